Context: an optimization exercise on an open-source flow, tuned for small area, a short achievable clock period and few clock cycles. The choices shown serve that exercise and are no tape-out recipe. At most, simulation tests tie the RTL to the original design; equivalence was not proved. Order is by start time. A run may have started before the one above it ended, and the first run may already hold edits. Some runs may be left out. An edit can pass the tests and still lose a function that they never use. The RTL of runs 6, 7, 13 and 16 was laid out without a check of its function. Power figures rest on the tool's default switching activity, not on a simulated workload.

==> flow/design.v <==
`default_nettype none
`default_nettype wire
`default_nettype none
package mpls_pkg;
   typedef struct packed {
      logic [8-1:0] ctrl;
      logic [64-1:0] data;
   } pkt_word_t;
   typedef struct packed {
      logic       unicast;    
      logic [7:0] dst_port;   
   } route_t;
   typedef struct packed {
      logic [3:0]  cmd;
      logic [19:0] swap_label;
      logic [2:0]  out_port;
   } mpls_cmd_t;
   function automatic mpls_cmd_t decode_cmd(input logic [72-1:0] word);
      decode_cmd = {word[71:68], word[49:30], word[60:58]};   
   endfunction
endpackage
`default_nettype wire
`timescale 1ns/1ps
`default_nettype none
module word_fifo (
   input  logic      clk,
   input  logic      reset,
   input  mpls_pkg::pkt_word_t din,
   input  logic      wr_en,
   input  logic      rd_en,
   output mpls_pkg::pkt_word_t dout,
   output logic      empty,
   output logic      nearly_full
);
   localparam int AW = 5;
   localparam logic [AW:0] FULL_LVL = AW'(0) + (AW+1)'(1 << AW);
   localparam logic [AW:0] NF_LVL   = FULL_LVL - (AW+1)'(2);   
   logic [8+64-1:0] mem [0:(1 << AW)-1];
   logic [AW-1:0] wr_ptr;
   logic [AW-1:0] rd_ptr;
   logic [AW:0]   count;
   logic          full;
   assign dout        = mem[rd_ptr];    
   assign empty       = (count == '0);
   assign full        = (count == FULL_LVL);
   assign nearly_full = (count >= NF_LVL);
   always_ff @(posedge clk) begin
      if (wr_en) begin
         mem[wr_ptr] <= din;
      end
   end
   always_ff @(posedge clk) begin
      if (reset) begin
         wr_ptr <= '0;
         rd_ptr <= '0;
         count  <= '0;
      end else begin
         if (wr_en) wr_ptr <= wr_ptr + AW'(1);
         if (rd_en) rd_ptr <= rd_ptr + AW'(1);
         case ({wr_en, rd_en})
            2'b10:   count <= count + (AW+1)'(1);
            2'b01:   count <= count - (AW+1)'(1);
            default: count <= count;     
         endcase
      end
   end
endmodule
`default_nettype wire
`timescale 1ns/1ps
`default_nettype none
module route_select (
   input  logic       clk,
   input  logic       reset,
   input  mpls_pkg::pkt_word_t  head,
   input  logic       hdr_take,
   input  logic       unicast_out,
   input  logic [7:0] ttl_stat_out,
   input  logic [2:0] out_port,
   output mpls_pkg::route_t     route
);
   mpls_pkg::route_t     route_q;      
   mpls_pkg::route_t     route_hdr;
   logic       to_cpu;
   logic [2:0] cpu_port;
   assign to_cpu   = !unicast_out || (ttl_stat_out <= 8'd1);
   assign cpu_port = head.data[16 +: 3] + 3'd1;   
   always_comb begin
      route_hdr.unicast = !to_cpu;
      if (to_cpu) begin
         route_hdr.dst_port = 8'b1 << cpu_port;
      end else begin
         route_hdr.dst_port = 8'b1 << out_port;
      end
   end
   always_ff @(posedge clk) begin
      if (reset) begin
         route_q <= '0;
      end else if (hdr_take) begin
         route_q <= route_hdr;
      end
   end
   assign route = hdr_take ? route_hdr : route_q;
endmodule
`default_nettype wire
`timescale 1ns/1ps
`default_nettype none
module label_rewrite (
   input  logic                   clk,
   input  logic                   reset,
   input  mpls_pkg::pkt_word_t              head,
   input  logic [1:0]             word_idx,
   input  logic                   hdr_take,
   input  mpls_pkg::route_t                 route,
   input  logic [72-1:0] mplsword,
   input  logic [48-1:0]      bram_dst_mac,
   output mpls_pkg::pkt_word_t              edit_word
);
   mpls_pkg::mpls_cmd_t cmd_q;
   logic      mpls_q;      
   logic      mpls_now;
   logic      swap;
   assign mpls_now = (head.data[31:16] == 16'h8847);
   assign swap     = (cmd_q.cmd == 4'd1);    
   always_ff @(posedge clk) begin
      if (reset) begin
         cmd_q  <= '0;
         mpls_q <= 1'b0;
      end else begin
         if (hdr_take) begin
            cmd_q <= mpls_pkg::decode_cmd(mplsword);   
         end
         if (word_idx == 2'd2) begin
            mpls_q <= mpls_now;     
         end
      end
   end
   always_comb begin
      edit_word = head;
      if (route.unicast) begin
         case (word_idx)
            2'd1: begin
               edit_word.data[64-1 -: 48] = bram_dst_mac;
            end
            2'd2: begin
               if (mpls_now && swap) begin
                  edit_word.data[15:0] = cmd_q.swap_label[19:4];   
               end
            end
            2'd3: begin
               if (mpls_q) begin
                  if (swap) begin
                     edit_word.data[63:60] = cmd_q.swap_label[3:0];
                  end
                  edit_word.data[55:48] = head.data[55:48] - 8'd1;   
               end
            end
            default: begin
               edit_word = head;    
            end
         endcase
      end
   end
endmodule
`default_nettype wire
`timescale 1ns/1ps
`default_nettype none
module egress_sequencer (
   input  logic       clk,
   input  logic       reset,
   input  mpls_pkg::pkt_word_t  head,
   input  logic       empty,
   input  mpls_pkg::route_t     route,
   input  mpls_pkg::pkt_word_t  edit_word,
   input  logic       out_rdy,
   output logic       pop,
   output logic       hdr_take,
   output logic [1:0] word_idx,
   output mpls_pkg::pkt_word_t  out_word,
   output logic       out_wr
);
   logic      is_hdr;
   logic      is_end;
   logic      past_w3;     
   mpls_pkg::pkt_word_t next_word;
   assign is_hdr   = (head.ctrl == 8'hff);
   assign is_end   = (head.ctrl != '0) && !is_hdr;
   assign pop      = out_rdy && !empty;       
   assign hdr_take = pop && is_hdr;
   always_comb begin
      next_word = edit_word;
      if (is_hdr) begin
         next_word = head;
         next_word.data[48 +: 8] = route.dst_port;
      end else if (past_w3) begin
         next_word = head;
      end
   end
   always_ff @(posedge clk) begin
      if (reset) begin
         word_idx <= 2'd0;
         past_w3  <= 1'b0;
      end else if (pop) begin
         if (is_end) begin
            word_idx <= 2'd0;
            past_w3  <= 1'b0;
         end else if (word_idx == 2'd3) begin
            past_w3 <= 1'b1;         
         end else begin
            word_idx <= word_idx + 2'd1;
         end
      end
   end
   always_ff @(posedge clk) begin
      if (reset) begin
         out_wr <= 1'b0;
      end else begin
         out_wr <= pop;
      end
   end
   always_ff @(posedge clk) begin
      if (pop) begin
         out_word <= next_word;
      end
   end
endmodule
`default_nettype wire
`timescale 1ns/1ps
`default_nettype none
module mpls_proc (
   input  logic                   clk,
   input  logic                   reset,
   input  logic [8+64-1:0]  in_word,     
   input  logic                   in_wr,
   output logic                   in_rdy,
   output logic [8+64-1:0]  out_word,    
   output logic                   out_wr,
   input  logic                   out_rdy,
   input  logic [48-1:0]      bram_dst_mac,
   input  logic [72-1:0] mplsword,
   input  logic                   unicast_out,
   input  logic [7:0]             ttl_stat_out
);
   mpls_pkg::pkt_word_t  head;
   mpls_pkg::pkt_word_t  edit_word;
   mpls_pkg::route_t     route;
   mpls_pkg::mpls_cmd_t  cmd_now;
   logic       fifo_empty;
   logic       fifo_nearly_full;
   logic       pop;
   logic       hdr_take;
   logic [1:0] word_idx;
   assign in_rdy  = !fifo_nearly_full;
   assign cmd_now = mpls_pkg::decode_cmd(mplsword);
   word_fifo u_fifo (
      .clk(clk), .reset(reset), .din(in_word), .wr_en(in_wr), .rd_en(pop),
      .dout(head), .empty(fifo_empty), .nearly_full(fifo_nearly_full)
   );
   route_select u_route (
      .clk(clk), .reset(reset), .head(head), .hdr_take(hdr_take),
      .unicast_out(unicast_out), .ttl_stat_out(ttl_stat_out),
      .out_port(cmd_now.out_port), .route(route)
   );
   label_rewrite u_rewrite (
      .clk(clk), .reset(reset), .head(head), .word_idx(word_idx),
      .hdr_take(hdr_take), .route(route), .mplsword(mplsword),
      .bram_dst_mac(bram_dst_mac), .edit_word(edit_word)
   );
   egress_sequencer u_egress (
      .clk(clk), .reset(reset), .head(head), .empty(fifo_empty), .route(route),
      .edit_word(edit_word), .out_rdy(out_rdy), .pop(pop), .hdr_take(hdr_take),
      .word_idx(word_idx), .out_word(out_word), .out_wr(out_wr)
   );
endmodule
`default_nettype wire
==> flow/run.sh <==
#!/bin/bash
# synth_recipe.tcl (not shown) runs the flow's synth.tcl, then flattens the netlist and writes it again
# the make line also repeats each setting of config.mk as NAME=value (left out here)
make -C /OpenROAD-flow-scripts/flow DESIGN_CONFIG=/design/flow/config.mk WORK_HOME=/design/flow/orfs CLKGATE_MAP_FILE= SYNTH_SCRIPT=/design/flow/synth_recipe.tcl finish
==> flow/config.mk <==
export PLATFORM = sky130hd
export DESIGN_NAME = mpls_proc
export DESIGN_NICKNAME = mpls_proc
export VERILOG_FILES = /design/flow/design.v
export SDC_FILE = /design/flow/constraint.sdc
export NUM_CORES = 4
export LEC_CHECK = 0
export CAP_MARGIN = 20
export CORE_MARGIN = 2
export CORE_UTILIZATION = 40
export SLEW_MARGIN = 20
==> flow/constraint.sdc <==
create_clock -name core_clock -period 5.0 [get_ports {clk}]
set_input_delay 1.0000 -clock core_clock [delete_from_list [all_inputs] [get_ports {clk}]]
set_output_delay 1.0000 -clock core_clock [all_outputs]
set_load 0.01 [all_outputs]
==> impl_metrics.tcl, run 1 <==
set metrics [dict create \
    status "no timing/DRC/antenna violations" \
    maxSlewViolCount 0 \
    cts_buffer_depth 4 \
    grt-ovfl-total 0 \
    yosysTopAreaCellShare 0.762 \
    holdPathStages 2 \
    ys_top_cells_by_area "edfxtp_1, mux4_2, mux2i_1" \
    p_int_uw 38600 \
    cap_violations 0 \
    max_slew_margin 0.154 \
    numClockSinks 2435 \
    vdd_drop_max_v 0.000546 \
    cp_max_fo 33 \
    dp.cells 7520 \
    p_leak_uw 0.0333 \
    finalHoldViolations 0 \
    min_to "u_route.route_q[8]$_SDFF_PP0_" \
    holdCritStartpoint "reset" \
    post_cts_buffers 0 \
    first_iter_violations 4916 \
    synth-async-reset-ratio 0 \
    timing.final.crit_share 0.937 \
    cts_root_buf "clkbuf_16" \
    wire_per_inst_microns 30.6 \
    final_util 0.470 \
    synth_fp_nets 4419 \
    r2r-end "u_egress.out_word[6]$_DFFE_PP_" \
    synth_edf_count 2376 \
    switching_share 0.244 \
    vias 45900 \
    grt_max_degree 122 \
    dr.pass1.iters 5 \
    cts_resized 0 \
    cp_data_arrival_time_ps 5300 \
    yosysWarnings 5 \
    yosys.area.top_type "edfxtp_1" \
    pwr-share-clk 0.371 \
    htreeDepth 5 \
    setup_violations 0 \
    mostFrequentLayoutCell "edfxtp_1" \
    die_h_microns 488 \
    detail-route-antenna-nets 0 \
    grt_setup_unrepaired "no" \
    track_usage 0.204 \
    holdBufCountCts 0 \
    clock_skew_ps 87.0 \
    n_fill_cell 18900 \
    coreArea_sq_um 233000 \
    hp-class "in2reg" \
    port_buffers 232 \
    stdcell_count 7988 \
    antenna_found_initial 35 \
    numCtsBuffers 277 \
    grt_pass1_vias 45900 \
    ys_seq_elements 2435 \
    max_freq_mhz 213 \
    fp.dieArea_sq_um 238000 \
    initial_core_util 0.402 \
    critPathKind "reg2reg" \
    seqCellArea_sq_um 72500 \
    drt_wl_total_microns 244000 \
    area_growth_pct 16.9 \
    synth.avg_cell_area_sq_um 22.3 \
    route.detailed.drc 0 \
    r2r_slack_ps 310 \
    min_period_ps 4690 \
    final_cell_mix "edfxtp_1, mux4_2, clkbuf_16, clkdlybuf4s50_1, mux2i_1" \
    ys_seq_area_frac 0.774 \
    num_io_pins 279 \
    end_kind "register" \
    r2r_cells 8 \
    vias_per_cell 5.74 \
    pwr-share-seq 0.456 \
    gp_congestion 0.757 \
    syn-cell-area_sq_um 93700 \
    power.density_nw_per_um2 467 \
    synthFlopType "edfxtp_1" \
    multiInputGateArea_sq_um 20200 \
    grt_pass1_wl_microns 343000 \
    tightest_slew_ps 1260 \
    clock_latency_ps 930 \
    cts_tree "done" \
    clkTransAtPathRegs_ps 60 \
    critPathRequiredTime_ps 5610 \
    synth.distinct_cells 71 \
    hpwl_microns 127000 \
    die_w_microns 488 \
    nNetsFinal 4888 \
    switchingPower_uw 12400 \
    layout-drive-gt1-share 0.253 \
    syn_inst 4198 \
    start_kind "register" \
    combPwrFrac 0.173 \
    rows 177 \
]
## area by class of cell
class / instances / area share
Sequential cell: 2435 / 0.663
Multi-Input combinational cell: 1522 / 0.184
Clock buffer: 356 / 0.0672
Timing Repair Buffer: 405 / 0.0400
Tap cell: 3132 / 0.0358
Clock inverter: 103 / 0.00903
Inverter: 26 / 0.000983
Antenna cell: 9 / 0.000206
## sequential cells by signal, indices dropped and copies added (netlist names), named ones only
signal	cells
u_egress.out_word	72
u_egress.out_wr	1
u_egress.past_w3	1
u_egress.word_idx	2
u_fifo.count	6
u_fifo.mem	2304
u_fifo.rd_ptr	5
u_fifo.wr_ptr	5
u_rewrite.cmd_q	24
u_rewrite.mpls_q	1
u_route.route_q	9
## logic make-up (layout without fill, tap and decap cells)
family / after synthesis / in the layout / synth area share
other: 0 / 9 / 0
AO/OA/AOI/OAI: 249 / 249 / 0.0183
adder cells (fa/ha/maj): 16 / 16 / 0.00222
AND/OR/NAND/NOR: 399 / 399 / 0.0207
buffers and inverters: 241 / 890 / 0.0132
flip-flops: 2435 / 2435 / 0.774
multiplexers: 842 / 842 / 0.170
XOR/XNOR: 16 / 16 / 0.00150
## critical path, stage by stage (launching register included)
cell	delay (ps)
dfxtp_4	680
nor2b_2	1040
a22oi_1	250
nand3_1	170
nand4_1	210
or4_1	830
or4_1	620
buf_12	190
mux2_4	320
## power groups by stage
stage,clock network (uW),logic [uW],registers [uW]
global placement,0,8950,23700
CTS,19300,9020,23300
global route,20100,9490,23300
finish,18900,8860,23300
detailed placement,0,9000,23700
floorplan,0,5910,23700
## metrics by stage
step	setup slack (ps)	total power [uW]	hold slack [ps]	TNS, ps	area, sq um
floorplan	-2080	29700	436	-1853990	93700
global route	280	52900	319	0	109000
global placement	453	32600	448	0	101000
detailed placement	413	32700	460	0	101000
finish	313	51100	340	0	109000
CTS	372	51600	260	0	109000
## how the worst max path moves through the flow
stage                     cells after the start                               to  slack [ps]     start
after floorplan                               3      u_fifo.mem[14][0]$_DFFE_PP_       -2080     in_wr
after global placement                        8  u_egress.out_word[14]$_DFFE_PP_         450  register
after detailed placement                      8  u_egress.out_word[13]$_DFFE_PP_         410  register
after CTS                                     8   u_egress.out_word[6]$_DFFE_PP_         370  register
after global routing                          8   u_egress.out_word[6]$_DFFE_PP_         280  register
final                                         8   u_egress.out_word[6]$_DFFE_PP_         310  register
## synth_stat cells (all sizes together), types with 5 or more instances
cell type / n
a32o: 5
nand2: 101
nor3: 21
a21oi: 46
ha: 15
nand2b: 11
and3: 15
a31oi: 13
a221oi: 11
or4: 5
nor4: 10
nor2b: 18
a22o: 5
mux2: 51
nand4: 21
a211oi: 20
inv: 24
o21ai: 23
and2: 13
nand3: 36
xnor2: 7
mux4: 589
nor2: 118
edfxtp: 2376
a22oi: 58
o22ai: 29
xor2: 9
mux2i: 202
clkbuf: 54
dfxtp: 59
buf: 161
## metal layers
layer / vias to the layer above / global-route usage / part of all wire / routed length (microns)
met3: 468 / 0.0390 / 0.075 / 18400
met1: 24800 / 0.284 / 0.42 / 101000
met2: 1907 / 0.326 / 0.48 / 117000
met4: 22 / 0.0610 / 0.028 / 6860
li1: 18700 / - / - / -
met5: - / 0 / 0.00057 / 138
Testbench counts, summed over its fixed seeds: cycles 29,147.
==> run 2, diff against run 1 <==
==> flow/design.v (replaced) <==
`default_nettype none
`default_nettype wire
`default_nettype none
package mpls_pkg;
   typedef struct packed {
      logic [8-1:0] ctrl;
      logic [64-1:0] data;
   } pkt_word_t;
   typedef struct packed {
      logic       unicast;    
      logic [7:0] dst_port;   
   } route_t;
   typedef struct packed {
      logic [3:0]  cmd;
      logic [19:0] swap_label;
      logic [2:0]  out_port;
   } mpls_cmd_t;
   function automatic mpls_cmd_t decode_cmd(input logic [72-1:0] word);
      decode_cmd = {word[71:68], word[49:30], word[60:58]};   
   endfunction
endpackage
`default_nettype wire
`timescale 1ns/1ps
`default_nettype none
module mpls_proc (
   input  logic                   clk,
   input  logic                   reset,
   input  logic [8+64-1:0]  in_word,     
   input  logic                   in_wr,
   output logic                   in_rdy,
   output logic [8+64-1:0]  out_word,    
   output logic                   out_wr,
   input  logic                   out_rdy,
   input  logic [48-1:0]      bram_dst_mac,
   input  logic [72-1:0] mplsword,
   input  logic                   unicast_out,
   input  logic [7:0]             ttl_stat_out
);
   localparam int DEPTH = 29;           
   localparam int AW    = 5;
   logic [2:0]  widx;                   
   logic        mpls_q;                 
   logic [7:0]  in_ctrl;
   logic        in_end;
   logic        cpu;
   logic        swp;
   logic        mpls_now;
   logic [63:0] ed;
   assign in_ctrl  = in_word[71:64];
   assign in_end   = (in_ctrl != 8'h00) && (in_ctrl != 8'hff);
   assign cpu      = !unicast_out || (ttl_stat_out <= 8'd1);
   assign swp      = (mplsword[71:68] == 4'd1);
   assign mpls_now = (in_word[31:16] == 16'h8847);
   always_comb begin
      ed = in_word[63:0];
      if (widx == 3'd0) begin
         if (cpu) ed[55:48] = 8'h01 << (in_word[18:16] + 3'd1);
         else     ed[55:48] = 8'h01 << mplsword[60:58];
      end
      if (!cpu && widx == 3'd1) begin
         ed[63:16] = bram_dst_mac;
      end
      if (!cpu && widx == 3'd2 && mpls_now && swp) begin
         ed[15:0] = mplsword[49:34];
      end
      if (!cpu && widx == 3'd3 && mpls_q) begin
         if (swp) ed[63:60] = mplsword[33:30];
         ed[55:48] = in_word[55:48] - 8'd1;
      end
   end
   always_ff @(posedge clk) begin
      if (reset) begin
         widx <= 3'd0;
      end else if (in_wr) begin
         if (in_end)              widx <= 3'd0;
         else if (widx != 3'd4)   widx <= widx + 3'd1;
      end
   end
   always_ff @(posedge clk) begin
      if (in_wr && widx == 3'd2) mpls_q <= mpls_now;
   end
   logic [63:0]   mem [0:DEPTH-1];
   logic [AW-1:0] wp, rp, cnt;
   logic          fempty;               
   logic          hv;                   
   logic          owr;
   logic          rdy_q;
   logic          end_in;               
   logic [7:0]    endc;
   logic          nxt_hdr;              
   logic [63:0]   out_d;
   logic [7:0]    out_c;
   logic          hfree;
   logic          frd;
   logic          fwr;
   logic          hv_n;
   logic [AW-1:0] cnt_n;
   logic          last_rd;
   logic          head_end;
   assign hfree    = !hv || owr;
   assign frd      = hfree && !fempty;
   assign fwr      = in_wr && !(hfree && fempty);
   assign hv_n     = hfree ? (!fempty || in_wr) : 1'b1;
   assign last_rd  = end_in && (cnt == AW'(1));
   assign head_end = fempty ? in_end : last_rd;
   always_comb begin
      cnt_n = cnt;
      if (fwr && !frd) cnt_n = cnt + AW'(1);
      if (!fwr && frd) cnt_n = cnt - AW'(1);
   end
   always_ff @(posedge clk) begin
      if (fwr) mem[wp] <= ed;
   end
   always_ff @(posedge clk) begin
      if (reset) begin
         wp      <= '0;
         rp      <= '0;
         cnt     <= '0;
         fempty  <= 1'b1;
         hv      <= 1'b0;
         owr     <= 1'b0;
         rdy_q   <= 1'b1;
         end_in  <= 1'b0;
         nxt_hdr <= 1'b1;
      end else begin
         if (fwr) wp <= (wp == AW'(DEPTH-1)) ? '0 : wp + AW'(1);
         if (frd) rp <= (rp == AW'(DEPTH-1)) ? '0 : rp + AW'(1);
         cnt    <= cnt_n;
         fempty <= (cnt_n == '0);
         hv     <= hv_n;
         owr    <= out_rdy && hv_n;
         rdy_q  <= !(hv_n && cnt_n == AW'(DEPTH));
         if (fwr && in_end) end_in <= 1'b1;
         else if (frd && last_rd) end_in <= 1'b0;
         if (hfree && hv_n) nxt_hdr <= head_end;
      end
   end
   always_ff @(posedge clk) begin
      if (fwr && in_end) endc <= in_ctrl;
   end
   always_ff @(posedge clk) begin
      if (hfree) begin
         if (fempty) begin
            out_d <= ed;
            out_c <= in_ctrl;
         end else begin
            out_d <= mem[rp];
            out_c <= nxt_hdr ? 8'hff : (last_rd ? endc : 8'h00);
         end
      end
   end
   assign out_word = {out_c, out_d};
   assign out_wr   = owr;
   assign in_rdy   = rdy_q;
endmodule
`default_nettype wire
==> run 2 against run 1 <==
  * Final area shrank 18%
  * Synthesized cell count shrank 18%
  * Area after synthesis shrank 18%
  * Critical path type is now in2reg
  * Critical endpoint is now out_d[9]$_DFFE_PN_
  * Largest power group unchanged
==> impl_metrics.tcl, run 2 <==
set metrics [dict create \
    grt_max_degree 84 \
    critPathRequiredTime_ps 5550 \
    htreeDepth 4 \
    synth_compound_area_frac 0.0266 \
    synthXorXnorAreaFrac 0.00103 \
    r2r_cells 7 \
    critPathKind "in2reg" \
    grt_setup_unrepaired "no" \
    top_regs "mem: 1856 flops, out_d: 64 flops" \
    crit_buf_inv 3 \
    route.detailed.drc 0 \
    crit_slowest_cell "clkdlybuf4s50_1" \
    synth_fp_nets 3669 \
    cts_tree "done" \
    numClockSinks 1966 \
    initial_core_util 0.402 \
    max_freq_mhz 276 \
    critical_path.cell_chain "clkdlybuf4s50_1, ha_1, nor4bb_1, and4_1, buf_4, and4_4, buf_12, mux2_4, o2bb2ai_1" \
    vias_per_cell 5.79 \
    yosysTopAreaCellShare 0.760 \
    numCtsBuffers 192 \
    clock_latency_ps 830 \
    tightest_slew_ps 1010 \
    cts_buffer_depth 3 \
    min_to "end_in$_SDFFE_PP0P_" \
    num_io_pins 279 \
    ys_top_cells_by_area "edfxtp_1, mux4_2, mux2i_1" \
    synthFlopType "edfxtp_1" \
    regToRegStartpoint "hv$_SDFF_PP0_" \
    synth-simple-area-share 0.0186 \
    synth_edf_count 1937 \
    yosys.area.top_type "edfxtp_1" \
    clkTransAtPathRegs_ps 60 \
    die_w_microns 441 \
    timing.setup.tns_ps 0 \
    vias 37600 \
    fp.dieArea_sq_um 195000 \
    start_kind "primary input" \
    coreArea_sq_um 190000 \
    synth_mux_area_frac 0.171 \
    cap_violations 0 \
    finalInstanceArea_sq_um 89200 \
    synth-async-reset-ratio 0 \
    crit_cells 9 \
    final_util 0.469 \
    track_usage 0.200 \
    r2r_slack_ps 1600 \
    status "no timing/DRC/antenna violations" \
    first_iter_violations 3892 \
    grt-ovfl-total 0 \
    largest-register "mem" \
    max_slew_margin 0.327 \
    hpwl_microns 104000 \
    grt_pass1_wl_microns 276000 \
    holdCritStartpoint "end_in$_SDFFE_PP0P_" \
    holdPathStages 2 \
    rows 160 \
    antenna_cells 0 \
    syn_inst 3448 \
    end_kind "register" \
    maxSlewViolCount 0 \
    nNetsFinal 4042 \
    hp-class "reg2reg" \
    setup_violations 0 \
    synth-adder-area-share 0.00262 \
    mostFrequentLayoutCell "edfxtp_1" \
    ys_seq_elements 1966 \
    vdd_drop_max_v 0.000273 \
    largest_reg_flops 1856 \
    seqCellArea_sq_um 58800 \
    gp_congestion 0.783 \
    antenna_found_initial 5 \
    n_fill_cell 15600 \
    post_dp_cell_area_sq_um 83100 \
    wire_per_inst_microns 30.1 \
    multiInputGateArea_sq_um 17100 \
    ys_seq_area_frac 0.768 \
    dp.cells 6138 \
    port_buffers 232 \
    die_h_microns 441 \
    synth.avg_cell_area_sq_um 22.2 \
    synth.distinct_cells 73 \
    post_cts_buffers 0 \
    clock_skew_ps 33.2 \
    max_stage_delay_ps 620 \
    cts_root_buf "clkbuf_16" \
    area_growth_pct 16.6 \
    detail-route-antenna-nets 0 \
    cp_max_fo 30 \
    yosysMostFrequentCell "edfxtp_1" \
    critPathTopFamily "buffers and inverters" \
    stdcell_count 6489 \
    timing.final.crit_share 0.725 \
    p_leak_uw 0.0271 \
    holdBufCountCts 0 \
    yosysWarnings 1 \
    syn-cell-area_sq_um 76500 \
    synth_commonest_cells "edfxtp_1, mux4_2, nand2_1" \
    r2r-end "mem[25][55]$_DFFE_PP_" \
    min_period_ps 3630 \
    drt_wl_total_microns 195000 \
    finalHoldViolations 0 \
    cts_resized 0 \
    synth_comb_area_leader "multiplexers" \
    final_cell_mix "edfxtp_1, mux4_2, clkdlybuf4s50_1, clkbuf_16, nand2_1" \
    power.density_nw_per_um2 432 \
    cp_data_arrival_time_ps 4180 \
    dr.pass1.iters 5 \
    layout-drive-gt1-share 0.262 \
    grt_pass1_vias 37500 \
]
==> run 2: through the flow <==
step                      setup slack [ps]  hold WS, ps  power [uW]
after detailed placement               534          469       24700
after floorplan                       -439          449       22800
after global routing                  1300          510       39800
final                                 1370          477       38500
after CTS                             1430          477       38900
after global placement                 607          463       24700
==> run 2: how the worst max path moves through the flow <==
stage                        start                    to
finish                 in_word[16]    out_d[9]$_DFFE_PN_
floorplan           owr$_SDFF_PP0_  mem[25][0]$_DFFE_PP_
detailed placement     in_word[16]   out_d[10]$_DFFE_PN_
global placement       in_word[16]   out_d[10]$_DFFE_PN_
CTS                    in_word[16]    out_d[9]$_DFFE_PN_
global route           in_word[16]   out_d[15]$_DFFE_PN_
==> run 2: where the power goes <==
part | total [uW] | internal, uW | switching (uW) | leakage [uW]
Sequential | 18900 | 18600 | 280 | 0.0178
Clock | 14200 | 8170 | 6060 | 0.00301
Combinational | 5400 | 2750 | 2660 | 0.00631
Total | 38500 | 29500 | 9000 | 0.0271
==> run 2: metal layers <==
metal | track usage | share of wire | up-vias
met2 | 0.322 | 0.49 | 1486
met1 | 0.279 | 0.42 | 20400
met4 | 0.0644 | 0.029 | 4
met5 | 0 | 0.00014 | -
met3 | 0.0349 | 0.069 | 290
li1 | - | - | 15400
==> run 2: kinds of logic after synthesis <==
kind of cell,Yosys count
buffers and inverters,206
and+or+nand+nor,301
muxes,661
adders and majority gates,16
xor gates and xnor gates,9
DFF,1966
AOI/OAI and AO/OA,289
==> run 2: final cells by class <==
type | instances | area share
clock inverters | 107 | 0.0120
inverters | 19 | 0.000827
clock buffers | 244 | 0.0570
multi-input cells | 1276 | 0.192
repair buffers | 366 | 0.0447
well taps | 2511 | 0.0352
flip-flops and latches | 1966 | 0.659
==> run 2: worst min-delay path: cells and delay by family (launching register included) <==
kind / cells / cell delay [ps]
DFF: 1 / 300
AOI/OAI and AO/OA: 2 / 120
Testbench counts for the RTL of run 2, summed over its fixed seeds: cycles 27,614.
==> run 3, diff against run 2 <==
--- a/flow/design.v
+++ b/flow/design.v
@@ -81,4 +81,4 @@
    end
-   logic [63:0]   mem [0:DEPTH-1];
-   logic [AW-1:0] wp, rp, cnt;
+   logic [63:0]   q [0:DEPTH];         
+   logic [AW-1:0] cnt;
    logic          fempty;               
@@ -110,4 +110,11 @@
    end
-   always_ff @(posedge clk) begin
-      if (fwr) mem[wp] <= ed;
+   assign q[DEPTH] = '0;
+   for (genvar i = 0; i < DEPTH; i++) begin : g_q
+      logic ld, sh, hd;
+      assign ld = frd ? (cnt == AW'(i+1)) : (cnt == AW'(i));
+      assign sh = frd && !ld;
+      assign hd = !frd && !ld;
+      always_ff @(posedge clk) begin
+         q[i] <= ({64{sh}} & q[i+1]) | ({64{ld}} & ed) | ({64{hd}} & q[i]);
+      end
    end
@@ -115,4 +122,2 @@
       if (reset) begin
-         wp      <= '0;
-         rp      <= '0;
          cnt     <= '0;
@@ -125,4 +130,2 @@
       end else begin
-         if (fwr) wp <= (wp == AW'(DEPTH-1)) ? '0 : wp + AW'(1);
-         if (frd) rp <= (rp == AW'(DEPTH-1)) ? '0 : rp + AW'(1);
          cnt    <= cnt_n;
@@ -146,3 +149,3 @@
          end else begin
-            out_d <= mem[rp];
+            out_d <= q[0];
             out_c <= nxt_hdr ? 8'hff : (last_rd ? endc : 8'h00);
==> run 3 against run 2 <==
  * Total power rose by 57%
  * Final area decreased by 9.2%
  * Clock skew down 11 ps
  * Die area fell by 8.5%
  * Fmax fell by 0.55%
  * Worst setup slack worse by 20 ps
  * Worst hold slack worse by 23 ps
  * First-iteration DRC count increased by 22%
  * Final cell count is 43% higher
  * Non-clock buffer count increased by 48
  * Combinational power rose to 3.3 times the previous value
  * Core utilization is 0.30 points lower
  * Critical endpoint is now q[2][14]$_DFF_P_
==> impl_metrics.tcl, run 3 <==
set metrics [dict create \
    yosysMostFrequentCell "dfxtp_1" \
    nNetsFinal 6992 \
    post_cts_buffers 0 \
    area_growth_pct 15.9 \
    critical_path.cell_chain "nor2b_1, nor2_4, buf_4, a21oi_4, buf_4, or2_2, buf_4, o21ai_0" \
    first_iter_violations 4731 \
    numCtsBuffers 188 \
    synthFlopType "dfxtp_1" \
    synth.avg_cell_area_sq_um 9.95 \
    power_uw 60500 \
    vias 55500 \
    syn_inst 7031 \
    holdBufCountCts 0 \
    grt_max_degree 76 \
    synth_commonest_cells "dfxtp_1, a22oi_1, o21ai_0" \
    die_h_microns 422 \
    start_kind "register" \
    yosysTopAreaCellShare 0.535 \
    yosys.area.top_type "dfxtp_1" \
    end_kind "register" \
    detail-route-antenna-nets 0 \
    grt_pass1_vias 52000 \
    track_usage 0.222 \
    crit_slowest_cell "buf_4" \
    critPathTopFamily "buffers and inverters" \
    synth_edf_count 81 \
    pwr-share-clk 0.235 \
    mostFrequentLayoutCell "dfxtp_1" \
    p_leak_uw 0.0293 \
    max_freq_mhz 274 \
    switchingPower_uw 20800 \
    max_slew_margin 0.228 \
    min_period_ps 3650 \
    p_int_uw 39700 \
    stdcell_count 9253 \
    timing.critical_path.mode_cell "buf_4" \
    cap_violations 0 \
    route.detailed.drc 0 \
    numClockSinks 1951 \
    cp_data_arrival_time_ps 4310 \
    pwr-share-seq 0.470 \
    synth.distinct_cells 60 \
    critPathRequiredTime_ps 5660 \
    maxSlewViolCount 0 \
    power.density_nw_per_um2 746 \
    hpwl_microns 124000 \
    wire_per_inst_microns 22.1 \
    switching_share 0.344 \
    vias_per_cell 6.00 \
    yosysWarnings 2 \
    largest-register "q" \
    antenna_found_initial 1 \
    hp-class "reg2reg" \
    status "no timing/DRC/antenna violations" \
    dp.cells 8907 \
    die_w_microns 422 \
    coreArea_sq_um 174000 \
    clock_skew_ps 22.6 \
    syn-cell-area_sq_um 69900 \
    clkTransAtPathRegs_ps 60 \
    htreeDepth 4 \
    cp_max_fo 65 \
    layout-drive-gt1-share 0.0935 \
    crit_buf_inv 3 \
    vdd_drop_max_v 0.000514 \
    grt_pass1_wl_microns 321000 \
    final_cell_mix "dfxtp_1, a22oi_1, o21ai_0, o31ai_1, clkdlybuf4s50_1" \
    clock_latency_ps 830 \
    timing.setup.tns_ps 0 \
    port_buffers 232 \
    max_stage_delay_ps 740 \
    tightest_slew_ps 1160 \
    initial_core_util 0.402 \
    combPwrFrac 0.295 \
    cts_root_buf "clkbuf_16" \
    gp_congestion 0.840 \
    grt_setup_unrepaired "no" \
    timing.final.crit_share 0.729 \
    ys_seq_elements 1951 \
    top_regs "q: 1856 flops, out_d: 64 flops" \
    cts_buffer_depth 3 \
    synth-async-reset-ratio 0 \
    cts_resized 0 \
    critPathKind "reg2reg" \
    fp.dieArea_sq_um 178000 \
    setup_violations 0 \
    final_util 0.466 \
    cts_tree "done" \
    ys_seq_area_frac 0.570 \
    dr.pass1.iters 6 \
    grt-ovfl-total 0 \
    rows 153 \
    num_io_pins 279 \
    largest_reg_flops 1856 \
    drt_wl_total_microns 204000 \
    ys_top_cells_by_area "dfxtp_1, a22oi_1, o21ai_0" \
    finalHoldViolations 0 \
    synth_fp_nets 7249 \
]
## run 3: changes by cell type after synthesis, moves of 507 or more
cell,change
mux4_2,-507
a22oi_1,+1772
edfxtp_1,-1856
dfxtp_1,+1841
clkbuf_1,+671
o21ai_0,+1569
## run 3: cells by family (layout without fill, tap and decap cells)
logic type               Yosys count  after routing  share of synthesized area
AO/OA/AOI/OAI                   3815           3815                      0.349
flip-flops                      1951           1951                      0.570
buffers and inverters            873            769                     0.0481
AND/OR/NAND/NOR                  304            304                     0.0201
multiplexers                      67             67                    0.00973
adder cells (fa/ha/maj)           13             13                    0.00233
XOR/XNOR                           8              8                    0.00100
other                              0              1                          0
## run 3: path summary, 6_finish.rpt
path / slack (ps) / cells after the start / from / to
min reg2reg: 450 / 2 / q[28][32]$_DFF_P_ / q[28][32]$_DFF_P_
min: 450 / 2 / q[28][32]$_DFF_P_ / q[28][32]$_DFF_P_
max: 1350 / 8 / hv$_SDFF_PP0_ / q[2][14]$_DFF_P_
max reg2reg: 1350 / 8 / hv$_SDFF_PP0_ / q[2][14]$_DFF_P_
## run 3: worst register-to-register path, delay by kind of cell, from the launching register on
family / cells / cell delay [ps]
AO/OA/AOI/OAI: 2 / 410
AND/OR/NAND/NOR: 3 / 1070
buffers and inverters: 3 / 1670
flip-flops: 1 / 350
## run 3: metal layers
layer	GRT usage	share of wire	vias to the layer above
met5	0	0	-
met4	0.0725	0.029	0
met3	0.0283	0.049	292
met2	0.371	0.47	1470
met1	0.295	0.45	27400
li1	-	-	26300
## run 3: power groups by stage
stage	clock network [uW]	registers (uW)	logic (uW)
global route	15100	29200	20200
finish	14200	28400	17800
global placement	0	28300	17100
floorplan	0	27100	13200
detailed placement	0	28600	17800
CTS	14500	28300	17900
## run 3: layout make-up
cell class	instances	area, sq um
fillers	16000	92800
flip-flops and latches	1951	39900
multi-input cells	4207	28100
clock buffers	286	5600
repair buffers	414	3840
well taps	2325	2910
clock inverters	57	624
inverters	12	46.3
diodes	1	2.50
## run 3: per-stage QoR
step / instance area [sq um] / hold slack [ps] / setup WS, ps
detailed placement: 74700 / 443 / 783
global route: 81000 / 474 / 1080
finish: 81000 / 454 / 1350
floorplan: 69900 / 426 / 1520
global placement: 74700 / 435 / 760
CTS: 81000 / 458 / 1240
Testbench counts for the RTL of run 3, summed over its fixed seeds: cycles 27,614.
==> run 4, diff against run 3 <==
--- a/flow/config.mk
+++ b/flow/config.mk
@@ -9,3 +9,5 @@
 export CORE_MARGIN = 2
-export CORE_UTILIZATION = 40
+export CORE_UTILIZATION = 55
+export PLACE_DENSITY = 0.7
+export SETUP_SLACK_MARGIN = 2.4
 export SLEW_MARGIN = 20
==> run 4 against run 3 <==
  * Fmax grew 35%
  * Core utilization grew 19 points
  * Final area grew 2.6%
  * Non-clock buffer count grew 73
  * Still clean on timing, DRC and antenna
  * Total power grew 3.8%
  * Final cell count shrank 5.8%
  * Sequential share of layout area shrank 1.2 points
==> impl_metrics.tcl, run 4 <==
set metrics [dict create \
    synth.avg_cell_area_sq_um 9.95 \
    vdd_drop_max_v 0.000514 \
    dp_slack_ps 814 \
    dp.cells 8210 \
    tightest_slew_ps 995 \
    hpwl_microns 116000 \
    numCtsBuffers 187 \
    top_regs "q: 1856 flops, out_d: 64 flops" \
    largest-register "q" \
    max_stage_delay_ps 570 \
    yosysTopAreaCellShare 0.535 \
    cts_buffer_depth 3 \
    yosysMostFrequentCell "dfxtp_1" \
    finalHoldViolations 0 \
    cp_data_arrival_time_ps 3360 \
    coreArea_sq_um 126000 \
    dr.pass1.iters 7 \
    clock_skew_ps 26.1 \
    holdPathStages 2 \
    gp_congestion 0.864 \
    rows 130 \
    numClockSinks 1951 \
    timing.setup.tns_ps 0 \
    syn-cell-area_sq_um 69900 \
    grt_pass1_vias 54200 \
    syn_inst 7031 \
    vias 58300 \
    timing.final.crit_share 0.540 \
    max_slew_margin 0.336 \
    detail-route-antenna-nets 0 \
    max_freq_mhz 370 \
    synth_edf_count 81 \
    die_h_microns 361 \
    initial_core_util 0.556 \
    r2r_cells 8 \
    clkTransAtPathRegs_ps 60 \
    port_buffers 232 \
    antenna_cells 0 \
    cap_violations 0 \
    grt_pass1_wl_microns 329000 \
    synth-async-reset-ratio 0 \
    p_leak_uw 0.0307 \
    first_iter_violations 6185 \
    maxSlewViolCount 0 \
    crit_slowest_cell "or4_4" \
    area_growth_pct 18.9 \
    die_w_microns 361 \
    grt_max_degree 69 \
    grt_setup_unrepaired "yes" \
    timing.critical_path.mode_cell "buf_12" \
    track_usage 0.315 \
    end_kind "register" \
    cp_max_fo 8 \
    ys_seq_elements 1951 \
    antenna_found_initial 1 \
    ys_seq_area_frac 0.570 \
    final_cell_mix "dfxtp_1, a22oi_1, o21ai_1, o21ai_0, o31ai_1" \
    fp.dieArea_sq_um 130000 \
    critical_path.cell_chain "buf_6, or4_4, o21ai_4, buf_12, mux2_4, a222oi_1, buf_4, buf_8, buf_12, o31ai_1" \
    drt_wl_total_microns 216000 \
    stdcell_count 8716 \
    synth_fp_nets 7249 \
    mostFrequentLayoutCell "dfxtp_1" \
    route.detailed.drc 0 \
    largest_reg_flops 1856 \
    critPathRequiredTime_ps 5660 \
    critPathKind "in2reg" \
    layout-drive-gt1-share 0.127 \
    wire_per_inst_microns 24.8 \
    nNetsFinal 7129 \
    synth.distinct_cells 60 \
    fin_ws_ps 2300 \
    yosys.area.top_type "dfxtp_1" \
    ys_top_cells_by_area "dfxtp_1, a22oi_1, o21ai_0" \
    status "no timing/DRC/antenna violations" \
    synthFlopType "dfxtp_1" \
    htreeDepth 4 \
    vias_per_cell 6.68 \
    power_uw 62800 \
    grt-ovfl-total 0 \
    synth_commonest_cells "dfxtp_1, a22oi_1, o21ai_0" \
    min_period_ps 2700 \
    start_kind "primary input" \
    power.density_nw_per_um2 755 \
    setup_violations 0 \
    cts_tree "done" \
    clock_latency_ps 820 \
    hp-class "reg2reg" \
    cts_root_buf "clkbuf_16" \
    yosysWarnings 2 \
    num_io_pins 279 \
]
[run 4: path summary, 6_finish.rpt]
path                           from           endpoint  slack [ps]
setup / recovery    ttl_stat_out[6]  q[18][49]$_DFF_P_        2300
hold / removal    q[28][10]$_DFF_P_  q[28][10]$_DFF_P_         450
setup reg to reg  cnt[2]$_SDFF_PP0_  q[23][49]$_DFF_P_        2400
hold reg to reg   q[28][10]$_DFF_P_  q[28][10]$_DFF_P_         450
[run 4: cell families (layout without fill, tap and decap cells)]
family	count (synthesis)	count (layout)	share of synthesized area
simple gates	304	367	0.0201
mux	67	68	0.00973
xor+xnor	8	8	0.00100
flops	1951	1951	0.570
fa+ha+maj	13	13	0.00233
compound gates	3815	3815	0.349
buf+inv	873	844	0.0481
[run 4: area by class of cell]
class	count	area [sq um]
clock buffers	287	5670
repair buffers	487	5570
well taps	1650	2060
repair inverters	1	5.00
clock inverters	57	542
flip-flops and latches	1951	39900
multi-input cells	4271	29300
inverters	12	52.6
fillers	9544	42800
[run 4: metal layers]
| layer | GRT usage | routed length, microns | vias up |
|---|---|---|---|
| li1 | - | - | 26700 |
| met3 | 0.0512 | 15300 | 508 |
| met4 | 0.128 | 8970 | 0 |
| met5 | 0 | 0 | - |
| met2 | 0.525 | 102000 | 2465 |
| met1 | 0.408 | 89900 | 28500 |
[run 4: report_power, final]
group	internal, uW	leakage, uW	switching [uW]
Clock	8100	0.00308	6040
Sequential	23900	0.0165	4600
Combinational	8580	0.0111	11500
[run 4: through the flow]
step           hold slack [ps]  instance area (sq um)   util
6_report                   449                  83100  0.660
5_1_grt                    466                  83100  0.660
4_1_cts                    449                  82300  0.654
3_5_place_dp               441                  74000  0.588
3_3_place_gp               434                  74000  0.588
2_1_floorplan              426                  74000      -
[run 4: critical path, delay by kind of cell]
kind | cells | cell delay, ps
buffers and inverters | 5 | 800
AND/OR/NAND/NOR | 1 | 570
multiplexers | 1 | 310
AO/OA/AOI/OAI | 3 | 670
[run 4: what timing repair did]
item	CTS	global route
cloned	68	14
endpoints found under the setup margin	2006	1572
hold buffers	0	0
resized for setup	354	135
pin swaps	44	38
setup buffers	61	19
hold endpoints to repair	0	0
==> run 5, diff against run 4 <==
--- a/flow/config.mk
+++ b/flow/config.mk
@@ -11,3 +11,3 @@
 export PLACE_DENSITY = 0.7
-export SETUP_SLACK_MARGIN = 2.4
+export SETUP_SLACK_MARGIN = 2.8
 export SLEW_MARGIN = 20
==> run 5 against run 4 <==
  * The flow now stops in global routing
  * Synthesized cell count is the same
  * Area after synthesis is the same
==> impl_metrics.tcl, run 5 <==
set metrics [dict create \
    error "[ERROR GRT-0232] Routing congestion too high. Check the congestion heatmap in the GUI." \
    synth_fp_nets 7249 \
    endpoint_type "sequential cell input" \
    antenna_found_initial 49 \
    htreeDepth 4 \
    ys_seq_elements 1951 \
    syn-cell-area_sq_um 69900 \
    synth.distinct_cells 60 \
    yosysMostFrequentCell "dfxtp_1" \
    ys_seq_area_frac 0.570 \
    synthFlopType "dfxtp_1" \
    die_w_microns 361 \
    numCtsBuffers 186 \
    synth_commonest_cells "dfxtp_1, a22oi_1, o21ai_0" \
    grt_max_degree 72 \
    port_buffers 232 \
    initial_core_util 0.556 \
    track_usage 0.817 \
    hpwl_microns 117000 \
    yosysWarnings 2 \
    dp.cells 8214 \
    numClockSinks 1951 \
    crit_endpoint "out_d[6]$_DFFE_PN_/D" \
    cts_root_buf "clkbuf_16" \
    synth-async-reset-ratio 0 \
    num_io_pins 279 \
    status "did not finish" \
    gp_congestion 0.838 \
    die_h_microns 361 \
    ys_top_cells_by_area "dfxtp_1, a22oi_1, o21ai_0" \
    synth_edf_count 81 \
    yosys.area.top_type "dfxtp_1" \
    syn_inst 7031 \
    rows 130 \
    cts_buffer_depth 3 \
    grt-ovfl-total 205 \
    stop_stage "global routing" \
    synth.avg_cell_area_sq_um 9.95 \
    yosysTopAreaCellShare 0.535 \
]
-- run 5: worst max path at each step --
stage	from	to	slack, ps	depth (start not counted)
floorplan	ttl_stat_out[4]	out_d[49]$_DFFE_PN_	1950	6
global placement	in_word[26]	out_d[5]$_DFFE_PN_	770	8
detailed placement	in_word[26]	out_d[5]$_DFFE_PN_	730	8
CTS	ttl_stat_out[4]	out_d[6]$_DFFE_PN_	2230	14
-- run 5: logic make-up after synthesis --
kind of cell | share of synthesized area
AO/OA/AOI/OAI | 0.349
flip-flops | 0.570
buffers and inverters | 0.0481
AND/OR/NAND/NOR | 0.0201
multiplexers | 0.00973
adder cells (fa/ha/maj) | 0.00233
XOR/XNOR | 0.00100
-- run 5: what timing repair did --
item                       in CTS
gates resized for setup      1903
hold buffers                    0
cloned                        265
setup buffers                 460
pin swaps                     958
setup endpoints to repair    2008
-- run 5: metrics by stage --
step | cell area, sq um | total power [uW] | util | setup slack (ps) | hold slack [ps]
2_1_floorplan | 74100 | 43000 | - | 1950 | 426
3_3_place_gp | 74200 | 46000 | 0.590 | 768 | 434
3_5_place_dp | 74200 | 47200 | 0.590 | 728 | 443
4_1_cts | 96700 | 66900 | 0.768 | 2230 | 446
-- run 5: power groups by stage --
stage               combinational (uW)  clock, uW  sequential [uW]
floorplan                        15800          0            27100
global placement                 17700          0            28300
detailed placement               18500          0            28600
CTS                              24400      14100            28300
-- run 5: routing by layer --
metal,GRT usage,GRT overflow
met5,0.632,0
met2,0.926,109
met4,0.813,87
met3,0.737,6
met1,0.793,3
==> run 6, diff against run 5 <==
==> flow/design.v (replaced) <==
`default_nettype none
`default_nettype wire
`default_nettype none
package mpls_pkg;
   typedef struct packed {
      logic [8-1:0] ctrl;
      logic [64-1:0] data;
   } pkt_word_t;
   typedef struct packed {
      logic       unicast;    
      logic [7:0] dst_port;   
   } route_t;
   typedef struct packed {
      logic [3:0]  cmd;
      logic [19:0] swap_label;
      logic [2:0]  out_port;
   } mpls_cmd_t;
   function automatic mpls_cmd_t decode_cmd(input logic [72-1:0] word);
      decode_cmd = {word[71:68], word[49:30], word[60:58]};   
   endfunction
endpackage
`default_nettype wire
`timescale 1ns/1ps
`default_nettype none
module mpls_proc (
   input  logic                   clk,
   input  logic                   reset,
   input  logic [8+64-1:0]  in_word,     
   input  logic                   in_wr,
   output logic                   in_rdy,
   output logic [8+64-1:0]  out_word,    
   output logic                   out_wr,
   input  logic                   out_rdy,
   input  logic [48-1:0]      bram_dst_mac,
   input  logic [72-1:0] mplsword,
   input  logic                   unicast_out,
   input  logic [7:0]             ttl_stat_out
);
   localparam int DEPTH = 29;           
   logic [63:0]    q [0:DEPTH];         
   logic [DEPTH:0] oh;                  
   logic           hv;                  
   logic           owr;
   logic           frd;                 
   logic           rdy_q;
   logic           end_in;              
   logic [7:0]     endc;
   logic [63:0]    out_d;
   logic [7:0]     out_c;
   logic [7:0]     in_ctrl;
   logic           in_end;
   logic           fempty;
   logic           hfree;
   logic           fwr;
   logic           hv_n;
   logic           owr_n;
   logic [DEPTH:0] oh_n;
   logic           last_rd;
   logic           head_end;
   assign in_ctrl  = in_word[71:64];
   assign in_end   = (in_ctrl != 8'h00) && (in_ctrl != 8'hff);
   assign fempty   = oh[0];
   assign hfree    = !hv || owr;
   assign fwr      = in_wr && !(hfree && fempty);
   assign hv_n     = hfree ? (!fempty || in_wr) : 1'b1;
   assign owr_n    = out_rdy && hv_n;
   assign last_rd  = end_in && oh[1];
   assign head_end = fempty ? in_end : last_rd;
   always_comb begin
      oh_n = oh;
      if (fwr && !frd) oh_n = {oh[DEPTH-1:0], 1'b0};
      if (!fwr && frd) oh_n = {1'b0, oh[DEPTH:1]};
   end
   assign q[DEPTH] = '0;
   for (genvar i = 0; i < DEPTH; i++) begin : g_q
      logic ld, sh, hd;
      assign ld = frd ? oh[i+1] : oh[i];
      assign sh = frd && !ld;
      assign hd = !frd && !ld;
      always_ff @(posedge clk) begin
         q[i] <= ({64{sh}} & q[i+1]) | ({64{ld}} & ~in_word[63:0]) | ({64{hd}} & q[i]);
      end
   end
   always_ff @(posedge clk) begin
      if (reset) begin
         oh      <= (DEPTH+1)'(1);
         hv      <= 1'b0;
         owr     <= 1'b0;
         frd     <= 1'b0;
         rdy_q   <= 1'b1;
         end_in  <= 1'b0;
      end else begin
         oh     <= oh_n;
         hv     <= hv_n;
         owr    <= owr_n;
         frd    <= (!hv_n || owr_n) && !oh_n[0];
         rdy_q  <= !(hv_n && oh_n[DEPTH]);
         if (fwr && in_end) end_in <= 1'b1;
         else if (frd && last_rd) end_in <= 1'b0;
      end
   end
   always_ff @(posedge clk) begin
      if (fwr && in_end) endc <= in_ctrl;
   end
   logic [3:0]  ridx;                   
   logic        past3;                  
   logic        uni_q;                  
   logic        mpls_q;                 
   logic        cpu;
   logic        swp;
   logic        mpls_now;
   logic [63:0] src;
   logic [63:0] ed;
   assign src      = fempty ? in_word[63:0] : ~q[0];    
   assign cpu      = !unicast_out || (ttl_stat_out <= 8'd1);
   assign swp      = (mplsword[71:68] == 4'd1);
   assign mpls_now = (src[31:16] == 16'h8847);
   always_comb begin
      ed = src;
      if (ridx[0]) begin
         if (cpu) ed[55:48] = 8'h01 << (src[18:16] + 3'd1);
         else     ed[55:48] = 8'h01 << mplsword[60:58];
      end
      if (uni_q && ridx[1]) begin
         ed[63:16] = bram_dst_mac;
      end
      if (uni_q && ridx[2] && mpls_now && swp) begin
         ed[15:0] = mplsword[49:34];
      end
      if (uni_q && ridx[3] && !past3 && mpls_q) begin
         if (swp) ed[63:60] = mplsword[33:30];
         ed[55:48] = src[55:48] - 8'd1;
      end
   end
   always_ff @(posedge clk) begin
      if (reset) begin
         ridx  <= 4'b0001;
         past3 <= 1'b0;
      end else if (hfree && hv_n) begin
         if (head_end) begin
            ridx  <= 4'b0001;
            past3 <= 1'b0;
         end else if (ridx[3]) begin
            past3 <= 1'b1;
         end else begin
            ridx  <= {ridx[2:0], 1'b0};
         end
      end
   end
   always_ff @(posedge clk) begin
      if (hfree && hv_n && ridx[0]) uni_q  <= !cpu;
      if (hfree && hv_n && ridx[2]) mpls_q <= mpls_now;
   end
   always_ff @(posedge clk) begin
      if (hfree) begin
         out_d <= ed;
         if (fempty)       out_c <= in_ctrl;
         else if (ridx[0]) out_c <= 8'hff;
         else              out_c <= last_rd ? endc : 8'h00;
      end
   end
   assign out_word = {out_c, out_d};
   assign out_wr   = owr;
   assign in_rdy   = rdy_q;
endmodule
`default_nettype wire
--- a/flow/config.mk
+++ b/flow/config.mk
@@ -11,3 +11,3 @@
 export PLACE_DENSITY = 0.7
-export SETUP_SLACK_MARGIN = 2.8
+export SETUP_SLACK_MARGIN = 2.7
 export SLEW_MARGIN = 20
==> run 6 against run 5 <==
  * The run now finishes clean
  * Synthesized cell count is 2.1% higher
  * Area after synthesis is 0.15% higher
==> impl_metrics.tcl, run 6 <==
set metrics [dict create \
    status "no timing/DRC/antenna violations" \
    grt_setup_unrepaired "yes" \
    yosys.area.top_type "dfxtp_1" \
    grt_pass1_wl_microns 315000 \
    n_fill_cell 9997 \
    yosysMostFrequentCell "dfxtp_1" \
    antenna_found_initial 14 \
    p_leak_uw 0.0301 \
    pwr-share-clk 0.262 \
    die_w_microns 361 \
    grt_pass1_vias 53000 \
    first_iter_violations 5706 \
    route.detailed.drc 0 \
    die_h_microns 361 \
    syn_inst 7181 \
    ys_seq_area_frac 0.577 \
    grt_max_degree 75 \
    critPathKind "reg2reg" \
    post_dp_cell_area_sq_um 72700 \
    power.density_nw_per_um2 679 \
    vias 57300 \
    rows 130 \
    max_slew_margin 0.267 \
    finalHoldViolations 0 \
    hold_ws_ps 452 \
    cp_max_fo 8 \
    synth.avg_cell_area_sq_um 9.75 \
    timing.setup.tns_ps 0 \
    cts_root_buf "clkbuf_16" \
    nNetsFinal 7193 \
    cp_data_arrival_time_ps 2960 \
    finalInstanceArea_sq_um 80600 \
    hp-class "reg2reg" \
    synth_edf_count 82 \
    drt_wl_total_microns 205000 \
    switching_share 0.301 \
    numCtsBuffers 187 \
    maxSlewViolCount 0 \
    clock_skew_ps 21.3 \
    combPwrFrac 0.222 \
    detail-route-antenna-nets 0 \
    fin_ws_ps 2580 \
    largest_reg_flops 1856 \
    port_buffers 232 \
    grt-ovfl-total 0 \
    area_growth_pct 15.0 \
    largest-register "q" \
    clkTransAtPathRegs_ps 60 \
    vdd_drop_max_v 0.000304 \
    synth-adder-area-share 0.000715 \
    synth_comb_area_leader "compound AO/OA/AOI/OAI gates" \
    max_freq_mhz 413 \
    yosysTopAreaCellShare 0.542 \
    wire_per_inst_microns 23.4 \
    synth.distinct_cells 67 \
    critPathRequiredTime_ps 5540 \
    synth_commonest_cells "dfxtp_1, o21ai_0, a22oi_1" \
    switchingPower_uw 16500 \
    hpwl_microns 113000 \
    timing.final.crit_share 0.484 \
    numClockSinks 1978 \
    layout-drive-gt1-share 0.113 \
    synthXorXnorAreaFrac 0.000750 \
    track_usage 0.300 \
    top_regs "q: 1856 flops, out_d: 64 flops, oh: 30 flops" \
    cap_violations 0 \
    htreeDepth 4 \
    dr.pass1.iters 6 \
    setup_violations 0 \
    synthFlopType "dfxtp_1" \
    synth-simple-area-share 0.0285 \
    syn-cell-area_sq_um 70000 \
    p_int_uw 38200 \
    ys_top_cells_by_area "dfxtp_1, a22oi_1, o21ai_0" \
    fp.dieArea_sq_um 130000 \
    ys_seq_elements 1978 \
    coreArea_sq_um 126000 \
    min_period_ps 2420 \
    num_io_pins 279 \
    gp_congestion 0.867 \
    start_kind "register" \
    synth_fp_nets 7390 \
    initial_core_util 0.556 \
    synth_mux_area_frac 0.00391 \
    pwr-share-seq 0.517 \
    end_kind "register" \
    dp_slack_ps 940 \
    cts_buffer_depth 3 \
    final_cell_mix "dfxtp_1, o21ai_0, a22oi_1, clkbuf_16, a21oi_1" \
    mostFrequentLayoutCell "dfxtp_1" \
    tightest_slew_ps 1100 \
    yosysWarnings 2 \
    synth-async-reset-ratio 0 \
    clock_latency_ps 810 \
    vias_per_cell 6.51 \
    cts_tree "done" \
    synth_compound_area_frac 0.343 \
]
run 6: per-stage QoR:
step	power, uW	utilization	std cells
2_1_floorplan	36300	-	7181
3_3_place_gp	38700	0.577	8326
3_5_place_dp	39800	0.577	8326
4_1_cts	54500	0.636	8767
5_1_grt	57900	0.639	8792
6_report	54700	0.639	8792
run 6: layer usage:
layer  vias up  global-route usage  wire, microns
met5         -                   0              0
met2      2004               0.532         101000
met4         0               0.117           7620
met1     28100               0.370          85400
met3       434              0.0383          11000
li1      26700                   -              -
run 6: power groups by stage:
stage          Combinational, uW  Sequential [uW]  Clock [uW]
2_1_floorplan               9230            27000           0
3_3_place_gp               10600            28100           0
3_5_place_dp               11400            28400           0
4_1_cts                    12000            28100       14400
5_1_grt                    13800            29000       15100
6_report                   12100            28300       14300
run 6: worst paths after layout:
path,from,endpoint,slack [ps],cells past startpoint
worst min-delay path,end_in$_SDFFE_PP0P_,end_in$_SDFFE_PP0P_,450,2
worst min register to register,end_in$_SDFFE_PP0P_,end_in$_SDFFE_PP0P_,450,2
worst max register to register,oh[0]$_SDFF_PP1_,out_d[7]$_DFFE_PN_,2580,8
worst max-delay path,oh[0]$_SDFF_PP1_,out_d[7]$_DFFE_PN_,2580,8
run 6: worst max-delay path, stage by stage (launching register included):
cell	delay, ps
dfxtp_4	440
buf_12	170
and4bb_2	260
nand3_4	120
a211oi_4	300
buf_12	160
nand4_4	160
buf_12	210
mux2_4	300
run 6: cell families after synthesis:
| family | after synthesis |
|---|---|
| buffers and inverters | 863 |
| adders and majority gates | 4 |
| and+or+nand+nor | 432 |
| muxes | 25 |
| DFF | 1978 |
| xor gates and xnor gates | 6 |
| AOI/OAI and AO/OA | 3873 |
run 6: area by class of cell:
cell class | count | area (sq um) | area share
multi-input combinational | 4408 | 27900 | 0.346
sequential | 1978 | 40400 | 0.502
clock inverter | 38 | 433 | 0.00537
tap | 1650 | 2060 | 0.0256
clock buffer | 305 | 5830 | 0.0723
inverter | 14 | 80.1 | 0.000994
timing repair buffer | 395 | 3830 | 0.0476
antenna | 4 | 10.0 | 0.000124
run 6: timing repair:
action	in CTS	in global routing
gates resized for setup	528	93
pin swaps	31	19
hold buffers	0	0
cloned	67	5
endpoints found under the setup margin	1998	741
hold endpoints to repair	0	0
setup buffers	31	15
==> run 7, diff against run 6 <==
--- a/flow/config.mk
+++ b/flow/config.mk
@@ -9,4 +9,4 @@
 export CORE_MARGIN = 2
-export CORE_UTILIZATION = 55
-export PLACE_DENSITY = 0.7
+export CORE_UTILIZATION = 65
+export PLACE_DENSITY = 0.78
 export SETUP_SLACK_MARGIN = 2.7
==> run 7 against run 6 <==
  * Still clean on timing, DRC and antenna
  * Worst hold slack improved by 2.6 ps
  * Clock-buffer cell count decreased by 18
  * Critical path type is now reg2out
  * Critical path depth decreased by 7
  * Final cell count decreased by 3.7%
  * Core utilization increased by 10 points
  * Synthesized cell count unchanged
  * Clock power decreased by 3%
==> impl_metrics.tcl, run 7 <==
set metrics [dict create \
    clkTransAtPathRegs_ps 60 \
    hp-class "reg2reg" \
    detail-route-antenna-nets 0 \
    gp_congestion 0.876 \
    synthFlopType "dfxtp_1" \
    final_util 0.742 \
    grt_pass1_vias 54300 \
    yosys.area.top_type "dfxtp_1" \
    power_uw 54200 \
    cts_root_buf "clkbuf_16" \
    synth_edf_count 82 \
    min_to "q[28][52]$_DFF_P_" \
    coreArea_sq_um 107000 \
    max_stage_delay_ps 620 \
    synth.distinct_cells 67 \
    status "no timing/DRC/antenna violations" \
    r2r_slack_ps 2650 \
    synth_fp_nets 7390 \
    route.detailed.drc 0 \
    dp.cells 8076 \
    vdd_drop_max_v 0.000341 \
    rows 120 \
    numClockSinks 1978 \
    numCtsBuffers 186 \
    start_kind "register" \
    critical_path.cell_chain "buf_2" \
    die_w_microns 332 \
    grt_max_degree 75 \
    holdCritStartpoint "q[28][52]$_DFF_P_" \
    num_io_pins 279 \
    track_usage 0.334 \
    grt.met1_usage 0.427 \
    nNetsFinal 7132 \
    synth.avg_cell_area_sq_um 9.75 \
    ys_seq_elements 1978 \
    n_fill_cell 7314 \
    drt_wl_total_microns 195000 \
    setup_violations 0 \
    grt_busiest_layer "met2" \
    htreeDepth 4 \
    cap_violations 0 \
    ys_seq_area_frac 0.577 \
    ys_top_cells_by_area "dfxtp_1, a22oi_1, o21ai_0" \
    holdPathStages 2 \
    grt_setup_unrepaired "yes" \
    finalHoldViolations 0 \
    max_slew_margin 0.269 \
    syn_inst 7181 \
    mostFrequentLayoutCell "dfxtp_1" \
    fp.dieArea_sq_um 110000 \
    die_h_microns 332 \
    yosysTopAreaCellShare 0.542 \
    first_iter_violations 6206 \
    synth_commonest_cells "dfxtp_1, o21ai_0, a22oi_1" \
    syn-cell-area_sq_um 70000 \
    tightest_slew_ps 1090 \
    r2r_cells 8 \
    largest_reg_flops 1856 \
    crit_buf_inv 1 \
    yosysMostFrequentCell "dfxtp_1" \
    grt_pass1_wl_microns 303000 \
    yosysWarnings 2 \
    cp_data_arrival_time_ps 1630 \
    layout-drive-gt1-share 0.104 \
    cts_buffer_depth 3 \
    dr.pass1.iters 7 \
    clock_skew_ps 16.5 \
    critPathKind "reg2out" \
    vias 57500 \
    dp_slack_ps 883 \
    grt_util_met3 0.0529 \
    wire_per_inst_microns 23.0 \
    final_cell_mix "dfxtp_1, o21ai_0, a22oi_1, clkbuf_16, a21oi_1" \
    largest-register "q" \
    cp_max_fo 1 \
    initial_core_util 0.655 \
    clock_latency_ps 800 \
    r2r-end "out_d[9]$_DFFE_PN_" \
    critPathRequiredTime_ps 4000 \
    end_kind "output port" \
    met2_usage 0.563 \
    cts_tree "done" \
    port_buffers 232 \
    area_growth_pct 13.2 \
    vias_per_cell 6.79 \
    fin_ws_ps 2370 \
    antenna_found_initial 14 \
    timing.final.crit_share 0.526 \
    stdcell_count 8471 \
    max_freq_mhz 381 \
    grt-ovfl-total 0 \
    hpwl_microns 112000 \
    crit_slowest_cell "edfxtp_1" \
    top_regs "q: 1856 flops, out_d: 64 flops, oh: 30 flops" \
    synth-async-reset-ratio 0 \
    power.density_nw_per_um2 683 \
    timing.setup.tns_ps 0 \
    critPathTopFamily "flip-flops" \
    p_leak_uw 0.0298 \
    regToRegStartpoint "oh[0]$_SDFF_PP1_" \
    min_period_ps 2630 \
    maxSlewViolCount 0 \
]
==> run 7: cell counts after synthesis <==
No cell type changed its count.
==> run 7: layout make-up <==
cell class	instances	area [sq um]	share of cell area
Sequential cell	1978	40400	0.510
Multi-Input combinational cell	4361	27400	0.345
Clock buffer	287	5600	0.0705
Timing Repair Buffer	382	3650	0.0460
Tap cell	1403	1760	0.0221
Clock inverter	36	430	0.00543
Inverter	14	61.3	0.000773
Antenna cell	10	25.0	0.000315
==> run 7: cell families after synthesis <==
logic type	synth area share
compound gates	0.343
xor+xnor	0.000750
fa+ha+maj	0.000715
buf+inv	0.0465
flops	0.577
mux	0.00391
simple gates	0.0285
==> run 7: routing by layer <==
metal,vias to the layer above,part of all wire
li1,26500,-
met1,28100,0.41
met2,2553,0.48
met3,400,0.079
met4,0,0.035
met5,-,0
==> run 7: what timing repair did <==
action,in CTS,in global routing
setup endpoints to repair,1798,872
setup buffers,19,14
hold buffers,0,0
cloned,23,6
resized for setup,458,75
pin swaps,28,19
==> run 7: worst max path at each step <==
stage / start / to / slack (ps) / cells past startpoint
6_report: out_d[14]$_DFFE_PN_ / out_word[14] / 2370 / 1
3_5_place_dp: in_word[27] / out_d[9]$_DFFE_PN_ / 880 / 7
5_1_grt: out_d[14]$_DFFE_PN_ / out_word[14] / 2390 / 1
2_1_floorplan: ttl_stat_out[4] / out_d[54]$_DFFE_PN_ / 2280 / 5
4_1_cts: out_d[14]$_DFFE_PN_ / out_word[14] / 2390 / 1
3_3_place_gp: in_word[27] / out_d[7]$_DFFE_PN_ / 1010 / 7
==> run 7: through the flow <==
stage | instance area, sq um | hold WS, ps
2_1_floorplan | 70300 | 426
3_3_place_gp | 72400 | 435
3_5_place_dp | 72400 | 443
4_1_cts | 79000 | 456
5_1_grt | 79300 | 475
6_report | 79300 | 455
==> run 7: power by group <==
group	internal (uW)	total [uW]	switching, uW
clock network	8070	13900	5860
logic	5910	11900	6010
registers	23800	28300	4500
total	37800	54200	16400
==> run 8, diff against run 7 <==
--- a/flow/design.v
+++ b/flow/design.v
@@ -44,2 +44,4 @@
    logic           frd;                 
+   logic           ld_o;                
+   logic           hold_o;              
    logic           rdy_q;
@@ -89,2 +91,4 @@
          frd     <= 1'b0;
+         ld_o    <= 1'b1;
+         hold_o  <= 1'b0;
          rdy_q   <= 1'b1;
@@ -96,2 +100,4 @@
          frd    <= (!hv_n || owr_n) && !oh_n[0];
+         ld_o   <= !hv_n || owr_n;
+         hold_o <= hv_n && !owr_n;
          rdy_q  <= !(hv_n && oh_n[DEPTH]);
@@ -116,3 +122,3 @@
    assign swp      = (mplsword[71:68] == 4'd1);
-   assign mpls_now = (src[31:16] == 16'h8847);
+   assign mpls_now = fempty ? (in_word[31:16] == 16'h8847) : (q[0][31:16] == ~16'h8847);
    always_comb begin
@@ -153,9 +159,7 @@
    end
+   logic [7:0] nxt_c;
+   assign nxt_c = fempty ? in_ctrl : (ridx[0] ? 8'hff : (last_rd ? endc : 8'h00));
    always_ff @(posedge clk) begin
-      if (hfree) begin
-         out_d <= ed;
-         if (fempty)       out_c <= in_ctrl;
-         else if (ridx[0]) out_c <= 8'hff;
-         else              out_c <= last_rd ? endc : 8'h00;
-      end
+      out_d <= ({64{ld_o}} & ed) | ({64{hold_o}} & out_d);
+      out_c <= ({8{ld_o}} & nxt_c) | ({8{hold_o}} & out_c);
    end
--- a/flow/config.mk
+++ b/flow/config.mk
@@ -9,5 +9,7 @@
 export CORE_MARGIN = 2
-export CORE_UTILIZATION = 65
-export PLACE_DENSITY = 0.78
-export SETUP_SLACK_MARGIN = 2.7
+export CORE_UTILIZATION = 55
+export CTS_CLUSTER_DIAMETER = 100
+export CTS_CLUSTER_SIZE = 25
+export PLACE_DENSITY = 0.7
+export SETUP_SLACK_MARGIN = 2.6
 export SLEW_MARGIN = 20
==> run 8 against run 7 <==
  * Still clean on timing, DRC and antenna
  * Register-to-register slack improved by 50 ps
  * Core utilization fell by 15 points
  * Global-route usage fell by 9.0 points
  * Clock-buffer cell count fell by 194
  * Die area rose by 19%
  * Critical path depth rose by 7
  * Synthesized cell count rose by 3.2%
  * Final area fell by 4.4%
  * First-iteration DRC count fell by 30%
  * Via count fell by 6.0%
  * Critical path type is now in2reg
  * Largest power group unchanged
==> impl_metrics.tcl, run 8 <==
set metrics [dict create \
    synth_compound_area_frac 0.344 \
    fp.dieArea_sq_um 131000 \
    syn_inst 7414 \
    layout-drive-gt1-share 0.0577 \
    finalInstanceArea_sq_um 75800 \
    drt_wl_total_microns 166000 \
    synth.avg_cell_area_sq_um 9.51 \
    area_growth_pct 7.51 \
    grt_setup_unrepaired "yes" \
    cts_buffer_depth 3 \
    clkTransAtPathRegs_ps 100 \
    initial_core_util 0.554 \
    grt_pass1_wl_microns 274000 \
    clock_latency_ps 710 \
    timing.setup.tns_ps 0 \
    ys_seq_elements 1980 \
    detail-route-antenna-nets 0 \
    htreeDepth 3 \
    status "no timing/DRC/antenna violations" \
    numCtsBuffers 89 \
    largest_reg_flops 1856 \
    wire_per_inst_microns 19.1 \
    top_regs "q: 1856 flops, out_d: 64 flops, oh: 30 flops" \
    tightest_slew_ps 1090 \
    mostFrequentLayoutCell "dfxtp_1" \
    maxSlewViolCount 0 \
    vias_per_cell 6.22 \
    finalHoldViolations 0 \
    final_util 0.595 \
    synth_comb_area_leader "compound AO/OA/AOI/OAI gates" \
    synthFlopType "dfxtp_1" \
    num_io_pins 279 \
    synth-adder-area-share 0.000710 \
    max_slew_margin 0.269 \
    post_dp_cell_area_sq_um 73100 \
    ys_top_cells_by_area "dfxtp_1, a22oi_1, o21ai_0" \
    largest-register "q" \
    grt-ovfl-total 0 \
    end_kind "register" \
    min_period_ps 2410 \
    synth-async-reset-ratio 0 \
    die_h_microns 362 \
    grt_max_degree 84 \
    ys_seq_area_frac 0.563 \
    n_fill_cell 10600 \
    cts_tree "done" \
    cp_data_arrival_time_ps 3050 \
    first_iter_violations 4328 \
    start_kind "primary input" \
    syn-cell-area_sq_um 70500 \
    critPathKind "in2reg" \
    vias 54100 \
    coreArea_sq_um 127000 \
    hpwl_microns 110000 \
    critPathRequiredTime_ps 5640 \
    synth_commonest_cells "dfxtp_1, o21ai_0, a22oi_1" \
    track_usage 0.244 \
    yosys.area.top_type "dfxtp_1" \
    vdd_drop_max_v 0.000316 \
    hp-class "reg2reg" \
    synth_edf_count 10 \
    die_w_microns 362 \
    timing.final.crit_share 0.482 \
    holdBufCountCts 0 \
    power.density_nw_per_um2 626 \
    gp_congestion 0.814 \
    cts_root_buf "clkbuf_16" \
    yosysMostFrequentCell "dfxtp_1" \
    route.detailed.drc 0 \
    dr.pass1.iters 8 \
    synth.distinct_cells 71 \
    clock_skew_ps 19.3 \
    yosysTopAreaCellShare 0.559 \
    synth_mux_area_frac 0.00642 \
    numClockSinks 1980 \
    rows 131 \
    cp_max_fo 4 \
    synth-simple-area-share 0.0370 \
    synth_fp_nets 7623 \
    nNetsFinal 7233 \
    antenna_found_initial 4 \
    synthXorXnorAreaFrac 0.000745 \
    cap_violations 0 \
    p_leak_uw 0.0280 \
    grt_pass1_vias 50200 \
    max_freq_mhz 415 \
    port_buffers 232 \
    yosysWarnings 2 \
    setup_violations 0 \
    final_cell_mix "dfxtp_1, o21ai_0, a22oi_1, nand2_1, o21ai_1" \
]
## run 8: cell types whose count changed after synthesis, sizes merged, moves of 15 or more
cell    before   now
nand2      147   298
o21ai     1842  1964
a21oi      199   110
dfxtp     1896  1970
edfxtp      82    10
o22ai       61     0
buf         18    68
mux2i        6    43
a22o         0    36
clkbuf     831   803
o211ai       7    27
mux2        19     2
nor2       165   150
## run 8: timing repair
| action | CTS | global route |
|---|---|---|
| resized for setup | 151 | 55 |
| cloned | 7 | 1 |
| setup buffers | 9 | 7 |
| endpoints found under the hold margin | 0 | 0 |
| endpoints found under the setup margin | 1768 | 296 |
| pin swaps | 7 | 6 |
## run 8: power by group
group / switching (uW) / internal [uW]
registers: 4270 / 23700
logic: 5530 / 5940
clock network: 4790 / 3250
total: 14600 / 32900
## run 8: path summary, 6_finish.rpt
path | start | end | slack (ps) | cells past startpoint
max reg2reg | frd$_SDFF_PP0_ | q[27][11]$_DFF_P_ | 2700 | 5
min reg2reg | out_d[63]$_DFF_P_ | out_d[63]$_DFF_P_ | 460 | 2
min | out_d[63]$_DFF_P_ | out_d[63]$_DFF_P_ | 460 | 2
max | ttl_stat_out[5] | out_d[51]$_DFF_P_ | 2590 | 8
## run 8: cell type report
class	count	area (sq um)	area share
Sequential cell	1980	39800	0.524
Multi-Input combinational cell	4557	28100	0.370
Timing Repair Buffer	384	3510	0.0463
Clock buffer	93	2240	0.0296
Tap cell	1662	2080	0.0274
Clock inverter	8	96.3	0.00127
Inverter	12	60.1	0.000792
Antenna cell	2	5.00	0.0000660
## run 8: logic make-up after synthesis
family,count (synthesis)
compound gates,3909
flops,1980
buf+inv,884
simple gates,586
mux,45
xor+xnor,6
fa+ha+maj,4
## run 8: per-stage QoR
stage | hold slack (ps) | total power (uW) | instances | setup WS [ps]
floorplan | 426 | 36300 | 7414 | 2460
global placement | 430 | 38600 | 8570 | 1380
detailed placement | 441 | 39700 | 8570 | 1300
CTS | 457 | 47600 | 8687 | 2600
global route | 472 | 50900 | 8697 | 2550
finish | 456 | 47400 | 8698 | 2590
## run 8: per-layer routing
| metal | GRT usage | wire length [microns] | vias to the layer above |
|---|---|---|---|
| li1 | - | - | 26800 |
| met3 | 0.0278 | 7240 | 185 |
| met2 | 0.422 | 78400 | 1120 |
| met5 | 0 | 13 | - |
| met1 | 0.324 | 76800 | 26000 |
| met4 | 0.0676 | 3940 | 2 |
## run 8: critical path, cell delays in order
cell and delay [ps]:
clkdlybuf4s50_1 400, or4_4 520, o21ai_4 250, inv_4 80, o31ai_4 340, buf_4 190
a31oi_1 100, o21ai_1 160
Testbench counts for the RTL of run 8, summed over its fixed seeds: cycles 27,614.
==> run 9, diff against run 8 <==
--- a/flow/config.mk
+++ b/flow/config.mk
@@ -13,3 +13,3 @@
 export PLACE_DENSITY = 0.7
-export SETUP_SLACK_MARGIN = 2.6
+export SETUP_SLACK_MARGIN = 2.85
 export SLEW_MARGIN = 20
==> run 9 against run 8 <==
  * Worst hold slack better by 4.1 ps
  * Non-clock buffer count up 68
  * Area after synthesis unchanged
  * Critical path type is now reg2out
==> impl_metrics.tcl, run 9 <==
set metrics [dict create \
    status "no timing/DRC/antenna violations" \
    max_stage_delay_ps 420 \
    synth_compound_area_frac 0.344 \
    initial_core_util 0.554 \
    synth_commonest_cells "dfxtp_1, o21ai_0, a22oi_1" \
    cp_data_arrival_time_ps 1250 \
    vias_per_cell 6.30 \
    layout-drive-gt1-share 0.0942 \
    regToRegStartpoint "oh[0]$_SDFF_PP1_" \
    p_int_uw 33300 \
    synth_comb_area_leader "compound AO/OA/AOI/OAI gates" \
    synthXorXnorAreaFrac 0.000745 \
    r2r-end "out_d[53]$_DFF_P_" \
    r2r_slack_ps 2890 \
    crit_cells 1 \
    cts_tree "done" \
    port_buffers 232 \
    power_uw 48100 \
    coreArea_sq_um 127000 \
    cp_max_fo 2 \
    cts_buffer_depth 3 \
    holdCritStartpoint "q[28][53]$_DFF_P_" \
    crit_slowest_cell "dfxtp_4" \
    rows 131 \
    yosysMostFrequentCell "dfxtp_1" \
    syn_inst 7414 \
    tightest_slew_ps 1040 \
    synth.avg_cell_area_sq_um 9.51 \
    synth_edf_count 10 \
    htreeDepth 3 \
    numClockSinks 1980 \
    clkTransAtPathRegs_ps 100 \
    dp_slack_ps 1340 \
    min_to "q[28][53]$_DFF_P_" \
    yosys.area.top_type "dfxtp_1" \
    finalHoldViolations 0 \
    largest_reg_flops 1856 \
    ys_seq_elements 1980 \
    critPathRequiredTime_ps 4000 \
    synth-async-reset-ratio 0 \
    combPwrFrac 0.248 \
    hpwl_microns 111000 \
    first_iter_violations 4692 \
    dr.pass1.iters 6 \
    vias 55300 \
    setup_violations 0 \
    start_kind "register" \
    timing.setup.tns_ps 0 \
    min_period_ps 2250 \
    die_w_microns 362 \
    top_regs "q: 1856 flops, out_d: 64 flops, oh: 30 flops" \
    clock_skew_ps 38.8 \
    yosysTopAreaCellShare 0.559 \
    largest-register "q" \
    gp_congestion 0.840 \
    p_leak_uw 0.0290 \
    mostFrequentLayoutCell "dfxtp_1" \
    hp-class "reg2reg" \
    detail-route-antenna-nets 0 \
    r2r_cells 9 \
    ys_top_cells_by_area "dfxtp_1, a22oi_1, o21ai_0" \
    critPathTopFamily "flip-flops" \
    grt_max_degree 98 \
    pwr-share-seq 0.584 \
    synth_fp_nets 7623 \
    synth-simple-area-share 0.0370 \
    fin_ws_ps 2750 \
    track_usage 0.254 \
    pwr-share-clk 0.168 \
    clock_latency_ps 710 \
    switchingPower_uw 14800 \
    synth_mux_area_frac 0.00642 \
    crit_buf_inv 1 \
    synthFlopType "dfxtp_1" \
    cap_violations 0 \
    route.detailed.drc 0 \
    synth.distinct_cells 71 \
    wire_per_inst_microns 20.0 \
    power.density_nw_per_um2 619 \
    critical_path.cell_chain "buf_6" \
    max_slew_margin 0.308 \
    finalInstanceArea_sq_um 77700 \
    grt_pass1_wl_microns 282000 \
    fp.dieArea_sq_um 131000 \
    drt_wl_total_microns 176000 \
    final_util 0.610 \
    nNetsFinal 7304 \
    ys_seq_area_frac 0.563 \
    synth-adder-area-share 0.000710 \
    grt_pass1_vias 51600 \
    vdd_drop_max_v 0.000284 \
    cts_root_buf "clkbuf_16" \
    end_kind "output port" \
    yosysWarnings 2 \
    holdBufCountCts 0 \
    timing.final.crit_share 0.449 \
    critPathKind "reg2out" \
    grt-ovfl-total 0 \
    grt_setup_unrepaired "yes" \
    holdPathStages 2 \
    syn-cell-area_sq_um 70500 \
    post_dp_cell_area_sq_um 73200 \
    maxSlewViolCount 0 \
    antenna_found_initial 6 \
    num_io_pins 279 \
    area_growth_pct 10.1 \
    numCtsBuffers 89 \
    final_cell_mix "dfxtp_1, o21ai_0, a22oi_1, nand2_1, o21ai_1" \
    switching_share 0.308 \
    max_freq_mhz 445 \
    die_h_microns 362 \
]
## run 9: what timing repair did
action | in CTS | in global routing
resized for setup | 645 | 132
cloned | 21 | 8
setup buffers | 36 | 25
endpoints found under the setup margin | 1882 | 1090
pin swaps | 18 | 21
## run 9: cell families after synthesis
family | after synthesis
flip-flops | 1980
AO/OA/AOI/OAI | 3909
multiplexers | 45
buffers and inverters | 884
AND/OR/NAND/NOR | 586
XOR/XNOR | 6
adder cells (fa/ha/maj) | 4
## run 9: worst max-delay path by stage
| stage | from | endpoint | slack, ps |
|---|---|---|---|
| 4_1_cts | frd$_SDFF_PP0_ | q[23][19]$_DFF_P_ | 2700 |
| 5_1_grt | out_d[32]$_DFF_P_ | out_word[32] | 2720 |
| 3_3_place_gp | in_word[17] | out_d[49]$_DFF_P_ | 1350 |
| 3_5_place_dp | in_word[17] | out_d[49]$_DFF_P_ | 1340 |
| 6_report | out_d[32]$_DFF_P_ | out_word[32] | 2750 |
| 2_1_floorplan | ttl_stat_out[6] | out_d[53]$_DFF_P_ | 2460 |
## run 9: metrics by stage
stage / std cells / hold slack [ps]
2_1_floorplan: 7414 / 426
3_3_place_gp: 8575 / 430
3_5_place_dp: 8575 / 443
4_1_cts: 8733 / 466
5_1_grt: 8772 / 475
6_report: 8775 / 461
## run 9: per-layer routing
layer | share of wire | routed length, microns | track usage
met5 | 0 | 0 | 0
met4 | 0.018 | 3180 | 0.0617
met3 | 0.050 | 8840 | 0.0255
met2 | 0.47 | 82000 | 0.437
met1 | 0.47 | 81800 | 0.342
## run 9: area by class of cell
class,instances,area (sq um)
Antenna cell,8,20.0
Multi-Input combinational cell,4558,28400
Clock inverter,6,51.3
Fill cell,10400,49700
Clock buffer,95,2290
Inverter,12,81.3
Tap cell,1662,2080
Timing Repair Buffer,452,4930
Sequential cell,1980,39800
Timing Repair inverter,2,22.5
## run 9: power by group through the flow
stage / Combinational [uW] / Clock, uW / Sequential [uW]
2_1_floorplan: 9360 / 0 / 26900
3_3_place_gp: 10700 / 0 / 27900
3_5_place_dp: 11500 / 0 / 28300
4_1_cts: 11800 / 8230 / 27900
5_1_grt: 13800 / 8790 / 28900
6_report: 11900 / 8070 / 28100
==> run 10, diff against run 9 <==
--- a/flow/config.mk
+++ b/flow/config.mk
@@ -13,3 +13,3 @@
 export PLACE_DENSITY = 0.7
-export SETUP_SLACK_MARGIN = 2.85
+export SETUP_SLACK_MARGIN = 3.0
 export SLEW_MARGIN = 20
==> run 10 against run 9 <==
  * Still clean on timing, DRC and antenna
  * Fmax increased by 0.20%
  * Total power grew 0.89%
  * Sequential share of layout area down 0.97 points
  * Synthesized cell count unchanged
  * First-iteration DRC count grew 8.7%
  * Sequential power hardly changed
  * Register-to-register slack better by 20 ps
  * Die area stayed put
  * Worst setup slack better by 4.5 ps
==> impl_metrics.tcl, run 10 <==
set metrics [dict create \
    gp_congestion 0.818 \
    numCtsBuffers 89 \
    power_uw 48500 \
    p_leak_uw 0.0297 \
    layout-drive-gt1-share 0.108 \
    clkTransAtPathRegs_ps 100 \
    vias 55700 \
    synth.distinct_cells 71 \
    power.density_nw_per_um2 612 \
    mostFrequentLayoutCell "dfxtp_1" \
    grt_max_degree 84 \
    yosysWarnings 2 \
    grt_setup_unrepaired "yes" \
    ys_seq_area_frac 0.563 \
    syn_inst 7414 \
    syn-cell-area_sq_um 70500 \
    r2r_cells 7 \
    initial_core_util 0.554 \
    synth_commonest_cells "dfxtp_1, o21ai_0, a22oi_1" \
    area_growth_pct 12.3 \
    ys_top_cells_by_area "dfxtp_1, a22oi_1, o21ai_0" \
    yosysMostFrequentCell "dfxtp_1" \
    yosys.area.top_type "dfxtp_1" \
    max_stage_delay_ps 410 \
    maxSlewViolCount 0 \
    htreeDepth 3 \
    max_freq_mhz 446 \
    synth-async-reset-ratio 0 \
    largest_reg_flops 1856 \
    grt-ovfl-total 0 \
    r2r-end "q[20][51]$_DFF_P_" \
    drt_wl_total_microns 183000 \
    regToRegStartpoint "frd$_SDFF_PP0_" \
    clock_latency_ps 710 \
    coreArea_sq_um 127000 \
    timing.final.crit_share 0.448 \
    critical_path.cell_chain "buf_6" \
    critPathTopFamily "flip-flops" \
    die_w_microns 362 \
    cp_data_arrival_time_ps 1240 \
    hpwl_microns 108000 \
    num_io_pins 279 \
    numClockSinks 1980 \
    min_to "q[28][7]$_DFF_P_" \
    first_iter_violations 5098 \
    die_h_microns 362 \
    critPathKind "reg2out" \
    finalHoldViolations 0 \
    synth.avg_cell_area_sq_um 9.51 \
    holdCritStartpoint "q[28][7]$_DFF_P_" \
    ys_seq_elements 1980 \
    clock_skew_ps 35.7 \
    crit_buf_inv 1 \
    fp.dieArea_sq_um 131000 \
    nNetsFinal 7388 \
    cp_max_fo 2 \
    synth_edf_count 10 \
    cts_buffer_depth 3 \
    end_kind "output port" \
    largest-register "q" \
    holdPathStages 2 \
    setup_violations 0 \
    grt_pass1_vias 50300 \
    port_buffers 232 \
    status "no timing/DRC/antenna violations" \
    cap_violations 0 \
    synthFlopType "dfxtp_1" \
    rows 131 \
    wire_per_inst_microns 20.7 \
    synth_fp_nets 7623 \
    hp-class "reg2reg" \
    timing.setup.tns_ps 0 \
    min_period_ps 2240 \
    cts_tree "done" \
    dr.pass1.iters 6 \
    yosysTopAreaCellShare 0.559 \
    top_regs "q: 1856 flops, out_d: 64 flops, oh: 30 flops" \
    vias_per_cell 6.29 \
    cts_root_buf "clkbuf_16" \
    critPathRequiredTime_ps 4000 \
    route.detailed.drc 0 \
    r2r_slack_ps 2910 \
    tightest_slew_ps 1110 \
    detail-route-antenna-nets 0 \
    grt_pass1_wl_microns 283000 \
    start_kind "register" \
    antenna_found_initial 14 \
    final_cell_mix "dfxtp_1, o21ai_0, a22oi_1, nand2_1, buf_4" \
    max_slew_margin 0.262 \
    crit_slowest_cell "dfxtp_4" \
    final_util 0.622 \
    track_usage 0.259 \
    vdd_drop_max_v 0.000312 \
    holdBufCountCts 0 \
]
## run 10: kinds of logic after synthesis
| group | count (synthesis) | share of synthesized area |
|---|---|---|
| XOR/XNOR | 6 | 0.000745 |
| AO/OA/AOI/OAI | 3909 | 0.344 |
| buffers and inverters | 884 | 0.0476 |
| AND/OR/NAND/NOR | 586 | 0.0370 |
| multiplexers | 45 | 0.00642 |
| adder cells (fa/ha/maj) | 4 | 0.000710 |
| flip-flops | 1980 | 0.563 |
## run 10: worst max path at each step
stage               depth (start not counted)               from  slack, ps           endpoint
floorplan                                   6    ttl_stat_out[6]       2460  out_d[53]$_DFF_P_
global placement                            9        in_word[16]       1570  out_d[53]$_DFF_P_
detailed placement                          5     frd$_SDFF_PP0_       1510   q[2][62]$_DFF_P_
CTS                                         1  out_d[32]$_DFF_P_       2730       out_word[32]
global route                                1  out_d[32]$_DFF_P_       2750       out_word[32]
finish                                      1  out_d[32]$_DFF_P_       2760       out_word[32]
## run 10: cell type report
cell class | instances | area, sq um
diodes | 5 | 12.5
clock buffers | 92 | 2240
clock inverters | 8 | 96.3
fillers | 10100 | 48200
inverters | 12 | 86.3
multi-input cells | 4579 | 28600
flip-flops and latches | 1980 | 39900
well taps | 1662 | 2080
repair buffers | 515 | 6170
repair inverters | 2 | 20.0
## run 10: timing repair
item                        CTS  global route
gates cloned                 48            16
setup endpoints to repair  2027           901
resized for setup           822           165
setup buffers                63            58
pin swaps                    35            51
## run 10: power by group
part / switching (uW) / total (uW) / leakage, uW / internal [uW]
Combinational: 5870 / 12400 / 0.0119 / 6560
Sequential: 4330 / 28000 / 0.0167 / 23700
Clock: 4790 / 8040 / 0.00115 / 3240
Total: 15000 / 48500 / 0.0297 / 33500
## run 10: stage by stage
step | area (sq um) | instances | setup slack, ps | hold slack, ps
after floorplan | 70700 | 7414 | 2460 | 426
after global placement | 73200 | 8565 | 1570 | 430
after detailed placement | 73200 | 8565 | 1510 | 443
after CTS | 78000 | 8776 | 2730 | 465
after global routing | 79200 | 8853 | 2750 | 477
final | 79200 | 8855 | 2760 | 459
## run 10: routing by layer
layer | GRT usage | up-vias | part of all wire
li1 | - | 27200 | -
met1 | 0.350 | 26700 | 0.45
met2 | 0.432 | 1633 | 0.47
met3 | 0.0330 | 237 | 0.055
met4 | 0.0789 | 6 | 0.025
met5 | 0 | - | 0.00018
==> run 11, diff against run 10 <==
--- a/flow/design.v
+++ b/flow/design.v
@@ -119,2 +119,4 @@
    logic [63:0] ed;
+   logic [7:0]  src_dec;                
+   logic [7:0]  ttl_dec;                
    assign src      = fempty ? in_word[63:0] : ~q[0];    
@@ -123,2 +125,4 @@
    assign mpls_now = fempty ? (in_word[31:16] == 16'h8847) : (q[0][31:16] == ~16'h8847);
+   assign src_dec  = 8'h01 << src[18:16];
+   assign ttl_dec  = fempty ? in_word[55:48] - 8'd1 : ~q[0][55:48] - 8'd1;
    always_comb begin
@@ -126,3 +130,3 @@
       if (ridx[0]) begin
-         if (cpu) ed[55:48] = 8'h01 << (src[18:16] + 3'd1);
+         if (cpu) ed[55:48] = {src_dec[6:0], src_dec[7]};    
          else     ed[55:48] = 8'h01 << mplsword[60:58];
@@ -137,3 +141,3 @@
          if (swp) ed[63:60] = mplsword[33:30];
-         ed[55:48] = src[55:48] - 8'd1;
+         ed[55:48] = ttl_dec;
       end
--- a/flow/config.mk
+++ b/flow/config.mk
@@ -13,3 +13,3 @@
 export PLACE_DENSITY = 0.7
-export SETUP_SLACK_MARGIN = 3.0
+export SETUP_SLACK_MARGIN = 2.85
 export SLEW_MARGIN = 20
==> run 11 against run 10 <==
  * Largest cell class unchanged
  * Via count decreased by 0.67%
  * Register-to-register slack about the same
  * Die area increased by 0.15%
  * Clock skew decreased by 6.4 ps
  * Critical path type unchanged
==> impl_metrics.tcl, run 11 <==
set metrics [dict create \
    cts_tree "done" \
    final_cell_mix "o21ai_0, dfxtp_1, a22oi_1, nand2_1, a21oi_1" \
    regToRegStartpoint "oh[0]$_SDFF_PP1_" \
    end_kind "output port" \
    nNetsFinal 7302 \
    grt-ovfl-total 0 \
    detail-route-antenna-nets 0 \
    port_buffers 232 \
    dr.pass1.iters 6 \
    holdPathStages 2 \
    mostFrequentLayoutCell "o21ai_0" \
    hp-class "reg2reg" \
    status "no timing/DRC/antenna violations" \
    stdcell_count 8770 \
    r2r-end "out_d[10]$_DFF_P_" \
    yosysMostFrequentCell "dfxtp_1" \
    clock_skew_ps 29.4 \
    finalHoldViolations 0 \
    r2r_slack_ps 2910 \
    synth.avg_cell_area_sq_um 9.50 \
    setup_violations 0 \
    r2r_cells 7 \
    vias_per_cell 6.31 \
    vdd_drop_max_v 0.000316 \
    yosysWarnings 2 \
    power.density_nw_per_um2 622 \
    syn-cell-area_sq_um 70600 \
    min_period_ps 2190 \
    worstSetupStartpoint "out_d[53]$_DFF_P_" \
    max_slew_margin 0.261 \
    cp_max_fo 2 \
    hold_ws_ps 460 \
    start_kind "register" \
    synth_fp_nets 7642 \
    tightest_slew_ps 1110 \
    numCtsBuffers 89 \
    p_leak_uw 0.0289 \
    largest-register "q" \
    timing.final.crit_share 0.438 \
    synth.distinct_cells 73 \
    holdBufCountCts 0 \
    timing.setup.tns_ps 0 \
    ys_seq_elements 1980 \
    route.detailed.drc 0 \
    crit_slowest_cell "dfxtp_2" \
    yosys.area.top_type "dfxtp_1" \
    cp_data_arrival_time_ps 1190 \
    clkTransAtPathRegs_ps 100 \
    vias 55400 \
    antenna_found_initial 8 \
    maxSlewViolCount 0 \
    cts_buffer_depth 3 \
    cap_violations 0 \
    max_stage_delay_ps 380 \
    num_io_pins 279 \
    fp.dieArea_sq_um 131000 \
    wire_per_inst_microns 20.4 \
    yosysTopAreaCellShare 0.558 \
    synth-async-reset-ratio 0 \
    area_growth_pct 9.35 \
    ys_top_cells_by_area "dfxtp_1, a22oi_1, o21ai_0" \
    layout-drive-gt1-share 0.0893 \
    die_w_microns 362 \
    gp_congestion 0.817 \
    drt_wl_total_microns 178000 \
    crit_buf_inv 1 \
    critPathTopFamily "flip-flops" \
    grt_setup_unrepaired "yes" \
    max_freq_mhz 457 \
    critPathRequiredTime_ps 4000 \
    syn_inst 7434 \
    dp.cells 8568 \
    critical_path.cell_chain "buf_6" \
    synth_edf_count 10 \
    min_to "q[28][21]$_DFF_P_" \
    critPathKind "reg2out" \
    cts_root_buf "clkbuf_16" \
    grt_pass1_wl_microns 284000 \
    fin_ws_ps 2810 \
    initial_core_util 0.554 \
    numClockSinks 1980 \
    top_regs "q: 1856 flops, out_d: 64 flops, oh: 30 flops" \
    first_iter_violations 4874 \
    die_h_microns 362 \
    grt_pass1_vias 51700 \
    dp_slack_ps 1410 \
    ys_seq_area_frac 0.563 \
    coreArea_sq_um 128000 \
    clock_latency_ps 710 \
    grt_max_degree 74 \
    hpwl_microns 111000 \
    synthFlopType "dfxtp_1" \
    rows 131 \
    largest_reg_flops 1856 \
    track_usage 0.257 \
    htreeDepth 3 \
    holdCritStartpoint "q[28][21]$_DFF_P_" \
    synth_commonest_cells "dfxtp_1, o21ai_0, a22oi_1" \
]
-- run 11: kinds of logic after synthesis --
family | after synthesis | share of synthesized area
and+or+nand+nor | 572 | 0.0364
muxes | 26 | 0.00370
adders and majority gates | 3 | 0.000531
buffers and inverters | 904 | 0.0499
xor gates and xnor gates | 5 | 0.000620
AOI/OAI and AO/OA | 3944 | 0.346
DFF | 1980 | 0.563
-- run 11: how the worst max path moves through the flow --
| stage | end | depth (start not counted) |
|---|---|---|
| 4_1_cts | oh[24]$_SDFFE_PP0P_ | 8 |
| 6_report | out_word[53] | 1 |
| 3_3_place_gp | out_d[54]$_DFF_P_ | 9 |
| 3_5_place_dp | out_d[54]$_DFF_P_ | 9 |
| 5_1_grt | out_word[32] | 1 |
| 2_1_floorplan | out_d[54]$_DFF_P_ | 8 |
-- run 11: area by class of cell --
| cell class | count | area (sq um) |
|---|---|---|
| Multi-Input combinational cell | 4568 | 28300 |
| Clock inverter | 4 | 63.8 |
| Antenna cell | 5 | 12.5 |
| Fill cell | 10600 | 50300 |
| Inverter | 29 | 124 |
| Tap cell | 1662 | 2080 |
| Sequential cell | 1980 | 39800 |
| Clock buffer | 96 | 2340 |
| Timing Repair Buffer | 426 | 4500 |
-- run 11: routing by layer --
layer  routed length, microns  vias up  track usage
met5                        0        -            0
met4                     3490        0       0.0692
met3                     8960      191       0.0301
met2                    85100     1375        0.446
met1                    80900    26800        0.338
li1                         -    27000            -
-- run 11: timing repair --
| item | CTS | global route |
|---|---|---|
| pin swaps | 27 | 21 |
| setup buffers | 37 | 26 |
| setup endpoints to repair | 1967 | 953 |
| gates resized for setup | 654 | 116 |
| cloned | 29 | 5 |
-- run 11: power breakdown --
part           total, uW  switching, uW  internal, uW
logic              11800           5670          6150
clock network       8200           4800          3400
registers          28000           4310         23700
-- run 11: metrics by stage --
stage               area [sq um]  power, uW   util
finish                     77200      48000  0.606
global route               77200      51400  0.606
CTS                        76700      48000  0.602
detailed placement         73000      39700  0.572
global placement           73000      38500  0.572
floorplan                  70700      36200      -
Testbench counts for the RTL of run 11, summed over its fixed seeds: cycles 27,614.
==> run 12, diff against run 11 <==
==> flow/flow/run.sh (new file) <==
#!/bin/bash
# The standard layout, with the ports buffered by plain buffers (sky130_fd_sc_hd__buf_2)
# instead of the delay cells buffer_ports picks by itself; the timing repair can then size
# them like any other buffer.
set -euo pipefail
export BUFFER_PORTS_ARGS="-buffer_cell sky130_fd_sc_hd__buf_2"
bash standard.sh > standard.log 2>&1
==> flow/standard.sh (new file) <==
#!/bin/bash
# synth_recipe.tcl (not shown) runs the flow's synth.tcl, then flattens the netlist and writes it again
# the make line also repeats each setting of config.mk as NAME=value (left out here)
make -C /OpenROAD-flow-scripts/flow DESIGN_CONFIG=/design/flow/config.mk WORK_HOME=/design/flow/orfs CLKGATE_MAP_FILE= SYNTH_SCRIPT=/design/flow/synth_recipe.tcl "${@:-finish}"
removed: flow/run.sh
==> run 12 against run 11 <==
  * Fmax up 0.43%
  * Synthesized cell count unchanged
  * Highest routed layer is now met5
  * Critical path depth unchanged
  * Non-clock buffer count down 47
  * Final cell count down 0.38%
  * Largest power group unchanged
  * Final area down 1.7%
  * Area after synthesis unchanged
  * Clock skew down 3.6 ps
  * Critical path type unchanged
  * Total power down 0.37%
  * Sequential power about the same
  * Routed wire length down 3.5%
  * Combinational power about the same
==> impl_metrics.tcl, run 12 <==
set metrics [dict create \
    start_kind "register" \
    setup_violations 0 \
    yosysMostFrequentCell "dfxtp_1" \
    synth_fp_nets 7642 \
    mostFrequentLayoutCell "o21ai_0" \
    clock_latency_ps 700 \
    synth_edf_count 10 \
    tightest_slew_ps 794 \
    pwr-share-clk 0.170 \
    holdPathStages 2 \
    multiInputGateArea_sq_um 28200 \
    timing.setup.tns_ps 0 \
    initial_core_util 0.554 \
    crit_slowest_cell "dfxtp_4" \
    yosys.area.top_type "dfxtp_1" \
    numClockSinks 1980 \
    cts_tree "done" \
    vias_per_cell 6.29 \
    ys_seq_elements 1980 \
    seqCellArea_sq_um 39800 \
    coreArea_sq_um 128000 \
    largest_reg_flops 1856 \
    holdCritStartpoint "q[28][25]$_DFF_P_" \
    pwr-share-seq 0.586 \
    synth.distinct_cells 73 \
    r2r_slack_ps 2890 \
    ys_seq_area_frac 0.563 \
    cp_data_arrival_time_ps 1180 \
    grt_pass1_vias 51700 \
    max_freq_mhz 459 \
    grt-ovfl-total 0 \
    first_iter_violations 4378 \
    critical_path.cell_chain "buf_6" \
    end_kind "output port" \
    htreeDepth 3 \
    dr.pass1.iters 6 \
    r2r_cells 9 \
    route.detailed.drc 0 \
    max_slew_margin 0.470 \
    port_buffers 232 \
    nNetsFinal 7263 \
    critPathTopFamily "flip-flops" \
    r2r-end "out_d[54]$_DFF_P_" \
    p_leak_uw 0.0284 \
    gp_congestion 0.819 \
    critPathRequiredTime_ps 4000 \
    cap_violations 0 \
    syn_inst 7434 \
    vdd_drop_max_v 0.000317 \
    track_usage 0.249 \
    finalHoldViolations 0 \
    combPwrFrac 0.244 \
    crit_buf_inv 1 \
    hpwl_microns 110000 \
    num_io_pins 279 \
    power.density_nw_per_um2 630 \
    syn-cell-area_sq_um 70600 \
    final_util 0.595 \
    cts_buffer_depth 3 \
    n_fill_cell 10500 \
    rows 131 \
    synth-async-reset-ratio 0 \
    top_regs "q: 1856 flops, out_d: 64 flops, oh: 30 flops" \
    hp-class "reg2reg" \
    fp.dieArea_sq_um 131000 \
    ys_top_cells_by_area "dfxtp_1, a22oi_1, o21ai_0" \
    clock_skew_ps 25.8 \
    min_period_ps 2180 \
    largest-register "q" \
    status "no timing/DRC/antenna violations" \
    vias 54900 \
    grt_max_degree 74 \
    regToRegStartpoint "oh[0]$_SDFF_PP1_" \
    p_int_uw 33100 \
    layout-drive-gt1-share 0.0990 \
    switching_share 0.307 \
    drt_wl_total_microns 172000 \
    critPathKind "reg2out" \
    synth_commonest_cells "dfxtp_1, o21ai_0, a22oi_1" \
    detail-route-antenna-nets 0 \
    max_stage_delay_ps 370 \
    numCtsBuffers 89 \
    min_to "q[28][25]$_DFF_P_" \
    clkTransAtPathRegs_ps 90 \
    cp_max_fo 2 \
    yosysTopAreaCellShare 0.558 \
    timing.final.crit_share 0.436 \
    maxSlewViolCount 0 \
    area_growth_pct 7.49 \
    die_h_microns 362 \
    yosysWarnings 2 \
    synthFlopType "dfxtp_1" \
    synth.avg_cell_area_sq_um 9.50 \
    worstSetupStartpoint "out_d[32]$_DFF_P_" \
    grt_setup_unrepaired "yes" \
    grt_pass1_wl_microns 278000 \
    wire_per_inst_microns 19.7 \
    final_cell_mix "o21ai_0, dfxtp_1, a22oi_1, nand2_1, buf_2" \
    switchingPower_uw 14700 \
    antenna_found_initial 16 \
    cts_root_buf "clkbuf_16" \
    die_w_microns 362 \
]
-- run 12: cell counts after synthesis --
No cell type changed its count.
-- run 12: metrics by stage --
step / std cells / hold slack, ps / setup slack, ps / area [sq um] / total power (uW)
final: 8737 / 461 / 2820 / 75900 / 47900
after global routing: 8737 / 485 / 2780 / 75900 / 51300
after CTS: 8704 / 464 / 2770 / 75400 / 47900
after detailed placement: 8540 / 434 / 1450 / 71600 / 39400
after global placement: 8540 / 434 / 1420 / 71600 / 38200
after floorplan: 7434 / 426 / 2520 / 70700 / 36200
-- run 12: metal layers --
layer	vias up	GRT usage	wire length [microns]
met4	2	0.0652	3330
met1	26500	0.317	76800
met2	1283	0.448	84800
met3	205	0.0248	7330
met5	-	0	11
li1	27000	-	-
-- run 12: how the worst max path moves through the flow --
stage / to / slack [ps] / depth (start not counted)
after floorplan: out_d[54]$_DFF_P_ / 2520 / 8
after global placement: out_d[14]$_DFF_P_ / 1420 / 6
after detailed placement: out_d[8]$_DFF_P_ / 1450 / 6
after CTS: out_word[32] / 2770 / 1
after global routing: out_word[32] / 2780 / 1
final: out_word[32] / 2820 / 1
-- run 12: power by group through the flow --
stage	clock network, uW	logic (uW)	registers, uW
after floorplan	0	9300	26900
after global placement	0	10300	27900
after detailed placement	0	11100	28300
after CTS	8300	11600	27900
after global routing	8860	13600	28800
final	8140	11700	28000
-- run 12: kinds of logic (layout without fill, tap and decap cells) --
kind of cell	count (synthesis)	count (layout)	synth area share
simple gates	572	596	0.0364
flops	1980	1980	0.563
fa+ha+maj	3	3	0.000531
xor+xnor	5	5	0.000620
buf+inv	904	508	0.0499
other cells	0	11	0
mux	26	27	0.00370
compound gates	3944	3945	0.346
-- run 12: cell type report --
| cell class | instances | share of cell area |
|---|---|---|
| antenna | 11 | 0.000363 |
| clock buffer | 97 | 0.0310 |
| clock inverter | 3 | 0.000494 |
| inverter | 29 | 0.00163 |
| multi-input combinational | 4576 | 0.372 |
| sequential | 1980 | 0.525 |
| tap | 1662 | 0.0274 |
| timing repair buffer | 379 | 0.0423 |
-- run 12: timing repair --
action / CTS / global route
gates resized for setup: 246 / 69
hold buffers: 0 / 0
setup buffers: 39 / 17
setup endpoints to repair: 2014 / 1296
cloned: 25 / 5
pin swaps: 18 / 14
==> run 13, diff against run 12 <==
--- a/flow/design.v
+++ b/flow/design.v
@@ -21,2 +21,40 @@
 endpackage
+`default_nettype wire
+`timescale 1ns/1ps
+`default_nettype none
+module label_rewrite (
+   input  logic [63:0] src,
+   input  logic        w0,          
+   input  logic        w1,          
+   input  logic        w2,          
+   input  logic        w3,          
+   input  logic        cpu,         
+   input  logic        swp,         
+   input  logic [2:0]  port,
+   input  logic [19:0] swap,
+   input  logic [47:0] mac,
+   output logic        mpls,        
+   output logic [63:0] ed
+);
+   logic [7:0] src_dec;
+   assign mpls    = (src[31:16] == 16'h8847);
+   assign src_dec = 8'h01 << src[18:16];
+   always_comb begin
+      ed = src;
+      if (w0) begin
+         if (cpu) ed[55:48] = {src_dec[6:0], src_dec[7]};    
+         else     ed[55:48] = 8'h01 << port;
+      end
+      if (w1) begin
+         ed[63:16] = mac;
+      end
+      if (w2 && mpls && swp) begin
+         ed[15:0] = swap[19:4];
+      end
+      if (w3) begin
+         if (swp) ed[63:60] = swap[3:0];
+         ed[55:48] = src[55:48] - 8'd1;
+      end
+   end
+endmodule
 `default_nettype wire
@@ -44,3 +82,3 @@
    logic           frd;                 
-   logic           ld_o;                
+   logic           byp;                 
    logic           hold_o;              
@@ -91,3 +129,3 @@
          frd     <= 1'b0;
-         ld_o    <= 1'b1;
+         byp     <= 1'b1;
          hold_o  <= 1'b0;
@@ -100,3 +138,3 @@
          frd    <= (!hv_n || owr_n) && !oh_n[0];
-         ld_o   <= !hv_n || owr_n;
+         byp    <= (!hv_n || owr_n) && oh_n[0];
          hold_o <= hv_n && !owr_n;
@@ -116,30 +154,20 @@
    logic        swp;
-   logic        mpls_now;
-   logic [63:0] src;
-   logic [63:0] ed;
-   logic [7:0]  src_dec;                
-   logic [7:0]  ttl_dec;                
-   assign src      = fempty ? in_word[63:0] : ~q[0];    
-   assign cpu      = !unicast_out || (ttl_stat_out <= 8'd1);
-   assign swp      = (mplsword[71:68] == 4'd1);
-   assign mpls_now = fempty ? (in_word[31:16] == 16'h8847) : (q[0][31:16] == ~16'h8847);
-   assign src_dec  = 8'h01 << src[18:16];
-   assign ttl_dec  = fempty ? in_word[55:48] - 8'd1 : ~q[0][55:48] - 8'd1;
-   always_comb begin
-      ed = src;
-      if (ridx[0]) begin
-         if (cpu) ed[55:48] = {src_dec[6:0], src_dec[7]};    
-         else     ed[55:48] = 8'h01 << mplsword[60:58];
-      end
-      if (uni_q && ridx[1]) begin
-         ed[63:16] = bram_dst_mac;
-      end
-      if (uni_q && ridx[2] && mpls_now && swp) begin
-         ed[15:0] = mplsword[49:34];
-      end
-      if (uni_q && ridx[3] && !past3 && mpls_q) begin
-         if (swp) ed[63:60] = mplsword[33:30];
-         ed[55:48] = ttl_dec;
-      end
-   end
+   logic        e1, e2, e3;
+   logic        mpls_in, mpls_fq;
+   logic [63:0] ed_in, ed_q;
+   assign cpu = !unicast_out || (ttl_stat_out <= 8'd1);
+   assign swp = (mplsword[71:68] == 4'd1);
+   assign e1  = uni_q && ridx[1];
+   assign e2  = uni_q && ridx[2];
+   assign e3  = uni_q && ridx[3] && !past3 && mpls_q;
+   label_rewrite u_edit_in (
+      .src(in_word[63:0]), .w0(ridx[0]), .w1(e1), .w2(e2), .w3(e3), .cpu(cpu), .swp(swp),
+      .port(mplsword[60:58]), .swap(mplsword[49:30]), .mac(bram_dst_mac),
+      .mpls(mpls_in), .ed(ed_in)
+   );
+   label_rewrite u_edit_q (
+      .src(~q[0]), .w0(ridx[0]), .w1(e1), .w2(e2), .w3(e3), .cpu(cpu), .swp(swp),
+      .port(mplsword[60:58]), .swap(mplsword[49:30]), .mac(bram_dst_mac),
+      .mpls(mpls_fq), .ed(ed_q)
+   );
    always_ff @(posedge clk) begin
@@ -161,9 +189,9 @@
       if (hfree && hv_n && ridx[0]) uni_q  <= !cpu;
-      if (hfree && hv_n && ridx[2]) mpls_q <= mpls_now;
-   end
-   logic [7:0] nxt_c;
-   assign nxt_c = fempty ? in_ctrl : (ridx[0] ? 8'hff : (last_rd ? endc : 8'h00));
-   always_ff @(posedge clk) begin
-      out_d <= ({64{ld_o}} & ed) | ({64{hold_o}} & out_d);
-      out_c <= ({8{ld_o}} & nxt_c) | ({8{hold_o}} & out_c);
+      if (hfree && hv_n && ridx[2]) mpls_q <= fempty ? mpls_in : mpls_fq;
+   end
+   logic [7:0] fifo_c;
+   assign fifo_c = ridx[0] ? 8'hff : (last_rd ? endc : 8'h00);
+   always_ff @(posedge clk) begin
+      out_d <= ({64{byp}} & ed_in)   | ({64{frd}} & ed_q)   | ({64{hold_o}} & out_d);
+      out_c <= ({8{byp}}  & in_ctrl) | ({8{frd}}  & fifo_c) | ({8{hold_o}}  & out_c);
    end
==> run 13 against run 12 <==
  * Final area rose by 2.3%
  * Die area is 0.45% higher
  * Sequential power about the same
  * Critical path depth did not move
  * Routed wire length up 47%
  * Via count increased by 11%
  * Total power increased by 4.0%
  * Fmax down 7.1%
  * Non-clock buffer count rose by 81
  * Sequential cell count unchanged
  * Area after synthesis grew 0.46%
==> impl_metrics.tcl, run 13 <==
set metrics [dict create \
    p_int_uw 33400 \
    cp_data_arrival_time_ps 1350 \
    maxSlewViolCount 0 \
    vias 61100 \
    ys_top_cells_by_area "dfxtp_1, a22oi_1, o21ai_0" \
    grt_pass1_vias 55100 \
    synth.distinct_cells 66 \
    tightest_slew_ps 1140 \
    antenna_found_initial 15 \
    cts_root_buf "clkbuf_16" \
    crit_slowest_cell "dfxtp_4" \
    die_h_microns 363 \
    numClockSinks 1980 \
    cap_violations 0 \
    dp_slack_ps 1530 \
    fin_ws_ps 2650 \
    status "no timing/DRC/antenna violations" \
    holdCritStartpoint "q[28][0]$_DFF_P_" \
    pwr-share-seq 0.567 \
    initial_core_util 0.555 \
    cp_max_fo 2 \
    gp_congestion 0.857 \
    r2r_cells 5 \
    wire_per_inst_microns 28.7 \
    setup_violations 0 \
    combPwrFrac 0.267 \
    hold_ws_ps 464 \
    critPathKind "reg2out" \
    grt_setup_unrepaired "yes" \
    holdPathStages 2 \
    clkTransAtPathRegs_ps 110 \
    drt_wl_total_microns 253000 \
    critPathRequiredTime_ps 4000 \
    synth_fp_nets 7647 \
    critPathTopFamily "flip-flops" \
    start_kind "register" \
    largest_reg_flops 1856 \
    pwr-share-clk 0.166 \
    layout-drive-gt1-share 0.109 \
    dp.cells 8555 \
    vdd_drop_max_v 0.000326 \
    yosysMostFrequentCell "dfxtp_1" \
    htreeDepth 3 \
    critical_path.cell_chain "buf_6" \
    largest-register "q" \
    hp-class "reg2reg" \
    crit_buf_inv 1 \
    yosys.area.top_type "dfxtp_1" \
    finalHoldViolations 0 \
    cts_buffer_depth 3 \
    syn_inst 7438 \
    detail-route-antenna-nets 0 \
    cts_tree "done" \
    max_slew_margin 0.240 \
    clock_skew_ps 36.2 \
    grt_pass1_wl_microns 352000 \
    synth_edf_count 10 \
    mostFrequentLayoutCell "dfxtp_1" \
    route.detailed.drc 0 \
    end_kind "output port" \
    synth.avg_cell_area_sq_um 9.54 \
    clock_latency_ps 730 \
    max_stage_delay_ps 490 \
    power.density_nw_per_um2 641 \
    numCtsBuffers 89 \
    ys_seq_area_frac 0.560 \
    min_to "q[28][0]$_DFF_P_" \
    r2r_slack_ps 2730 \
    syn-cell-area_sq_um 71000 \
    nNetsFinal 7339 \
    power_uw 49800 \
    coreArea_sq_um 128000 \
    final_cell_mix "dfxtp_1, o21ai_0, a22oi_1, nand2_1, buf_2" \
    synth-async-reset-ratio 0 \
    port_buffers 232 \
    min_period_ps 2350 \
    grt-ovfl-total 0 \
    stdcell_count 8811 \
    grt_max_degree 129 \
    max_freq_mhz 426 \
    vias_per_cell 6.93 \
    switchingPower_uw 16400 \
    ys_seq_elements 1980 \
    regToRegStartpoint "frd$_SDFF_PP0_" \
    dr.pass1.iters 14 \
    yosysTopAreaCellShare 0.556 \
    track_usage 0.346 \
    synth_commonest_cells "dfxtp_1, o21ai_0, a22oi_1" \
    fp.dieArea_sq_um 132000 \
    timing.final.crit_share 0.470 \
    yosysWarnings 3 \
    rows 131 \
    num_io_pins 279 \
    hpwl_microns 121000 \
    die_w_microns 363 \
    top_regs "q: 1856 flops, out_d: 64 flops, oh: 30 flops" \
    switching_share 0.329 \
    synthFlopType "dfxtp_1" \
    r2r-end "q[13][11]$_DFF_P_" \
    timing.setup.tns_ps 0 \
    p_leak_uw 0.0292 \
    first_iter_violations 8052 \
    area_growth_pct 9.44 \
]
-- run 13: cell count changes after synthesis, moves of 16 or more --
cell	delta
and2_1	+65
clkbuf_1	+40
a211oi_1	+55
nor2_1	-30
a22o_1	-49
a22oi_1	+19
a222oi_1	+16
mux2i_1	-23
and3_1	+18
nand3_1	+30
o21ai_0	-115
a21boi_0	+19
a221o_1	+18
nand2_1	-85
-- run 13: cell type report --
cell class / count / area (sq um)
multi-input combinational: 4565 / 28600
inverter: 34 / 158
clock buffer: 96 / 2330
antenna: 10 / 25.0
timing repair buffer: 460 / 4540
fill: 10600 / 50200
clock inverter: 4 / 48.8
sequential: 1980 / 39900
tap: 1662 / 2080
-- run 13: how the worst max path moves through the flow --
stage | from | to | slack, ps | depth (start not counted)
6_report | out_d[55]$_DFF_P_ | out_word[55] | 2650 | 1
5_1_grt | out_d[55]$_DFF_P_ | out_word[55] | 2650 | 1
4_1_cts | out_d[55]$_DFF_P_ | out_word[55] | 2670 | 1
3_5_place_dp | ttl_stat_out[7] | out_d[52]$_DFF_P_ | 1530 | 7
3_3_place_gp | ttl_stat_out[7] | out_d[52]$_DFF_P_ | 1490 | 7
2_1_floorplan | ttl_stat_out[7] | out_d[52]$_DFF_P_ | 2330 | 6
-- run 13: logic make-up (layout without fill, tap and decap cells) --
group / count (synthesis) / count (layout) / synth area share
AO/OA/AOI/OAI: 3943 / 3943 / 0.349
flip-flops: 1980 / 1980 / 0.560
buffers and inverters: 917 / 594 / 0.0486
AND/OR/NAND/NOR: 585 / 609 / 0.0406
XOR/XNOR: 7 / 7 / 0.000864
adder cells (fa/ha/maj): 4 / 4 / 0.000705
multiplexers: 2 / 2 / 0.000282
other: 0 / 10 / 0
-- run 13: tightest hold or removal path: cells and delay by family (launching register included) --
kind	cells	cell delay, ps
AOI/OAI and AO/OA	1	50
DFF	1	340
and+or+nand+nor	1	40
-- run 13: power groups by stage --
stage                     sequential (uW)  combinational, uW  clock (uW)
after global routing                28900              14800        8830
after CTS                           27900              12600        8310
after global placement              28000              11400           0
final                               28200              13300        8270
after detailed placement            28200              11900           0
after floorplan                     26900               9340           0
-- run 13: stage by stage --
stage	utilization	area, sq um
after floorplan	-	71000
after global placement	0.565	72200
after detailed placement	0.565	72200
after CTS	0.599	76600
after global routing	0.607	77600
final	0.607	77700
-- run 13: what timing repair did --
action | CTS | global route
hold buffers | 0 | 0
resized for setup | 294 | 119
setup buffers | 65 | 37
pin swaps | 26 | 25
endpoints found under the setup margin | 1700 | 993
endpoints found under the hold margin | 0 | 0
cloned | 20 | 24
-- run 13: layer usage --
layer,share of wire,up-vias,track usage
met3,0.11,693,0.0694
met2,0.44,3299,0.550
met5,0.00018,-,0
met1,0.39,29900,0.452
li1,-,27200,-
met4,0.062,8,0.166
==> run 14, diff against run 13 <==
==> flow/design.v: back to that of run 11 <==
--- a/flow/config.mk
+++ b/flow/config.mk
@@ -9,6 +9,6 @@
 export CORE_MARGIN = 2
-export CORE_UTILIZATION = 55
+export CORE_UTILIZATION = 70
 export CTS_CLUSTER_DIAMETER = 100
 export CTS_CLUSTER_SIZE = 25
-export PLACE_DENSITY = 0.7
+export PLACE_DENSITY = 0.8
 export SETUP_SLACK_MARGIN = 2.85
==> run 14 against run 13 <==
  * Sequential power hardly changed
  * Area after synthesis is 0.45% lower
  * Register-to-register slack improved by 120 ps
  * Non-clock buffer count decreased by 76
  * Fmax increased by 8.1%
  * Sequential cell count is the same
  * Combinational power decreased by 11%
  * Largest power group unchanged
  * Worst setup slack better by 180 ps
==> impl_metrics.tcl, run 14 <==
set metrics [dict create \
    detail-route-antenna-nets 0 \
    setup_violations 0 \
    cp_data_arrival_time_ps 1170 \
    yosysWarnings 2 \
    post_dp_cell_area_sq_um 71200 \
    numCtsBuffers 89 \
    grt_setup_unrepaired "yes" \
    drt_wl_total_microns 172000 \
    route.detailed.drc 0 \
    ys_seq_elements 1980 \
    p_leak_uw 0.0284 \
    cts_buffer_depth 3 \
    num_io_pins 279 \
    clock_latency_ps 700 \
    initial_core_util 0.706 \
    clkTransAtPathRegs_ps 100 \
    cts_tree "done" \
    rows 116 \
    first_iter_violations 5309 \
    hp-class "reg2reg" \
    ys_top_cells_by_area "dfxtp_1, a22oi_1, o21ai_0" \
    cts_root_buf "clkbuf_16" \
    timing.final.crit_share 0.434 \
    coreArea_sq_um 100000 \
    syn_inst 7434 \
    grt-ovfl-total 0 \
    largest-register "q" \
    vias_per_cell 6.68 \
    synth_edf_count 10 \
    finalInstanceArea_sq_um 75400 \
    synth-async-reset-ratio 0 \
    min_period_ps 2170 \
    mostFrequentLayoutCell "o21ai_0" \
    yosysMostFrequentCell "dfxtp_1" \
    maxSlewViolCount 0 \
    crit_buf_inv 1 \
    synthFlopType "dfxtp_1" \
    start_kind "register" \
    status "no timing/DRC/antenna violations" \
    min_to "q[28][14]$_DFF_P_" \
    cap_violations 0 \
    dr.pass1.iters 6 \
    largest_reg_flops 1856 \
    regToRegStartpoint "frd$_SDFF_PP0_" \
    r2r_slack_ps 2850 \
    power.density_nw_per_um2 636 \
    finalHoldViolations 0 \
    die_h_microns 322 \
    ys_seq_area_frac 0.563 \
    grt_max_degree 89 \
    cp_max_fo 2 \
    max_freq_mhz 460 \
    critPathTopFamily "flip-flops" \
    top_regs "q: 1856 flops, out_d: 64 flops, oh: 30 flops" \
    worstSetupStartpoint "out_c[6]$_DFF_P_" \
    port_buffers 232 \
    critPathRequiredTime_ps 4000 \
    crit_slowest_cell "dfxtp_2" \
    final_util 0.754 \
    hpwl_microns 108000 \
    critical_path.cell_chain "buf_6" \
    die_w_microns 322 \
    max_slew_margin 0.354 \
    antenna_found_initial 16 \
    holdPathStages 2 \
    synth.avg_cell_area_sq_um 9.50 \
    syn-cell-area_sq_um 70600 \
    synth.distinct_cells 73 \
    critPathKind "reg2out" \
    nNetsFinal 7275 \
    synth_commonest_cells "dfxtp_1, o21ai_0, a22oi_1" \
    r2r_cells 6 \
    fp.dieArea_sq_um 103000 \
    synth_fp_nets 7642 \
    final_cell_mix "o21ai_0, dfxtp_1, a22oi_1, nand2_1, buf_2" \
    numClockSinks 1980 \
    vias 56000 \
    holdCritStartpoint "q[28][14]$_DFF_P_" \
    gp_congestion 0.866 \
    yosys.area.top_type "dfxtp_1" \
    area_growth_pct 6.74 \
    n_fill_cell 6911 \
    track_usage 0.315 \
    max_stage_delay_ps 370 \
    r2r-end "q[6][4]$_DFF_P_" \
    vdd_drop_max_v 0.000322 \
    htreeDepth 3 \
    grt_pass1_wl_microns 275000 \
    timing.setup.tns_ps 0 \
    tightest_slew_ps 950 \
    end_kind "output port" \
    yosysTopAreaCellShare 0.558 \
    layout-drive-gt1-share 0.101 \
    wire_per_inst_microns 20.6 \
    grt_pass1_vias 51800 \
    clock_skew_ps 20.2 \
]
-- run 14: cell count changes after synthesis, sizes merged, moves of 30 or more --
cell / delta
o21ai: +124
a211oi: -55
nor2: +30
clkbuf: -35
nand2: +85
nand3: -30
and2: -64
a22o: +49
-- run 14: routing by layer --
layer  part of all wire  vias up  routed length (microns)  track usage
met4              0.030        0                     5110        0.112
met3              0.050      278                     8680       0.0325
li1                   -    27000                        -            -
met2               0.49     1768                    85000        0.553
met1               0.43    27000                    73700        0.404
met5                  0        -                        0            0
-- run 14: cell families after synthesis --
| logic type | Yosys count | synth area share |
|---|---|---|
| buffers and inverters | 904 | 0.0499 |
| AND/OR/NAND/NOR | 572 | 0.0364 |
| XOR/XNOR | 5 | 0.000620 |
| multiplexers | 26 | 0.00370 |
| adder cells (fa/ha/maj) | 3 | 0.000531 |
| flip-flops | 1980 | 0.563 |
| AO/OA/AOI/OAI | 3944 | 0.346 |
-- run 14: area by class of cell --
cell class	instances	area (sq um)	share of cell area
multi-input cells	4583	28300	0.375
repair buffers	384	3080	0.0409
inverters	29	143	0.00189
flip-flops and latches	1980	39800	0.528
clock buffers	96	2340	0.0310
well taps	1298	1620	0.0215
diodes	16	40.0	0.000531
clock inverters	3	37.5	0.000498
-- run 14: metrics by stage --
stage | cells | setup WS, ps | hold slack (ps) | total power (uW)
floorplan | 7434 | 2520 | 426 | 36200
CTS | 8344 | 2800 | 463 | 47800
finish | 8389 | 2830 | 457 | 48000
global route | 8388 | 2780 | 475 | 51300
detailed placement | 8178 | 1810 | 436 | 39400
global placement | 8178 | 1870 | 433 | 38100
-- run 14: how the worst max path moves through the flow --
stage                        end  slack [ps]  cells past startpoint
4_1_cts             out_word[48]        2800                      1
3_5_place_dp    out_d[8]$_DFF_P_        1810                      8
5_1_grt        q[15][53]$_DFF_P_        2780                      7
3_3_place_gp    out_d[7]$_DFF_P_        1870                      8
6_report            out_word[70]        2830                      1
2_1_floorplan  out_d[54]$_DFF_P_        2520                      8
-- run 14: power breakdown --
group	internal, uW	switching (uW)
logic	6070	5770
clock network	3350	4710
registers	23700	4380
total	33100	14900
-- run 14: timing repair --
item / CTS / global route
pin swaps: 29 / 15
hold endpoints to repair: 0 / 0
cloned: 25 / 10
setup buffers: 42 / 19
hold buffers: 0 / 0
resized for setup: 238 / 50
endpoints found under the setup margin: 2003 / 1091
Testbench counts for the RTL of run 14, summed over its fixed seeds: cycles 27,614.
==> run 15, diff against run 14 <==
--- a/flow/config.mk
+++ b/flow/config.mk
@@ -9,6 +9,6 @@
 export CORE_MARGIN = 2
-export CORE_UTILIZATION = 70
+export CORE_UTILIZATION = 80
 export CTS_CLUSTER_DIAMETER = 100
 export CTS_CLUSTER_SIZE = 25
-export PLACE_DENSITY = 0.8
+export PLACE_DENSITY = 0.88
 export SETUP_SLACK_MARGIN = 2.85
==> run 15 against run 14 <==
  * Routed wire length up 9.2%
  * Synthesized cell count unchanged
  * Total power up 1.4%
  * Core utilization up 11 points
  * Global-route usage up 5.8 points
  * Clock skew up 8.8 ps
  * Largest power group unchanged
  * Worst hold slack better by 1.7 ps
==> impl_metrics.tcl, run 15 <==
set metrics [dict create \
    status "no timing/DRC/antenna violations" \
    synth-adder-area-share 0.000531 \
    gp_congestion 0.869 \
    route.detailed.drc 0 \
    vdd_drop_max_v 0.000471 \
    layout-drive-gt1-share 0.104 \
    numCtsBuffers 89 \
    regToRegStartpoint "oh[0]$_SDFF_PP1_" \
    synth_edf_count 10 \
    fp.dieArea_sq_um 90700 \
    setup_violations 0 \
    hold_ws_ps 459 \
    clkTransAtPathRegs_ps 100 \
    grt_pass1_vias 54500 \
    synth_compound_area_frac 0.346 \
    r2r_cells 8 \
    p_leak_uw 0.0284 \
    cts_tree "done" \
    drt_wl_total_microns 188000 \
    cts_buffer_depth 3 \
    end_kind "register" \
    r2r_slack_ps 2800 \
    start_kind "primary input" \
    max_freq_mhz 439 \
    ys_seq_elements 1980 \
    cp_max_fo 6 \
    critical_path.cell_chain "buf_2, nor4b_4, nand2_1, o32a_4, buf_12, mux2i_1, a22o_1" \
    dr.pass1.iters 7 \
    antenna_found_initial 24 \
    detail-route-antenna-nets 0 \
    finalHoldViolations 0 \
    die_h_microns 301 \
    timing.setup.tns_ps 0 \
    grt-ovfl-total 0 \
    final_cell_mix "o21ai_0, dfxtp_1, a22oi_1, nand2_1, buf_2" \
    grt.met1_usage 0.453 \
    met2_usage 0.664 \
    yosys.area.top_type "dfxtp_1" \
    ys_top_cells_by_area "dfxtp_1, a22oi_1, o21ai_0" \
    maxSlewViolCount 0 \
    r2r-end "out_d[5]$_DFF_P_" \
    track_usage 0.373 \
    tightest_slew_ps 1010 \
    post_dp_cell_area_sq_um 71000 \
    grt_max_degree 94 \
    hp-class "reg2reg" \
    timing.final.crit_share 0.456 \
    synth_fp_nets 7642 \
    clock_skew_ps 28.9 \
    holdPathStages 2 \
    grt_util_met3 0.0418 \
    synthXorXnorAreaFrac 0.000620 \
    htreeDepth 3 \
    synth_mux_area_frac 0.00370 \
    ys_seq_area_frac 0.563 \
    dp_slack_ps 1580 \
    syn-cell-area_sq_um 70600 \
    fin_ws_ps 2720 \
    synth_commonest_cells "dfxtp_1, o21ai_0, a22oi_1" \
    num_io_pins 279 \
    top_regs "q: 1856 flops, out_d: 64 flops, oh: 30 flops" \
    syn_inst 7434 \
    yosysTopAreaCellShare 0.558 \
    largest-register "q" \
    critPathRequiredTime_ps 5580 \
    min_period_ps 2280 \
    wire_per_inst_microns 22.8 \
    die_w_microns 301 \
    cap_violations 0 \
    power_uw 48700 \
    mostFrequentLayoutCell "o21ai_0" \
    holdCritStartpoint "q[28][8]$_DFF_P_" \
    synth-async-reset-ratio 0 \
    cts_root_buf "clkbuf_16" \
    clock_latency_ps 700 \
    synth.distinct_cells 73 \
    numClockSinks 1980 \
    port_buffers 232 \
    rows 108 \
    synthFlopType "dfxtp_1" \
    critPathKind "in2reg" \
    vias 58900 \
    synth_comb_area_leader "compound AO/OA/AOI/OAI gates" \
    max_stage_delay_ps 500 \
    nNetsFinal 7298 \
    yosysMostFrequentCell "dfxtp_1" \
    hpwl_microns 108000 \
    largest_reg_flops 1856 \
    first_iter_violations 7561 \
    critPathTopFamily "simple AND/OR/NAND/NOR gates" \
    cp_data_arrival_time_ps 2860 \
    synth-simple-area-share 0.0364 \
    coreArea_sq_um 87200 \
    grt_pass1_wl_microns 283000 \
    grt_setup_unrepaired "yes" \
    vias_per_cell 7.12 \
    crit_cells 7 \
    max_slew_margin 0.312 \
    synth.avg_cell_area_sq_um 9.50 \
    crit_slowest_cell "o32a_4" \
    area_growth_pct 6.85 \
    min_to "q[28][8]$_DFF_P_" \
    holdBufCountCts 0 \
    crit_buf_inv 2 \
    yosysWarnings 2 \
    finalInstanceArea_sq_um 75500 \
    grt_busiest_layer "met2" \
    initial_core_util 0.810 \
    power.density_nw_per_um2 645 \
]
run 15: cell count changes in the layout (fill, tap and decap cells not counted), sizes merged:
cell    change
or2        +26
nor2        -7
diode       +6
inv         +4
clkbuf      +3
bufbuf      -2
clkinv      +1
o32a        +1
run 15: layer usage:
| layer | vias up | part of all wire |
|---|---|---|
| met1 | 28300 | 0.38 |
| li1 | 27000 | - |
| met2 | 2990 | 0.50 |
| met3 | 548 | 0.067 |
| met4 | 4 | 0.051 |
| met5 | - | 0.00014 |
run 15: layout make-up:
cell class              count  area [sq um]
fillers                  4634         11700
well taps                1155          1450
diodes                     22          55.1
flip-flops and latches   1980         39800
multi-input cells        4603         28500
clock buffers              95          2270
inverters                  29           124
repair inverters            1          8.76
clock inverters             7          91.3
repair buffers            386          3160
run 15: worst max path at each step:
stage	startpoint	endpoint	slack, ps
6_report	mplsword[70]	out_d[5]$_DFF_P_	2720
5_1_grt	in_word[23]	out_d[14]$_DFF_P_	2730
4_1_cts	oh[0]$_SDFF_PP1_	out_d[54]$_DFF_P_	2810
3_5_place_dp	in_word[25]	out_d[14]$_DFF_P_	1580
3_3_place_gp	in_word[25]	out_d[15]$_DFF_P_	1680
2_1_floorplan	in_word[49]	out_d[54]$_DFF_P_	2520
run 15: cell families after synthesis:
logic type / count (synthesis)
DFF: 1980
adders and majority gates: 3
AOI/OAI and AO/OA: 3944
buffers and inverters: 904
muxes: 26
xor gates and xnor gates: 5
and+or+nand+nor: 572
run 15: what timing repair did:
item / 4_1_cts / 5_1_grt
setup endpoints to repair: 2028 / 1079
cloned: 30 / 25
pin swaps: 27 / 26
setup buffers: 37 / 33
gates resized for setup: 226 / 99
run 15: where the power goes:
| group | switching, uW | internal [uW] | leakage (uW) |
|---|---|---|---|
| sequential | 4590 | 23700 | 0.0167 |
| combinational | 6250 | 6100 | 0.0106 |
| clock | 4750 | 3280 | 0.00116 |
run 15: tightest hold or removal path, stage by stage, from the launching register on:
cell and delay, ps:
dfxtp_1 330, nand2_1 40, o21ai_0 60
run 15: through the flow:
stage / instances / util
2_1_floorplan: 7434 / -
3_3_place_gp: 8029 / 0.814
3_5_place_dp: 8029 / 0.814
4_1_cts: 8198 / 0.856
5_1_grt: 8277 / 0.866
6_report: 8278 / 0.866
==> run 16, diff against run 15 <==
--- a/flow/design.v
+++ b/flow/design.v
@@ -40,3 +40,4 @@
    logic [63:0]    q [0:DEPTH];         
-   logic [DEPTH:0] oh;                  
+   logic [4:0]     cnt;                 
+   logic           fempty;              
    logic           hv;                  
@@ -53,3 +54,2 @@
    logic           in_end;
-   logic           fempty;
    logic           hfree;
@@ -58,3 +58,3 @@
    logic           owr_n;
-   logic [DEPTH:0] oh_n;
+   logic [4:0]     cnt_n;
    logic           last_rd;
@@ -63,3 +63,2 @@
    assign in_end   = (in_ctrl != 8'h00) && (in_ctrl != 8'hff);
-   assign fempty   = oh[0];
    assign hfree    = !hv || owr;
@@ -68,8 +67,8 @@
    assign owr_n    = out_rdy && hv_n;
-   assign last_rd  = end_in && oh[1];
+   assign last_rd  = end_in && (cnt == 5'd1);
    assign head_end = fempty ? in_end : last_rd;
    always_comb begin
-      oh_n = oh;
-      if (fwr && !frd) oh_n = {oh[DEPTH-1:0], 1'b0};
-      if (!fwr && frd) oh_n = {1'b0, oh[DEPTH:1]};
+      cnt_n = cnt;
+      if (fwr && !frd) cnt_n = cnt + 5'd1;
+      if (!fwr && frd) cnt_n = cnt - 5'd1;
    end
@@ -78,3 +77,3 @@
       logic ld, sh, hd;
-      assign ld = frd ? oh[i+1] : oh[i];
+      assign ld = frd ? (cnt == 5'(i+1)) : (cnt == 5'(i));
       assign sh = frd && !ld;
@@ -87,3 +86,4 @@
       if (reset) begin
-         oh      <= (DEPTH+1)'(1);
+         cnt     <= '0;
+         fempty  <= 1'b1;
          hv      <= 1'b0;
@@ -96,9 +96,10 @@
       end else begin
-         oh     <= oh_n;
+         cnt    <= cnt_n;
+         fempty <= (cnt_n == '0);
          hv     <= hv_n;
          owr    <= owr_n;
-         frd    <= (!hv_n || owr_n) && !oh_n[0];
+         frd    <= (!hv_n || owr_n) && (cnt_n != '0);
          ld_o   <= !hv_n || owr_n;
          hold_o <= hv_n && !owr_n;
-         rdy_q  <= !(hv_n && oh_n[DEPTH]);
+         rdy_q  <= !(hv_n && (cnt_n == 5'(DEPTH)));
          if (fwr && in_end) end_in <= 1'b1;
--- a/flow/config.mk
+++ b/flow/config.mk
@@ -9,6 +9,6 @@
 export CORE_MARGIN = 2
-export CORE_UTILIZATION = 80
+export CORE_UTILIZATION = 70
 export CTS_CLUSTER_DIAMETER = 100
 export CTS_CLUSTER_SIZE = 25
-export PLACE_DENSITY = 0.88
+export PLACE_DENSITY = 0.8
 export SETUP_SLACK_MARGIN = 2.85
==> run 16 against run 15 <==
  * Worst hold slack improved by 1.5 ps
  * Critical path depth rose by 2
  * Final cell count rose by 0.52%
  * Combinational power rose to 2.5 times the previous value
  * Via count rose by 2.1%
  * Die area rose by 12%
  * First-iteration DRC count barely moved
  * Sequential cell count fell by 24
  * Sequential power rose by 4%
==> impl_metrics.tcl, run 16 <==
set metrics [dict create \
    holdPathStages 2 \
    p_leak_uw 0.0293 \
    critPathTopFamily "simple AND/OR/NAND/NOR gates" \
    end_kind "register" \
    ys_top_cells_by_area "dfxtp_1, a22oi_1, o21ai_0" \
    die_w_microns 319 \
    vias_per_cell 7.23 \
    top_regs "q: 1856 flops, out_d: 64 flops" \
    track_usage 0.367 \
    fp.dieArea_sq_um 102000 \
    r2r_cells 11 \
    grt_pass1_vias 54500 \
    synthFlopType "dfxtp_1" \
    ys_seq_area_frac 0.566 \
    syn-cell-area_sq_um 69300 \
    critPathKind "in2reg" \
    max_stage_delay_ps 380 \
    largest-register "q" \
    cts_tree "done" \
    synth.avg_cell_area_sq_um 9.62 \
    yosysMostFrequentCell "dfxtp_1" \
    post_dp_cell_area_sq_um 70400 \
    area_growth_pct 12.9 \
    synth-async-reset-ratio 0 \
    cap_violations 0 \
    numClockSinks 1956 \
    final_cell_mix "dfxtp_1, o21ai_0, a22oi_1, nand2_1, buf_2" \
    yosysWarnings 2 \
    max_slew_margin 0.316 \
    rows 115 \
    vias 60200 \
    synth_fp_nets 7419 \
    gp_congestion 0.872 \
    vdd_drop_max_v 0.000631 \
    htreeDepth 3 \
    port_buffers 232 \
    status "no timing/DRC/antenna violations" \
    layout-drive-gt1-share 0.138 \
    initial_core_util 0.705 \
    regToRegStartpoint "cnt[0]$_SDFF_PP0_" \
    power.density_nw_per_um2 874 \
    nNetsFinal 7224 \
    drt_wl_total_microns 219000 \
    stdcell_count 8321 \
    finalInstanceArea_sq_um 78300 \
    cp_data_arrival_time_ps 3050 \
    mostFrequentLayoutCell "dfxtp_1" \
    timing.setup.tns_ps 0 \
    antenna_found_initial 12 \
    power_uw 68400 \
    start_kind "primary input" \
    holdCritStartpoint "q[28][12]$_DFF_P_" \
    critical_path.cell_chain "buf_16, nor4b_4, nand4_1, nor4_2, buf_4, buf_6, o2111ai_4, buf_6, o211ai_1" \
    r2r_slack_ps 2690 \
    detail-route-antenna-nets 0 \
    dp.cells 7948 \
    clock_latency_ps 710 \
    timing.final.crit_share 0.485 \
    grt_setup_unrepaired "yes" \
    maxSlewViolCount 0 \
    coreArea_sq_um 98300 \
    crit_buf_inv 4 \
    synth.distinct_cells 66 \
    critPathRequiredTime_ps 5620 \
    worstSetupStartpoint "in_word[24]" \
    first_iter_violations 7556 \
    yosys.area.top_type "dfxtp_1" \
    clkTransAtPathRegs_ps 100 \
    min_period_ps 2420 \
    synth_edf_count 10 \
    syn_inst 7207 \
    timing.critical_path.mode_cell "buf_6" \
    ys_seq_elements 1956 \
    grt_max_degree 91 \
    yosysTopAreaCellShare 0.562 \
    n_fill_cell 6060 \
    max_freq_mhz 413 \
    cts_root_buf "clkbuf_16" \
    wire_per_inst_microns 26.4 \
    largest_reg_flops 1856 \
    setup_violations 0 \
    tightest_slew_ps 1030 \
    grt_pass1_wl_microns 306000 \
    holdBufCountCts 0 \
    numCtsBuffers 88 \
    die_h_microns 319 \
    synth_commonest_cells "dfxtp_1, o21ai_0, a22oi_1" \
    finalHoldViolations 0 \
    grt-ovfl-total 0 \
    crit_slowest_cell "nor4b_4" \
    clock_skew_ps 29.3 \
    dr.pass1.iters 9 \
    num_io_pins 279 \
    cts_buffer_depth 3 \
    hp-class "reg2reg" \
    hpwl_microns 106000 \
    route.detailed.drc 0 \
    crit_cells 9 \
    cp_max_fo 5 \
]
[run 16: cell count changes after synthesis, sizes merged, moves of 13 or more]
cell | before | now
dfxtp | 1970 | 1946
a21oi | 130 | 81
nand2 | 283 | 188
o21ai | 1976 | 1941
clkbuf | 832 | 814
a22o | 53 | 40
nor2 | 160 | 74
buf | 37 | 53
a31oi | 2 | 34
mux2i | 25 | 5
nand3 | 9 | 26
nand3b | 31 | 2
a22oi | 1734 | 1793
[run 16: through the flow]
stage,hold slack [ps],utilization,worst slack (ps)
after floorplan,426,-,2300
after global placement,435,0.716,1150
after detailed placement,443,0.716,976
after CTS,464,0.776,2810
after global routing,481,0.796,2640
final,461,0.796,2580
[run 16: worst reg2reg max path, delay by kind of cell (launching register included)]
| family | cells | cell delay [ps] |
|---|---|---|
| buffers and inverters | 6 | 780 |
| AND/OR/NAND/NOR | 2 | 460 |
| flip-flops | 1 | 430 |
| AO/OA/AOI/OAI | 2 | 330 |
| adder cells (fa/ha/maj) | 1 | 170 |
[run 16: final timing paths]
kind                                     endpoint
worst max-delay path            out_d[15]$_DFF_P_
worst min-delay path            q[28][12]$_DFF_P_
worst max register to register   q[1][39]$_DFF_P_
worst min register to register  q[28][12]$_DFF_P_
[run 16: layer usage]
layer	GRT usage	vias to the layer above	share of wire
met5	0	-	0
met4	0.201	0	0.086
met3	0.0417	980	0.083
met2	0.634	3589	0.47
met1	0.448	28800	0.36
li1	-	26800	-
[run 16: area by class of cell]
| cell class | count | area (sq um) | area share |
|---|---|---|---|
| Clock inverter | 2 | 36.3 | 0.000464 |
| Multi-Input combinational cell | 4448 | 28900 | 0.370 |
| Clock buffer | 98 | 2370 | 0.0302 |
| Timing Repair Buffer | 500 | 5830 | 0.0745 |
| Inverter | 18 | 86.3 | 0.00110 |
| Sequential cell | 1956 | 39400 | 0.503 |
| Antenna cell | 12 | 30.0 | 0.000384 |
| Tap cell | 1287 | 1610 | 0.0206 |
[run 16: logic make-up after synthesis]
kind of cell             after synthesis  share of synthesized area
AO/OA/AOI/OAI                       3959                      0.357
XOR/XNOR                               8                    0.00101
flip-flops                          1956                      0.566
AND/OR/NAND/NOR                      382                     0.0251
adder cells (fa/ha/maj)                7                    0.00126
buffers and inverters                888                     0.0488
multiplexers                           7                    0.00105
[run 16: repair_timing]
item                                    in CTS  in global routing
gates resized for setup                    453                304
pin swaps                                   45                 59
endpoints found under the setup margin    1989               1509
setup buffers                               81                 41
cloned                                      78                 61
[run 16: report_power, final]
group / leakage, uW / internal (uW) / switching, uW
sequential: 0.0165 / 24400 / 5060
combinational: 0.0116 / 12900 / 17800
clock: 0.00118 / 3380 / 4770
total: 0.0293 / 40700 / 27600
==> run 17, diff against run 16 <==
--- a/flow/design.v
+++ b/flow/design.v
@@ -40,4 +40,3 @@
    logic [63:0]    q [0:DEPTH];         
-   logic [4:0]     cnt;                 
-   logic           fempty;              
+   logic [DEPTH:0] oh;                  
    logic           hv;                  
@@ -54,2 +53,3 @@
    logic           in_end;
+   logic           fempty;
    logic           hfree;
@@ -58,3 +58,3 @@
    logic           owr_n;
-   logic [4:0]     cnt_n;
+   logic [DEPTH:0] oh_n;
    logic           last_rd;
@@ -63,2 +63,3 @@
    assign in_end   = (in_ctrl != 8'h00) && (in_ctrl != 8'hff);
+   assign fempty   = oh[0];
    assign hfree    = !hv || owr;
@@ -67,8 +68,8 @@
    assign owr_n    = out_rdy && hv_n;
-   assign last_rd  = end_in && (cnt == 5'd1);
+   assign last_rd  = end_in && oh[1];
    assign head_end = fempty ? in_end : last_rd;
    always_comb begin
-      cnt_n = cnt;
-      if (fwr && !frd) cnt_n = cnt + 5'd1;
-      if (!fwr && frd) cnt_n = cnt - 5'd1;
+      oh_n = oh;
+      if (fwr && !frd) oh_n = {oh[DEPTH-1:0], 1'b0};
+      if (!fwr && frd) oh_n = {1'b0, oh[DEPTH:1]};
    end
@@ -77,3 +78,3 @@
       logic ld, sh, hd;
-      assign ld = frd ? (cnt == 5'(i+1)) : (cnt == 5'(i));
+      assign ld = frd ? oh[i+1] : oh[i];
       assign sh = frd && !ld;
@@ -86,4 +87,3 @@
       if (reset) begin
-         cnt     <= '0;
-         fempty  <= 1'b1;
+         oh      <= (DEPTH+1)'(1);
          hv      <= 1'b0;
@@ -96,10 +96,9 @@
       end else begin
-         cnt    <= cnt_n;
-         fempty <= (cnt_n == '0);
+         oh     <= oh_n;
          hv     <= hv_n;
          owr    <= owr_n;
-         frd    <= (!hv_n || owr_n) && (cnt_n != '0);
+         frd    <= (!hv_n || owr_n) && !oh_n[0];
          ld_o   <= !hv_n || owr_n;
          hold_o <= hv_n && !owr_n;
-         rdy_q  <= !(hv_n && (cnt_n == 5'(DEPTH)));
+         rdy_q  <= !(hv_n && oh_n[DEPTH]);
          if (fwr && in_end) end_in <= 1'b1;
==> flow/run.sh (new file) <==
#!/bin/bash
# synth_recipe.tcl (not shown) runs the flow's synth.tcl, then flattens the netlist and writes it again
# the make line also repeats each setting of config.mk as NAME=value (left out here)
make -C /OpenROAD-flow-scripts/flow DESIGN_CONFIG=/design/flow/config.mk WORK_HOME=/design/flow/orfs CLKGATE_MAP_FILE= SYNTH_SCRIPT=/design/flow/synth_recipe.tcl finish
removed: flow/flow/run.sh
removed: flow/standard.sh
==> run 17 against run 16 <==
  * Non-clock buffer count fell by 60
  * Clock-buffer cell count fell by 2
  * First-iteration DRC count is 18% lower
  * Critical path depth decreased by 4
  * Worst hold slack better by 1.5 ps
  * Register-to-register slack better by 90 ps
  * Critical endpoint is now out_d[55]$_DFF_P_
==> impl_metrics.tcl, run 17 <==
set metrics [dict create \
    min_period_ps 2220 \
    finalHoldViolations 0 \
    synth.avg_cell_area_sq_um 9.50 \
    cp_max_fo 13 \
    syn-cell-area_sq_um 70600 \
    drt_wl_total_microns 188000 \
    r2r-end "out_d[55]$_DFF_P_" \
    nNetsFinal 7343 \
    ys_seq_elements 1980 \
    max_slew_margin 0.278 \
    yosys.area.top_type "dfxtp_1" \
    end_kind "register" \
    grt_max_degree 89 \
    first_iter_violations 6163 \
    power.density_nw_per_um2 626 \
    grt_pass1_wl_microns 285000 \
    synth_commonest_cells "dfxtp_1, o21ai_0, a22oi_1" \
    largest_reg_flops 1856 \
    regToRegStartpoint "uni_q$_DFFE_PP_" \
    yosysTopAreaCellShare 0.558 \
    numClockSinks 1980 \
    grt_setup_unrepaired "yes" \
    top_regs "q: 1856 flops, out_d: 64 flops, oh: 30 flops" \
    cts_buffer_depth 3 \
    setup_violations 0 \
    holdBufCountCts 0 \
    vdd_drop_max_v 0.000399 \
    mostFrequentLayoutCell "o21ai_0" \
    fp.dieArea_sq_um 103000 \
    wire_per_inst_microns 22.2 \
    cp_data_arrival_time_ps 2810 \
    dr.pass1.iters 8 \
    clock_latency_ps 700 \
    initial_core_util 0.706 \
    synth-async-reset-ratio 0 \
    min_to "q[28][5]$_DFF_P_" \
    critPathRequiredTime_ps 5590 \
    synthFlopType "dfxtp_1" \
    numCtsBuffers 89 \
    cap_violations 0 \
    final_cell_mix "o21ai_0, dfxtp_1, a22oi_1, nand2_1, a21oi_1" \
    holdPathStages 2 \
    timing.setup.tns_ps 0 \
    vias 57800 \
    cts_tree "done" \
    n_fill_cell 6750 \
    clock_skew_ps 27.4 \
    antenna_found_initial 12 \
    clkTransAtPathRegs_ps 110 \
    gp_congestion 0.860 \
    htreeDepth 3 \
    holdCritStartpoint "q[28][5]$_DFF_P_" \
    tightest_slew_ps 1080 \
    num_io_pins 279 \
    post_dp_cell_area_sq_um 72500 \
    start_kind "register" \
    vias_per_cell 6.84 \
    area_growth_pct 9.54 \
    route.detailed.drc 0 \
    die_w_microns 322 \
    layout-drive-gt1-share 0.0945 \
    coreArea_sq_um 100000 \
    dp.cells 8198 \
    yosysWarnings 2 \
    ys_top_cells_by_area "dfxtp_1, a22oi_1, o21ai_0" \
    detail-route-antenna-nets 0 \
    synth_fp_nets 7642 \
    syn_inst 7434 \
    status "no timing/DRC/antenna violations" \
    yosysMostFrequentCell "dfxtp_1" \
    multiInputGateArea_sq_um 28500 \
    finalInstanceArea_sq_um 77400 \
    hpwl_microns 108000 \
    max_freq_mhz 450 \
    die_h_microns 322 \
    track_usage 0.328 \
    synth_edf_count 10 \
    timing.final.crit_share 0.444 \
    dp_slack_ps 1530 \
    seqCellArea_sq_um 39800 \
    synth.distinct_cells 73 \
    critPathKind "reg2reg" \
    port_buffers 232 \
    ys_seq_area_frac 0.563 \
    fin_ws_ps 2780 \
    r2r_slack_ps 2780 \
    maxSlewViolCount 0 \
    hp-class "reg2reg" \
    cts_root_buf "clkbuf_16" \
    stdcell_count 8450 \
    r2r_cells 5 \
    p_leak_uw 0.0292 \
    largest-register "q" \
    grt_pass1_vias 52500 \
    hold_ws_ps 462 \
    grt-ovfl-total 0 \
    rows 116 \
]
## run 17: cell count changes in the layout (fill, tap and decap cells not counted), sizes merged, moves of 47 or more
cell,delta
a22oi,-59
a21oi,+47
nor2,+85
nand2,+95
buf,-177
clkdlybuf4s50,+89
## run 17: worst max-delay path: stages, from the launching register on
cell      delay [ps]
edfxtp_1         500
nand4b_1         550
nand2_1          300
a221oi_1         430
o311a_4          290
a21oi_2           30
## run 17: what timing repair did
item | in CTS | in global routing
endpoints found under the setup margin | 2000 | 1017
cloned | 35 | 33
setup buffers | 47 | 28
resized for setup | 689 | 113
pin swaps | 39 | 39
## run 17: routing by layer
metal  wire length, microns  global-route usage
met1                  78500               0.437
met2                  90100               0.563
met3                  12400              0.0387
met4                   6590              0.0955
met5                     36                   0
## run 17: through the flow
step / power, uW / util
after floorplan: 36200 / -
after global placement: 38400 / 0.725
after detailed placement: 39700 / 0.725
after CTS: 48000 / 0.766
after global routing: 51500 / 0.774
final: 48500 / 0.774
## run 17: layout make-up
class / count / area share
clock inverter: 4 / 0.000550
multi-input combinational: 4592 / 0.368
timing repair inverter: 3 / 0.000323
timing repair buffer: 440 / 0.0630
tap: 1298 / 0.0210
inverter: 29 / 0.00183
antenna: 8 / 0.000259
sequential: 1980 / 0.515
clock buffer: 96 / 0.0302
## run 17: worst max path at each step
stage | start | end | slack, ps
5_1_grt | uni_q$_DFFE_PP_ | out_d[55]$_DFF_P_ | 2590
3_5_place_dp | in_word[17] | out_d[15]$_DFF_P_ | 1530
4_1_cts | out_d[41]$_DFF_P_ | out_word[41] | 2710
3_3_place_gp | in_word[21] | out_d[9]$_DFF_P_ | 1540
6_report | uni_q$_DFFE_PP_ | out_d[55]$_DFF_P_ | 2780
2_1_floorplan | in_word[49] | out_d[54]$_DFF_P_ | 2520
## run 17: power breakdown
part | switching (uW) | internal (uW) | total (uW)
registers | 4420 | 23700 | 28100
logic | 6000 | 6240 | 12200
clock network | 4740 | 3360 | 8100
## run 17: cell families (layout without fill, tap and decap cells)
| logic type | Yosys count | in the layout | share of synthesized area |
|---|---|---|---|
| simple gates | 572 | 614 | 0.0364 |
| xor+xnor | 5 | 5 | 0.000620 |
| other cells | 0 | 8 | 0 |
| buf+inv | 904 | 572 | 0.0499 |
| compound gates | 3944 | 3944 | 0.346 |
| fa+ha+maj | 3 | 3 | 0.000531 |
| flops | 1980 | 1980 | 0.563 |
| mux | 26 | 26 | 0.00370 |
Testbench counts for the RTL of run 17, summed over its fixed seeds: cycles 27,614.
==> run 18, diff against run 17 <==
==> flow/flow/run.sh (new file) <==
#!/bin/bash
# The standard layout, with the ports buffered by plain buffers (sky130_fd_sc_hd__buf_2)
# instead of the delay cells buffer_ports picks by itself; the timing repair can then size
# them like any other buffer.
set -euo pipefail
export BUFFER_PORTS_ARGS="-buffer_cell sky130_fd_sc_hd__buf_2"
bash standard.sh > standard.log 2>&1
==> flow/standard.sh (new file) <==
#!/bin/bash
# synth_recipe.tcl (not shown) runs the flow's synth.tcl, then flattens the netlist and writes it again
# the make line also repeats each setting of config.mk as NAME=value (left out here)
make -C /OpenROAD-flow-scripts/flow DESIGN_CONFIG=/design/flow/config.mk WORK_HOME=/design/flow/orfs CLKGATE_MAP_FILE= SYNTH_SCRIPT=/design/flow/synth_recipe.tcl "${@:-finish}"
--- a/flow/config.mk
+++ b/flow/config.mk
@@ -11,5 +11,5 @@
 export CTS_CLUSTER_DIAMETER = 100
-export CTS_CLUSTER_SIZE = 25
+export CTS_CLUSTER_SIZE = 30
 export PLACE_DENSITY = 0.8
-export SETUP_SLACK_MARGIN = 2.85
+export SETUP_SLACK_MARGIN = 2.95
 export SLEW_MARGIN = 20
removed: flow/run.sh
==> run 18 against run 17 <==
  * Sequential share of layout area increased by 1.6 points
  * Total power decreased by 2.2%
  * Critical path depth increased by 4
  * Final cell count decreased by 0.96%
  * Worst hold slack improved by 1.3 ps
  * Die area unchanged
  * Via count decreased by 3.3%
  * Clock skew decreased by 4.0 ps
  * Clock-buffer cell count decreased by 15
  * Fmax increased by 1.1%
  * Global-route usage decreased by 1.8 points
  * Sequential power about the same
==> impl_metrics.tcl, run 18 <==
set metrics [dict create \
    status "no timing/DRC/antenna violations" \
    detail-route-antenna-nets 0 \
    cts_buffer_depth 3 \
    num_io_pins 279 \
    end_kind "register" \
    power.density_nw_per_um2 631 \
    fp.dieArea_sq_um 103000 \
    ys_top_cells_by_area "dfxtp_1, a22oi_1, o21ai_0" \
    yosys.area.top_type "dfxtp_1" \
    wire_per_inst_microns 20.4 \
    final_cell_mix "o21ai_0, dfxtp_1, a22oi_1, nand2_1, buf_2" \
    holdCritStartpoint "q[28][45]$_DFF_P_" \
    synth-async-reset-ratio 0 \
    htreeDepth 3 \
    critPathTopFamily "simple AND/OR/NAND/NOR gates" \
    antenna_found_initial 18 \
    largest-register "q" \
    track_usage 0.310 \
    cts_tree "done" \
    cp_max_fo 15 \
    timing.setup.tns_ps 0 \
    synth.distinct_cells 73 \
    numCtsBuffers 76 \
    setup_violations 0 \
    yosysWarnings 2 \
    grt_max_degree 89 \
    syn-cell-area_sq_um 70600 \
    yosysMostFrequentCell "dfxtp_1" \
    critical_path.cell_chain "buf_6, nand2b_1, o21ai_4, ha_4, or4bb_1, a22oi_2, xor2_1, o21ai_1, a22oi_1" \
    largest_reg_flops 1856 \
    p_leak_uw 0.0282 \
    cp_data_arrival_time_ps 2800 \
    hp-class "reg2reg" \
    yosysTopAreaCellShare 0.558 \
    tightest_slew_ps 865 \
    top_regs "q: 1856 flops, out_d: 64 flops, oh: 30 flops" \
    layout-drive-gt1-share 0.0992 \
    hpwl_microns 107000 \
    gp_congestion 0.876 \
    mostFrequentLayoutCell "o21ai_0" \
    min_period_ps 2200 \
    timing.final.crit_share 0.440 \
    syn_inst 7434 \
    grt-ovfl-total 0 \
    critPathRequiredTime_ps 5600 \
    first_iter_violations 5083 \
    n_fill_cell 7023 \
    synth.avg_cell_area_sq_um 9.50 \
    vdd_drop_max_v 0.000295 \
    die_h_microns 322 \
    numClockSinks 1980 \
    ys_seq_elements 1980 \
    grt_pass1_wl_microns 272000 \
    cts_root_buf "clkbuf_16" \
    critPathKind "reg2reg" \
    synth_fp_nets 7642 \
    clkTransAtPathRegs_ps 120 \
    max_freq_mhz 455 \
    vias_per_cell 6.67 \
    holdPathStages 2 \
    regToRegStartpoint "oh[0]$_SDFF_PP1_" \
    clock_skew_ps 23.4 \
    worstSetupStartpoint "oh[0]$_SDFF_PP1_" \
    grt_pass1_vias 51300 \
    grt_setup_unrepaired "yes" \
    die_w_microns 322 \
    synthFlopType "dfxtp_1" \
    holdBufCountCts 0 \
    multiInputGateArea_sq_um 28300 \
    synth_commonest_cells "dfxtp_1, o21ai_0, a22oi_1" \
    max_slew_margin 0.423 \
    finalHoldViolations 0 \
    r2r_cells 9 \
    nNetsFinal 7258 \
    maxSlewViolCount 0 \
    coreArea_sq_um 100000 \
    start_kind "register" \
    r2r-end "out_d[54]$_DFF_P_" \
    crit_buf_inv 1 \
    port_buffers 232 \
    cap_violations 0 \
    rows 116 \
    drt_wl_total_microns 171000 \
    initial_core_util 0.706 \
    area_growth_pct 6.34 \
    dr.pass1.iters 6 \
    clock_latency_ps 700 \
    vias 55800 \
    ys_seq_area_frac 0.563 \
    route.detailed.drc 0 \
    min_to "q[28][45]$_DFF_P_" \
    r2r_slack_ps 2800 \
    max_stage_delay_ps 430 \
    post_dp_cell_area_sq_um 71200 \
    synth_edf_count 10 \
    finalInstanceArea_sq_um 75100 \
    seqCellArea_sq_um 39800 \
    crit_slowest_cell "dfxtp_4" \
]
## run 18: cell count changes in the layout (fill, tap and decap cells not counted), sizes merged, moves of 6 or more
cell           change
dlymetal6s2s       -9
clkdlybuf4s50     -89
buf               +86
or2               -12
clkdlybuf4s15      -7
clkbuf            -26
dlygate4sd2       -14
diode              +6
bufbuf            -15
## run 18: per-stage QoR
stage,worst slack [ps],hold WS [ps],utilization,cells,power [uW]
floorplan,2520,426,-,7434,36200
global placement,1490,433,0.712,8174,38100
detailed placement,1440,438,0.712,8174,39400
CTS,2770,466,0.745,8317,47100
global route,2750,484,0.751,8368,50600
finish,2800,463,0.751,8369,47400
## run 18: how the worst max path moves through the flow
stage | to | cells after the start
after floorplan | out_d[54]$_DFF_P_ | 8
after global placement | out_d[14]$_DFF_P_ | 6
after detailed placement | out_d[54]$_DFF_P_ | 8
after CTS | out_d[54]$_DFF_P_ | 8
after global routing | out_d[54]$_DFF_P_ | 9
final | out_d[54]$_DFF_P_ | 9
## run 18: area by class of cell
class	count	share of cell area
timing repair inverter	1	0.000117
timing repair buffer	381	0.0412
antenna	14	0.000466
clock buffer	81	0.0264
inverter	29	0.00178
clock inverter	4	0.000666
sequential	1980	0.531
multi-input combinational	4581	0.377
tap	1298	0.0216
## run 18: repair_timing
| item | in CTS | in global routing |
|---|---|---|
| setup buffers | 34 | 27 |
| gates resized for setup | 243 | 60 |
| endpoints found under the hold margin | 0 | 0 |
| gates cloned | 24 | 10 |
| endpoints found under the setup margin | 2018 | 844 |
| pin swaps | 22 | 18 |
## run 18: cells by family (layout without fill, tap and decap cells)
| family | count (synthesis) | in the layout | share of synthesized area |
|---|---|---|---|
| multiplexers | 26 | 27 | 0.00370 |
| adder cells (fa/ha/maj) | 3 | 3 | 0.000531 |
| flip-flops | 1980 | 1980 | 0.563 |
| AO/OA/AOI/OAI | 3944 | 3945 | 0.346 |
| AND/OR/NAND/NOR | 572 | 601 | 0.0364 |
| buffers and inverters | 904 | 496 | 0.0499 |
| other | 0 | 14 | 0 |
| XOR/XNOR | 5 | 5 | 0.000620 |
## run 18: worst reg2reg max path: stages (launching register included)
cell and delay, ps:
dfxtp_4 430, buf_6 160, nand2b_1 180, o21ai_4 100, ha_4 190, or4bb_1 410, a22oi_2 150, xor2_1 200
o21ai_1 90, a22oi_1 210
## run 18: power breakdown
group | switching [uW] | total (uW) | internal [uW]
clock | 4630 | 7510 | 2880
combinational | 5740 | 11800 | 6070
sequential | 4380 | 28100 | 23700
total | 14800 | 47400 | 32600
## run 18: layer usage
| layer | GRT usage | share of wire |
|---|---|---|
| met1 | 0.399 | 0.43 |
| met4 | 0.110 | 0.029 |
| met2 | 0.543 | 0.49 |
| met5 | 0 | 0.00013 |
| met3 | 0.0335 | 0.050 |
==> run 19, diff against run 18 <==
--- a/flow/config.mk
+++ b/flow/config.mk
@@ -11,3 +11,3 @@
 export CTS_CLUSTER_DIAMETER = 100
-export CTS_CLUSTER_SIZE = 30
+export CTS_CLUSTER_SIZE = 25
 export PLACE_DENSITY = 0.8
==> run 19 against run 18 <==
  * Still clean on timing, DRC and antenna
  * Clock-buffer cell count is 16 higher
  * Worst hold slack worse by 3.7 ps
  * First-iteration DRC count is 1.5% lower
  * Final cell count is 0.14% higher
  * Global-route usage is 0.21 points higher
  * Routed wire length is 0.45% higher
  * Die area stayed put
  * Largest cell class unchanged
==> impl_metrics.tcl, run 19 <==
set metrics [dict create \
    nNetsFinal 7270 \
    tightest_slew_ps 831 \
    cts_root_buf "clkbuf_16" \
    hpwl_microns 107000 \
    track_usage 0.313 \
    grt_max_degree 89 \
    min_to "q[28][45]$_DFF_P_" \
    final_cell_mix "o21ai_0, dfxtp_1, a22oi_1, nand2_1, buf_2" \
    largest_reg_flops 1856 \
    num_io_pins 279 \
    yosysWarnings 2 \
    htreeDepth 3 \
    rows 116 \
    synth_edf_count 10 \
    holdCritStartpoint "q[28][45]$_DFF_P_" \
    p_leak_uw 0.0283 \
    synth.avg_cell_area_sq_um 9.50 \
    r2r_cells 8 \
    r2r-end "out_d[54]$_DFF_P_" \
    clkTransAtPathRegs_ps 100 \
    status "no timing/DRC/antenna violations" \
    antenna_found_initial 16 \
    start_kind "register" \
    die_w_microns 322 \
    cts_tree "done" \
    syn-cell-area_sq_um 70600 \
    syn_inst 7434 \
    crit_cells 1 \
    maxSlewViolCount 0 \
    grt_pass1_vias 51900 \
    seqCellArea_sq_um 39800 \
    dr.pass1.iters 9 \
    timing.setup.tns_ps 0 \
    mostFrequentLayoutCell "o21ai_0" \
    crit_buf_inv 1 \
    route.detailed.drc 0 \
    area_growth_pct 6.79 \
    multiInputGateArea_sq_um 28400 \
    synthFlopType "dfxtp_1" \
    synth_commonest_cells "dfxtp_1, o21ai_0, a22oi_1" \
    vias_per_cell 6.67 \
    numCtsBuffers 89 \
    final_util 0.754 \
    critical_path.cell_chain "buf_6" \
    clock_latency_ps 700 \
    grt-ovfl-total 0 \
    layout-drive-gt1-share 0.101 \
    max_stage_delay_ps 380 \
    hp-class "reg2reg" \
    cp_data_arrival_time_ps 1190 \
    holdPathStages 2 \
    ys_top_cells_by_area "dfxtp_1, a22oi_1, o21ai_0" \
    n_fill_cell 6985 \
    grt_setup_unrepaired "yes" \
    detail-route-antenna-nets 0 \
    setup_violations 0 \
    grt_pass1_wl_microns 274000 \
    max_slew_margin 0.446 \
    end_kind "output port" \
    regToRegStartpoint "oh[0]$_SDFF_PP1_" \
    port_buffers 232 \
    cap_violations 0 \
    coreArea_sq_um 100000 \
    yosysMostFrequentCell "dfxtp_1" \
    crit_slowest_cell "dfxtp_4" \
    gp_congestion 0.876 \
    hold_ws_ps 460 \
    yosysTopAreaCellShare 0.558 \
    finalHoldViolations 0 \
    largest-register "q" \
    fp.dieArea_sq_um 103000 \
    power.density_nw_per_um2 636 \
    wire_per_inst_microns 20.5 \
    vdd_drop_max_v 0.000306 \
    ys_seq_area_frac 0.563 \
    synth.distinct_cells 73 \
    post_dp_cell_area_sq_um 71200 \
    die_h_microns 322 \
    drt_wl_total_microns 171000 \
    initial_core_util 0.706 \
    clock_skew_ps 22.7 \
    min_period_ps 2190 \
    critPathRequiredTime_ps 4000 \
    top_regs "q: 1856 flops, out_d: 64 flops, oh: 30 flops" \
    r2r_slack_ps 2810 \
    numClockSinks 1980 \
    critPathKind "reg2out" \
    timing.final.crit_share 0.439 \
    max_freq_mhz 456 \
    synth_fp_nets 7642 \
    cp_max_fo 2 \
    first_iter_violations 5006 \
    cts_buffer_depth 3 \
    finalInstanceArea_sq_um 75400 \
    yosys.area.top_type "dfxtp_1" \
    critPathTopFamily "flip-flops" \
    vias 55900 \
    synth-async-reset-ratio 0 \
    power_uw 48000 \
    ys_seq_elements 1980 \
]
[run 19: tightest hold or removal path, stage by stage (launching register included)]
cell and delay, ps:
dfxtp_1 330, nand2_1 40, o21ai_0 50
[run 19: what timing repair did]
item | CTS | global route
pin swaps | 23 | 19
hold buffers | 0 | 0
setup endpoints to repair | 2018 | 1197
gates resized for setup | 250 | 67
hold endpoints to repair | 0 | 0
setup buffers | 36 | 23
gates cloned | 25 | 11
[run 19: metal layers]
metal  vias to the layer above  part of all wire  wire (microns)  global-route usage
met2                      1812              0.49           84200               0.550
met1                     26900              0.43           73000               0.399
met3                       312             0.051            8720              0.0316
li1                      27000                 -               -                   -
met4                         4             0.032            5560               0.114
met5                         -           0.00015              26                   0
[run 19: cell families after synthesis]
logic type / after synthesis / synth area share
buf+inv: 904 / 0.0499
flops: 1980 / 0.563
xor+xnor: 5 / 0.000620
simple gates: 572 / 0.0364
compound gates: 3944 / 0.346
fa+ha+maj: 3 / 0.000531
mux: 26 / 0.00370
[run 19: worst max path at each step]
| stage | slack (ps) | end | startpoint |
|---|---|---|---|
| after floorplan | 2520 | out_d[54]$_DFF_P_ | in_word[49] |
| after global placement | 1490 | out_d[14]$_DFF_P_ | in_word[29] |
| after detailed placement | 1440 | out_d[54]$_DFF_P_ | oh[0]$_SDFF_PP1_ |
| after CTS | 2770 | out_d[54]$_DFF_P_ | oh[0]$_SDFF_PP1_ |
| after global routing | 2770 | out_word[9] | out_d[9]$_DFF_P_ |
| final | 2810 | out_word[68] | out_c[4]$_DFF_P_ |
[run 19: layout make-up]
| cell class | instances | share of cell area |
|---|---|---|
| antenna | 12 | 0.000398 |
| sequential | 1980 | 0.528 |
| tap | 1298 | 0.0215 |
| timing repair buffer | 377 | 0.0403 |
| multi-input combinational | 4584 | 0.376 |
| clock inverter | 3 | 0.000597 |
| clock buffer | 97 | 0.0308 |
| inverter | 29 | 0.00177 |
| timing repair inverter | 1 | 0.000116 |
[run 19: stage by stage]
step | cells | setup slack, ps
finish | 8381 | 2810
global route | 8381 | 2770
CTS | 8335 | 2770
detailed placement | 8174 | 1440
global placement | 8174 | 1490
floorplan | 7434 | 2520
[run 19: power by group]
group / switching [uW] / leakage, uW / internal, uW
clock: 4720 / 0.00116 / 3330
combinational: 5760 / 0.0105 / 6060
sequential: 4380 / 0.0167 / 23700
==> run 20, diff against run 19 <==
==> flow/flow/run.sh (replaced) <==
#!/bin/bash
# The standard layout, with the ports buffered by plain buffers (sky130_fd_sc_hd__buf_2)
# instead of the delay cells buffer_ports picks by itself, and the timing repair allowed
# to size a cell into any footprint.
set -euo pipefail
export BUFFER_PORTS_ARGS="-buffer_cell sky130_fd_sc_hd__buf_2"
bash standard.sh MATCH_CELL_FOOTPRINT=0 finish > standard.log 2>&1
--- a/flow/config.mk
+++ b/flow/config.mk
@@ -13,3 +13,3 @@
 export PLACE_DENSITY = 0.8
-export SETUP_SLACK_MARGIN = 2.95
+export SETUP_SLACK_MARGIN = 2.85
 export SLEW_MARGIN = 20
==> run 20 against run 19 <==
  * Critical path type unchanged
  * Largest power group unchanged
  * Clock skew down 1.9 ps
  * Worst hold slack better by 0.59 ps
  * Core utilization down 0.075 points
  * First-iteration DRC count up 12%
  * Critical endpoint is now out_word[2]
  * Routed wire length up 3.3%
  * Final area about the same
  * Critical path depth unchanged
  * Sequential power about the same
  * Clock-buffer cell count down 1
  * Die area unchanged
  * Total power up 0.34%
==> impl_metrics.tcl, run 20 <==
set metrics [dict create \
    status "no timing/DRC/antenna violations" \
    clock_skew_ps 20.9 \
    die_h_microns 322 \
    vdd_drop_max_v 0.000336 \
    fin_ws_ps 2810 \
    multiInputGateArea_sq_um 28300 \
    grt-ovfl-total 0 \
    yosys.area.top_type "dfxtp_1" \
    r2r-end "out_d[54]$_DFF_P_" \
    synth_edf_count 10 \
    cts_buffer_depth 3 \
    coreArea_sq_um 100000 \
    hpwl_microns 107000 \
    yosysTopAreaCellShare 0.558 \
    numCtsBuffers 89 \
    area_growth_pct 6.68 \
    crit_cells 1 \
    synth.distinct_cells 73 \
    synth.avg_cell_area_sq_um 9.50 \
    first_iter_violations 5631 \
    ys_seq_area_frac 0.563 \
    cap_violations 0 \
    route.detailed.drc 0 \
    synth_commonest_cells "dfxtp_1, o21ai_0, a22oi_1" \
    r2r_cells 9 \
    fp.dieArea_sq_um 103000 \
    crit_slowest_cell "dfxtp_2" \
    grt_setup_unrepaired "yes" \
    grt_pass1_wl_microns 277000 \
    critPathTopFamily "flip-flops" \
    cp_data_arrival_time_ps 1190 \
    p_int_uw 33100 \
    critPathRequiredTime_ps 4000 \
    largest_reg_flops 1856 \
    max_freq_mhz 458 \
    power_uw 48100 \
    gp_congestion 0.864 \
    ys_seq_elements 1980 \
    pwr-share-clk 0.168 \
    power.density_nw_per_um2 638 \
    vias_per_cell 6.75 \
    crit_buf_inv 1 \
    yosysWarnings 2 \
    numClockSinks 1980 \
    num_io_pins 279 \
    cp_max_fo 2 \
    die_w_microns 322 \
    yosysMostFrequentCell "dfxtp_1" \
    nNetsFinal 7261 \
    switching_share 0.312 \
    critical_path.cell_chain "buf_6" \
    synthFlopType "dfxtp_1" \
    track_usage 0.316 \
    dp_slack_ps 1450 \
    drt_wl_total_microns 177000 \
    max_slew_margin 0.208 \
    vias 56500 \
    synth-async-reset-ratio 0 \
    syn_inst 7434 \
    end_kind "output port" \
    cts_root_buf "clkbuf_16" \
    min_period_ps 2190 \
    holdBufCountCts 0 \
    critical_path.endpoint "out_word[2]" \
    detail-route-antenna-nets 0 \
    clkTransAtPathRegs_ps 100 \
    setup_violations 0 \
    cts_tree "done" \
    grt_pass1_vias 52400 \
    worstSetupStartpoint "out_d[2]$_DFF_P_" \
    mostFrequentLayoutCell "o21ai_0" \
    syn-cell-area_sq_um 70600 \
    timing.setup.tns_ps 0 \
    dr.pass1.iters 7 \
    r2r_slack_ps 2820 \
    largest-register "q" \
    finalHoldViolations 0 \
    regToRegStartpoint "oh[0]$_SDFF_PP1_" \
    wire_per_inst_microns 21.2 \
    synth_fp_nets 7642 \
    combPwrFrac 0.248 \
    initial_core_util 0.706 \
    max_stage_delay_ps 380 \
    final_util 0.754 \
    final_cell_mix "o21ai_0, dfxtp_1, a22oi_1, nand2_1, buf_2" \
    htreeDepth 3 \
    switchingPower_uw 15000 \
    start_kind "register" \
    post_dp_cell_area_sq_um 71100 \
    p_leak_uw 0.0283 \
    ys_top_cells_by_area "dfxtp_1, a22oi_1, o21ai_0" \
    rows 116 \
    n_fill_cell 6935 \
    antenna_found_initial 11 \
    critPathKind "reg2out" \
    timing.final.crit_share 0.437 \
    hp-class "reg2reg" \
    layout-drive-gt1-share 0.0986 \
    seqCellArea_sq_um 39800 \
    tightest_slew_ps 1190 \
    top_regs "q: 1856 flops, out_d: 64 flops, oh: 30 flops" \
    finalInstanceArea_sq_um 75400 \
    port_buffers 232 \
    grt_max_degree 126 \
    maxSlewViolCount 0 \
    pwr-share-seq 0.584 \
    clock_latency_ps 700 \
]
run 20: repair_timing:
| item | in CTS | in global routing |
|---|---|---|
| gates cloned | 24 | 19 |
| hold endpoints to repair | 0 | 0 |
| endpoints found under the setup margin | 1964 | 1591 |
| resized for setup | 238 | 75 |
| pin swaps | 14 | 23 |
| setup buffers | 30 | 17 |
run 20: area by class of cell:
cell class,instances,area share
diodes,11,0.000365
clock buffers,96,0.0310
clock inverters,3,0.000498
inverters,29,0.00168
multi-input cells,4588,0.376
flip-flops and latches,1980,0.529
well taps,1298,0.0216
repair buffers,365,0.0401
run 20: layer usage:
layer | up-vias | GRT usage | routed length, microns
met3 | 325 | 0.0335 | 9620
li1 | 26900 | - | -
met1 | 27300 | 0.407 | 74800
met5 | - | 0 | 14
met2 | 1958 | 0.559 | 87200
met4 | 2 | 0.0969 | 5470
run 20: worst min-delay path: stages, from the launching register on:
cell,delay (ps)
dfxtp_1,340
nand2_1,40
o21ai_0,50
run 20: worst min-delay path by stage:
stage,start,end,slack (ps),cells past startpoint
after floorplan,q[28][0]$_DFF_P_,q[28][0]$_DFF_P_,430,2
after global placement,q[28][23]$_DFF_P_,q[28][23]$_DFF_P_,430,2
after detailed placement,out_d[61]$_DFF_P_,out_d[61]$_DFF_P_,440,2
after CTS,q[28][58]$_DFF_P_,q[28][58]$_DFF_P_,460,2
after global routing,q[28][57]$_DFF_P_,q[28][57]$_DFF_P_,480,2
final,q[28][15]$_DFF_P_,q[28][15]$_DFF_P_,460,2
run 20: logic make-up (layout without fill, tap and decap cells):
group / count (synthesis) / after routing / synth area share
other: 0 / 11 / 0
and+or+nand+nor: 572 / 609 / 0.0364
DFF: 1980 / 1980 / 0.563
buffers and inverters: 904 / 493 / 0.0499
adders and majority gates: 3 / 3 / 0.000531
muxes: 26 / 26 / 0.00370
xor gates and xnor gates: 5 / 5 / 0.000620
AOI/OAI and AO/OA: 3944 / 3945 / 0.346
run 20: power groups by stage:
stage | sequential [uW] | clock [uW] | combinational (uW)
floorplan | 26900 | 0 | 9300
global placement | 27800 | 0 | 10300
detailed placement | 28300 | 0 | 11200
CTS | 27900 | 8160 | 11700
global route | 28800 | 8710 | 13700
finish | 28100 | 8080 | 11900
run 20: stage by stage:
stage / std cells / hold WS, ps
after floorplan: 7434 / 426
after global placement: 8170 / 434
after detailed placement: 8170 / 441
after CTS: 8323 / 464
after global routing: 8369 / 482
final: 8370 / 460

port drivers added, routing unchanged:
No port has a modelled driver above. Below, the same layouts with a new extraction and two added sets of constraints.
Step 1: set_driving_cell puts a clkbuf_16 on clk and a buf_2 on each other input, an assumption about the parent block.
Step 2 times the ports against the registers' clock, not the clock port: input delays grow and output delays shrink by t, the midpoint of the rising clock arrivals with the driver on.
Slacks: no drivers / after step 1 / after step 2; pairs: no drivers / after step 1.
run	t, ns	slack for setup (ns)	worst setup path after step 2	latest minus earliest clock arrival (ns)	pins driven straight from the clock port
run 1	0.988	0.313 / 0.313 / 0.313	register to register	0.088 / 0.088	1
run 2	0.898	1.374 / 1.431 / 0.533	input to register	0.037 / 0.036	1
run 3	0.905	1.354 / 1.354 / 0.647	input to register	0.031 / 0.031	1
run 4	0.886	2.300 / 2.350 / 1.464	input to register	0.032 / 0.032	1
run 6	0.870	2.578 / 2.518 / 1.768	input to register	0.026 / 0.026	1
run 7	0.857	2.372 / 2.300 / 1.833	input to register	0.022 / 0.023	1
run 8	0.769	2.589 / 2.589 / 1.865	input to register	0.028 / 0.028	1
run 9	0.774	2.753 / 2.671 / 2.121	input to register	0.039 / 0.039	1
run 10	0.769	2.758 / 2.686 / 2.216	input to register	0.041 / 0.042	1
run 11	0.767	2.810 / 2.739 / 2.140	input to register	0.031 / 0.030	1
run 12	0.766	2.819 / 2.745 / 2.070	input to register	0.031 / 0.031	1
run 13	0.790	2.652 / 2.574 / 1.999	input to register	0.038 / 0.039	1
run 14	0.762	2.828 / 2.756 / 2.109	input to register	0.026 / 0.025	1
run 15	0.752	2.722 / 2.725 / 1.987	input to register	0.035 / 0.035	1
run 16	0.777	2.576 / 2.432 / 1.655	input to register	0.038 / 0.038	1
run 17	0.759	2.778 / 2.755 / 2.078	input to register	0.027 / 0.028	1
run 18	0.758	2.802 / 2.753 / 2.120	input to register	0.028 / 0.027	1
run 19	0.760	2.805 / 2.735 / 2.142	input to register	0.023 / 0.023	1
run 20	0.762	2.815 / 2.740 / 2.086	input to register	0.023 / 0.024	1
After both steps every run listed still meets setup and hold. For run 16, which loses most, drivers alone change the setup slack by -0.144 ns; drivers and shift together by -0.921 ns.
